From an optimization exercise on the open Yosys and OpenROAD flow, aimed at a short achievable clock period and few clock cycles per item; shortcuts taken in it are not production practice.
At most, simulation tests tie the RTL to the original design; equivalence was not proved.
Order is by start time. A run may have started before the one above it ended, and the first run may already hold edits.
The series may have gaps, and a smaller design here may also do less where the tests do not look.
Function not checked in runs 1, 3, 4 and 6: the RTL went through the layout flow alone.
Power is estimated from default activity; no workload was simulated.

==> design.v <==
`timescale 1ns/100ps
`timescale 1ns/100ps
`timescale 1ns/100ps
`timescale 1ns/100ps
`timescale 1ns/100ps
`timescale 1ns/100ps
`timescale 1ns/100ps
`timescale 1ns/100ps
`timescale 1ns/100ps
module lc4_cpu (
   input  logic        gwe,
   input  logic        i_arst_n,
   input  logic [15:0] i_imem_insn,
   output logic [15:0] o_imem_addr,
   input  logic [15:0] i_dmem_data,
   output logic [15:0] o_dmem_addr,
   output logic        o_dmem_we,
   output logic [15:0] o_dmem_wdata,
   output logic        o_retire_valid,
   output logic [15:0] o_retire_pc,
   output logic [15:0] o_retire_insn,
   output logic        o_retire_we,
   output logic [2:0]  o_retire_wsel,
   output logic [15:0] o_retire_data
);
   localparam int NB = 8;    
   function automatic logic [2:0] flags_of(input logic [15:0] w);
      flags_of = {w[15], w == 16'h0000, !w[15] && w != 16'h0000};
   endfunction
   function automatic logic [15:0] add16(input logic [15:0] a, input logic [15:0] b,
                                         input logic cin);
      logic [15:0] p, g, gp, pp, gn, pn;
      p  = a ^ b;
      g  = a & b;
      gp = g;
      pp = p;
      gp[0] = g[0] | (p[0] & cin);
      for (int l = 0; l < 4; l++) begin
         for (int i = 0; i < 16; i++) begin
            if (i >= (1 << l)) begin
               gn[i] = gp[i] | (pp[i] & gp[i - (1 << l)]);
               pn[i] = pp[i] & pp[i - (1 << l)];
            end else begin
               gn[i] = gp[i];
               pn[i] = pp[i];
            end
         end
         gp = gn;
         pp = pn;
      end
      add16 = p ^ {gp[14:0], cin};
   endfunction
   logic [15:0] pc_q;
   logic [15:0] regs [8];
   logic [2:0]  nzp_q;           
   logic        fx_valid;
   logic [15:0] fx_pc, fx_pc1, fx_insn, fx_imm, fx_tgt;
   logic [15:0] fx_a, fx_b, fx_d;    
   logic        fx_we, fx_ld, fx_st, fx_br, fx_jmp, fx_jmpr;
   logic        fx_sub;
   logic [4:0]  fx_op;               
   logic        fx_pass;             
   logic [3:0]  fx_sa, fx_sd;
   logic [4:0]  fx_sb;               
   logic        fx_pred;             
   logic        fx_stt;              
   logic [NB-1:0] fx_hit;
   logic        fx_ins_ok;           
   logic        xm_valid;
   logic [15:0] xm_pc, xm_insn, xm_alu, xm_sd;
   logic        xm_we, xm_ld, xm_st;
   logic        r_valid;
   logic [15:0] r_pc, r_insn, r_data;
   logic        r_we;
   logic [NB-1:0] bt_v;
   logic [15:0]   bt_tag [NB];
   logic [15:0]   bt_tgt [NB];
   logic [15:0]   bt_ins [NB];
   logic [NB-1:0] bt_fifo;           
   logic          bu_v;
   logic [NB-1:0] bu_sel;
   logic          bu_new;
   logic [15:0]   bu_tag, bu_tgt, bu_ins;
   logic [15:0] insn;
   logic [3:0]  op;
   logic [2:0]  rs, rt, rd;
   logic        d_we, d_ld, d_st, d_br, d_jmp, d_jmpr, d_bimm, d_sub, d_pass;
   logic [4:0]  d_op;
   logic [15:0] d_imm, pc1, joff, st_tgt;
   logic        st_taken;
   assign insn = i_imem_insn;
   assign op   = insn[15:12];
   assign rs   = insn[8:6];
   assign rt   = insn[2:0];
   assign rd   = insn[11:9];
   assign pc1  = pc_q + 16'd1;
   always_comb begin
      d_we = 1'b0; d_ld = 1'b0; d_st = 1'b0; d_br = 1'b0; d_jmp = 1'b0; d_jmpr = 1'b0;
      d_bimm = 1'b1; d_sub = 1'b0; d_pass = 1'b0; d_op = 5'b00001;
      d_imm = {{11{insn[4]}}, insn[4:0]};
      unique case (op)
         4'b0001: begin
            d_we   = insn[5] || !insn[3];
            d_bimm = insn[5];
            d_sub  = !insn[5] && insn[4];
         end
         4'b0101: begin
            d_we   = 1'b1;
            d_bimm = insn[5];
            if (insn[5]) d_op = 5'b00010;
            else unique case (insn[4:3])
               2'b00:   d_op = 5'b00010;
               2'b01:   d_op = 5'b10000;
               2'b10:   d_op = 5'b00100;
               default: d_op = 5'b01000;
            endcase
         end
         4'b0110: begin
            d_we = 1'b1; d_ld = 1'b1;
            d_imm = {{10{insn[5]}}, insn[5:0]};
         end
         4'b0111: begin
            d_st = 1'b1;
            d_imm = {{10{insn[5]}}, insn[5:0]};
         end
         4'b1001: begin
            d_we = 1'b1; d_pass = 1'b1;
            d_imm = {{7{insn[8]}}, insn[8:0]};
         end
         4'b0000: begin
            d_br  = insn[11:9] != 3'b000;
         end
         4'b1100: begin
            d_jmp  = insn[11];
            d_jmpr = !insn[11];
         end
         default: ;
      endcase
   end
   assign joff     = insn[14] ? {{5{insn[10]}}, insn[10:0]} : {{7{insn[8]}}, insn[8:0]};
   assign st_tgt   = add16(pc1, joff, 1'b0);
   assign st_taken = d_jmp || (d_br && insn[8]);
   logic [NB-1:0] hit;
   logic          hit_any;
   logic [15:0]   hit_tgt;
   logic          ins_ok;
   always_comb begin
      hit_tgt = '0;
      ins_ok  = 1'b1;
      for (int j = 0; j < NB; j++) begin
         hit[j] = bt_v[j] && bt_tag[j] == pc_q;
         hit_tgt = hit_tgt | ({16{hit[j]}} & bt_tgt[j]);
         if (hit[j] && bt_ins[j] != insn) ins_ok = 1'b0;
      end
      hit_any = |hit;
   end
   logic x_wr, m_wr;
   logic xa, xb, xd, ma, mb, md;
   assign x_wr = fx_valid && fx_we;
   assign m_wr = xm_valid && xm_we;
   assign xa = x_wr && rs == fx_insn[11:9];
   assign xb = x_wr && rt == fx_insn[11:9];
   assign xd = x_wr && rd == fx_insn[11:9];
   assign ma = m_wr && rs == xm_insn[11:9];
   assign mb = m_wr && rt == xm_insn[11:9];
   assign md = m_wr && rd == xm_insn[11:9];
   logic        mispredict, taken, pred_ok, tgt_ok, cond;
   logic [15:0] a_fwd, opb, d_fwd, alu, sum, target, next_pc;
   logic [2:0]  nzp_eff;
   assign a_fwd = ({16{fx_sa[0]}} & xm_alu) | ({16{fx_sa[1]}} & i_dmem_data)
                | ({16{fx_sa[2]}} & r_data) | ({16{fx_sa[3]}} & fx_a);
   assign opb   = ({16{fx_sb[0]}} & xm_alu) | ({16{fx_sb[1]}} & i_dmem_data)
                | ({16{fx_sb[2]}} & r_data) | ({16{fx_sb[3]}} & fx_b)
                | ({16{fx_sb[4]}} & fx_imm);
   assign d_fwd = ({16{fx_sd[0]}} & xm_alu) | ({16{fx_sd[1]}} & i_dmem_data)
                | ({16{fx_sd[2]}} & r_data) | ({16{fx_sd[3]}} & fx_d);
   assign sum = add16(a_fwd, opb ^ {16{fx_sub}}, fx_sub);
   always_comb begin
      alu = ({16{fx_op[0]}} & sum)
          | ({16{fx_op[1]}} & (a_fwd & opb))
          | ({16{fx_op[2]}} & (a_fwd | opb))
          | ({16{fx_op[3]}} & (a_fwd ^ opb))
          | ({16{fx_op[4]}} & ~a_fwd);
      if (fx_pass) alu = fx_imm;
   end
   assign nzp_eff = m_wr ? flags_of(xm_ld ? i_dmem_data : xm_alu)
                  : (r_valid && r_we) ? flags_of(r_data) : nzp_q;
   assign cond    = |(fx_insn[11:9] & nzp_eff);
   assign taken   = fx_jmp || fx_jmpr || (fx_br && cond);
   assign target  = fx_jmpr ? a_fwd : fx_tgt;
   assign tgt_ok  = fx_jmpr ? (a_fwd == pc_q) : fx_ins_ok;
   assign pred_ok = taken ? (fx_pred && tgt_ok) : !fx_pred;
   assign mispredict = fx_valid && !pred_ok;
   assign next_pc = taken ? target : fx_pc1;
   logic [15:0] res_m;
   assign res_m        = xm_ld ? i_dmem_data : xm_alu;
   assign o_dmem_addr  = xm_alu;
   assign o_dmem_we    = xm_st;
   assign o_dmem_wdata = xm_sd;
   assign o_imem_addr  = pc_q;
   assign o_retire_valid = r_valid;
   assign o_retire_pc    = r_pc;
   assign o_retire_insn  = r_insn;
   assign o_retire_we    = r_we;
   assign o_retire_wsel  = r_insn[11:9];
   assign o_retire_data  = r_data;
   always_ff @(posedge gwe or negedge i_arst_n) begin
      if (!i_arst_n)
         pc_q <= 16'h8200;
      else if (mispredict)
         pc_q <= next_pc;
      else if (hit_any)
         pc_q <= hit_tgt;
      else if (st_taken)
         pc_q <= st_tgt;
      else
         pc_q <= pc1;
   end
   always_ff @(posedge gwe or negedge i_arst_n) begin
      if (!i_arst_n) begin
         fx_valid <= 1'b0;
         fx_pc <= '0; fx_pc1 <= '0; fx_insn <= '0; fx_imm <= '0; fx_tgt <= '0;
         fx_a <= '0; fx_b <= '0; fx_d <= '0;
         fx_we <= 1'b0; fx_ld <= 1'b0; fx_st <= 1'b0; fx_br <= 1'b0; fx_jmp <= 1'b0;
         fx_jmpr <= 1'b0; fx_sub <= 1'b0; fx_op <= '0; fx_pass <= 1'b0;
         fx_sa <= '0; fx_sb <= '0; fx_sd <= '0;
         fx_pred <= 1'b0; fx_stt <= 1'b0; fx_hit <= '0; fx_ins_ok <= 1'b0;
      end else begin
         fx_valid <= !mispredict;
         fx_pc    <= pc_q;
         fx_pc1   <= pc1;
         fx_insn  <= insn;
         fx_imm   <= d_imm;
         fx_tgt   <= st_tgt;
         fx_a     <= regs[rs];
         fx_b     <= regs[rt];
         fx_d     <= regs[rd];
         fx_we <= d_we; fx_ld <= d_ld; fx_st <= d_st; fx_br <= d_br; fx_jmp <= d_jmp;
         fx_jmpr <= d_jmpr; fx_sub <= d_sub; fx_op <= d_op; fx_pass <= d_pass;
         fx_sa <= {!xa && !ma, !xa && ma, xa && fx_ld, xa && !fx_ld};
         fx_sd <= {!xd && !md, !xd && md, xd && fx_ld, xd && !fx_ld};
         fx_sb <= d_bimm ? 5'b10000
                         : {1'b0, !xb && !mb, !xb && mb, xb && fx_ld, xb && !fx_ld};
         fx_pred   <= hit_any || st_taken;
         fx_stt    <= !hit_any && st_taken;
         fx_hit    <= hit;
         fx_ins_ok <= hit_any ? ins_ok : 1'b1;
      end
   end
   always_ff @(posedge gwe or negedge i_arst_n) begin
      if (!i_arst_n) begin
         xm_valid <= 1'b0;
         xm_pc <= '0; xm_insn <= '0; xm_alu <= '0; xm_sd <= '0;
         xm_we <= 1'b0; xm_ld <= 1'b0; xm_st <= 1'b0;
      end else begin
         xm_valid <= fx_valid;
         xm_pc    <= fx_pc;
         xm_insn  <= fx_insn;
         xm_alu   <= alu;
         xm_sd    <= d_fwd;
         xm_we    <= fx_we;
         xm_ld    <= fx_ld;
         xm_st    <= fx_valid && fx_st;
      end
   end
   always_ff @(posedge gwe or negedge i_arst_n) begin
      if (!i_arst_n) begin
         for (int i = 0; i < 8; i++) regs[i] <= '0;
         nzp_q   <= 3'b010;
         r_valid <= 1'b0;
         r_pc <= '0; r_insn <= '0; r_data <= '0; r_we <= 1'b0;
      end else begin
         if (m_wr) regs[xm_insn[11:9]] <= res_m;
         if (r_valid && r_we) nzp_q <= flags_of(r_data);
         r_valid <= xm_valid;
         r_pc    <= xm_pc;
         r_insn  <= xm_insn;
         r_we    <= m_wr;
         r_data  <= m_wr ? res_m : 16'h0000;
      end
   end
   always_ff @(posedge gwe or negedge i_arst_n) begin
      if (!i_arst_n) begin
         bt_v    <= '0;
         bt_fifo <= {{(NB-1){1'b0}}, 1'b1};
         for (int j = 0; j < NB; j++) begin
            bt_tag[j] <= '0; bt_tgt[j] <= '0; bt_ins[j] <= '0;
         end
         bu_v <= 1'b0; bu_sel <= '0; bu_new <= 1'b0;
         bu_tag <= '0; bu_tgt <= '0; bu_ins <= '0;
      end else begin
         bu_v   <= fx_valid && taken && !(fx_stt && (fx_jmp || fx_br));
         bu_sel <= (fx_pred && !fx_stt) ? fx_hit : bt_fifo;
         bu_new <= !(fx_pred && !fx_stt);
         bu_tag <= fx_pc;
         bu_tgt <= target;
         bu_ins <= fx_insn;
         if (bu_v) begin
            for (int j = 0; j < NB; j++) begin
               if (bu_sel[j]) begin
                  bt_v[j]   <= 1'b1;
                  bt_tag[j] <= bu_tag;
                  bt_tgt[j] <= bu_tgt;
                  bt_ins[j] <= bu_ins;
               end
            end
            if (bu_new) bt_fifo <= {bt_fifo[NB-2:0], bt_fifo[NB-1]};
         end
      end
   end
endmodule
==> run.sh <==
#!/bin/bash
# synth_recipe.tcl (not shown) runs the flow's synth.tcl, then flattens the netlist and writes it again
# the make line also repeats each setting of config.mk as NAME=value (left out here)
make -C /OpenROAD-flow-scripts/flow DESIGN_CONFIG=/design/flow/config.mk WORK_HOME=/design/flow/orfs CLKGATE_MAP_FILE= SYNTH_SCRIPT=/design/flow/synth_recipe.tcl finish
==> config.mk <==
export PLATFORM = sky130hd
export DESIGN_NAME = lc4_cpu
export DESIGN_NICKNAME = lc4_cpu
export VERILOG_FILES = /design/flow/design.v
export SDC_FILE = /design/flow/constraint.sdc
export NUM_CORES = 4
export LEC_CHECK = 0
export ABC_CLOCK_PERIOD_IN_PS = 2000
export CAP_MARGIN = 20
export CORE_MARGIN = 2
export CORE_UTILIZATION = 40
export PLACE_DENSITY = 0.6
export SETUP_SLACK_MARGIN = 3.0
export SLEW_MARGIN = 20
==> constraint.sdc <==
create_clock -name core_clock -period 5.2 [get_ports {gwe}]
set_input_delay 1.0400 -clock core_clock [delete_from_list [all_inputs] [get_ports {gwe}]]
set_output_delay 1.0400 -clock core_clock [all_outputs]
set_load 0.01 [all_outputs]
==> results of run 1 <==
==> routing by layer <==
layer  track usage  routed length [um]
met1         0.355               57100
met5             0                   0
met3        0.0421                9090
met4        0.0996                5400
met2         0.404               61700
==> power by group <==
| group | leakage (nW) | switching, W | internal, W |
|---|---|---|---|
| clock network | 1.54 | 0.00278 | 0.00398 |
| logic | 11.2 | 0.00416 | 0.00374 |
| registers | 10.7 | 0.00135 | 0.00775 |
| total | 23.4 | 0.00829 | 0.0155 |
==> synthesized netlist by cell type (5+ instances only) <==
master and count:
nor3_1 15, a221oi_1 72, dfrtp_1 841, o21a_1 5
a22o_1 50, mux2_2 419, and2_1 21, nand3_1 47
a22oi_1 108, o22ai_1 17, a31oi_1 14, xor2_1 185
mux4_2 19, clkinv_1 5, nand2b_1 23, inv_1 75
buf_2 23, buf_1 32, o21ai_0 70, nor2_1 261
a21o_1 10, a222oi_1 8, a221oi_2 7, clkbuf_1 169
a211oi_1 21, a21oi_1 214, o22a_1 14, nor2b_1 12
o211ai_1 15, nand2_1 174, ha_1 62, nor4_1 53
xnor2_1 162, mux2i_1 74, nand4_1 45, and3_1 23
buf_4 6
==> sequential cells by signal, summed over array words and instances (netlist names), 11 cells and up <==
| register | cells |
|---|---|
| regs | 128 |
| fx_d | 16 |
| r_insn | 16 |
| fx_a | 16 |
| bt_tgt | 128 |
| fx_pc1 | 16 |
| r_pc | 16 |
| fx_tgt | 16 |
| fx_pc | 16 |
| xm_sd | 16 |
| bu_tgt | 16 |
| fx_b | 16 |
| bt_ins | 128 |
| xm_alu | 16 |
| bt_tag | 128 |
| bu_ins | 16 |
| r_data | 16 |
| pc_q | 16 |
| fx_insn | 11 |
| bu_tag | 16 |
==> repair_timing <==
| action | in CTS | in global routing |
|---|---|---|
| resized for setup | 825 | 177 |
| setup buffers | 198 | 66 |
| setup endpoints to repair | 476 | 332 |
| cloned | 2 | 2 |
| pin swaps | 89 | 95 |
==> worst register-to-register path: stages, from the launching register on <==
cell and delay, ns:
dfrtp_4 0.52, buf_12 0.16, a222oi_1 0.31, nand2_1 0.17, xnor2_2 0.26, ha_4 0.24
o21a_1 0.19, o21a_1 0.20, o221ai_2 0.20, a21oi_2 0.09, or4_1 0.42, a31oi_1 0.21
xor2_1 0.17, o22ai_1 0.10
==> final cells by class <==
| cell class | instances | area [sq um] |
|---|---|---|
| Timing Repair Buffer | 493 | 4830 |
| Sequential cell | 845 | 21300 |
| Multi-Input combinational cell | 2276 | 19100 |
| Tap cell | 1287 | 1610 |
| Timing Repair inverter | 1 | 6.26 |
| Inverter | 82 | 344 |
| Fill cell | 8485 | 48200 |
| Clock buffer | 138 | 2720 |
| Clock inverter | 31 | 435 |
| Antenna cell | 1 | 2.50 |
==> cell families (layout without fill, tap and decap cells) <==
group | after synthesis | count (layout)
other | 0 | 1
buffers and inverters | 312 | 745
DFF | 845 | 845
and+or+nand+nor | 696 | 698
adders and majority gates | 64 | 64
AOI/OAI and AO/OA | 652 | 652
muxes | 515 | 515
xor gates and xnor gates | 347 | 347
==> worst max-delay path by stage <==
stage                    from          to  slack (ns)  depth (start not counted)
3_5_place_dp   i_dmem_data[0]  xm_alu[14]        0.83                         14
3_3_place_gp   i_dmem_data[1]  xm_alu[12]        0.85                         15
5_1_grt              fx_sb[0]  xm_alu[14]        1.74                         13
2_1_floorplan  i_dmem_data[1]  xm_alu[15]        1.68                         13
6_report             fx_sb[0]  xm_alu[14]        1.86                         13
4_1_cts              fx_sb[0]  xm_alu[15]        1.88                         13
==> cell usage in the layout, fill, tap and decap left out, types with 17 or more instances in the layout <==
master	netlist	routed
dfrtp_1	841	783
mux2_2	419	418
nor2_1	261	245
buf_4	6	213
a21oi_1	214	205
xor2_1	185	174
nand2_1	174	159
buf_6	0	140
xnor2_1	162	139
a22oi_1	108	96
clkbuf_16	0	94
inv_1	75	69
mux2i_1	74	69
o21ai_0	70	61
buf_2	23	59
a22o_1	50	49
ha_1	62	48
a221oi_1	72	47
dfrtp_2	0	47
nand4_1	45	45
buf_12	0	45
nor4_1	53	37
nand3_1	47	33
a221oi_2	7	27
nand2b_1	23	23
clkbuf_1	169	23
clkbuf_8	0	22
mux4_2	19	19
xnor2_2	0	18
o22ai_1	17	17
clkinv_2	0	17
==> through the flow <==
step / worst slack, ns / hold slack (ns) / total power (W) / cell area [sq um] / util
2_1_floorplan: 1.68 / 0.331 / 0.0122 / 40600 / -
3_3_place_gp: 0.847 / 0.331 / 0.0149 / 43000 / 0.436
3_5_place_dp: 0.835 / 0.335 / 0.0149 / 43000 / 0.437
4_1_cts: 1.88 / 0.348 / 0.0230 / 49000 / 0.497
5_1_grt: 1.74 / 0.349 / 0.0248 / 50300 / 0.510
6_report: 1.86 / 0.345 / 0.0238 / 50300 / 0.510
==> impl_results.md, run 1 <==
- Hold buffer count at cts: 0
- Syn avg cell area: 11.6 sq um
- Ports: 136
- Bufs and invs on worst path: 1
- Initial antenna violation count: 2
- RR Endpoint: xm_alu[14]
- Residual DRC count: 0
- Hold Path Sink: bu_tag[11]
- Status: timing/DRC/antenna clean
- Complex-gate fraction of the synthesized area: 0.111
- Worst Hold Launch: fx_pc[11]
- Hold path depth: 0
- Yosys synthesis warning count: 5
- Setup total negative slack: 0 ns
- Core Box Area: 98600 sq um
- Min-Delay Path Class: flop to flop
- Nets: 3888
- # setup viols final: 0
- Commonest register cell after synthesis: dfrtp_1
- Starting Density: 0.404
- Slew margin rel.: 0.199
- Worst-path cell chain: buf_12 > a222oi_1 > nand2_1 > xnor2_2 > ha_4 > o21a_1 > o21a_1 > o221ai_2 > a21oi_2 > or4_1 > a31oi_1 > xor2_1 > o22ai_1
- Number of synthesized flops with an enable pin: 0
- Highest Clock Rate: 299 MHz
- Drt initial violations: 2719
- P&R area growth vs syn: 26.2%
- Power density cells: 472 nW/um^2
- Startpoint class of the critical path: flop
- Die Area: 102000 sq um
- Post-synthesis xor/xnor area fraction: 0.0762
- Register area share after synthesis: 0.531
- Largest family of logic cells by synthesized area: multiplexers
- Synth unique cells: 65
- Critical path fanouts, max: 8
- Clk pin slew, worst setup/hold paths: 0.06 ns
- Unrepaired setup endpoints after global routing: true
- Multiplexer share of the synthesized area: 0.149
- Per-cell via count in the routed design: 5.77
- TritonCTS clock tree: done
- Routed len/inst: 25.9 um
- Non-Filler Instances: 5154
- Clock Root Buffer: clkbuf_16
- Leak: 23.4 nW
- Synthesized-area fraction occupied by adder cells: 0.0205
- Fin. Hold Viols: 0
- DR vias: 29.8k
- Mapped Area: 39900 sq um
- Critical Path RT: 5.73 ns
- Critical path's slowest cell: dfrtp_4
- Clock Skew: 0.0384 ns
- Top delay family on crit path: compound AO/OA/AOI/OAI gates
- Detailed Place HPWL: 84100 um
- Post-Synthesis Cells: 3431
- Max VDD drop: 0.293 mV
- Top cell type's share of synthesized area: 0.528
- Simple-gate area share of the yosys netlist: 0.0820
- Total wire length: 133000 um
- RR Startpoint: fx_sb[0]
- Crit path top cell by count: o21a_1
- Largest net degree at the start of global routing: 157
- Total of max-cap violations: 0
- Data arrival, critical path: 3.87 ns
- Number of H-tree levels: 3
- Grt ovf: 0
- Vias in the first global route: 29.4k
- Area contributors post-synth: dfrtp_1 53%, mux2_2 12%, xor2_1 4.1%
- # port buffers: 135
- Syn Nets: 3529
- Die Y: 320 um
- Area leader, netlist: dfrtp_1
- Slew Limit Fails: 0
- Die width: 320 um
- Post-Place Cells: 4716
- Post-DRT Antenna Nets: 0
- CP Class: flop to flop
- Layout cell share with drive strength beyond 1: 0.358
- Crit path capture type: flop
- Final GP Congestion: 0.927
- First-pass GRT wire length: 197000 um
- Flop-to-flop setup slack: 1.86 ns
- Worst skew pair latency: 0.67 ns
- Min Clock Period, post-route: 3.34 ns
- Initial DRT Pass Iterations: 6
- R2R depth: 13
- Critical path's largest stage delay: 0.52 ns
- Period utilisation layout: 0.642
- Async SR Flop Fraction: 1.00
- # clock sinks: 845
- Synthesis-stage register bit count: 845
- GRT Resource Usage Total: 0.256
- CTS Buf Count: 91
- Slew @ Worst Pin: 1.17 ns
- Clock Path Buffers: 3
- # rows: 115
==> run 2: changes to the inputs <==
--- a/design.v
+++ b/design.v
@@ -29,25 +29,2 @@
    endfunction
-   function automatic logic [15:0] add16(input logic [15:0] a, input logic [15:0] b,
-                                         input logic cin);
-      logic [15:0] p, g, gp, pp, gn, pn;
-      p  = a ^ b;
-      g  = a & b;
-      gp = g;
-      pp = p;
-      gp[0] = g[0] | (p[0] & cin);
-      for (int l = 0; l < 4; l++) begin
-         for (int i = 0; i < 16; i++) begin
-            if (i >= (1 << l)) begin
-               gn[i] = gp[i] | (pp[i] & gp[i - (1 << l)]);
-               pn[i] = pp[i] & pp[i - (1 << l)];
-            end else begin
-               gn[i] = gp[i];
-               pn[i] = pp[i];
-            end
-         end
-         gp = gn;
-         pp = pn;
-      end
-      add16 = p ^ {gp[14:0], cin};
-   endfunction
    logic [15:0] pc_q;
@@ -56,5 +33,6 @@
    logic        fx_valid;
-   logic [15:0] fx_pc, fx_pc1, fx_insn, fx_imm, fx_tgt;
+   logic [15:0] fx_pc, fx_pc1, fx_insn, fx_imm;
    logic [15:0] fx_a, fx_b, fx_d;    
    logic        fx_we, fx_ld, fx_st, fx_br, fx_jmp, fx_jmpr;
+   logic        fx_bimm;             
    logic        fx_sub;
@@ -62,6 +40,5 @@
    logic        fx_pass;             
-   logic [3:0]  fx_sa, fx_sd;
-   logic [4:0]  fx_sb;               
+   logic        fx_fxa, fx_fra, fx_fxb, fx_frb, fx_fxd, fx_frd;    
+   logic        fx_stall;            
    logic        fx_pred;             
-   logic        fx_stt;              
    logic [NB-1:0] fx_hit;
@@ -70,3 +47,3 @@
    logic [15:0] xm_pc, xm_insn, xm_alu, xm_sd;
-   logic        xm_we, xm_ld, xm_st;
+   logic        xm_we, xm_ld, xm_st, xm_sfix;
    logic        r_valid;
@@ -88,4 +65,4 @@
    logic [4:0]  d_op;
-   logic [15:0] d_imm, pc1, joff, st_tgt;
-   logic        st_taken;
+   logic        d_ause, d_buse;      
+   logic [15:0] d_imm;
    assign insn = i_imem_insn;
@@ -95,3 +72,2 @@
    assign rd   = insn[11:9];
-   assign pc1  = pc_q + 16'd1;
    always_comb begin
@@ -99,2 +75,3 @@
       d_bimm = 1'b1; d_sub = 1'b0; d_pass = 1'b0; d_op = 5'b00001;
+      d_ause = 1'b0; d_buse = 1'b0;
       d_imm = {{11{insn[4]}}, insn[4:0]};
@@ -103,2 +80,4 @@
             d_we   = insn[5] || !insn[3];
+            d_ause = d_we;
+            d_buse = d_we && !insn[5];
             d_bimm = insn[5];
@@ -108,3 +87,5 @@
             d_we   = 1'b1;
+            d_ause = 1'b1;
             d_bimm = insn[5];
+            d_buse = !insn[5] && insn[4:3] != 2'b01;
             if (insn[5]) d_op = 5'b00010;
@@ -118,3 +99,3 @@
          4'b0110: begin
-            d_we = 1'b1; d_ld = 1'b1;
+            d_we = 1'b1; d_ld = 1'b1; d_ause = 1'b1;
             d_imm = {{10{insn[5]}}, insn[5:0]};
@@ -122,3 +103,3 @@
          4'b0111: begin
-            d_st = 1'b1;
+            d_st = 1'b1; d_ause = 1'b1;
             d_imm = {{10{insn[5]}}, insn[5:0]};
@@ -131,2 +112,3 @@
             d_br  = insn[11:9] != 3'b000;
+            d_imm = {{7{insn[8]}}, insn[8:0]};
          end
@@ -135,2 +117,4 @@
             d_jmpr = !insn[11];
+            d_ause = !insn[11];
+            d_imm  = {{5{insn[10]}}, insn[10:0]};
          end
@@ -139,5 +123,2 @@
    end
-   assign joff     = insn[14] ? {{5{insn[10]}}, insn[10:0]} : {{7{insn[8]}}, insn[8:0]};
-   assign st_tgt   = add16(pc1, joff, 1'b0);
-   assign st_taken = d_jmp || (d_br && insn[8]);
    logic [NB-1:0] hit;
@@ -157,22 +138,13 @@
    logic x_wr, m_wr;
-   logic xa, xb, xd, ma, mb, md;
    assign x_wr = fx_valid && fx_we;
    assign m_wr = xm_valid && xm_we;
-   assign xa = x_wr && rs == fx_insn[11:9];
-   assign xb = x_wr && rt == fx_insn[11:9];
-   assign xd = x_wr && rd == fx_insn[11:9];
-   assign ma = m_wr && rs == xm_insn[11:9];
-   assign mb = m_wr && rt == xm_insn[11:9];
-   assign md = m_wr && rd == xm_insn[11:9];
-   logic        mispredict, taken, pred_ok, tgt_ok, cond;
-   logic [15:0] a_fwd, opb, d_fwd, alu, sum, target, next_pc;
+   logic        stall, mispredict, taken, pred_ok, tgt_ok, cond;
+   logic [15:0] a_fwd, b_fwd, d_fwd, opb, sum, alu, br_tgt, target, next_pc;
    logic [2:0]  nzp_eff;
-   assign a_fwd = ({16{fx_sa[0]}} & xm_alu) | ({16{fx_sa[1]}} & i_dmem_data)
-                | ({16{fx_sa[2]}} & r_data) | ({16{fx_sa[3]}} & fx_a);
-   assign opb   = ({16{fx_sb[0]}} & xm_alu) | ({16{fx_sb[1]}} & i_dmem_data)
-                | ({16{fx_sb[2]}} & r_data) | ({16{fx_sb[3]}} & fx_b)
-                | ({16{fx_sb[4]}} & fx_imm);
-   assign d_fwd = ({16{fx_sd[0]}} & xm_alu) | ({16{fx_sd[1]}} & i_dmem_data)
-                | ({16{fx_sd[2]}} & r_data) | ({16{fx_sd[3]}} & fx_d);
-   assign sum = add16(a_fwd, opb ^ {16{fx_sub}}, fx_sub);
+   assign stall = fx_valid && fx_stall;
+   assign a_fwd = fx_fxa ? xm_alu : fx_fra ? r_data : fx_a;
+   assign b_fwd = fx_fxb ? xm_alu : fx_frb ? r_data : fx_b;
+   assign d_fwd = fx_fxd ? xm_alu : fx_frd ? r_data : fx_d;
+   assign opb = fx_bimm ? fx_imm : b_fwd;
+   assign sum = a_fwd + (opb ^ {16{fx_sub}}) + {15'd0, fx_sub};
    always_comb begin
@@ -185,10 +157,10 @@
    end
-   assign nzp_eff = m_wr ? flags_of(xm_ld ? i_dmem_data : xm_alu)
-                  : (r_valid && r_we) ? flags_of(r_data) : nzp_q;
+   assign nzp_eff = m_wr ? flags_of(xm_alu) : (r_valid && r_we) ? flags_of(r_data) : nzp_q;
    assign cond    = |(fx_insn[11:9] & nzp_eff);
    assign taken   = fx_jmp || fx_jmpr || (fx_br && cond);
-   assign target  = fx_jmpr ? a_fwd : fx_tgt;
+   assign br_tgt  = fx_pc1 + fx_imm;
+   assign target  = fx_jmpr ? a_fwd : br_tgt;
    assign tgt_ok  = fx_jmpr ? (a_fwd == pc_q) : fx_ins_ok;
    assign pred_ok = taken ? (fx_pred && tgt_ok) : !fx_pred;
-   assign mispredict = fx_valid && !pred_ok;
+   assign mispredict = fx_valid && !stall && !pred_ok;
    assign next_pc = taken ? target : fx_pc1;
@@ -197,4 +169,4 @@
    assign o_dmem_addr  = xm_alu;
-   assign o_dmem_we    = xm_st;
-   assign o_dmem_wdata = xm_sd;
+   assign o_dmem_we    = xm_valid && xm_st;
+   assign o_dmem_wdata = xm_sfix ? r_data : xm_sd;
    assign o_imem_addr  = pc_q;
@@ -207,12 +179,9 @@
    always_ff @(posedge gwe or negedge i_arst_n) begin
-      if (!i_arst_n)
+      if (!i_arst_n) begin
          pc_q <= 16'h8200;
-      else if (mispredict)
+      end else if (mispredict) begin
          pc_q <= next_pc;
-      else if (hit_any)
-         pc_q <= hit_tgt;
-      else if (st_taken)
-         pc_q <= st_tgt;
-      else
-         pc_q <= pc1;
+      end else if (!stall) begin
+         pc_q <= hit_any ? hit_tgt : pc_q + 16'd1;
+      end
    end
@@ -221,8 +190,14 @@
          fx_valid <= 1'b0;
-         fx_pc <= '0; fx_pc1 <= '0; fx_insn <= '0; fx_imm <= '0; fx_tgt <= '0;
+         fx_pc <= '0; fx_pc1 <= '0; fx_insn <= '0; fx_imm <= '0;
          fx_a <= '0; fx_b <= '0; fx_d <= '0;
          fx_we <= 1'b0; fx_ld <= 1'b0; fx_st <= 1'b0; fx_br <= 1'b0; fx_jmp <= 1'b0;
-         fx_jmpr <= 1'b0; fx_sub <= 1'b0; fx_op <= '0; fx_pass <= 1'b0;
-         fx_sa <= '0; fx_sb <= '0; fx_sd <= '0;
-         fx_pred <= 1'b0; fx_stt <= 1'b0; fx_hit <= '0; fx_ins_ok <= 1'b0;
+         fx_jmpr <= 1'b0; fx_bimm <= 1'b0; fx_sub <= 1'b0; fx_op <= '0; fx_pass <= 1'b0;
+         fx_fxa <= 1'b0; fx_fra <= 1'b0; fx_fxb <= 1'b0; fx_frb <= 1'b0;
+         fx_fxd <= 1'b0; fx_frd <= 1'b0;
+         fx_stall <= 1'b0; fx_pred <= 1'b0; fx_hit <= '0; fx_ins_ok <= 1'b0;
+      end else if (stall) begin
+         fx_a <= a_fwd; fx_b <= b_fwd; fx_d <= d_fwd;
+         fx_fra <= fx_fxa; fx_frb <= fx_fxb; fx_frd <= fx_fxd;
+         fx_fxa <= 1'b0; fx_fxb <= 1'b0; fx_fxd <= 1'b0;
+         fx_stall <= 1'b0;
       end else begin
@@ -230,6 +205,5 @@
          fx_pc    <= pc_q;
-         fx_pc1   <= pc1;
+         fx_pc1   <= pc_q + 16'd1;
          fx_insn  <= insn;
          fx_imm   <= d_imm;
-         fx_tgt   <= st_tgt;
          fx_a     <= regs[rs];
@@ -238,11 +212,15 @@
          fx_we <= d_we; fx_ld <= d_ld; fx_st <= d_st; fx_br <= d_br; fx_jmp <= d_jmp;
-         fx_jmpr <= d_jmpr; fx_sub <= d_sub; fx_op <= d_op; fx_pass <= d_pass;
-         fx_sa <= {!xa && !ma, !xa && ma, xa && fx_ld, xa && !fx_ld};
-         fx_sd <= {!xd && !md, !xd && md, xd && fx_ld, xd && !fx_ld};
-         fx_sb <= d_bimm ? 5'b10000
-                         : {1'b0, !xb && !mb, !xb && mb, xb && fx_ld, xb && !fx_ld};
-         fx_pred   <= hit_any || st_taken;
-         fx_stt    <= !hit_any && st_taken;
+         fx_jmpr <= d_jmpr; fx_bimm <= d_bimm; fx_sub <= d_sub; fx_op <= d_op;
+         fx_pass <= d_pass;
+         fx_fxa <= x_wr && rs == fx_insn[11:9];
+         fx_fra <= m_wr && rs == xm_insn[11:9];
+         fx_fxb <= x_wr && rt == fx_insn[11:9];
+         fx_frb <= m_wr && rt == xm_insn[11:9];
+         fx_fxd <= x_wr && rd == fx_insn[11:9];
+         fx_frd <= m_wr && rd == xm_insn[11:9];
+         fx_stall <= x_wr && fx_ld &&
+                     ((d_ause && rs == fx_insn[11:9]) || (d_buse && rt == fx_insn[11:9]) || d_br);
+         fx_pred   <= hit_any;
          fx_hit    <= hit;
-         fx_ins_ok <= hit_any ? ins_ok : 1'b1;
+         fx_ins_ok <= ins_ok;
       end
@@ -253,5 +231,5 @@
          xm_pc <= '0; xm_insn <= '0; xm_alu <= '0; xm_sd <= '0;
-         xm_we <= 1'b0; xm_ld <= 1'b0; xm_st <= 1'b0;
+         xm_we <= 1'b0; xm_ld <= 1'b0; xm_st <= 1'b0; xm_sfix <= 1'b0;
       end else begin
-         xm_valid <= fx_valid;
+         xm_valid <= fx_valid && !stall;
          xm_pc    <= fx_pc;
@@ -262,3 +240,4 @@
          xm_ld    <= fx_ld;
-         xm_st    <= fx_valid && fx_st;
+         xm_st    <= fx_st;
+         xm_sfix  <= fx_fxd && xm_ld;    
       end
@@ -291,5 +270,5 @@
       end else begin
-         bu_v   <= fx_valid && taken && !(fx_stt && (fx_jmp || fx_br));
-         bu_sel <= (fx_pred && !fx_stt) ? fx_hit : bt_fifo;
-         bu_new <= !(fx_pred && !fx_stt);
+         bu_v   <= fx_valid && !stall && taken;
+         bu_sel <= fx_pred ? fx_hit : bt_fifo;
+         bu_new <= !fx_pred;
          bu_tag <= fx_pc;
==> run 2 against run 1 <==
Net effect: sequential power fell by 2%; via count is 8.1% higher; setup slack worse by 0.10 ns; global-route usage grew 0.94 points; total power is 0.15% higher; cell count rose by 8.0%; wire length up 7.5%; sequential share of layout area down 2.4 points; cell area rose by 3.6%; critical endpoint is now xm_alu[15]; largest power group unchanged; highest routed layer is now met5.
==> impl_results.md, run 2 <==
- Nets: 4216 (was 3888)
- Mapped Area: 41100 sq um (was 39900 sq um)
- Commonest register cell after synthesis: dfrtp_1 (unchanged)
- First-pass GRT wire length: 213000 um (was 197000 um)
- Min Clock Period, post-route: 3.44 ns (was 3.34 ns)
- Total wire length: 143000 um (was 133000 um)
- Syn Nets: 3873 (was 3529)
- Synthesis-stage register bit count: 826 (was 845)
- Detailed Place HPWL: 90000 um (was 84100 um)
- # port buffers: 135 (unchanged)
- Post-Place Cells: 5103 (was 4716)
- GRT Resource Usage Total: 0.266 (was 0.256)
- CP Class: flop to flop (unchanged)
- Initial antenna violation count: 6 (was 2)
- Clk pin slew, worst setup/hold paths: 0.06 ns (about the same)
- Synth unique cells: 74 (was 65)
- Most frequent cells in the layout: 759 x dfrtp_1, 429 x mux2_2, 302 x nand2_1, 225 x nor2_1, 218 x a21oi_1 (was 783 x dfrtp_1, 418 x mux2_2, 245 x nor2_1, 213 x buf_4, 205 x a21oi_1)
- Setup total negative slack: 0 ns (unchanged)
- Clock Skew: 0.0283 ns (was 0.0384 ns)
- Drt initial violations: 3266 (was 2719)
- Unrepaired setup endpoints after global routing: true (unchanged)
- Starting Density: 0.404 (about the same)
- Syn avg cell area: 10.9 sq um (was 11.6 sq um)
- Residual DRC count: 0 (unchanged)
- Worst Setup EP: xm_alu[15] (was xm_alu[14])
- Leak: 23.9 nW (was 23.4 nW)
- Hold buffer count at cts: 0 (unchanged)
- Fin. Hold Viols: 0 (unchanged)
- DR vias: 32.2k (was 29.8k)
- Total of max-cap violations: 0 (unchanged)
- Clock Path Buffers: 3 (unchanged)
- Critical Path RT: 5.77 ns (was 5.73 ns)
- Max VDD drop: 0.282 mV (was 0.293 mV)
- TritonCTS clock tree: done (unchanged)
- Worst skew pair latency: 0.68 ns (was 0.67 ns)
- Hold slack: 0.367 ns (was 0.345 ns)
- Slew Limit Fails: 0 (unchanged)
- Data arrival, critical path: 4.01 ns (was 3.87 ns)
- # setup viols final: 0 (unchanged)
- Die Y: 325 um (was 320 um)
- Power density cells: 456 nW/um^2 (was 472 nW/um^2)
- Slew margin rel.: 0.259 (was 0.199)
- Highest Clock Rate: 291 MHz (was 299 MHz)
- Most common cell after layout, fill and taps aside: dfrtp_1 (unchanged)
- # rows: 117 (was 115)
- R2R depth: 17 (was 13)
- Ports: 136 (unchanged)
- CTS Buf Count: 91 (unchanged)
- Yosys synthesis warning count: 5 (unchanged)
- Clock Root Buffer: clkbuf_16 (unchanged)
- Grt ovf: 0 (unchanged)
- Largest net degree at the start of global routing: 122 (was 157)
- Die width: 325 um (was 320 um)
- Per-cell via count in the routed design: 5.78 (was 5.77)
- Register area share after synthesis: 0.503 (was 0.531)
- Critical Path Source: fx_frb (was fx_sb[0])
- RR Endpoint: xm_alu[15] (was xm_alu[14])
- Critical path fanouts, max: 3 (was 8)
- Non-Filler Instances: 5564 (was 5154)
- Min-Delay Path Class: flop to flop (unchanged)
- Layout cell share with drive strength beyond 1: 0.350 (was 0.358)
- Vias in the first global route: 32.0k (was 29.4k)
- RR Startpoint: fx_frb (was fx_sb[0])
- Hold path depth: 0 (unchanged)
- Most common cell in the netlist: dfrtp_1 (unchanged)
- # clock sinks: 826 (was 845)
- Area contributors post-synth: dfrtp_1 50%, mux2_2 12%, xor2_1 4.6% (was dfrtp_1 53%, mux2_2 12%, xor2_1 4.1%)
- Routed len/inst: 25.7 um (was 25.9 um)
- Initial DRT Pass Iterations: 5 (was 6)
- Number of synthesized flops with an enable pin: 0 (unchanged)
- Flop-to-flop setup slack: 1.76 ns (was 1.86 ns)
- Die Area: 105000 sq um (was 102000 sq um)
- Startpoint class of the critical path: flop (unchanged)
- Final GP Congestion: 0.904 (was 0.927)
- Area leader, netlist: dfrtp_1 (unchanged)
- Post-DRT Antenna Nets: 0 (unchanged)
- Post-Synthesis Cells: 3772 (was 3431)
- Async SR Flop Fraction: 1.00 (unchanged)
- Top cell type's share of synthesized area: 0.500 (was 0.528)
- Period utilisation layout: 0.662 (was 0.642)
- Slew @ Worst Pin: 1.08 ns (was 1.17 ns)
- Top cells by count, synth: 822 x dfrtp_1, 436 x mux2_2, 327 x nand2_1, 250 x a21oi_1, 246 x nor2_1 (was 841 x dfrtp_1, 419 x mux2_2, 261 x nor2_1, 214 x a21oi_1, 185 x xor2_1)
- Crit path capture type: flop (unchanged)
- P&R area growth vs syn: 26.7% (was 26.2%)
- Number of H-tree levels: 3 (unchanged)
- Status: timing/DRC/antenna clean (unchanged)
- Core Box Area: 102000 sq um (was 98600 sq um)
-- run 2: kinds of logic after synthesis --
| kind of cell | after synthesis | share of synthesized area |
|---|---|---|
| compound gates | 776 | 0.119 |
| mux | 575 | 0.159 |
| buf+inv | 350 | 0.0334 |
| fa+ha+maj | 67 | 0.0207 |
| flops | 826 | 0.503 |
| xor+xnor | 340 | 0.0724 |
| simple gates | 838 | 0.0934 |
-- run 2: report_power, final --
part           total (W)  switching (W)  internal [W]
clock network    0.00678        0.00282       0.00397
logic            0.00806        0.00440       0.00365
registers        0.00895        0.00142       0.00754
total             0.0238        0.00864        0.0152
-- run 2: final cells by class --
class                      instances  area, sq um
fill                            9013        49800
multi-input combinational       2597        20900
sequential                       826        20800
timing repair buffer             508         5230
clock buffer                     138         2700
tap                             1368         1710
clock inverter                    34          435
inverter                          88          358
timing repair inverter             3         37.5
antenna                            2         5.00
-- run 2: critical path: stages (launching register included) --
cell and delay (ns):
dfrtp_2 0.43, buf_6 0.14, mux2i_1 0.18, nor2_2 0.06
a21oi_2 0.15, nor2_2 0.07, a21oi_2 0.18, xnor2_2 0.10
ha_1 0.35, nand2_2 0.08, o211ai_1 0.26, nor3_1 0.10
or2_4 0.25, o31ai_4 0.18, and2_4 0.20, nor4_4 0.04
or4b_4 0.50, o211ai_1 0.09
-- run 2: per-stage QoR --
stage	cell area (sq um)	setup slack, ns	util	power (W)
6_report	52100	1.76	0.512	0.0238
5_1_grt	52100	1.61	0.512	0.0247
3_5_place_dp	44300	1.18	0.435	0.0150
2_1_floorplan	42000	1.99	-	0.0121
3_3_place_gp	44300	1.25	0.435	0.0149
4_1_cts	51000	1.92	0.500	0.0233
-- run 2: how the worst min path moves through the flow --
stage / slack (ns) / start / to
floorplan: 0.35 / xm_insn[10] / r_insn[10]
global placement: 0.36 / fx_insn[5] / xm_insn[5]
detailed placement: 0.36 / fx_pc[7] / bu_tag[7]
CTS: 0.37 / fx_pc[7] / bu_tag[7]
global route: 0.38 / fx_insn[6] / xm_insn[6]
finish: 0.37 / fx_pc[5] / bu_tag[5]
-- run 2: repair_timing --
action	4_1_cts	5_1_grt
setup buffers	225	49
gates cloned	10	3
resized for setup	919	183
pin swaps	104	73
setup endpoints to repair	446	259
-- run 2: per-layer routing --
metal  vias up  routed length (um)  global-route usage
met4         4                6080               0.106
met2      1311               67200               0.426
met3       319               10100              0.0478
met1     16456               59900               0.357
met5         -                  30                   0
li1      14075                   -                   -
Testbench counts for the RTL of run 2, summed over its fixed seeds: cycles 4,170, instrs 3,763.
==> run 3: changes to the inputs <==
==> design.v (replaced) <==
`timescale 1ns/100ps
`timescale 1ns/100ps
`timescale 1ns/100ps
`timescale 1ns/100ps
`timescale 1ns/100ps
`timescale 1ns/100ps
`timescale 1ns/100ps
`timescale 1ns/100ps
`timescale 1ns/100ps
module lc4_cpu (
   input  logic        gwe,
   input  logic        i_arst_n,
   input  logic [15:0] i_imem_insn,
   output logic [15:0] o_imem_addr,
   input  logic [15:0] i_dmem_data,
   output logic [15:0] o_dmem_addr,
   output logic        o_dmem_we,
   output logic [15:0] o_dmem_wdata,
   output logic        o_retire_valid,
   output logic [15:0] o_retire_pc,
   output logic [15:0] o_retire_insn,
   output logic        o_retire_we,
   output logic [2:0]  o_retire_wsel,
   output logic [15:0] o_retire_data
);
   localparam int NB = 8;     
   localparam int TB = 10;    
   function automatic logic [2:0] flags_of(input logic [15:0] w);
      flags_of = {w[15], w == 16'h0000, !w[15] && w != 16'h0000};
   endfunction
   logic [15:0] pc_q;            
   logic [15:0] pco_q;           
   logic [15:0] regs [8];
   logic [2:0]  nzp_q;           
   logic        fx_valid;
   logic [15:0] fx_pc, fx_pc1, fx_insn, fx_imm, fx_tgt;
   logic [15:0] fx_a, fx_b, fx_d;    
   logic        fx_we, fx_ld, fx_st, fx_br, fx_jmp, fx_jmpr;
   logic        fx_sub;
   logic [4:0]  fx_op;               
   logic        fx_pass;             
   logic [2:0]  fx_sa, fx_sd;
   logic [3:0]  fx_sb;               
   logic        fx_pred;             
   logic        fx_stt;              
   logic [NB-1:0] fx_hit;
   logic        fx_ins_ok;           
   logic        xm_valid, xm_wr, xm_st;
   logic [15:0] xm_pc, xm_insn, xm_alu, xm_addr, xm_sd;
   logic        xm_ld;
   logic        r_valid, r_we;
   logic [15:0] r_pc, r_insn, r_data;
   logic [NB-1:0] bt_v;
   logic [TB-1:0] bt_tag [NB];
   logic [15:0]   bt_tgt [NB];
   logic [15:0]   bt_ins [NB];
   logic [NB-1:0] bt_fifo;           
   logic          bu_v;
   logic [NB-1:0] bu_sel;
   logic          bu_new;
   logic [15:0]   bu_tag, bu_tgt, bu_ins;
   logic [15:0] insn;
   logic [3:0]  op;
   logic [2:0]  rs, rt, rd;
   logic        d_we, d_ld, d_st, d_br, d_jmp, d_jmpr, d_bimm, d_sub, d_pass;
   logic [4:0]  d_op;
   logic [15:0] d_imm, pc1, joff, st_tgt;
   logic        st_taken;
   assign insn = i_imem_insn;
   assign op   = insn[15:12];
   assign rs   = insn[8:6];
   assign rt   = insn[2:0];
   assign rd   = insn[11:9];
   assign pc1  = pc_q + 16'd1;
   always_comb begin
      d_we = 1'b0; d_ld = 1'b0; d_st = 1'b0; d_br = 1'b0; d_jmp = 1'b0; d_jmpr = 1'b0;
      d_bimm = 1'b1; d_sub = 1'b0; d_pass = 1'b0; d_op = 5'b00001;
      d_imm = {{11{insn[4]}}, insn[4:0]};
      unique case (op)
         4'b0001: begin
            d_we   = insn[5] || !insn[3];
            d_bimm = insn[5];
            d_sub  = !insn[5] && insn[4];
         end
         4'b0101: begin
            d_we   = 1'b1;
            d_bimm = insn[5];
            if (insn[5]) d_op = 5'b00010;
            else unique case (insn[4:3])
               2'b00:   d_op = 5'b00010;
               2'b01:   d_op = 5'b10000;
               2'b10:   d_op = 5'b00100;
               default: d_op = 5'b01000;
            endcase
         end
         4'b0110: begin
            d_we = 1'b1; d_ld = 1'b1;
            d_imm = {{10{insn[5]}}, insn[5:0]};
         end
         4'b0111: begin
            d_st = 1'b1;
            d_imm = {{10{insn[5]}}, insn[5:0]};
         end
         4'b1001: begin
            d_we = 1'b1; d_pass = 1'b1;
            d_imm = {{7{insn[8]}}, insn[8:0]};
         end
         4'b0000: begin
            d_br  = insn[11:9] != 3'b000;
         end
         4'b1100: begin
            d_jmp  = insn[11];
            d_jmpr = !insn[11];
         end
         default: ;
      endcase
   end
   assign joff     = insn[14] ? {{5{insn[10]}}, insn[10:0]} : {{7{insn[8]}}, insn[8:0]};
   assign st_tgt   = pc1 + joff;
   assign st_taken = d_jmp || (d_br && insn[8]);
   logic [NB-1:0] hit;
   logic          hit_any;
   logic [15:0]   hit_tgt;
   logic          ins_ok;
   always_comb begin
      hit_tgt = '0;
      ins_ok  = 1'b1;
      for (int j = 0; j < NB; j++) begin
         hit[j] = bt_v[j] && bt_tag[j] == pc_q[TB-1:0];
         hit_tgt = hit_tgt | ({16{hit[j]}} & bt_tgt[j]);
         if (hit[j] && bt_ins[j] != insn) ins_ok = 1'b0;
      end
      hit_any = |hit;
   end
   logic [15:0] res_m;
   assign res_m = xm_ld ? i_dmem_data : xm_alu;
   logic m_wr, ma, mb, md;
   logic [15:0] ra, rb, rdd;
   assign m_wr = xm_valid && xm_wr;
   assign ma   = m_wr && rs == xm_insn[11:9];
   assign mb   = m_wr && rt == xm_insn[11:9];
   assign md   = m_wr && rd == xm_insn[11:9];
   assign ra   = ma ? res_m : regs[rs];
   assign rb   = mb ? res_m : regs[rt];
   assign rdd  = md ? res_m : regs[rd];
   logic x_wr, xa, xb, xd;
   assign x_wr = fx_valid && fx_we;
   assign xa   = x_wr && rs == fx_insn[11:9];
   assign xb   = x_wr && rt == fx_insn[11:9];
   assign xd   = x_wr && rd == fx_insn[11:9];
   logic        mispredict, taken, pred_ok, tgt_ok, cond;
   logic [15:0] a_fwd, opb, d_fwd, alu, sum, target, next_pc;
   logic [2:0]  nzp_eff;
   assign a_fwd = ({16{fx_sa[0]}} & xm_alu) | ({16{fx_sa[1]}} & i_dmem_data)
                | ({16{fx_sa[2]}} & fx_a);
   assign opb   = ({16{fx_sb[0]}} & xm_alu) | ({16{fx_sb[1]}} & i_dmem_data)
                | ({16{fx_sb[2]}} & fx_b) | ({16{fx_sb[3]}} & fx_imm);
   assign d_fwd = ({16{fx_sd[0]}} & xm_alu) | ({16{fx_sd[1]}} & i_dmem_data)
                | ({16{fx_sd[2]}} & fx_d);
   assign sum = a_fwd + (opb ^ {16{fx_sub}}) + {15'd0, fx_sub};
   always_comb begin
      alu = ({16{fx_op[0]}} & sum)
          | ({16{fx_op[1]}} & (a_fwd & opb))
          | ({16{fx_op[2]}} & (a_fwd | opb))
          | ({16{fx_op[3]}} & (a_fwd ^ opb))
          | ({16{fx_op[4]}} & ~a_fwd);
      if (fx_pass) alu = fx_imm;
   end
   assign nzp_eff = m_wr ? flags_of(res_m) : nzp_q;
   assign cond    = |(fx_insn[11:9] & nzp_eff);
   assign taken   = fx_jmp || fx_jmpr || (fx_br && cond);
   assign target  = fx_jmpr ? a_fwd : fx_tgt;
   assign tgt_ok  = fx_jmpr ? (a_fwd == pc_q) : fx_ins_ok;
   assign pred_ok = taken ? (fx_pred && tgt_ok) : !fx_pred;
   assign mispredict = fx_valid && !pred_ok;
   assign next_pc = taken ? target : fx_pc1;
   assign o_imem_addr  = pco_q;
   assign o_dmem_addr  = xm_addr;
   assign o_dmem_we    = xm_st;
   assign o_dmem_wdata = xm_sd;
   assign o_retire_valid = r_valid;
   assign o_retire_pc    = r_pc;
   assign o_retire_insn  = r_insn;
   assign o_retire_we    = r_we;
   assign o_retire_wsel  = r_insn[11:9];
   assign o_retire_data  = r_data;
   logic [15:0] pc_d;
   always_comb begin
      if (mispredict)   pc_d = next_pc;
      else if (hit_any) pc_d = hit_tgt;
      else if (st_taken) pc_d = st_tgt;
      else              pc_d = pc1;
   end
   always_ff @(posedge gwe or negedge i_arst_n) begin
      if (!i_arst_n) pc_q <= 16'h8200;
      else           pc_q <= pc_d;
   end
   always_ff @(posedge gwe) begin
      pco_q <= i_arst_n ? pc_d : 16'h8200;
   end
   always_ff @(posedge gwe or negedge i_arst_n) begin
      if (!i_arst_n) fx_valid <= 1'b0;
      else           fx_valid <= !mispredict;
   end
   always_ff @(posedge gwe) begin
      fx_pc    <= pc_q;
      fx_pc1   <= pc1;
      fx_insn  <= insn;
      fx_imm   <= d_imm;
      fx_tgt   <= st_tgt;
      fx_a     <= ra;
      fx_b     <= rb;
      fx_d     <= rdd;
      fx_we <= d_we; fx_ld <= d_ld; fx_st <= d_st; fx_br <= d_br; fx_jmp <= d_jmp;
      fx_jmpr <= d_jmpr; fx_sub <= d_sub; fx_op <= d_op; fx_pass <= d_pass;
      fx_sa <= {!xa, xa && fx_ld, xa && !fx_ld};
      fx_sd <= {!xd, xd && fx_ld, xd && !fx_ld};
      fx_sb <= d_bimm ? 4'b1000 : {1'b0, !xb, xb && fx_ld, xb && !fx_ld};
      fx_pred   <= hit_any || st_taken;
      fx_stt    <= !hit_any && st_taken;
      fx_hit    <= hit;
      fx_ins_ok <= hit_any ? ins_ok : 1'b1;
   end
   always_ff @(posedge gwe or negedge i_arst_n) begin
      if (!i_arst_n) begin
         xm_valid <= 1'b0;
         xm_st    <= 1'b0;
         xm_addr  <= '0;
      end else begin
         xm_valid <= fx_valid;
         xm_st    <= fx_valid && fx_st;
         xm_addr  <= alu;
      end
   end
   always_ff @(posedge gwe) begin
      xm_pc   <= fx_pc;
      xm_insn <= fx_insn;
      xm_alu  <= alu;
      xm_sd   <= d_fwd;
      xm_wr   <= fx_we;
      xm_ld   <= fx_ld;
   end
   always_ff @(posedge gwe or negedge i_arst_n) begin
      if (!i_arst_n) begin
         for (int i = 0; i < 8; i++) regs[i] <= '0;
         nzp_q   <= 3'b010;
         r_valid <= 1'b0;
      end else begin
         if (m_wr) begin
            regs[xm_insn[11:9]] <= res_m;
            nzp_q <= flags_of(res_m);
         end
         r_valid <= xm_valid;
      end
   end
   always_ff @(posedge gwe) begin
      r_pc   <= xm_pc;
      r_insn <= xm_insn;
      r_we   <= m_wr;
      r_data <= m_wr ? res_m : 16'h0000;
   end
   always_ff @(posedge gwe or negedge i_arst_n) begin
      if (!i_arst_n) begin
         bt_v    <= '0;
         bt_fifo <= {{(NB-1){1'b0}}, 1'b1};
         bu_v    <= 1'b0;
      end else begin
         bu_v <= fx_valid && taken && !(fx_stt && (fx_jmp || fx_br));
         if (bu_v) begin
            bt_v <= bt_v | bu_sel;
            if (bu_new) bt_fifo <= {bt_fifo[NB-2:0], bt_fifo[NB-1]};
         end
      end
   end
   always_ff @(posedge gwe) begin
      bu_sel <= (fx_pred && !fx_stt) ? fx_hit : bt_fifo;
      bu_new <= !(fx_pred && !fx_stt);
      bu_tag <= fx_pc;
      bu_tgt <= target;
      bu_ins <= fx_insn;
      for (int j = 0; j < NB; j++) begin
         if (bu_v && bu_sel[j]) begin
            bt_tag[j] <= bu_tag[TB-1:0];
            bt_tgt[j] <= bu_tgt;
            bt_ins[j] <= bu_ins;
         end
      end
   end
endmodule
==> run 3 against run 2 <==
Net effect: still clean on timing, DRC and antenna; fmax grew 4.7%; via count shrank 17%; core utilization rose by 0.40 points; combinational power decreased by 9.2%; total power down 1.8%; clock skew up 0.0063 ns; cell area down 14%; sequential share of layout area rose by 6.8 points; synthesized cell count is 20% lower; largest cell class is now registers.
==> impl_results.md, run 3 <==
- Status: timing/DRC/antenna clean (unchanged)
- Clk pin slew, worst setup/hold paths: 0.07 ns (was 0.06 ns)
- First-pass GRT wire length: 176000 um (was 213000 um)
- Critical path fanouts, max: 3 (unchanged)
- Routed len/inst: 26.5 um (was 25.7 um)
- Hold buffer count at cts: 0 (unchanged)
- GRT Resource Usage Total: 0.262 (was 0.266)
- Top cells by count, synth: 336 x edfxtp_1, 306 x dfxtp_1, 236 x nor2_1, 216 x a21oi_1, 180 x dfrtp_1 (was 822 x dfrtp_1, 436 x mux2_2, 327 x nand2_1, 250 x a21oi_1, 246 x nor2_1)
- R2R depth: 15 (was 17)
- RR Endpoint: pco_q[12] (was xm_alu[15])
- Slew margin rel.: 0.300 (was 0.259)
- Starting Density: 0.404 (about the same)
- Total of max-cap violations: 0 (unchanged)
- Clock Root Buffer: clkbuf_16 (unchanged)
- Most frequent cells in the layout: 336 x edfxtp_1, 278 x dfxtp_1, 241 x buf_4, 220 x nor2_1, 197 x a21oi_1 (was 759 x dfrtp_1, 429 x mux2_2, 302 x nand2_1, 225 x nor2_1, 218 x a21oi_1)
- Leak: 17.6 nW (was 23.9 nW)
- Area contributors post-synth: edfxtp_1 29%, dfxtp_1 17%, dfrtp_1 13% (was dfrtp_1 50%, mux2_2 12%, xor2_1 4.6%)
- Crit path top cell by count: buf_4
- Final core occ: 0.516 (was 0.512)
- Register area share after synthesis: 0.593 (was 0.503)
- Period utilisation layout: 0.632 (was 0.662)
- Hold slack: 0.320 ns (was 0.367 ns)
- Synth unique cells: 78 (was 74)
- Syn Nets: 3108 (was 3873)
- RR Startpoint: pc_q[5] (was fx_frb)
- Hold path depth: 0 (unchanged)
- Clock Path Buffers: 3 (unchanged)
- Number of synthesized flops with an enable pin: 336 (was 0)
- Async SR Flop Fraction: 0.223 (was 1.00)
- Initial DRT Pass Iterations: 9 (was 5)
- Worst-path cell chain: buf_12 > and4_4 > nand4_1 > xnor2_2 > ha_1 > a21o_1 > a21o_4 > a2111oi_4 > buf_4 > o31ai_2 > buf_4 > xor2_2 > and2_4 > o21ai_1 > mux2i_1 (was buf_6 > mux2i_1 > nor2_2 > a21oi_2 > nor2_2 > a21oi_2 > xnor2_2 > ha_1 > nand2_2 > o211ai_1 > nor3_1 > or2_4 > o31ai_4 > and2_4 > nor4_4 > or4b_4 > o211ai_1)
- Fin. Hold Viols: 0 (unchanged)
- CP Class: flop to flop (unchanged)
- Die Area: 90100 sq um (was 105000 sq um)
- Yosys synthesis warning count: 5 (unchanged)
- Core Box Area: 86900 sq um (was 102000 sq um)
- Synthesis-stage register bit count: 826 (unchanged)
- Grt ovf: 0 (unchanged)
- Post-DRT Antenna Nets: 0 (unchanged)
- Worst skew pair latency: 0.65 ns (was 0.68 ns)
- Bufs and invs on worst path: 3 (was 1)
- Startpoint class of the critical path: flop (unchanged)
- Most common cell in the netlist: edfxtp_1 (was dfrtp_1)
- Ports: 136 (unchanged)
- Crit path capture type: flop (unchanged)
- Number of H-tree levels: 3 (unchanged)
- # setup viols final: 0 (unchanged)
- Data arrival, critical path: 3.82 ns (was 4.01 ns)
- # clock sinks: 826 (unchanged)
- # fillers: 7428 (was 9013)
- Most common cell after layout, fill and taps aside: edfxtp_1 (was dfrtp_1)
- DR vias: 26.6k (was 32.2k)
- Residual DRC count: 0 (unchanged)
- Min-Delay Path Class: flop to flop (unchanged)
- Setup total negative slack: 0 ns (unchanged)
- Commonest register cell after synthesis: edfxtp_1 (was dfrtp_1)
- Max VDD drop: 0.283 mV (was 0.282 mV)
- Slew Limit Fails: 0 (unchanged)
- Layout cell share with drive strength beyond 1: 0.276 (was 0.350)
- P&R area growth vs syn: 27.6% (was 26.7%)
- Final GP Congestion: 0.920 (was 0.904)
- Nets: 3471 (was 4216)
- Mapped Area: 35100 sq um (was 41100 sq um)
- Biggest regs: bt_ins (128), bt_tgt (128), regs (128)
- Per-cell via count in the routed design: 5.79 (was 5.78)
- Worst Hold Launch: fx_pc[14] (was fx_pc[5])
- Die Y: 300 um (was 325 um)
- Flop-to-flop setup slack: 1.91 ns (was 1.76 ns)
- Initial antenna violation count: 2 (was 6)
- Top delay family on crit path: compound AO/OA/AOI/OAI gates (was simple AND/OR/NAND/NOR gates)
- Syn avg cell area: 11.7 sq um (was 10.9 sq um)
- Critical path's slowest cell: dfrtp_1 (was or4b_4)
- Detailed Place HPWL: 75600 um (was 90000 um)
- Drt initial violations: 2924 (was 3266)
- # port buffers: 135 (unchanged)
- Worst setup margin: 1.91 ns (was 1.76 ns)
- TritonCTS clock tree: done (unchanged)
- # rows: 108 (was 117)
- Clock Skew: 0.0346 ns (was 0.0283 ns)
- Slew @ Worst Pin: 1.05 ns (was 1.08 ns)
- Die width: 300 um (was 325 um)
- Power density cells: 522 nW/um^2 (was 456 nW/um^2)
- Critical Path RT: 5.73 ns (was 5.77 ns)
- Highest Clock Rate: 304 MHz (was 291 MHz)
- Largest net degree at the start of global routing: 60 (was 122)
- CTS Buf Count: 85 (was 91)
- Min Clock Period, post-route: 3.29 ns (was 3.44 ns)
- Area leader, netlist: edfxtp_1 (was dfrtp_1)
- Post-Synthesis Cells: 3010 (was 3772)
- Critical path's largest stage delay: 0.37 ns (was 0.50 ns)
- Vias in the first global route: 26.3k (was 32.0k)
- Total wire length: 122000 um (was 143000 um)
- Top cell type's share of synthesized area: 0.288 (was 0.500)
- Hold Path Sink: bu_tag[14] (was bu_tag[5])
- Unrepaired setup endpoints after global routing: true (unchanged)
- Worst slack at placement: 0.698 ns (was 1.18 ns)
## run 3: changes by cell type after synthesis, sizes merged, moves of 33 or more
cell	previous run	this run
o21ai	209	124
mux2	436	29
a21oi	250	217
dfrtp	822	180
nand2	327	176
dfxtp	0	306
edfxtp	0	336
o211ai	55	20
clkbuf	191	150
nor4	84	44
xor2	218	166
## run 3: timing repair
item	CTS	global route
pin swaps	114	104
resized for setup	812	128
setup endpoints to repair	325	140
gates cloned	11	4
setup buffers	141	84
## run 3: per-stage QoR
stage	std cells	instance area, sq um	total power, W
global placement	4200	38200	0.0153
finish	4601	44800	0.0234
global route	4599	44800	0.0243
CTS	4509	43500	0.0227
floorplan	3010	36000	0.0130
detailed placement	4200	38200	0.0155
## run 3: worst max path at each step
stage	start	depth (start not counted)	slack (ns)	to
6_report	pc_q[5]	15	1.91	pco_q[12]
5_1_grt	pc_q[4]	14	1.83	pco_q[14]
4_1_cts	pc_q[5]	13	2.01	pco_q[14]
3_5_place_dp	i_dmem_data[1]	12	0.70	xm_addr[15]
3_3_place_gp	i_dmem_data[0]	14	0.77	xm_addr[14]
2_1_floorplan	i_dmem_data[6]	10	1.55	xm_addr[12]
## run 3: kinds of logic (layout without fill, tap and decap cells)
group | Yosys count | after routing | synth area share
AO/OA/AOI/OAI | 675 | 675 | 0.126
XOR/XNOR | 297 | 297 | 0.0741
adder cells (fa/ha/maj) | 64 | 64 | 0.0232
buffers and inverters | 304 | 734 | 0.0344
flip-flops | 826 | 826 | 0.593
multiplexers | 166 | 166 | 0.0585
other | 0 | 3 | 0
AND/OR/NAND/NOR | 678 | 681 | 0.0901
## run 3: final cells by class
cell class / instances / area, sq um / area share
Clock inverter: 29 / 414 / 0.00925
Tap cell: 1155 / 1450 / 0.0323
Sequential cell: 826 / 20900 / 0.467
Timing Repair Buffer: 471 / 4420 / 0.0987
Antenna cell: 3 / 7.51 / 0.000168
Timing Repair inverter: 2 / 20.0 / 0.000447
Inverter: 104 / 442 / 0.00986
Multi-Input combinational cell: 1883 / 14600 / 0.326
Clock buffer: 128 / 2520 / 0.0562
## run 3: routing by layer
layer,GRT usage,share of wire,vias to the layer above
met5,0,0.00011,-
met4,0.103,0.039,2
met3,0.0440,0.083,278
li1,-,-,11649
met1,0.363,0.42,13354
met2,0.412,0.45,1351
## run 3: worst reg2reg max path: stages, from the launching register on
cell and delay, ns:
dfrtp_1 0.37, buf_12 0.11, and4_4 0.23, nand4_1 0.12, xnor2_2 0.29, ha_1 0.32, a21o_1 0.18, a21o_4 0.22
a2111oi_4 0.31, buf_4 0.19, o31ai_2 0.09, buf_4 0.15, xor2_2 0.16, and2_4 0.18, o21ai_1 0.16, mux2i_1 0.10
## run 3: power by group
part / leakage [nW] / total (W) / internal, W / switching [W]
registers: 7.63 / 0.00969 / 0.00833 / 0.00136
clock network: 1.42 / 0.00635 / 0.00372 / 0.00263
logic: 8.52 / 0.00732 / 0.00343 / 0.00389
==> run 4: changes to the inputs <==
==> design.v (replaced) <==
`timescale 1ns/100ps
`timescale 1ns/100ps
`timescale 1ns/100ps
`timescale 1ns/100ps
`timescale 1ns/100ps
`timescale 1ns/100ps
`timescale 1ns/100ps
`timescale 1ns/100ps
`timescale 1ns/100ps
module lc4_cpu (
   input  logic        gwe,
   input  logic        i_arst_n,
   input  logic [15:0] i_imem_insn,
   output logic [15:0] o_imem_addr,
   input  logic [15:0] i_dmem_data,
   output logic [15:0] o_dmem_addr,
   output logic        o_dmem_we,
   output logic [15:0] o_dmem_wdata,
   output logic        o_retire_valid,
   output logic [15:0] o_retire_pc,
   output logic [15:0] o_retire_insn,
   output logic        o_retire_we,
   output logic [2:0]  o_retire_wsel,
   output logic [15:0] o_retire_data
);
   localparam int NB = 8;     
   localparam int TB = 10;    
   function automatic logic [2:0] flags_of(input logic [15:0] w);
      flags_of = {w[15], w == 16'h0000, !w[15] && w != 16'h0000};
   endfunction
   function automatic logic [15:0] add16(input logic [15:0] a, input logic [15:0] b,
                                         input logic cin);
      logic [15:0] p, g, gp, pp, gn, pn;
      p  = a ^ b;
      g  = a & b;
      gp = g;
      pp = p;
      gp[0] = g[0] | (p[0] & cin);
      for (int l = 0; l < 4; l++) begin
         for (int i = 0; i < 16; i++) begin
            if (i >= (1 << l)) begin
               gn[i] = gp[i] | (pp[i] & gp[i - (1 << l)]);
               pn[i] = pp[i] & pp[i - (1 << l)];
            end else begin
               gn[i] = gp[i];
               pn[i] = pp[i];
            end
         end
         gp = gn;
         pp = pn;
      end
      add16 = p ^ {gp[14:0], cin};
   endfunction
   logic [15:0] pc_q;            
   logic [15:0] pcn_q;           
   logic [15:0] pco_q;           
   logic [15:0] regs [8];
   logic [2:0]  nzp_q;           
   logic        fx_valid;
   logic [15:0] fx_pc, fx_pc1, fx_insn, fx_tgt;
   logic [15:0] fx_a, fx_b, fx_d;    
   logic        fx_we, fx_ld, fx_st, fx_br, fx_jmp, fx_jmpr;
   logic [6:0]  fx_op;               
   logic        fx_ad, fx_bd, fx_dd;   
   logic        fx_stall;            
   logic        fx_pred;             
   logic        fx_stt;              
   logic [NB-1:0] fx_hit;
   logic        xm_valid, xm_wr, xm_st;
   logic [15:0] xm_pc, xm_insn, xm_alu, xm_addr, xm_sd;
   logic        xm_ld;
   logic        xm_z;                
   logic        r_valid, r_we;
   logic [15:0] r_pc, r_insn, r_data;
   logic [NB-1:0] bt_v;
   logic [TB-1:0] bt_tag [NB];
   logic [15:0]   bt_tgt [NB];
   logic [NB-1:0] bt_fifo;           
   logic          bu_v;
   logic [NB-1:0] bu_sel;
   logic          bu_new;
   logic [15:0]   bu_tag, bu_tgt;
   logic [15:0] insn;
   logic [3:0]  op;
   logic [2:0]  rs, rt, rd;
   logic        d_we, d_ld, d_st, d_br, d_jmp, d_jmpr, d_bimm, d_usea, d_useb;
   logic [6:0]  d_op;
   logic [15:0] d_imm, pc1, st_tgt;
   logic        st_taken;
   assign insn = i_imem_insn;
   assign op   = insn[15:12];
   assign rs   = insn[8:6];
   assign rt   = insn[2:0];
   assign rd   = insn[11:9];
   assign pc1  = pc_q + 16'd1;
   always_comb begin
      d_we = 1'b0; d_ld = 1'b0; d_st = 1'b0; d_br = 1'b0; d_jmp = 1'b0; d_jmpr = 1'b0;
      d_bimm = 1'b1; d_usea = 1'b0; d_useb = 1'b0; d_op = 7'b0000001;
      d_imm = {{11{insn[4]}}, insn[4:0]};
      unique case (op)
         4'b0001: begin
            d_we   = insn[5] || !insn[3];
            d_bimm = insn[5];
            d_usea = d_we;
            d_useb = d_we && !insn[5];
            if (!insn[5] && insn[4]) d_op = 7'b0000010;
         end
         4'b0101: begin
            d_we   = 1'b1;
            d_bimm = insn[5];
            d_usea = 1'b1;
            d_useb = !insn[5] && insn[4:3] != 2'b01;
            if (insn[5]) d_op = 7'b0000100;
            else unique case (insn[4:3])
               2'b00:   d_op = 7'b0000100;
               2'b01:   d_op = 7'b0100000;
               2'b10:   d_op = 7'b0001000;
               default: d_op = 7'b0010000;
            endcase
         end
         4'b0110: begin
            d_we = 1'b1; d_ld = 1'b1; d_usea = 1'b1;
            d_imm = {{10{insn[5]}}, insn[5:0]};
         end
         4'b0111: begin
            d_st = 1'b1; d_usea = 1'b1;
            d_imm = {{10{insn[5]}}, insn[5:0]};
         end
         4'b1001: begin
            d_we = 1'b1; d_op = 7'b1000000;
            d_imm = {{7{insn[8]}}, insn[8:0]};
         end
         4'b0000: begin
            d_br  = insn[11:9] != 3'b000;
         end
         4'b1100: begin
            d_jmp  = insn[11];
            d_jmpr = !insn[11];
         end
         default: ;
      endcase
   end
   logic [15:0] t9, t11;
   assign t9       = add16(pc_q, {{7{insn[8]}}, insn[8:0]}, 1'b1);
   assign t11      = add16(pc_q, {{5{insn[10]}}, insn[10:0]}, 1'b1);
   assign st_tgt   = insn[14] ? t11 : t9;
   assign st_taken = d_jmp || (d_br && insn[8]);
   logic [NB-1:0] hit;
   logic          hit_any;
   logic [15:0]   hit_tgt;
   always_comb begin
      hit_tgt = '0;
      for (int j = 0; j < NB; j++) begin
         hit[j] = bt_v[j] && bt_tag[j] == pc_q[TB-1:0];
         hit_tgt = hit_tgt | ({16{hit[j]}} & bt_tgt[j]);
      end
      hit_any = |hit;
   end
   logic [15:0] pred_pc;
   assign pred_pc = hit_any ? hit_tgt : st_taken ? st_tgt : pc1;
   logic [15:0] res_m;
   assign res_m = xm_ld ? i_dmem_data : xm_alu;
   logic m_wr, ma, mb, md;
   logic [15:0] ra, rb, rdd;
   assign m_wr = xm_valid && xm_wr;
   assign ma   = m_wr && rs == xm_insn[11:9];
   assign mb   = m_wr && rt == xm_insn[11:9];
   assign md   = m_wr && rd == xm_insn[11:9];
   assign ra   = ma ? res_m : regs[rs];
   assign rb   = mb ? res_m : regs[rt];
   assign rdd  = md ? res_m : regs[rd];
   logic x_wr, xa, xb, xd;
   assign x_wr = fx_valid && fx_we;
   assign xa   = x_wr && rs == fx_insn[11:9];
   assign xb   = x_wr && rt == fx_insn[11:9];
   assign xd   = x_wr && rd == fx_insn[11:9];
   logic        stall, xv, mispredict, taken, mis_t, mis_n, cond;
   logic [15:0] a_j, d_fwd, alu, sum, dif, lres, target, pc_t, pc_n;
   logic [15:0] ps, gs;
   logic        z_add, z_x;
   logic [2:0]  nzp_eff;
   assign stall = fx_valid && fx_stall;
   assign a_j   = fx_ad ? i_dmem_data : fx_a;
   assign d_fwd = fx_dd ? i_dmem_data : fx_d;
   assign sum = fx_a + fx_b;
   assign dif = fx_a - fx_b;
   assign lres = ({16{fx_op[2]}} & (fx_a & fx_b))
               | ({16{fx_op[3]}} & (fx_a | fx_b))
               | ({16{fx_op[4]}} & (fx_a ^ fx_b))
               | ({16{fx_op[5]}} & ~fx_a)
               | ({16{fx_op[6]}} & fx_b);
   assign alu = ({16{fx_op[0]}} & sum) | ({16{fx_op[1]}} & dif) | lres;
   assign ps    = fx_a ^ fx_b;
   assign gs    = fx_a | fx_b;
   assign z_add = !ps[0] && ps[15:1] == gs[14:0];
   assign z_x   = fx_op[0] ? z_add : fx_op[1] ? fx_a == fx_b : lres == 16'h0000;
   assign nzp_eff = m_wr ? {xm_alu[15], xm_z, !xm_alu[15] && !xm_z} : nzp_q;
   assign cond    = |(fx_insn[11:9] & nzp_eff);
   assign taken   = fx_jmp || fx_jmpr || (fx_br && cond);
   assign target  = fx_jmpr ? a_j : fx_tgt;
   assign mis_t   = !fx_pred || (fx_jmpr ? a_j != pc_q : fx_tgt != pc_q);
   assign mis_n   = fx_pred;
   assign xv      = fx_valid && !stall;
   assign mispredict = xv && (taken ? mis_t : mis_n);
   assign pc_t    = mis_t ? target : pred_pc;
   assign pc_n    = mis_n ? fx_pc1 : pred_pc;
   assign o_imem_addr  = pco_q;
   assign o_dmem_addr  = xm_addr;
   assign o_dmem_we    = xm_st;
   assign o_dmem_wdata = xm_sd;
   assign o_retire_valid = r_valid;
   assign o_retire_pc    = r_pc;
   assign o_retire_insn  = r_insn;
   assign o_retire_we    = r_we;
   assign o_retire_wsel  = r_insn[11:9];
   assign o_retire_data  = r_data;
   logic [15:0] pc_d;
   always_comb begin
      if (stall)        pc_d = pc_q;
      else if (!fx_valid) pc_d = pred_pc;
      else if (taken)   pc_d = pc_t;
      else              pc_d = pc_n;
   end
   always_ff @(posedge gwe or negedge i_arst_n) begin
      if (!i_arst_n) begin
         pcn_q <= ~16'h8200;
         pco_q <= 16'h8200;
      end else begin
         pcn_q <= ~pc_d;
         pco_q <= pc_d;
      end
   end
   assign pc_q = ~pcn_q;
   always_ff @(posedge gwe or negedge i_arst_n) begin
      if (!i_arst_n)  fx_valid <= 1'b0;
      else if (!stall) fx_valid <= !mispredict;
   end
   always_ff @(posedge gwe) begin
      if (stall) begin
         if (fx_ad) fx_a <= i_dmem_data;
         if (fx_bd) fx_b <= i_dmem_data;
         if (fx_dd) fx_d <= i_dmem_data;
         fx_ad <= 1'b0; fx_bd <= 1'b0; fx_dd <= 1'b0;
         fx_stall <= 1'b0;
      end else begin
         fx_pc    <= pc_q;
         fx_pc1   <= pc1;
         fx_insn  <= insn;
         fx_tgt   <= st_tgt;
         fx_a     <= xa ? alu : ra;
         fx_b     <= d_bimm ? d_imm : xb ? alu : rb;
         fx_d     <= xd ? alu : rdd;
         fx_we <= d_we; fx_ld <= d_ld; fx_st <= d_st; fx_br <= d_br; fx_jmp <= d_jmp;
         fx_jmpr <= d_jmpr; fx_op <= d_op;
         fx_ad <= xa && fx_ld;
         fx_bd <= xb && fx_ld && !d_bimm;
         fx_dd <= xd && fx_ld;
         fx_stall <= fx_ld && ((xa && d_usea) || (xb && d_useb) || (x_wr && d_br));
         fx_pred   <= hit_any || st_taken;
         fx_stt    <= !hit_any && st_taken;
         fx_hit    <= hit;
      end
   end
   always_ff @(posedge gwe or negedge i_arst_n) begin
      if (!i_arst_n) begin
         xm_valid <= 1'b0;
         xm_st    <= 1'b0;
         xm_addr  <= '0;
      end else begin
         xm_valid <= fx_valid && !stall;
         xm_st    <= fx_valid && !stall && fx_st;
         xm_addr  <= alu;
      end
   end
   always_ff @(posedge gwe) begin
      xm_pc   <= fx_pc;
      xm_insn <= fx_insn;
      xm_alu  <= alu;
      xm_sd   <= d_fwd;
      xm_wr   <= fx_we;
      xm_ld   <= fx_ld;
      xm_z    <= z_x;
   end
   always_ff @(posedge gwe or negedge i_arst_n) begin
      if (!i_arst_n) begin
         for (int i = 0; i < 8; i++) regs[i] <= '0;
         nzp_q   <= 3'b010;
         r_valid <= 1'b0;
      end else begin
         if (m_wr) begin
            regs[xm_insn[11:9]] <= res_m;
            nzp_q <= xm_ld ? flags_of(i_dmem_data) : {xm_alu[15], xm_z, !xm_alu[15] && !xm_z};
         end
         r_valid <= xm_valid;
      end
   end
   always_ff @(posedge gwe) begin
      r_pc   <= xm_pc;
      r_insn <= xm_insn;
      r_we   <= m_wr;
      r_data <= m_wr ? res_m : 16'h0000;
   end
   always_ff @(posedge gwe or negedge i_arst_n) begin
      if (!i_arst_n) begin
         bt_v    <= '0;
         bt_fifo <= {{(NB-1){1'b0}}, 1'b1};
         bu_v    <= 1'b0;
      end else begin
         bu_v <= fx_valid && !stall && taken && !(fx_stt && (fx_jmp || fx_br));
         if (bu_v) begin
            bt_v <= bt_v | bu_sel;
            if (bu_new) bt_fifo <= {bt_fifo[NB-2:0], bt_fifo[NB-1]};
         end
      end
   end
   always_ff @(posedge gwe) begin
      bu_sel <= (fx_pred && !fx_stt) ? fx_hit : bt_fifo;
      bu_new <= !(fx_pred && !fx_stt);
      bu_tag <= fx_pc;
      bu_tgt <= target;
      for (int j = 0; j < NB; j++) begin
         if (bu_v && bu_sel[j]) begin
            bt_tag[j] <= bu_tag[TB-1:0];
            bt_tgt[j] <= bu_tgt;
         end
      end
   end
endmodule
==> run 4 against run 3 <==
Net effect: critical path depth fell by 4; sequential power fell by 8.6%; core utilization rose by 2.0 points; die area fell by 5.7%; clock skew rose by 0.0011 ns; via count rose by 6.2%; register-to-register slack improved by 0.09 ns.
==> impl_results.md, run 4 <==
- Setup total negative slack: 0 ns (unchanged)
- # setup viols final: 0 (unchanged)
- TritonCTS clock tree: done (unchanged)
- RR Endpoint: pco_q[12] (unchanged)
- Max VDD drop: 0.275 mV (was 0.283 mV)
- Die Area: 85000 sq um (was 90100 sq um)
- Area contributors post-synth: edfxtp_1 28%, dfrtp_1 14%, dfxtp_1 11% (was edfxtp_1 29%, dfxtp_1 17%, dfrtp_1 13%)
- Slew Limit Fails: 0 (unchanged)
- Vias in the first global route: 27.7k (was 26.3k)
- Biggest regs: bt_tgt (128), regs (128), bt_tag (80) (was bt_ins (128), bt_tgt (128), regs (128))
- Commonest register cell after synthesis: edfxtp_1 (unchanged)
- First-pass GRT wire length: 187000 um (was 176000 um)
- Total wire length: 131000 um (was 122000 um)
- Complex-gate fraction of the synthesized area: 0.163 (was 0.126)
- # port buffers: 135 (unchanged)
- Crit path capture type: flop (unchanged)
- Status: timing/DRC/antenna clean (unchanged)
- Startpoint class of the critical path: flop (unchanged)
- Top cells by count, synth: 311 x edfxtp_1, 257 x nor2_1, 222 x a21oi_1, 209 x nand2_1, 182 x dfrtp_1 (was 336 x edfxtp_1, 306 x dfxtp_1, 236 x nor2_1, 216 x a21oi_1, 180 x dfrtp_1)
- CP Depth: 11 (was 15)
- Min Clock Period, post-route: 3.20 ns (was 3.29 ns)
- # fillers: 6992 (was 7428)
- Post-DRT Antenna Nets: 0 (unchanged)
- Number of H-tree levels: 3 (unchanged)
- Most common cell after layout, fill and taps aside: edfxtp_1 (unchanged)
- Critical path's largest stage delay: 0.64 ns (was 0.37 ns)
- Largest family of logic cells by synthesized area: compound AO/OA/AOI/OAI gates (unchanged)
- Post-Synthesis Cells: 3036 (was 3010)
- Register area share after synthesis: 0.542 (was 0.593)
- Async SR Flop Fraction: 0.291 (was 0.223)
- Worst skew pair latency: 0.65 ns (about the same)
- Routed len/inst: 28.5 um (was 26.5 um)
- Clock Skew: 0.0357 ns (was 0.0346 ns)
- Top cell type's share of synthesized area: 0.282 (was 0.288)
- GRT Resource Usage Total: 0.296 (was 0.262)
- Synth unique cells: 87 (was 78)
- Area leader, netlist: edfxtp_1 (unchanged)
- Syn avg cell area: 10.9 sq um (was 11.7 sq um)
- Number of synthesized flops with an enable pin: 311 (was 336)
- Hold buffer count at cts: 0 (unchanged)
- Min-Delay Path Class: flop to flop (unchanged)
- Top delay family on crit path: compound AO/OA/AOI/OAI gates (unchanged)
- Non-Filler Instances: 4583 (was 4601)
- Die Y: 292 um (was 300 um)
- Starting Density: 0.403 (was 0.404)
- Ports: 136 (unchanged)
- Post-synthesis xor/xnor area fraction: 0.0413 (was 0.0741)
- Detailed Place HPWL: 82100 um (was 75600 um)
- Final core occ: 0.536 (was 0.516)
- Total of max-cap violations: 0 (unchanged)
- CP Class: flop to flop (unchanged)
- Grt ovf: 0 (unchanged)
- Simple-gate area share of the yosys netlist: 0.113 (was 0.0901)
- Clock Path Buffers: 3 (unchanged)
- Period utilisation layout: 0.615 (was 0.632)
- Final GP Congestion: 0.989 (was 0.920)
- Most frequent cells in the layout: 311 x edfxtp_1, 264 x buf_4, 234 x nor2_1, 190 x a21oi_1, 189 x nand2_1 (was 336 x edfxtp_1, 278 x dfxtp_1, 241 x buf_4, 220 x nor2_1, 197 x a21oi_1)
- Slew @ Worst Pin: 1.18 ns (was 1.05 ns)
- Multiplexer share of the synthesized area: 0.0725 (was 0.0585)
- CTS Buf Count: 75 (was 85)
- Leak: 17.1 nW (was 17.6 nW)
- Bufs and invs on worst path: 1 (was 3)
- Post-Place Cells: 4113 (was 4200)
- Critical Path RT: 5.72 ns (was 5.73 ns)
- Power density cells: 542 nW/um^2 (was 522 nW/um^2)
- Synthesis-stage register bit count: 688 (was 826)
- Syn Nets: 3142 (was 3108)
- Critical path's slowest cell: dfstp_4 (was dfrtp_1)
- Nets: 3553 (was 3471)
- Clock Root Buffer: clkbuf_16 (unchanged)
- Worst slack at placement: 0.758 ns (was 0.698 ns)
- Mapped Area: 33100 sq um (was 35100 sq um)
- Clk pin slew, worst setup/hold paths: 0.07 ns (about the same)
- Slew margin rel.: 0.205 (was 0.300)
- Worst setup margin: 2.00 ns (was 1.91 ns)
- Die width: 292 um (was 300 um)
- Initial antenna violation count: 8 (was 2)
- Synthesized-area fraction occupied by adder cells: 0.0279 (was 0.0232)
- Worst Setup EP: pco_q[12] (unchanged)
- Critical path fanouts, max: 4 (was 3)
- DR vias: 28.3k (was 26.6k)
- Per-cell via count in the routed design: 6.17 (was 5.79)
- Layout cell share with drive strength beyond 1: 0.338 (was 0.276)
- Unrepaired setup endpoints after global routing: true (unchanged)
- # clock sinks: 688 (was 826)
- Largest net degree at the start of global routing: 94 (was 60)
- Core Box Area: 82000 sq um (was 86900 sq um)
- Drt initial violations: 3394 (was 2924)
- Residual DRC count: 0 (unchanged)
- R2R depth: 11 (was 15)
- Pwr Total: 0.0238 W (was 0.0234 W)
- P&R area growth vs syn: 32.8% (was 27.6%)
- Initial DRT Pass Iterations: 6 (was 9)
- # rows: 105 (was 108)
- Most common cell in the netlist: edfxtp_1 (unchanged)
- Flop-to-flop setup slack: 2.00 ns (was 1.91 ns)
- Fin. Hold Viols: 0 (unchanged)
- Data arrival, critical path: 3.72 ns (was 3.82 ns)
- Worst-path cell chain: clkinvlp_4 > fa_2 > a21o_1 > a21oi_2 > o21ai_2 > a311o_1 > a311o_1 > a22o_1 > mux2i_1 > o21ai_1 > a21o_1 (was buf_12 > and4_4 > nand4_1 > xnor2_2 > ha_1 > a21o_1 > a21o_4 > a2111oi_4 > buf_4 > o31ai_2 > buf_4 > xor2_2 > and2_4 > o21ai_1 > mux2i_1)
- Highest Clock Rate: 313 MHz (was 304 MHz)
- Yosys synthesis warning count: 4 (was 5)
==> run 4: cell types whose count changed in the layout (fill, tap and decap cells not counted), sizes merged, moves of 22 or more <==
| cell | before | now |
|---|---|---|
| xnor2 | 131 | 66 |
| dfxtp | 306 | 177 |
| xor2 | 166 | 90 |
| clkbuf | 137 | 105 |
| nor3 | 31 | 68 |
| mux2 | 29 | 58 |
| edfxtp | 336 | 311 |
| buf | 445 | 509 |
| o21ai | 124 | 146 |
| nand2 | 176 | 209 |
==> run 4: repair_timing <==
item	4_1_cts	5_1_grt
gates resized for setup	849	229
gates cloned	11	5
setup buffers	211	100
setup endpoints to repair	409	197
pin swaps	141	126
==> run 4: where the power goes <==
group / switching, W / internal (W)
logic: 0.00517 / 0.00422
registers: 0.00147 / 0.00738
clock network: 0.00237 / 0.00319
total: 0.00901 / 0.0148
==> run 4: cell type report <==
type,count,area [sq um],area share
clock buffers,97,2080,0.0474
well taps,1070,1340,0.0305
diodes,3,7.51,0.000171
repair buffers,540,5130,0.117
multi-input cells,2019,16300,0.371
clock inverters,43,504,0.0115
inverters,123,551,0.0125
flip-flops and latches,688,18000,0.410
==> run 4: through the flow <==
step                area, sq um  hold slack, ns
global route              43900           0.330
global placement          36000           0.311
detailed placement        36000           0.314
floorplan                 34000           0.310
finish                    43900           0.323
CTS                       42000           0.327
==> run 4: how the worst min path moves through the flow <==
stage / depth (start not counted) / end / slack (ns) / startpoint
3_5_place_dp: 0 / r_insn[4] / 0.31 / xm_insn[4]
2_1_floorplan: 0 / r_insn[0] / 0.31 / xm_insn[0]
3_3_place_gp: 0 / r_insn[15] / 0.31 / xm_insn[15]
5_1_grt: 0 / r_insn[1] / 0.33 / xm_insn[1]
6_report: 0 / bu_tag[2] / 0.32 / fx_pc[2]
4_1_cts: 0 / r_insn[4] / 0.33 / xm_insn[4]
==> run 4: cell families after synthesis <==
| logic type | after synthesis |
|---|---|
| buffers and inverters | 333 |
| AOI/OAI and AO/OA | 807 |
| and+or+nand+nor | 790 |
| muxes | 190 |
| DFF | 688 |
| adders and majority gates | 72 |
| xor gates and xnor gates | 156 |
==> run 4: routing by layer <==
metal	vias up	share of wire	wire (um)	track usage
met2	1717	0.47	61000	0.484
li1	12078	-	-	-
met3	517	0.088	11500	0.0549
met4	2	0.074	9730	0.181
met1	13971	0.37	48500	0.363
met5	-	0.00012	16	0
==> run 5: changes to the inputs <==
--- a/design.v
+++ b/design.v
@@ -54,3 +54,2 @@
    logic [15:0] pc_q;            
-   logic [15:0] pcn_q;           
    logic [15:0] pco_q;           
@@ -63,6 +62,5 @@
    logic [6:0]  fx_op;               
-   logic        fx_ad, fx_bd, fx_dd;   
+   logic        fx_ad, fx_dd;        
    logic        fx_stall;            
    logic        fx_pred;             
-   logic        fx_stt;              
    logic [NB-1:0] fx_hit;
@@ -88,3 +86,2 @@
    logic [15:0] d_imm, pc1, st_tgt;
-   logic        st_taken;
    assign insn = i_imem_insn;
@@ -142,7 +139,4 @@
    end
-   logic [15:0] t9, t11;
-   assign t9       = add16(pc_q, {{7{insn[8]}}, insn[8:0]}, 1'b1);
-   assign t11      = add16(pc_q, {{5{insn[10]}}, insn[10:0]}, 1'b1);
-   assign st_tgt   = insn[14] ? t11 : t9;
-   assign st_taken = d_jmp || (d_br && insn[8]);
+   assign st_tgt = add16(pc_q, insn[14] ? {{5{insn[10]}}, insn[10:0]} : {{7{insn[8]}}, insn[8:0]},
+                         1'b1);
    logic [NB-1:0] hit;
@@ -159,3 +153,3 @@
    logic [15:0] pred_pc;
-   assign pred_pc = hit_any ? hit_tgt : st_taken ? st_tgt : pc1;
+   assign pred_pc = hit_any ? hit_tgt : pc1;
    logic [15:0] res_m;
@@ -184,4 +178,4 @@
    assign d_fwd = fx_dd ? i_dmem_data : fx_d;
-   assign sum = fx_a + fx_b;
-   assign dif = fx_a - fx_b;
+   assign sum = add16(fx_a, fx_b, 1'b0);
+   assign dif = add16(fx_a, ~fx_b, 1'b1);
    assign lres = ({16{fx_op[2]}} & (fx_a & fx_b))
@@ -200,3 +194,4 @@
    assign target  = fx_jmpr ? a_j : fx_tgt;
-   assign mis_t   = !fx_pred || (fx_jmpr ? a_j != pc_q : fx_tgt != pc_q);
+   assign mis_t   = !fx_pred || (!fx_jmpr ? fx_tgt != pc_q
+                                 : fx_ad ? i_dmem_data != pc_q : fx_a != pc_q);
    assign mis_n   = fx_pred;
@@ -218,3 +213,3 @@
    always_comb begin
-      if (stall)        pc_d = pc_q;
+      if (stall)        pc_d = fx_pc;
       else if (!fx_valid) pc_d = pred_pc;
@@ -223,24 +218,16 @@
    end
-   always_ff @(posedge gwe or negedge i_arst_n) begin
-      if (!i_arst_n) begin
-         pcn_q <= ~16'h8200;
-         pco_q <= 16'h8200;
-      end else begin
-         pcn_q <= ~pc_d;
-         pco_q <= pc_d;
-      end
+   always_ff @(posedge gwe) begin
+      pc_q     <= i_arst_n ? pc_d : 16'h8200;
+      fx_valid <= i_arst_n && !mispredict && !stall;
+      if (!i_arst_n)
+         nzp_q <= 3'b010;
+      else if (m_wr)
+         nzp_q <= xm_ld ? flags_of(i_dmem_data) : {xm_alu[15], xm_z, !xm_alu[15] && !xm_z};
    end
-   assign pc_q = ~pcn_q;
    always_ff @(posedge gwe or negedge i_arst_n) begin
-      if (!i_arst_n)  fx_valid <= 1'b0;
-      else if (!stall) fx_valid <= !mispredict;
+      if (!i_arst_n) pco_q <= 16'h8200;
+      else           pco_q <= pc_d;
    end
    always_ff @(posedge gwe) begin
-      if (stall) begin
-         if (fx_ad) fx_a <= i_dmem_data;
-         if (fx_bd) fx_b <= i_dmem_data;
-         if (fx_dd) fx_d <= i_dmem_data;
-         fx_ad <= 1'b0; fx_bd <= 1'b0; fx_dd <= 1'b0;
-         fx_stall <= 1'b0;
-      end else begin
+      begin
          fx_pc    <= pc_q;
@@ -255,7 +242,5 @@
          fx_ad <= xa && fx_ld;
-         fx_bd <= xb && fx_ld && !d_bimm;
          fx_dd <= xd && fx_ld;
          fx_stall <= fx_ld && ((xa && d_usea) || (xb && d_useb) || (x_wr && d_br));
-         fx_pred   <= hit_any || st_taken;
-         fx_stt    <= !hit_any && st_taken;
+         fx_pred   <= hit_any;
          fx_hit    <= hit;
@@ -286,9 +271,5 @@
          for (int i = 0; i < 8; i++) regs[i] <= '0;
-         nzp_q   <= 3'b010;
          r_valid <= 1'b0;
       end else begin
-         if (m_wr) begin
-            regs[xm_insn[11:9]] <= res_m;
-            nzp_q <= xm_ld ? flags_of(i_dmem_data) : {xm_alu[15], xm_z, !xm_alu[15] && !xm_z};
-         end
+         if (m_wr) regs[xm_insn[11:9]] <= res_m;
          r_valid <= xm_valid;
@@ -308,3 +289,3 @@
       end else begin
-         bu_v <= fx_valid && !stall && taken && !(fx_stt && (fx_jmp || fx_br));
+         bu_v <= fx_valid && !stall && taken;
          if (bu_v) begin
@@ -316,4 +297,4 @@
    always_ff @(posedge gwe) begin
-      bu_sel <= (fx_pred && !fx_stt) ? fx_hit : bt_fifo;
-      bu_new <= !(fx_pred && !fx_stt);
+      bu_sel <= fx_pred ? fx_hit : bt_fifo;
+      bu_new <= !fx_pred;
       bu_tag <= fx_pc;
--- a/config.mk
+++ b/config.mk
@@ -7,3 +7,2 @@
 export LEC_CHECK = 0
-export ABC_CLOCK_PERIOD_IN_PS = 2000
 export CAP_MARGIN = 20
@@ -12,3 +11,3 @@
 export PLACE_DENSITY = 0.6
-export SETUP_SLACK_MARGIN = 3.0
+export SETUP_SLACK_MARGIN = 4.5
 export SLEW_MARGIN = 20
==> run 5 against run 4 <==
Net effect: synthesized cell count fell by 5.5%; hold slack worse by 0.056 ns; clock-buffer cell count is 8 higher; clock skew up 0.0028 ns; flip-flop and latch count down 2; critical endpoint is now pc_q[15]; sequential power fell by 19%; fmax rose by 16%; combinational power is 37% lower; largest cell class is now multi-input combinational cells; die area fell by 7.0%.
==> impl_results.md, run 5 <==
- Int Pwr: 0.0124 W (was 0.0148 W)
- GRT Resource Usage Total: 0.336 (was 0.296)
- RR Startpoint: fx_ad
- Period utilisation layout: 0.529 (was 0.615)
- Die width: 281 um (was 292 um)
- Starting Density: 0.404 (was 0.403)
- Clock Root Buffer: clkbuf_16 (unchanged)
- Critical path's largest stage delay: 0.37 ns (was 0.64 ns)
- P&R area growth vs syn: 54.3% (was 32.8%)
- Post-Synthesis Cells: 2870 (was 3036)
- Synthesis-stage register bit count: 686 (was 688)
- Clk pin slew, worst setup/hold paths: 0.06 ns (was 0.07 ns)
- Total of max-cap violations: 0 (unchanged)
- # clock sinks: 686 (was 688)
- # port buffers: 135 (unchanged)
- Leak: 18.4 nW (was 17.1 nW)
- Syn Nets: 2970 (was 3142)
- Core Box Area: 75900 sq um (was 82000 sq um)
- Largest net degree at the start of global routing: 36 (was 94)
- Number of synthesized flops with an enable pin: 208 (was 311)
- Residual DRC count: 0 (unchanged)
- Nets: 3577 (was 3553)
- Grt ovf: 0 (unchanged)
- Top cell type's share of synthesized area: 0.203 (was 0.282)
- Biggest regs: bt_tgt (128), regs (128), bt_tag (80) (unchanged)
- # setup viols final: 0 (unchanged)
- Top cells by count, synth: 298 x dfxtp_1, 239 x nand2_1, 232 x nor2_1, 213 x a21oi_1, 208 x edfxtp_1 (was 311 x edfxtp_1, 257 x nor2_1, 222 x a21oi_1, 209 x nand2_1, 182 x dfrtp_1)
- Top delay family on crit path: buffers and inverters (was compound AO/OA/AOI/OAI gates)
- Vias in the first global route: 27.6k (was 27.7k)
- Initial antenna violation count: 4 (was 8)
- Final GP Congestion: 0.922 (was 0.989)
- DR vias: 28.1k (was 28.3k)
- Slew margin rel.: 0.408 (was 0.205)
- Most frequent cells in the layout: 238 x buf_6, 236 x buf_4, 208 x edfxtp_1, 188 x nand2_1, 175 x dfrtp_1 (was 311 x edfxtp_1, 264 x buf_4, 234 x nor2_1, 190 x a21oi_1, 189 x nand2_1)
- Area contributors post-synth: edfxtp_1 20%, dfxtp_1 19%, dfrtp_1 14% (was edfxtp_1 28%, dfrtp_1 14%, dfxtp_1 11%)
- Commonest register cell after synthesis: dfxtp_1 (was edfxtp_1)
- Worst-path cell chain: buf_4 > buf_4 > mux2i_4 > mux2_4 > o22ai_1 > or3_4 > buf_6 > nor2_4 > a211oi_4 > buf_6 > a41oi_4 > or3_1 (was clkinvlp_4 > fa_2 > a21o_1 > a21oi_2 > o21ai_2 > a311o_1 > a311o_1 > a22o_1 > mux2i_1 > o21ai_1 > a21o_1)
- Post-DRT Antenna Nets: 0 (unchanged)
- # fillers: 5623 (was 6992)
- Initial DRT Pass Iterations: 8 (was 6)
- Die Y: 281 um (was 292 um)
- Sequential power share: 0.384 (was 0.372)
- Max VDD drop: 0.266 mV (was 0.275 mV)
- Slew @ Worst Pin: 0.881 ns (was 1.18 ns)
- Mapped Area: 30700 sq um (was 33100 sq um)
- Ant diodes: 0 (was 3)
- # rows: 101 (was 105)
- Worst skew pair latency: 0.66 ns (was 0.65 ns)
- Logic gate share of total power: 0.314 (was 0.394)
- Min-Delay Path Class: input pin to async pin (was flop to flop)
- Final core occ: 0.624 (was 0.536)
- Layout cell share with drive strength beyond 1: 0.501 (was 0.338)
- CP Class: flop to flop (unchanged)
- Die Area: 79000 sq um (was 85000 sq um)
- Yosys synthesis warning count: 4 (unchanged)
- Unrepaired setup endpoints after global routing: true (unchanged)
- Highest Clock Rate: 364 MHz (was 313 MHz)
- Number of H-tree levels: 3 (unchanged)
- Data arrival, critical path: 3.27 ns (was 3.72 ns)
- Most common cell after layout, fill and taps aside: buf_6 (was edfxtp_1)
- Clock Skew: 0.0385 ns (was 0.0357 ns)
- Clock Path Buffers: 3 (unchanged)
- P_sw: 0.00633 W (was 0.00901 W)
- Register area share after synthesis: 0.544 (was 0.542)
- Routed len/inst: 30.4 um (was 28.5 um)
- Drt initial violations: 3602 (was 3394)
- Syn avg cell area: 10.7 sq um (was 10.9 sq um)
- Total wire length: 139000 um (was 131000 um)
- Fin. Hold Viols: 0 (unchanged)
- Min Clock Period, post-route: 2.75 ns (was 3.20 ns)
- Critical path fanouts, max: 4 (unchanged)
- Slew Limit Fails: 0 (unchanged)
- Per-cell via count in the routed design: 6.16 (was 6.17)
- Detailed Place HPWL: 70900 um (was 82100 um)
- Critical Path RT: 5.72 ns (about the same)
- Critical path's slowest cell: or3_1 (was dfstp_4)
- CTS Buf Count: 76 (was 75)
- Power density cells: 394 nW/um^2 (was 542 nW/um^2)
- Startpoint class of the critical path: flop (unchanged)
- Most common cell in the netlist: dfxtp_1 (was edfxtp_1)
- Area leader, netlist: edfxtp_1 (unchanged)
- Bufs and invs on worst path: 4 (was 1)
- Status: timing/DRC/antenna clean (unchanged)
- Setup total negative slack: 0 ns (unchanged)
- Critical Path Source: fx_ad
- First-pass GRT wire length: 192000 um (was 187000 um)
- Synth unique cells: 90 (was 87)
- Crit path capture type: flop (unchanged)
- Sw frac: 0.338 (was 0.379)
- Clock power share: 0.301 (was 0.234)
- TritonCTS clock tree: done (unchanged)
- Async SR Flop Fraction: 0.262 (was 0.291)
- Ports: 136 (unchanged)
run 5: cell types whose count changed after synthesis, sizes merged, moves of 21 or more:
| cell | before | now |
|---|---|---|
| dfxtp | 177 | 298 |
| edfxtp | 311 | 208 |
| xnor2 | 66 | 133 |
| xor2 | 90 | 46 |
| a211oi | 54 | 19 |
| nand2 | 209 | 240 |
| clkbuf | 157 | 130 |
| nor3 | 68 | 42 |
| nor2 | 257 | 232 |
| nand3 | 37 | 61 |
| o211ai | 34 | 11 |
| o21ai | 146 | 167 |
run 5: worst paths after layout:
path                                    to  slack (ns)  cells past startpoint
worst max-delay path              pc_q[15]        2.45                     12
worst min-delay path                  bu_v        0.27                      1
worst max register to register    pc_q[15]        2.45                     12
worst min register to register  r_insn[14]        0.31                      0
max in group asynchronous       regs[4][1]        4.44                      2
min in group core_clock         r_insn[14]        0.31                      0
run 5: repair_timing:
item	in CTS	in global routing
cloned	72	12
pin swaps	219	157
hold buffers	0	0
setup endpoints to repair	991	762
resized for setup	1378	319
endpoints found under the hold margin	0	0
setup buffers	335	112
run 5: final cells by class:
cell class | instances | area (sq um) | share of cell area
clock buffer | 105 | 2160 | 0.0456
tap | 1030 | 1290 | 0.0272
timing repair buffer | 693 | 8500 | 0.179
timing repair inverter | 1 | 16.3 | 0.000343
inverter | 128 | 584 | 0.0123
sequential | 686 | 17000 | 0.359
multi-input combinational | 1891 | 17400 | 0.367
clock inverter | 37 | 443 | 0.00934
run 5: logic make-up after synthesis:
kind of cell,Yosys count,synth area share
xor gates and xnor gates,179,0.0510
AOI/OAI and AO/OA,709,0.151
adders and majority gates,66,0.0276
buffers and inverters,319,0.0429
and+or+nand+nor,734,0.111
DFF,686,0.544
muxes,177,0.0727
run 5: per-stage QoR:
step / std cells / setup WS [ns] / total power, W / hold slack, ns / cell area (sq um)
after floorplan: 2870 / 2.29 / 0.00964 / 0.310 / 33900
after global placement: 3898 / 1.07 / 0.0109 / 0.311 / 35200
after detailed placement: 3898 / 1.02 / 0.0110 / 0.312 / 35200
after CTS: 4447 / 2.55 / 0.0179 / 0.238 / 44900
after global routing: 4571 / 2.42 / 0.0192 / 0.254 / 47400
final: 4571 / 2.45 / 0.0187 / 0.267 / 47400
run 5: worst reg2reg max path, stage by stage (launching register included):
cell and delay (ns):
dfxtp_4 0.36, buf_4 0.17, buf_4 0.17, mux2i_4 0.22
mux2_4 0.32, o22ai_1 0.19, or3_4 0.18, buf_6 0.10
nor2_4 0.03, a211oi_4 0.34, buf_6 0.17, a41oi_4 0.04
or3_1 0.37
run 5: power groups by stage:
| stage | sequential, W | combinational [W] | clock (W) |
|---|---|---|---|
| finish | 0.00718 | 0.00587 | 0.00563 |
| detailed placement | 0.00713 | 0.00385 | 0 |
| global route | 0.00722 | 0.00613 | 0.00589 |
| floorplan | 0.00687 | 0.00276 | 0 |
| CTS | 0.00705 | 0.00516 | 0.00566 |
| global placement | 0.00710 | 0.00381 | 0 |
run 5: layer usage:
layer | routed length, um | up-vias | global-route usage
met3 | 16100 | 630 | 0.0953
met5 | 131 | - | 0.00625
li1 | - | 11651 | -
met4 | 11100 | 10 | 0.197
met2 | 61100 | 1980 | 0.521
met1 | 50700 | 13869 | 0.418
Testbench counts for the RTL of run 5, summed over its fixed seeds: cycles 4,110, instrs 3,763.
==> run 6: changes to the inputs <==
--- a/design.v
+++ b/design.v
@@ -63,3 +63,3 @@
    logic        fx_ad, fx_dd;        
-   logic        fx_stall;            
+   logic        fx_dx;               
    logic        fx_pred;             
@@ -70,2 +70,4 @@
    logic        xm_z;                
+   logic        xm_jchk;             
+   logic [15:0] xm_ptgt;
    logic        r_valid, r_we;
@@ -170,4 +172,6 @@
    assign xd   = x_wr && rd == fx_insn[11:9];
-   logic        stall, xv, mispredict, taken, mis_t, mis_n, cond;
-   logic [15:0] a_j, d_fwd, alu, sum, dif, lres, target, pc_t, pc_n;
+   logic stall;
+   assign stall = fx_ld && ((xa && d_usea) || (xb && d_useb) || (x_wr && d_br));
+   logic        xv, mispredict, taken, mis_t, mis_n, cond;
+   logic [15:0] a_j, d_fwd, alu, sum, dif, lres, target;
    logic [15:0] ps, gs;
@@ -175,5 +179,4 @@
    logic [2:0]  nzp_eff;
-   assign stall = fx_valid && fx_stall;
    assign a_j   = fx_ad ? i_dmem_data : fx_a;
-   assign d_fwd = fx_dd ? i_dmem_data : fx_d;
+   assign d_fwd = fx_dd ? i_dmem_data : fx_dx ? xm_alu : fx_d;
    assign sum = add16(fx_a, fx_b, 1'b0);
@@ -194,9 +197,8 @@
    assign target  = fx_jmpr ? a_j : fx_tgt;
-   assign mis_t   = !fx_pred || (!fx_jmpr ? fx_tgt != pc_q
-                                 : fx_ad ? i_dmem_data != pc_q : fx_a != pc_q);
+   assign mis_t   = !fx_pred || (!fx_jmpr ? fx_tgt != pc_q : !fx_ad && fx_a != pc_q);
    assign mis_n   = fx_pred;
-   assign xv      = fx_valid && !stall;
+   assign xv      = fx_valid;
    assign mispredict = xv && (taken ? mis_t : mis_n);
-   assign pc_t    = mis_t ? target : pred_pc;
-   assign pc_n    = mis_n ? fx_pc1 : pred_pc;
+   logic mis_m;
+   assign mis_m = xm_valid && xm_jchk && r_data != xm_ptgt;
    assign o_imem_addr  = pco_q;
@@ -213,6 +215,6 @@
    always_comb begin
-      if (stall)        pc_d = fx_pc;
-      else if (!fx_valid) pc_d = pred_pc;
-      else if (taken)   pc_d = pc_t;
-      else              pc_d = pc_n;
+      if (mis_m)        pc_d = r_data;
+      else if (mispredict) pc_d = taken ? target : fx_pc1;
+      else if (stall)   pc_d = pc_q;
+      else              pc_d = pred_pc;
    end
@@ -220,3 +222,3 @@
       pc_q     <= i_arst_n ? pc_d : 16'h8200;
-      fx_valid <= i_arst_n && !mispredict && !stall;
+      fx_valid <= i_arst_n && !mispredict && !stall && !mis_m;
       if (!i_arst_n)
@@ -238,3 +240,3 @@
          fx_b     <= d_bimm ? d_imm : xb ? alu : rb;
-         fx_d     <= xd ? alu : rdd;
+         fx_d     <= rdd;
          fx_we <= d_we; fx_ld <= d_ld; fx_st <= d_st; fx_br <= d_br; fx_jmp <= d_jmp;
@@ -243,3 +245,3 @@
          fx_dd <= xd && fx_ld;
-         fx_stall <= fx_ld && ((xa && d_usea) || (xb && d_useb) || (x_wr && d_br));
+         fx_dx <= xd && !fx_ld;
          fx_pred   <= hit_any;
@@ -254,4 +256,4 @@
       end else begin
-         xm_valid <= fx_valid && !stall;
-         xm_st    <= fx_valid && !stall && fx_st;
+         xm_valid <= xv && !mis_m;
+         xm_st    <= xv && !mis_m && fx_st;
          xm_addr  <= alu;
@@ -267,2 +269,4 @@
       xm_z    <= z_x;
+      xm_jchk <= fx_jmpr && fx_ad && fx_pred;
+      xm_ptgt <= pc_q;
    end
@@ -289,3 +293,3 @@
       end else begin
-         bu_v <= fx_valid && !stall && taken;
+         bu_v <= xv && !mis_m && taken;
          if (bu_v) begin
--- a/config.mk
+++ b/config.mk
@@ -9,4 +9,4 @@
 export CORE_MARGIN = 2
-export CORE_UTILIZATION = 40
-export PLACE_DENSITY = 0.6
+export CORE_UTILIZATION = 65
+export PLACE_DENSITY = 0.8
 export SETUP_SLACK_MARGIN = 4.5
==> run 6 against run 5 <==
Net effect: the flow now stops in clock tree synthesis; synthesized cell count increased by 1.0%; synthesized area increased by 1.3%.
==> impl_results.md, run 6 <==
- Post-Synthesis Cells: 2900 (was 2870)
- Error: [ERROR DPL-0033] detailed placement checks failed during check placement.
- Starting Density: 0.655 (was 0.404)
- Ports: 136 (unchanged)
- Clock Root Buffer: clkbuf_16 (unchanged)
- Area contributors post-synth: edfxtp_1 20%, dfxtp_1 19%, dfrtp_1 14% (unchanged)
- # rows: 80 (was 101)
- Final GP Congestion: 0.998 (was 0.922)
- Syn Nets: 3000 (was 2970)
- # clock sinks: 687 (was 686)
- Cts repair resizes: 1502 (was 1378)
- Post-synthesis xor/xnor area fraction: 0.0543 (was 0.0510)
- # port buffers: 135 (unchanged)
- Synthesis-stage register bit count: 687 (was 686)
- Detailed Place HPWL: 66600 um (was 70900 um)
- Async SR Flop Fraction: 0.262 (about the same)
- Mapped Area: 31100 sq um (was 30700 sq um)
- Status: stopped before the end (was timing/DRC/antenna clean)
- Placed instance area: 34500 sq um (was 35200 sq um)
- CTS Buf Count: 72 (was 76)
- Die Y: 223 um (was 281 um)
- Number of synthesized flops with an enable pin: 208 (unchanged)
- Setup Buffers After CTS: 460 (was 335)
- Synthesized-area fraction occupied by adder cells: 0.0273 (was 0.0276)
- Most common cell in the netlist: dfxtp_1 (unchanged)
- Die width: 223 um (was 281 um)
- Hold buffer count at cts: 0 (unchanged)
- Clock Path Buffers: 3 (unchanged)
- Top cell type's share of synthesized area: 0.201 (was 0.203)
- Complex-gate fraction of the synthesized area: 0.149 (was 0.151)
- Register area share after synthesis: 0.538 (was 0.544)
- Simple-gate area share of the yosys netlist: 0.113 (was 0.111)
- Area leader, netlist: edfxtp_1 (unchanged)
- Largest family of logic cells by synthesized area: compound AO/OA/AOI/OAI gates (unchanged)
- Yosys synthesis warning count: 4 (unchanged)
- Number of H-tree levels: 3 (unchanged)
- Top cells by count, synth: 299 x dfxtp_1, 246 x nor2_1, 220 x nand2_1, 208 x edfxtp_1, 188 x a21oi_1 (was 298 x dfxtp_1, 239 x nand2_1, 232 x nor2_1, 213 x a21oi_1, 208 x edfxtp_1)
- Commonest register cell after synthesis: dfxtp_1 (unchanged)
- Last stage: clock tree synthesis
- Syn avg cell area: 10.7 sq um (about the same)
- Multiplexer share of the synthesized area: 0.0774 (was 0.0727)
- Synth unique cells: 87 (was 90)
==> run 6: power by group through the flow <==
stage / Clock [W] / Sequential [W] / Combinational [W]
after floorplan: 0 / 0.00682 / 0.00250
after global placement: 0 / 0.00701 / 0.00331
after detailed placement: 0 / 0.00705 / 0.00338
==> run 6: worst max path at each step <==
stage / slack [ns] / endpoint / cells past startpoint
after global placement: 1.27 / pc_q[1] / 9
after detailed placement: 1.19 / pco_q[2] / 9
after floorplan: 2.09 / fx_tgt[14] / 15
==> run 6: cell families after synthesis <==
group,count (synthesis)
AOI/OAI and AO/OA,705
xor gates and xnor gates,193
adders and majority gates,66
buffers and inverters,299
DFF,687
muxes,202
and+or+nand+nor,748
==> run 6: metrics by stage <==
step / instances / total power (W) / setup WS [ns]
after global placement: 3490 / 0.0103 / 1.27
after floorplan: 2900 / 0.00932 / 2.09
after detailed placement: 3490 / 0.0104 / 1.19
==> run 7: changes to the inputs <==
--- a/design.v
+++ b/design.v
@@ -63,4 +63,5 @@
    logic        fx_ad, fx_dd;        
-   logic        fx_dx;               
+   logic        fx_ax, fx_dx;        
    logic        fx_pred;             
+   logic        fx_tok;              
    logic [NB-1:0] fx_hit;
@@ -71,3 +72,3 @@
    logic        xm_jchk;             
-   logic [15:0] xm_ptgt;
+   logic [15:0] xm_jtgt, xm_ptgt;
    logic        r_valid, r_we;
@@ -76,3 +77,6 @@
    logic [TB-1:0] bt_tag [NB];
+   logic [15-TB:0] bt_taghi [NB];
    logic [15:0]   bt_tgt [NB];
+   logic [10:0]   bt_off [NB];
+   logic [NB-1:0] bt_ofit;
    logic [NB-1:0] bt_fifo;           
@@ -82,2 +86,4 @@
    logic [15:0]   bu_tag, bu_tgt;
+   logic [10:0]   bu_off;
+   logic          bu_ofit;
    logic [15:0] insn;
@@ -88,2 +94,3 @@
    logic [15:0] d_imm, pc1, st_tgt;
+   logic [10:0] off;
    assign insn = i_imem_insn;
@@ -141,9 +148,10 @@
    end
-   assign st_tgt = add16(pc_q, insn[14] ? {{5{insn[10]}}, insn[10:0]} : {{7{insn[8]}}, insn[8:0]},
-                         1'b1);
+   assign off    = insn[14] ? insn[10:0] : {{2{insn[8]}}, insn[8:0]};
+   assign st_tgt = add16(pc_q, {{5{off[10]}}, off}, 1'b1);
    logic [NB-1:0] hit;
-   logic          hit_any;
-   logic [15:0]   hit_tgt;
+   logic          hit_any, tok;
+   logic [15:0]   hit_tgt, pred_pc;
    always_comb begin
       hit_tgt = '0;
+      tok     = 1'b1;
       for (int j = 0; j < NB; j++) begin
@@ -151,2 +159,4 @@
          hit_tgt = hit_tgt | ({16{hit[j]}} & bt_tgt[j]);
+         if (hit[j] && !(bt_ofit[j] && bt_off[j] == off && bt_taghi[j] == pc_q[15:TB]))
+            tok = 1'b0;
       end
@@ -154,3 +164,2 @@
    end
-   logic [15:0] pred_pc;
    assign pred_pc = hit_any ? hit_tgt : pc1;
@@ -167,10 +176,10 @@
    assign rdd  = md ? res_m : regs[rd];
-   logic x_wr, xa, xb, xd;
-   assign x_wr = fx_valid && fx_we;
-   assign xa   = x_wr && rs == fx_insn[11:9];
-   assign xb   = x_wr && rt == fx_insn[11:9];
-   assign xd   = x_wr && rd == fx_insn[11:9];
-   logic stall;
-   assign stall = fx_ld && ((xa && d_usea) || (xb && d_useb) || (x_wr && d_br));
-   logic        xv, mispredict, taken, mis_t, mis_n, cond;
+   logic x_wr, x_slow, xa, xb, xd, stall;
+   assign x_wr   = fx_valid && fx_we;
+   assign x_slow = fx_ld || fx_op[0] || fx_op[1];
+   assign xa     = x_wr && rs == fx_insn[11:9];
+   assign xb     = x_wr && rt == fx_insn[11:9];
+   assign xd     = x_wr && rd == fx_insn[11:9];
+   assign stall  = (x_slow && ((xa && d_usea) || (xb && d_useb))) || (x_wr && fx_ld && d_br);
+   logic        mispredict, taken, mis_t, mis_n, cond;
    logic [15:0] a_j, d_fwd, alu, sum, dif, lres, target;
@@ -179,3 +188,3 @@
    logic [2:0]  nzp_eff;
-   assign a_j   = fx_ad ? i_dmem_data : fx_a;
+   assign a_j   = fx_ad ? i_dmem_data : fx_ax ? xm_alu : fx_a;
    assign d_fwd = fx_dd ? i_dmem_data : fx_dx ? xm_alu : fx_d;
@@ -197,8 +206,7 @@
    assign target  = fx_jmpr ? a_j : fx_tgt;
-   assign mis_t   = !fx_pred || (!fx_jmpr ? fx_tgt != pc_q : !fx_ad && fx_a != pc_q);
+   assign mis_t   = !fx_pred || (!fx_jmpr && !fx_tok);
    assign mis_n   = fx_pred;
-   assign xv      = fx_valid;
-   assign mispredict = xv && (taken ? mis_t : mis_n);
+   assign mispredict = fx_valid && (taken ? mis_t : mis_n);
    logic mis_m;
-   assign mis_m = xm_valid && xm_jchk && r_data != xm_ptgt;
+   assign mis_m = xm_valid && xm_jchk && xm_jtgt != xm_ptgt;
    assign o_imem_addr  = pco_q;
@@ -215,6 +223,6 @@
    always_comb begin
-      if (mis_m)        pc_d = r_data;
+      if (mis_m)           pc_d = xm_jtgt;
       else if (mispredict) pc_d = taken ? target : fx_pc1;
-      else if (stall)   pc_d = pc_q;
-      else              pc_d = pred_pc;
+      else if (stall)      pc_d = pc_q;
+      else                 pc_d = pred_pc;
    end
@@ -222,3 +230,3 @@
       pc_q     <= i_arst_n ? pc_d : 16'h8200;
-      fx_valid <= i_arst_n && !mispredict && !stall && !mis_m;
+      fx_valid <= i_arst_n && !mis_m && !mispredict && !stall;
       if (!i_arst_n)
@@ -233,18 +241,18 @@
    always_ff @(posedge gwe) begin
-      begin
-         fx_pc    <= pc_q;
-         fx_pc1   <= pc1;
-         fx_insn  <= insn;
-         fx_tgt   <= st_tgt;
-         fx_a     <= xa ? alu : ra;
-         fx_b     <= d_bimm ? d_imm : xb ? alu : rb;
-         fx_d     <= rdd;
-         fx_we <= d_we; fx_ld <= d_ld; fx_st <= d_st; fx_br <= d_br; fx_jmp <= d_jmp;
-         fx_jmpr <= d_jmpr; fx_op <= d_op;
-         fx_ad <= xa && fx_ld;
-         fx_dd <= xd && fx_ld;
-         fx_dx <= xd && !fx_ld;
-         fx_pred   <= hit_any;
-         fx_hit    <= hit;
-      end
+      fx_pc    <= pc_q;
+      fx_pc1   <= pc1;
+      fx_insn  <= insn;
+      fx_tgt   <= st_tgt;
+      fx_a     <= (xa && !x_slow) ? lres : ra;
+      fx_b     <= d_bimm ? d_imm : (xb && !x_slow) ? lres : rb;
+      fx_d     <= rdd;
+      fx_we <= d_we; fx_ld <= d_ld; fx_st <= d_st; fx_br <= d_br; fx_jmp <= d_jmp;
+      fx_jmpr <= d_jmpr; fx_op <= d_op;
+      fx_ad <= xa && fx_ld;
+      fx_ax <= xa && !fx_ld;
+      fx_dd <= xd && fx_ld;
+      fx_dx <= xd && !fx_ld;
+      fx_pred <= hit_any;
+      fx_tok  <= tok;
+      fx_hit  <= hit;
    end
@@ -256,4 +264,4 @@
       end else begin
-         xm_valid <= xv && !mis_m;
-         xm_st    <= xv && !mis_m && fx_st;
+         xm_valid <= fx_valid && !mis_m;
+         xm_st    <= fx_valid && !mis_m && fx_st;
          xm_addr  <= alu;
@@ -269,3 +277,4 @@
       xm_z    <= z_x;
-      xm_jchk <= fx_jmpr && fx_ad && fx_pred;
+      xm_jchk <= fx_jmpr && fx_pred;
+      xm_jtgt <= a_j;
       xm_ptgt <= pc_q;
@@ -293,3 +302,3 @@
       end else begin
-         bu_v <= xv && !mis_m && taken;
+         bu_v <= fx_valid && !mis_m && taken;
          if (bu_v) begin
@@ -305,6 +314,11 @@
       bu_tgt <= target;
+      bu_off <= fx_insn[14] ? fx_insn[10:0] : {{2{fx_insn[8]}}, fx_insn[8:0]};
+      bu_ofit <= !fx_jmpr;
       for (int j = 0; j < NB; j++) begin
          if (bu_v && bu_sel[j]) begin
-            bt_tag[j] <= bu_tag[TB-1:0];
-            bt_tgt[j] <= bu_tgt;
+            bt_tag[j]   <= bu_tag[TB-1:0];
+            bt_taghi[j] <= bu_tag[15:TB];
+            bt_tgt[j]   <= bu_tgt;
+            bt_off[j]   <= bu_off;
+            bt_ofit[j]  <= bu_ofit;
          end
==> run 7 against run 6 <==
Net effect: the flow stops in global routing; synthesized area rose by 19%; synthesized cell count rose by 9.4%.
==> impl_results.md, run 7 <==
- Status: stopped before the end (unchanged)
- Last stage: global routing (was clock tree synthesis)
- Error: [ERROR GRT-0232] Routing congestion too high. Check the congestion heatmap in the GUI. (was [ERROR DPL-0033] detailed placement checks failed during check placement.)
- Detailed Place HPWL: 74600 um (was 66600 um)
- Ports: 136 (unchanged)
- Top cell type's share of synthesized area: 0.285 (was 0.201)
- Number of synthesized flops with an enable pin: 352 (was 208)
- Number of H-tree levels: 3 (unchanged)
- # port buffers: 135 (unchanged)
- Hold buffer count at cts: 0 (unchanged)
- Commonest register cell after synthesis: edfxtp_1 (was dfxtp_1)
- Grt ovf: 6404
- Yosys synthesis warning count: 6 (was 4)
- Die Y: 243 um (was 223 um)
- Worst slack at placement: 1.20 ns (was 1.19 ns)
- Clock Path Buffers: 3 (unchanged)
- Area leader, netlist: edfxtp_1 (unchanged)
- Most common cell in the netlist: edfxtp_1 (was dfxtp_1)
- Final GP Congestion: 0.989 (was 0.998)
- Starting Density: 0.658 (was 0.655)
- Mapped Area: 37100 sq um (was 31100 sq um)
- Synthesis-stage register bit count: 852 (was 687)
- Syn Nets: 3272 (was 3000)
- Syn avg cell area: 11.7 sq um (was 10.7 sq um)
- Async SR Flop Fraction: 0.211 (was 0.262)
- Register area share after synthesis: 0.579 (was 0.538)
- # rows: 87 (was 80)
- Synth unique cells: 88 (was 87)
- Die width: 243 um (was 223 um)
- GRT Resource Usage Total: 1.10
- Clock Root Buffer: clkbuf_16 (unchanged)
- Area contributors post-synth: edfxtp_1 28%, dfxtp_1 17%, dfrtp_1 12% (was edfxtp_1 20%, dfxtp_1 19%, dfrtp_1 14%)
- Top cells by count, synth: 352 x edfxtp_1, 320 x dfxtp_1, 224 x nand2_1, 224 x nor2_1, 177 x dfrtp_1 (was 299 x dfxtp_1, 246 x nor2_1, 220 x nand2_1, 208 x edfxtp_1, 188 x a21oi_1)
- # clock sinks: 852 (was 687)
- Post-Place Cells: 3895 (was 3490)
- Post-Synthesis Cells: 3172 (was 2900)
- CTS Buf Count: 83 (was 72)
- Largest net degree at the start of global routing: 35
==> run 7: cell types whose count changed after synthesis, moves of 21 or more <==
cell	change
dfxtp_1	+21
edfxtp_1	+144
mux2i_1	-37
mux4_2	+28
nor2_1	-22
o21ai_0	+22
xnor2_1	+43
xor2_1	+76
==> run 7: per-stage QoR <==
| step | hold slack [ns] | util | area (sq um) | total power [W] |
|---|---|---|---|---|
| floorplan | 0.310 | - | 40200 | 0.0111 |
| global placement | 0.310 | 0.724 | 40800 | 0.0121 |
| detailed placement | 0.312 | 0.724 | 40800 | 0.0123 |
| CTS | 0.261 | 0.943 | 53200 | 0.0199 |
==> run 7: logic make-up after synthesis <==
kind of cell / count (synthesis) / synth area share
AO/OA/AOI/OAI: 651 / 0.112
XOR/XNOR: 312 / 0.0737
adder cells (fa/ha/maj): 66 / 0.0229
buffers and inverters: 294 / 0.0323
flip-flops: 852 / 0.579
multiplexers: 214 / 0.0784
AND/OR/NAND/NOR: 783 / 0.101
==> run 7: worst min-delay path by stage <==
| stage | to | slack, ns | depth (start not counted) |
|---|---|---|---|
| 3_3_place_gp | xm_insn[0] | 0.31 | 0 |
| 4_1_cts | pco_q[14] | 0.26 | 1 |
| 2_1_floorplan | r_insn[12] | 0.31 | 0 |
| 3_5_place_dp | xm_insn[0] | 0.31 | 0 |
==> run 7: repair_timing <==
item | 4_1_cts
cloned | 113
setup buffers | 419
setup endpoints to repair | 1309
hold endpoints to repair | 0
pin swaps | 275
resized for setup | 1647
==> run 7: routing by layer <==
metal	track usage	GRT overflow
met1	0.971	205
met2	1.37	4587
met3	0.922	236
met4	1.19	1335
met5	0.820	41
==> run 7: power by group through the flow <==
stage | Sequential (W) | Clock [W] | Combinational (W)
CTS | 0.00862 | 0.00645 | 0.00483
detailed placement | 0.00871 | 0 | 0.00356
global placement | 0.00866 | 0 | 0.00348
floorplan | 0.00839 | 0 | 0.00271
Testbench counts for the RTL of run 7, summed over its fixed seeds: cycles 4,089, instrs 3,763.
==> run 8: changes to the inputs <==
--- a/design.v
+++ b/design.v
@@ -25,4 +25,4 @@
 );
-   localparam int NB = 8;     
-   localparam int TB = 10;    
+   localparam int NB = 4;     
+   localparam int TB = 8;     
    function automatic logic [2:0] flags_of(input logic [15:0] w);
@@ -54,3 +54,2 @@
    logic [15:0] pc_q;            
-   logic [15:0] pco_q;           
    logic [15:0] regs [8];
@@ -58,4 +57,9 @@
    logic        fx_valid;
-   logic [15:0] fx_pc, fx_pc1, fx_insn, fx_tgt;
+   logic [15:0] fx_pc, fx_pc1, fx_insn;
+   logic [10:0] fx_tlo9, fx_tlo11;
+   logic        fx_tc9, fx_tc11;
+   logic [15:11] fx_thp, fx_thm;
    logic [15:0] fx_a, fx_b, fx_d;    
+   logic [15:0] fx_bx;               
+   logic        fx_sub, fx_arith;    
    logic        fx_we, fx_ld, fx_st, fx_br, fx_jmp, fx_jmpr;
@@ -67,2 +71,4 @@
    logic [NB-1:0] fx_hit;
+   logic [7:0]  fx_slow;             
+   logic        fx_ldw;              
    logic        xm_valid, xm_wr, xm_st;
@@ -72,3 +78,3 @@
    logic        xm_jchk;             
-   logic [15:0] xm_jtgt, xm_ptgt;
+   logic [15:0] xm_jtgt;             
    logic        r_valid, r_we;
@@ -93,3 +99,3 @@
    logic [6:0]  d_op;
-   logic [15:0] d_imm, pc1, st_tgt;
+   logic [15:0] d_imm, pc1;
    logic [10:0] off;
@@ -148,4 +154,6 @@
    end
-   assign off    = insn[14] ? insn[10:0] : {{2{insn[8]}}, insn[8:0]};
-   assign st_tgt = add16(pc_q, {{5{off[10]}}, off}, 1'b1);
+   logic [15:0] tlo9, tlo11;
+   assign off   = insn[14] ? insn[10:0] : {{2{insn[8]}}, insn[8:0]};
+   assign tlo9  = add16({5'd0, pc_q[10:0]}, {5'd0, {2{insn[8]}}, insn[8:0]}, 1'b1);
+   assign tlo11 = add16({5'd0, pc_q[10:0]}, {5'd0, insn[10:0]}, 1'b1);
    logic [NB-1:0] hit;
@@ -182,5 +190,6 @@
    assign xd     = x_wr && rd == fx_insn[11:9];
-   assign stall  = (x_slow && ((xa && d_usea) || (xb && d_useb))) || (x_wr && fx_ld && d_br);
+   assign stall  = fx_valid && ((fx_slow[rs] && d_usea) || (fx_slow[rt] && d_useb) ||
+                                (fx_ldw && d_br));
    logic        mispredict, taken, mis_t, mis_n, cond;
-   logic [15:0] a_j, d_fwd, alu, sum, dif, lres, target;
+   logic [15:0] a_j, d_fwd, alu, sum, lres, target, br_tgt;
    logic [15:0] ps, gs;
@@ -190,4 +199,3 @@
    assign d_fwd = fx_dd ? i_dmem_data : fx_dx ? xm_alu : fx_d;
-   assign sum = add16(fx_a, fx_b, 1'b0);
-   assign dif = add16(fx_a, ~fx_b, 1'b1);
+   assign sum = add16(fx_a, fx_bx, fx_sub);
    assign lres = ({16{fx_op[2]}} & (fx_a & fx_b))
@@ -197,3 +205,3 @@
                | ({16{fx_op[6]}} & fx_b);
-   assign alu = ({16{fx_op[0]}} & sum) | ({16{fx_op[1]}} & dif) | lres;
+   assign alu = fx_arith ? sum : lres;
    assign ps    = fx_a ^ fx_b;
@@ -205,3 +213,10 @@
    assign taken   = fx_jmp || fx_jmpr || (fx_br && cond);
-   assign target  = fx_jmpr ? a_j : fx_tgt;
+   logic [10:0] tlo_x;
+   logic        tc_x, ts_x;
+   assign tlo_x = fx_insn[14] ? fx_tlo11 : fx_tlo9;
+   assign tc_x  = fx_insn[14] ? fx_tc11 : fx_tc9;
+   assign ts_x  = fx_insn[14] ? fx_insn[10] : fx_insn[8];
+   assign br_tgt[10:0]  = tlo_x;
+   assign br_tgt[15:11] = tc_x == ts_x ? fx_pc[15:11] : tc_x ? fx_thp : fx_thm;
+   assign target  = fx_jmpr ? a_j : br_tgt;
    assign mis_t   = !fx_pred || (!fx_jmpr && !fx_tok);
@@ -210,4 +225,4 @@
    logic mis_m;
-   assign mis_m = xm_valid && xm_jchk && xm_jtgt != xm_ptgt;
-   assign o_imem_addr  = pco_q;
+   assign mis_m = xm_valid && xm_jchk;
+   assign o_imem_addr  = pc_q;
    assign o_dmem_addr  = xm_addr;
@@ -221,11 +236,12 @@
    assign o_retire_data  = r_data;
-   logic [15:0] pc_d;
+   logic [15:0] pc_r, pc_d;
+   logic        redirect;
+   assign redirect = mis_m || mispredict;
    always_comb begin
-      if (mis_m)           pc_d = xm_jtgt;
-      else if (mispredict) pc_d = taken ? target : fx_pc1;
-      else if (stall)      pc_d = pc_q;
-      else                 pc_d = pred_pc;
+      if (mis_m)           pc_r = xm_jtgt;
+      else if (mispredict) pc_r = taken ? target : fx_pc1;
+      else                 pc_r = pred_pc;
    end
+   assign pc_d = (stall && !redirect) ? pc_q : pc_r;
    always_ff @(posedge gwe) begin
-      pc_q     <= i_arst_n ? pc_d : 16'h8200;
       fx_valid <= i_arst_n && !mis_m && !mispredict && !stall;
@@ -237,4 +253,4 @@
    always_ff @(posedge gwe or negedge i_arst_n) begin
-      if (!i_arst_n) pco_q <= 16'h8200;
-      else           pco_q <= pc_d;
+      if (!i_arst_n) pc_q <= 16'h8200;
+      else           pc_q <= pc_d;
    end
@@ -244,5 +260,13 @@
       fx_insn  <= insn;
-      fx_tgt   <= st_tgt;
+      fx_tlo9  <= tlo9[10:0];
+      fx_tc9   <= tlo9[11];
+      fx_tlo11 <= tlo11[10:0];
+      fx_tc11  <= tlo11[11];
+      fx_thp   <= pc_q[15:11] + 5'd1;
+      fx_thm   <= pc_q[15:11] - 5'd1;
       fx_a     <= (xa && !x_slow) ? lres : ra;
       fx_b     <= d_bimm ? d_imm : (xb && !x_slow) ? lres : rb;
+      fx_bx    <= (d_bimm ? d_imm : (xb && !x_slow) ? lres : rb) ^ {16{d_op[1]}};
+      fx_sub   <= d_op[1];
+      fx_arith <= d_op[0] || d_op[1];
       fx_d     <= rdd;
@@ -257,2 +281,5 @@
       fx_hit  <= hit;
+      for (int i = 0; i < 8; i++)
+         fx_slow[i] <= d_we && (d_ld || d_op[0] || d_op[1]) && rd == 3'(i);
+      fx_ldw <= d_ld;
    end
@@ -277,5 +304,4 @@
       xm_z    <= z_x;
-      xm_jchk <= fx_jmpr && fx_pred;
+      xm_jchk <= fx_jmpr && fx_pred && a_j != pc_q;
       xm_jtgt <= a_j;
-      xm_ptgt <= pc_q;
    end
--- a/config.mk
+++ b/config.mk
@@ -9,4 +9,4 @@
 export CORE_MARGIN = 2
-export CORE_UTILIZATION = 65
-export PLACE_DENSITY = 0.8
+export CORE_UTILIZATION = 40
+export PLACE_DENSITY = 0.6
 export SETUP_SLACK_MARGIN = 4.5
==> run 8 against run 7 <==
Net effect: now clean on timing, DRC and antenna; synthesized area down 19%; synthesized cell count down 12%.
==> impl_results.md, run 8 <==
- Status: timing/DRC/antenna clean (was stopped before the end)
- Top cell type's share of synthesized area: 0.220 (was 0.285)
- Core Box Area: 74300 sq um
- Vias in the first global route: 26.8k
- Ant diodes: 0
- Crit path capture type: flop
- Starting Density: 0.403 (was 0.658)
- Setup total negative slack: 0 ns
- # port buffers: 135 (unchanged)
- Area leader, netlist: dfxtp_1 (was edfxtp_1)
- Largest Register: regs
- Synthesis-stage register bit count: 677 (was 852)
- Flop-to-flop setup slack: 2.61 ns
- Biggest regs: regs (128), bt_tgt (64), bt_off (44)
- Syn avg cell area: 10.7 sq um (was 11.7 sq um)
- TritonCTS clock tree: done
- Min-Delay Path Class: input pin to async pin
- Initial DRT Pass Iterations: 7
- Worst slack at placement: 1.33 ns (was 1.20 ns)
- Synth unique cells: 89 (was 88)
- # clock sinks: 677 (was 852)
- Post-DRT Antenna Nets: 0
- Clock Root Buffer: clkbuf_16 (unchanged)
- Fin. Hold Viols: 0
- Number of H-tree levels: 3 (unchanged)
- Slew @ Worst Pin: 0.749 ns
- CP Class: flop to flop
- Multiplexer share of the synthesized area: 0.0793 (was 0.0784)
- Syn Nets: 2895 (was 3272)
- Synthesized-area fraction occupied by adder cells: 0.0279 (was 0.0229)
- Sequential power share: 0.360
- First-pass GRT wire length: 189000 um
- Data arrival, critical path: 3.13 ns
- Most common cell after layout, fill and taps aside: buf_6
- Clock power share: 0.260
- Residual DRC count: 0
- Drt initial violations: 3453
- Total of max-cap violations: 0
- Grt ovf: 0
- RR Endpoint: fx_tlo9[10]
- Routed len/inst: 30.7 um
- Most frequent cells in the layout: 295 x buf_6, 212 x buf_4, 204 x dfxtp_1, 176 x edfxtp_1, 164 x nor2_1
- Layout cell share with drive strength beyond 1: 0.536
- # fillers: 5162
- Logic gate share of total power: 0.381
- Commonest register cell after synthesis: dfxtp_1 (was edfxtp_1)
- Largest net degree at the start of global routing: 48
- Max VDD drop: 0.284 mV
- Slew Limit Fails: 0
- Area contributors post-synth: dfxtp_1 22%, edfxtp_1 18%, dfrtp_1 14% (was edfxtp_1 28%, dfxtp_1 17%, dfrtp_1 12%)
- Critical path fanouts, max: 4
- Clk pin slew, worst setup/hold paths: 0.07 ns
- Complex-gate fraction of the synthesized area: 0.141 (was 0.112)
- Die Area: 77000 sq um
- Min Clock Period, post-route: 2.59 ns
- Clock Skew: 0.0382 ns
- Leak: 19.2 nW
- Unrepaired setup endpoints after global routing: true
- DR vias: 27.9k
- Per-cell via count in the routed design: 6.21
- Worst setup margin: 2.61 ns
- Clock Path Buffers: 3 (unchanged)
- Detailed Place HPWL: 67800 um (was 74600 um)
- RR Startpoint: pc_q[0]
- Int Pwr: 0.0145 W
- Simple-gate area share of the yosys netlist: 0.113 (was 0.101)
- Pwr Total: 0.0224 W
- # rows: 100 (was 87)
- Non-Filler Instances: 4494
- CTS Buf Count: 75 (was 83)
- Die width: 278 um (was 243 um)
- Initial antenna violation count: 3
- # setup viols final: 0
- Number of synthesized flops with an enable pin: 176 (was 352)
- Worst skew pair latency: 0.66 ns
- Die Y: 278 um (was 243 um)
- P_sw: 0.00794 W
- Post-Synthesis Cells: 2796 (was 3172)
- Top cells by count, synth: 329 x dfxtp_1, 247 x nor2_1, 217 x a21oi_1, 197 x nand2_1, 176 x edfxtp_1 (was 352 x edfxtp_1, 320 x dfxtp_1, 224 x nand2_1, 224 x nor2_1, 177 x dfrtp_1)
- Post-Place Cells: 3757 (was 3895)
- GRT Resource Usage Total: 0.333
- Mapped Area: 29900 sq um (was 37100 sq um)
- Most common cell in the netlist: dfxtp_1 (was edfxtp_1)
- Async SR Flop Fraction: 0.254 (was 0.211)
- Nets: 3562
- Ports: 136 (unchanged)
- Placed instance area: 34200 sq um (was 40800 sq um)
- Largest family of logic cells by synthesized area: compound AO/OA/AOI/OAI gates (unchanged)
- Post-synthesis xor/xnor area fraction: 0.0597 (was 0.0737)
- Sw frac: 0.355
- Startpoint class of the critical path: flop
- Slew margin rel.: 0.496
- Max reg flops: 128
- Critical Path RT: 5.73 ns
- Final GP Congestion: 0.960 (was 0.989)
- Register area share after synthesis: 0.541 (was 0.579)
- P&R area growth vs syn: 61.4%
- Power density cells: 464 nW/um^2
- Final instance area: 48300 sq um
- Total wire length: 138000 um
- R2R depth: 12
- Highest Clock Rate: 385 MHz
- Period utilisation layout: 0.499
- Yosys synthesis warning count: 6 (unchanged)
## run 8: cell count changes after synthesis, sizes merged, moves of 17 or more
cell	before	now
mux2	61	41
xnor2	157	133
nand4	53	29
nor4	45	28
o21ai	178	150
edfxtp	352	176
mux4	55	30
mux2i	98	123
a21oi	169	217
nand2	225	198
nor2	225	247
clkbuf	158	126
xor2	155	71
## run 8: kinds of logic (layout without fill, tap and decap cells)
family          count (synthesis)  count (layout)
simple gates                  720             749
flops                         677             677
xor+xnor                      204             204
buf+inv                       287             987
mux                           194             194
compound gates                649             649
fa+ha+maj                      65              65
## run 8: what timing repair did
action,CTS,global route
hold buffers,0,0
gates cloned,80,7
endpoints found under the setup margin,898,778
pin swaps,275,158
setup buffers,398,113
gates resized for setup,1613,282
## run 8: worst max-delay path by stage
stage / start / endpoint / slack [ns]
after floorplan: i_imem_insn[0] / fx_tlo9[10] / 2.10
after global placement: i_imem_insn[5] / pc_q[12] / 1.42
after detailed placement: i_imem_insn[1] / pc_q[12] / 1.33
after CTS: pc_q[0] / fx_tlo9[10] / 2.71
after global routing: pc_q[0] / fx_tlo9[10] / 2.52
final: pc_q[0] / fx_tlo9[10] / 2.61
## run 8: per-layer routing
metal  up-vias  part of all wire  track usage
li1      11470                 -            -
met1     13800              0.38        0.449
met2      2038              0.44        0.504
met3       618              0.11       0.0747
met4         0             0.069        0.171
met5         -                 0            0
## run 8: cell type report
cell class                 instances  area [sq um]  area share
multi-input combinational       1861         17800       0.369
tap                              969          1210      0.0251
timing repair inverter             1          7.51    0.000155
clock inverter                    43           653      0.0135
sequential                       677         16500       0.340
inverter                          97           472     0.00976
clock buffer                      96          2040      0.0422
timing repair buffer             750          9670       0.200
## run 8: per-stage QoR
| stage | hold WS, ns | utilization |
|---|---|---|
| finish | 0.235 | 0.650 |
| global route | 0.226 | 0.650 |
| CTS | 0.284 | 0.619 |
| detailed placement | 0.312 | 0.460 |
| global placement | 0.310 | 0.460 |
| floorplan | 0.310 | - |
## run 8: worst max-delay path: stages, from the launching register on
cell,delay (ns)
dfrtp_4,0.50
buf_6,0.14
inv_4,0.05
ha_4,0.14
inv_2,0.04
fa_2,0.36
a21o_1,0.20
a21oi_2,0.19
o21ai_2,0.09
a21oi_2,0.23
o21ai_4,0.10
a2111o_1,0.37
o311ai_1,0.08
## run 8: power by group through the flow
stage	combinational [W]	clock (W)	sequential (W)
after floorplan	0.00372	0	0.00755
after global placement	0.00480	0	0.00813
after detailed placement	0.00488	0	0.00817
after CTS	0.00740	0.00582	0.00792
after global routing	0.00883	0.00606	0.00813
final	0.00853	0.00581	0.00806
Testbench counts for the RTL of run 8, summed over its fixed seeds: cycles 4,089, instrs 3,763.
==> run 9: changes to the inputs <==
--- a/design.v
+++ b/design.v
@@ -54,2 +54,3 @@
    logic [15:0] pc_q;            
+   logic [15:0] pco_q;           
    logic [15:0] regs [8];
@@ -226,3 +227,3 @@
    assign mis_m = xm_valid && xm_jchk;
-   assign o_imem_addr  = pc_q;
+   assign o_imem_addr  = pco_q;
    assign o_dmem_addr  = xm_addr;
@@ -246,2 +247,3 @@
    always_ff @(posedge gwe) begin
+      pc_q     <= i_arst_n ? pc_d : 16'h8200;
       fx_valid <= i_arst_n && !mis_m && !mispredict && !stall;
@@ -253,4 +255,4 @@
    always_ff @(posedge gwe or negedge i_arst_n) begin
-      if (!i_arst_n) pc_q <= 16'h8200;
-      else           pc_q <= pc_d;
+      if (!i_arst_n) pco_q <= 16'h8200;
+      else           pco_q <= pc_d;
    end
==> run 9 against run 8 <==
Net effect: clock-buffer cell count rose by 5; hold slack improved by 0.0081 ns; first-iteration DRC count rose by 5.2%; critical endpoint is now fx_bx[4]; highest routed layer unchanged.
==> impl_results.md, run 9 <==
- Die width: 280 um (was 278 um)
- Hold buffer count at cts: 0 (unchanged)
- Worst skew pair latency: 0.65 ns (was 0.66 ns)
- Post-DRT Antenna Nets: 0 (unchanged)
- Routed len/inst: 31.4 um (was 30.7 um)
- Synthesis-stage register bit count: 693 (was 677)
- Area contributors post-synth: dfxtp_1 23%, edfxtp_1 17%, dfrtp_1 14% (was dfxtp_1 22%, edfxtp_1 18%, dfrtp_1 14%)
- Max reg flops: 128 (unchanged)
- Total of max-cap violations: 0 (unchanged)
- Slew Limit Fails: 0 (unchanged)
- Highest Clock Rate: 354 MHz (was 385 MHz)
- Initial antenna violation count: 3 (unchanged)
- Placed instance area: 34400 sq um (was 34200 sq um)
- Final instance area: 49600 sq um (was 48300 sq um)
- # port buffers: 135 (unchanged)
- Largest net degree at the start of global routing: 37 (was 48)
- Commonest register cell after synthesis: dfxtp_1 (unchanged)
- Starting Density: 0.402 (was 0.403)
- Top cell type's share of synthesized area: 0.227 (was 0.220)
- Power density cells: 380 nW/um^2 (was 464 nW/um^2)
- Final GP Congestion: 0.945 (was 0.960)
- Area leader, netlist: dfxtp_1 (unchanged)
- Crit path capture type: flop (unchanged)
- Biggest regs: regs (128), bt_tgt (64), bt_off (44) (unchanged)
- Critical path fanouts, max: 12 (was 4)
- Post-Synthesis Cells: 2828 (was 2796)
- Most common cell in the netlist: dfxtp_1 (unchanged)
- Max VDD drop: 0.234 mV (was 0.284 mV)
- Final core occ: 0.655 (was 0.650)
- Slew @ Worst Pin: 0.729 ns (was 0.749 ns)
- Status: timing/DRC/antenna clean (unchanged)
- Min-Delay Path Class: input pin to async pin (unchanged)
- Detailed Place HPWL: 69600 um (was 67800 um)
- Period utilisation layout: 0.543 (was 0.499)
- Syn avg cell area: 10.8 sq um (was 10.7 sq um)
- Critical Path RT: 5.78 ns (was 5.73 ns)
- First-pass GRT wire length: 193000 um (was 189000 um)
- Die Area: 78400 sq um (was 77000 sq um)
- Largest Register: regs (unchanged)
- Setup total negative slack: 0 ns (unchanged)
- Syn Nets: 2927 (was 2895)
- CP Class: input pin to flop (was flop to flop)
- Mapped Area: 30500 sq um (was 29900 sq um)
- Clock Path Buffers: 3 (unchanged)
- CTS Buf Count: 77 (was 75)
- Residual DRC count: 0 (unchanged)
- Data arrival, critical path: 3.40 ns (was 3.13 ns)
- Synth unique cells: 93 (was 89)
- GRT Resource Usage Total: 0.338 (was 0.333)
- Total wire length: 144000 um (was 138000 um)
- Min Clock Period, post-route: 2.82 ns (was 2.59 ns)
- Async SR Flop Fraction: 0.248 (was 0.254)
- Clk pin slew, worst setup/hold paths: 0.06 ns (was 0.07 ns)
- Die Y: 280 um (was 278 um)
- P&R area growth vs syn: 62.8% (was 61.4%)
- Register area share after synthesis: 0.542 (was 0.541)
- Clock Root Buffer: clkbuf_16 (unchanged)
- Initial DRT Pass Iterations: 10 (was 7)
- Most common cell after layout, fill and taps aside: buf_6 (unchanged)
- DR vias: 28.8k (was 27.9k)
- Ports: 136 (unchanged)
- # clock sinks: 693 (was 677)
- Layout cell share with drive strength beyond 1: 0.535 (was 0.536)
- # setup viols final: 0 (unchanged)
- TritonCTS clock tree: done (unchanged)
- Slew margin rel.: 0.514 (was 0.496)
- Most frequent cells in the layout: 267 x buf_6, 242 x buf_4, 216 x dfxtp_1, 176 x edfxtp_1, 167 x dfrtp_1 (was 295 x buf_6, 212 x buf_4, 204 x dfxtp_1, 176 x edfxtp_1, 164 x nor2_1)
- Fin. Hold Viols: 0 (unchanged)
- Clock Skew: 0.0293 ns (was 0.0382 ns)
- Drt initial violations: 3633 (was 3453)
- Yosys synthesis warning count: 6 (unchanged)
- Per-cell via count in the routed design: 6.28 (was 6.21)
- # fillers: 5049 (was 5162)
- # rows: 101 (was 100)
- Number of H-tree levels: 3 (unchanged)
- Core Box Area: 75700 sq um (was 74300 sq um)
- Top cells by count, synth: 345 x dfxtp_1, 235 x nand2_1, 219 x nor2_1, 183 x a21oi_1, 176 x edfxtp_1 (was 329 x dfxtp_1, 247 x nor2_1, 217 x a21oi_1, 197 x nand2_1, 176 x edfxtp_1)
- Number of synthesized flops with an enable pin: 176 (unchanged)
- Unrepaired setup endpoints after global routing: true (unchanged)
- Leak: 19.8 nW (was 19.2 nW)
- Vias in the first global route: 27.7k (was 26.8k)
- Startpoint class of the critical path: input pin (was flop)
- Nets: 3648 (was 3562)
- Grt ovf: 0 (unchanged)
-- run 9: changes by cell type after synthesis, moves of 16 or more --
cell      delta
o21ai_1     -22
o211ai_1    +23
nor2_1      -28
nand2_1     +38
o21ai_0     +30
a21oi_1     -34
dfxtp_1     +16
-- run 9: timing repair --
| item | CTS | global route |
|---|---|---|
| setup endpoints to repair | 872 | 843 |
| setup buffers | 390 | 156 |
| gates cloned | 97 | 12 |
| pin swaps | 221 | 220 |
| gates resized for setup | 1544 | 432 |
-- run 9: metrics by stage --
step	power [W]	cells	setup WS, ns	hold slack [ns]
after floorplan	0.00948	2828	2.12	0.310
after global placement	0.0106	3793	0.967	0.310
after detailed placement	0.0107	3793	0.886	0.312
after CTS	0.0178	4422	2.72	0.223
after global routing	0.0193	4591	2.39	0.236
final	0.0189	4591	2.38	0.244
-- run 9: final timing paths --
path | end | start | slack [ns] | depth (start not counted)
max | fx_bx[4] | i_imem_insn[2] | 2.38 | 9
min | pco_q[0] | i_arst_n | 0.24 | 1
max reg2reg | pc_q[13] | xm_valid | 2.50 | 11
min reg2reg | xm_insn[7] | fx_insn[7] | 0.32 | 0
max in group asynchronous | regs[1][0] | i_arst_n | 4.31 | 5
min in group core_clock | xm_insn[7] | fx_insn[7] | 0.32 | 0
-- run 9: area by class of cell --
type | count | area, sq um | share of cell area
Clock inverter | 41 | 429 | 0.00865
Inverter | 89 | 449 | 0.00906
Antenna cell | 1 | 2.50 | 0.0000505
Tap cell | 978 | 1220 | 0.0247
Multi-Input combinational cell | 1894 | 18200 | 0.367
Clock buffer | 101 | 2150 | 0.0433
Timing Repair Buffer | 794 | 10400 | 0.209
Sequential cell | 693 | 16800 | 0.338
-- run 9: kinds of logic (layout without fill, tap and decap cells) --
logic type	count (synthesis)	after routing	share of synthesized area
compound gates	648	648	0.139
xor+xnor	209	209	0.0601
fa+ha+maj	65	65	0.0274
buf+inv	277	1025	0.0378
flops	693	693	0.542
mux	191	191	0.0792
other cells	0	1	0
simple gates	745	781	0.115
-- run 9: where the power goes --
group	leakage, nW	internal, W	switching, W
registers	6.34	0.00635	0.00101
logic	12.2	0.00287	0.00302
clock network	1.27	0.00320	0.00242
total	19.8	0.0124	0.00645
-- run 9: routing by layer --
metal	global-route usage	wire [um]	share of wire	vias to the layer above
li1	-	-	-	11712
met1	0.432	54000	0.37	14201
met2	0.503	61700	0.43	2160
met3	0.108	17100	0.12	773
met4	0.199	11400	0.079	0
met5	0	0	0	-
-- run 9: worst max-delay path, stage by stage --
cell	delay [ns]
buf_16	0.16
inv_1	0.14
buf_4	0.34
o2bb2ai_1	0.20
a221oi_2	0.67
nor3_4	0.15
o31ai_4	0.25
mux2i_1	0.25
o22a_1	0.15
Testbench counts for the RTL of run 9, summed over its fixed seeds: cycles 4,089, instrs 3,763.
==> run 10: changes to the inputs <==
--- a/config.mk
+++ b/config.mk
@@ -9,4 +9,4 @@
 export CORE_MARGIN = 2
-export CORE_UTILIZATION = 40
-export PLACE_DENSITY = 0.6
+export CORE_UTILIZATION = 50
+export PLACE_DENSITY = 0.7
 export SETUP_SLACK_MARGIN = 4.5
==> run 10 against run 9 <==
Net effect: still clean; sequential power about the same; cell count decreased by 5.4%; register-to-register slack got worse by 0.54 ns; critical path depth decreased by 1; first-iteration DRC count increased by 32%; fmax decreased by 13%; clock-buffer cell count increased by 2; non-clock buffer count decreased by 45; largest cell class unchanged; highest routed layer is now met5.
==> impl_results.md, run 10 <==
- Status: timing/DRC/antenna clean (unchanged)
- Pwr Total: 0.0186 W (was 0.0189 W)
- Yosys synthesis warning count: 6 (unchanged)
- Initial antenna violation count: 5 (was 3)
- Critical path fanouts, max: 7 (was 12)
- Total wire length: 149000 um (was 144000 um)
- Detailed Place HPWL: 67400 um (was 69600 um)
- Clock Path Buffers: 3 (unchanged)
- Initial DRT Pass Iterations: 10 (unchanged)
- # fillers: 2998 (was 5049)
- Largest Register: regs (unchanged)
- Logic gate share of total power: 0.308 (was 0.312)
- Hold buffer count at cts: 0 (unchanged)
- Non-Filler Instances: 4342 (was 4591)
- Most frequent cells in the layout: 249 x buf_4, 230 x buf_6, 218 x dfxtp_1, 176 x edfxtp_1, 167 x dfrtp_1 (was 267 x buf_6, 242 x buf_4, 216 x dfxtp_1, 176 x edfxtp_1, 167 x dfrtp_1)
- Critical path's largest stage delay: 0.99 ns (was 0.67 ns)
- Critical Path Source: xm_valid (was i_imem_insn[2])
- Sequential power share: 0.397 (was 0.390)
- RR Startpoint: xm_valid (unchanged)
- Top cells by count, synth: 345 x dfxtp_1, 235 x nand2_1, 219 x nor2_1, 183 x a21oi_1, 176 x edfxtp_1 (unchanged)
- # clock sinks: 693 (unchanged)
- Highest Clock Rate: 309 MHz (was 354 MHz)
- Slew Limit Fails: 0 (unchanged)
- # setup viols final: 0 (unchanged)
- Largest net degree at the start of global routing: 37 (unchanged)
- Number of H-tree levels: 3 (unchanged)
- Biggest regs: regs (128), bt_tgt (64), bt_off (44) (unchanged)
- Async SR Flop Fraction: 0.248 (unchanged)
- Post-DRT Antenna Nets: 0 (unchanged)
- Synthesis-stage register bit count: 693 (unchanged)
- Multi-input gate area: 17900 sq um (was 18200 sq um)
- Number of synthesized flops with an enable pin: 176 (unchanged)
- Setup total negative slack: 0 ns (unchanged)
- Crit path capture type: flop (unchanged)
- Data arrival, critical path: 3.76 ns (was 3.40 ns)
- Worst-path cell chain: nor4bb_4 > o21a_1 > o31a_4 > buf_4 > o21ai_0 > a41oi_1 > o21ai_0 > a211oi_2 (was buf_16 > inv_1 > buf_4 > o2bb2ai_1 > a221oi_2 > nor3_4 > o31ai_4 > mux2i_1 > o22a_1)
- Layout cell share with drive strength beyond 1: 0.516 (was 0.535)
- GRT Resource Usage Total: 0.415 (was 0.338)
- Critical Path RT: 5.72 ns (was 5.78 ns)
- Post-Synthesis Cells: 2828 (unchanged)
- Commonest register cell after synthesis: dfxtp_1 (unchanged)
- Min Clock Period, post-route: 3.24 ns (was 2.82 ns)
- Crit path top cell by count: o21ai_0
- Max VDD drop: 0.250 mV (was 0.234 mV)
- Post-Place Cells: 3601 (was 3793)
- Unrepaired setup endpoints after global routing: true (unchanged)
- Clock power share: 0.295 (was 0.298)
- Routing usage on met2: 0.603 (was 0.503)
- Bufs and invs on worst path: 1 (was 3)
- First-pass GRT wire length: 189000 um (was 193000 um)
- Critical path's slowest cell: o21ai_0 (was a221oi_2)
- Clk pin slew, worst setup/hold paths: 0.07 ns (was 0.06 ns)
- CTS Buf Count: 72 (was 77)
- Per-cell via count in the routed design: 6.97 (was 6.28)
- Startpoint class of the critical path: flop (was input pin)
- # rows: 90 (was 101)
- Most common cell in the netlist: dfxtp_1 (unchanged)
- Period utilisation layout: 0.623 (was 0.543)
- Die Y: 251 um (was 280 um)
- Sw frac: 0.345 (was 0.342)
- Total of max-cap violations: 0 (unchanged)
- Clock Skew: 0.0277 ns (was 0.0293 ns)
- Area contributors post-synth: dfxtp_1 23%, edfxtp_1 17%, dfrtp_1 14% (unchanged)
- Leak: 19.4 nW (was 19.8 nW)
- Register area share after synthesis: 0.542 (unchanged)
- Fin. Hold Viols: 0 (unchanged)
- Most common cell after layout, fill and taps aside: buf_4 (was buf_6)
- Ports: 136 (unchanged)
- Int Pwr: 0.0122 W (was 0.0124 W)
- Power density cells: 386 nW/um^2 (was 380 nW/um^2)
- Top cell type's share of synthesized area: 0.227 (unchanged)
- Worst skew pair latency: 0.66 ns (was 0.65 ns)
- Core Box Area: 60200 sq um (was 75700 sq um)
- Hold slack: 0.232 ns (was 0.244 ns)
- Clock Root Buffer: clkbuf_16 (unchanged)
- Syn avg cell area: 10.8 sq um (unchanged)
- CP Class: flop to flop (was input pin to flop)
- Final GP Congestion: 0.959 (was 0.945)
- Die width: 251 um (was 280 um)
- Min-Delay Path Class: input pin to async pin (unchanged)
- Die Area: 62900 sq um (was 78400 sq um)
- Slew margin rel.: 0.132 (was 0.514)
- Mapped Area: 30500 sq um (unchanged)
- Residual DRC count: 0 (unchanged)
- Drt initial violations: 4782 (was 3633)
- Starting Density: 0.506 (was 0.402)
- Top delay family on crit path: compound AO/OA/AOI/OAI gates (unchanged)
- Synth unique cells: 93 (unchanged)
- Grt ovf: 0 (unchanged)
- P&R area growth vs syn: 58.2% (was 62.8%)
- Nets: 3598 (was 3648)
- Max reg flops: 128 (unchanged)
- Area leader, netlist: dfxtp_1 (unchanged)
- TritonCTS clock tree: done (unchanged)
- Met1 Usage GRT: 0.518 (was 0.432)
- Routed len/inst: 34.2 um (was 31.4 um)
- Slew @ Worst Pin: 1.29 ns (was 0.729 ns)
- P_sw: 0.00642 W (was 0.00645 W)
- Vias in the first global route: 27.9k (was 27.7k)
- Met3 Usage GRT: 0.159 (was 0.108)
- Syn Nets: 2927 (unchanged)
- # port buffers: 135 (unchanged)
- Register area: 16800 sq um (about the same)
- Global route hottest layer: met2 (unchanged)
- DR vias: 30.3k (was 28.8k)
==> run 10: power groups by stage <==
stage               sequential [W]  clock (W)  combinational, W
detailed placement         0.00721          0           0.00352
floorplan                  0.00696          0           0.00252
finish                     0.00738    0.00549           0.00573
global route               0.00739    0.00568           0.00588
CTS                        0.00715    0.00541           0.00471
global placement           0.00718          0           0.00346
==> run 10: path summary, 6_finish.rpt <==
path,end,slack [ns],cells past startpoint
max in group asynchronous,regs[3][1],4.12,7
min in group core_clock,xm_insn[4],0.33,0
min reg2reg,xm_insn[4],0.33,0
max,pc_q[13],1.96,8
max reg2reg,pc_q[13],1.96,8
min,xm_valid,0.23,1
==> run 10: area by class of cell <==
type | count | share of cell area
clock buffers | 103 | 0.0431
inverters | 89 | 0.00955
flip-flops and latches | 693 | 0.348
repair inverters | 2 | 0.000337
multi-input cells | 1892 | 0.372
diodes | 1 | 0.0000519
repair buffers | 749 | 0.199
well taps | 782 | 0.0203
clock inverters | 31 | 0.00802
==> run 10: metal layers <==
layer | vias to the layer above | share of wire
li1 | 11612 | -
met1 | 14590 | 0.33
met2 | 2930 | 0.41
met3 | 1119 | 0.16
met4 | 8 | 0.099
met5 | - | 0.0011
==> run 10: cell families (layout without fill, tap and decap cells) <==
family,after synthesis,count (layout),synth area share
flip-flops,693,693,0.542
XOR/XNOR,209,209,0.0601
AO/OA/AOI/OAI,648,648,0.139
other,0,1,0
multiplexers,191,191,0.0792
buffers and inverters,277,974,0.0378
adder cells (fa/ha/maj),65,65,0.0274
AND/OR/NAND/NOR,745,779,0.115
==> run 10: through the flow <==
step                      worst slack, ns  area (sq um)   util
after floorplan                      2.12         33200      -
after global placement              0.961         34200  0.567
after detailed placement            0.890         34200  0.568
after CTS                            2.63         44900  0.745
after global routing                 2.10         48200  0.800
final                                1.96         48200  0.800
==> run 10: repair_timing <==
action                                 4_1_cts  5_1_grt
cloned                                      91       14
resized for setup                         1421      430
setup endpoints to repair                  873      850
setup buffers                              364      137
endpoints found under the hold margin        0        0
pin swaps                                  198      184
==> run 11: changes to the inputs <==
--- a/design.v
+++ b/design.v
@@ -54,3 +54,2 @@
    logic [15:0] pc_q;            
-   logic [15:0] pco_q;           
    logic [15:0] regs [8];
@@ -227,3 +226,3 @@
    assign mis_m = xm_valid && xm_jchk;
-   assign o_imem_addr  = pco_q;
+   assign o_imem_addr  = pc_q;
    assign o_dmem_addr  = xm_addr;
@@ -247,3 +246,2 @@
    always_ff @(posedge gwe) begin
-      pc_q     <= i_arst_n ? pc_d : 16'h8200;
       fx_valid <= i_arst_n && !mis_m && !mispredict && !stall;
@@ -255,4 +253,4 @@
    always_ff @(posedge gwe or negedge i_arst_n) begin
-      if (!i_arst_n) pco_q <= 16'h8200;
-      else           pco_q <= pc_d;
+      if (!i_arst_n) pc_q <= 16'h8200;
+      else           pc_q <= pc_d;
    end
--- a/config.mk
+++ b/config.mk
@@ -9,4 +9,4 @@
 export CORE_MARGIN = 2
-export CORE_UTILIZATION = 50
-export PLACE_DENSITY = 0.7
+export CORE_UTILIZATION = 35
+export PLACE_DENSITY = 0.55
 export SETUP_SLACK_MARGIN = 4.5
==> run 11 against run 10 <==
Net effect: still clean; critical path depth rose by 3; synthesized area shrank 1.8%; flip-flop and latch count decreased by 16; first-iteration DRC count fell by 40%; cell count increased by 7.8%; wire length shrank 8.8%; die area is 40% higher; global-route usage down 13 points; combinational power increased by 51%; total power increased by 22%; sequential share of layout area is 1.6 points lower; via count fell by 9.9%.
==> impl_results.md, run 11 <==
- Worst setup margin: 2.61 ns (was 1.96 ns)
- Min Clock Period, post-route: 2.59 ns (was 3.24 ns)
- Most common cell in the netlist: dfxtp_1 (unchanged)
- Data arrival, critical path: 3.09 ns (was 3.76 ns)
- Final GP Congestion: 0.914 (was 0.959)
- Post-DRT Antenna Nets: 0 (unchanged)
- Top cell type's share of synthesized area: 0.220 (was 0.227)
- Critical path's largest stage delay: 0.35 ns (was 0.99 ns)
- Power density cells: 457 nW/um^2 (was 386 nW/um^2)
- Crit path top cell by count: fa_2 (was o21ai_0)
- Drt initial violations: 2882 (was 4782)
- Number of synthesized flops with an enable pin: 176 (unchanged)
- Pwr Total: 0.0226 W (was 0.0186 W)
- R2R depth: 11 (was 8)
- CP Class: flop to flop (unchanged)
- Register area share after synthesis: 0.541 (was 0.542)
- # rows: 107 (was 90)
- P&R area growth vs syn: 65.5% (was 58.2%)
- Status: timing/DRC/antenna clean (unchanged)
- Critical path fanouts, max: 2 (was 7)
- Initial antenna violation count: 2 (was 5)
- Total of max-cap violations: 0 (unchanged)
- Worst skew pair latency: 0.66 ns (about the same)
- Flop-to-flop setup slack: 2.61 ns (was 1.96 ns)
- Ant diodes: 0 (was 1)
- Die Y: 296 um (was 251 um)
- Area contributors post-synth: dfxtp_1 22%, edfxtp_1 18%, dfrtp_1 14% (was dfxtp_1 23%, edfxtp_1 17%, dfrtp_1 14%)
- Final instance area: 49600 sq um (was 48200 sq um)
- Largest Register: regs (unchanged)
- Non-Filler Instances: 4681 (was 4342)
- Min-Delay Path Class: input pin to async pin (unchanged)
- Met3 Usage GRT: 0.0579 (was 0.159)
- Per-cell via count in the routed design: 5.82 (was 6.97)
- Die width: 296 um (was 251 um)
- # setup viols final: 0 (unchanged)
- Bufs and invs on worst path: 2 (was 1)
- Core Box Area: 85000 sq um (was 60200 sq um)
- Clock Skew: 0.0447 ns (was 0.0277 ns)
- Largest net degree at the start of global routing: 40 (was 37)
- TritonCTS clock tree: done (unchanged)
- First-pass GRT wire length: 182000 um (was 189000 um)
- Complex-gate fraction of the synthesized area: 0.141 (was 0.139)
- GRT Resource Usage Total: 0.286 (was 0.415)
- Clock Root Buffer: clkbuf_16 (unchanged)
- Area leader, netlist: dfxtp_1 (unchanged)
- # clock sinks: 677 (was 693)
- Ports: 136 (unchanged)
- Simple-gate area share of the yosys netlist: 0.113 (was 0.115)
- Hold buffer count at cts: 0 (unchanged)
- # port buffers: 135 (unchanged)
- Crit path capture type: flop (unchanged)
- Starting Density: 0.352 (was 0.506)
- Die Area: 87900 sq um (was 62900 sq um)
- Total wire length: 136000 um (was 149000 um)
- Max VDD drop: 0.289 mV (was 0.250 mV)
- Vias in the first global route: 25.7k (was 27.9k)
- Most frequent cells in the layout: 265 x buf_6, 225 x buf_4, 213 x dfxtp_1, 176 x edfxtp_1, 155 x dfrtp_1 (was 249 x buf_4, 230 x buf_6, 218 x dfxtp_1, 176 x edfxtp_1, 167 x dfrtp_1)
- Critical path's slowest cell: dfxtp_4 (was o21ai_0)
- Clk pin slew, worst setup/hold paths: 0.06 ns (was 0.07 ns)
- Leak: 19.4 nW (about the same)
- Syn avg cell area: 10.7 sq um (was 10.8 sq um)
- Post-Synthesis Cells: 2796 (was 2828)
- Fin. Hold Viols: 0 (unchanged)
- Period utilisation layout: 0.497 (was 0.623)
- Synthesis-stage register bit count: 677 (was 693)
- Most common cell after layout, fill and taps aside: buf_6 (was buf_4)
- Top delay family on crit path: compound AO/OA/AOI/OAI gates (unchanged)
- Top cells by count, synth: 329 x dfxtp_1, 247 x nor2_1, 217 x a21oi_1, 197 x nand2_1, 176 x edfxtp_1 (was 345 x dfxtp_1, 235 x nand2_1, 219 x nor2_1, 183 x a21oi_1, 176 x edfxtp_1)
- Setup total negative slack: 0 ns (unchanged)
- Routing usage on met2: 0.441 (was 0.603)
- Slew margin rel.: 0.370 (was 0.132)
- Commonest register cell after synthesis: dfxtp_1 (unchanged)
- DR vias: 27.3k (was 30.3k)
- Nets: 3573 (was 3598)
- Initial DRT Pass Iterations: 9 (was 10)
- Post-synthesis xor/xnor area fraction: 0.0597 (was 0.0601)
- Post-Place Cells: 3929 (was 3601)
- Met1 Usage GRT: 0.381 (was 0.518)
- Critical Path RT: 5.71 ns (was 5.72 ns)
- Unrepaired setup endpoints after global routing: true (unchanged)
- Grt ovf: 0 (unchanged)
- Startpoint class of the critical path: flop (unchanged)
- Worst-path cell chain: fa_2 > inv_2 > fa_2 > nor2b_2 > o21ai_2 > a21oi_2 > o2111ai_2 > a311oi_2 > o2111a_1 > nor3_2 > buf_4 (was nor4bb_4 > o21a_1 > o31a_4 > buf_4 > o21ai_0 > a41oi_1 > o21ai_0 > a211oi_2)
- Syn Nets: 2895 (was 2927)
- CTS Buf Count: 76 (was 72)
- Yosys synthesis warning count: 6 (unchanged)
- Placed instance area: 34400 sq um (was 34200 sq um)
- RR Startpoint: fx_op[1] (was xm_valid)
- Clock Path Buffers: 3 (unchanged)
- RR Endpoint: xm_addr[14] (was pc_q[13])
- Layout cell share with drive strength beyond 1: 0.558 (was 0.516)
- Residual DRC count: 0 (unchanged)
- Highest Clock Rate: 387 MHz (was 309 MHz)
- Routed len/inst: 29.0 um (was 34.2 um)
- Max reg flops: 128 (unchanged)
- Largest family of logic cells by synthesized area: compound AO/OA/AOI/OAI gates (unchanged)
- Async SR Flop Fraction: 0.254 (was 0.248)
- Worst slack at placement: 1.17 ns (was 0.890 ns)
- Synth unique cells: 89 (was 93)
- Mapped Area: 29900 sq um (was 30500 sq um)
- Synthesized-area fraction occupied by adder cells: 0.0279 (was 0.0274)
- Slew @ Worst Pin: 0.945 ns (was 1.29 ns)
- Number of H-tree levels: 3 (unchanged)
- Global route hottest layer: met2 (unchanged)
- Slew Limit Fails: 0 (unchanged)
- Biggest regs: regs (128), bt_tgt (64), bt_off (44) (unchanged)
- Multiplexer share of the synthesized area: 0.0793 (was 0.0792)
- Detailed Place HPWL: 69600 um (was 67400 um)
-- run 11: cell count changes in the layout (fill, tap and decap cells not counted), sizes merged, moves of 10 or more --
cell / previous run / this run
mux2: 31 / 41
a21oi: 183 / 217
a31oi: 22 / 11
a22oi: 46 / 57
a221oi: 19 / 29
o211ai: 29 / 8
and3: 10 / 23
nand2: 240 / 202
nor2: 221 / 248
inv: 81 / 92
dfxtp: 345 / 329
-- run 11: worst max path at each step --
stage,startpoint,to,slack [ns],depth (start not counted)
finish,fx_op[1],xm_addr[14],2.61,11
global route,fx_op[1],xm_addr[14],2.53,11
CTS,pc_q[0],fx_tlo9[10],2.67,12
detailed placement,i_imem_insn[13],pc_q[12],1.17,9
global placement,i_imem_insn[13],pc_q[12],1.19,9
floorplan,i_imem_insn[0],fx_tlo9[10],2.10,13
-- run 11: repair_timing --
action                                  4_1_cts  5_1_grt
resized for setup                          1556      505
gates cloned                                 73       19
endpoints found under the setup margin      901      760
pin swaps                                   212      251
setup buffers                               375      144
-- run 11: kinds of logic after synthesis --
logic type,after synthesis
buffers and inverters,287
adders and majority gates,65
xor gates and xnor gates,204
DFF,677
and+or+nand+nor,720
muxes,194
AOI/OAI and AO/OA,649
-- run 11: worst register-to-register path: stages, from the launching register on --
cell,delay (ns)
dfxtp_4,0.35
fa_2,0.24
inv_2,0.05
fa_2,0.35
nor2b_2,0.14
o21ai_2,0.08
a21oi_2,0.23
o2111ai_2,0.20
a311oi_2,0.32
o2111a_1,0.27
nor3_2,0.05
buf_4,0.15
-- run 11: per-stage QoR --
stage | hold WS [ns] | util
floorplan | 0.310 | -
global placement | 0.310 | 0.405
detailed placement | 0.312 | 0.405
CTS | 0.270 | 0.538
global route | 0.203 | 0.583
finish | 0.206 | 0.583
-- run 11: report_power, final --
| part | total (W) | internal, W | switching (W) | leakage (nW) |
|---|---|---|---|---|
| Sequential | 0.00817 | 0.00677 | 0.00140 | 6.19 |
| Combinational | 0.00863 | 0.00448 | 0.00415 | 11.8 |
| Clock | 0.00582 | 0.00347 | 0.00235 | 1.32 |
-- run 11: final cells by class --
class                   count  area, sq um
fillers                  6495        35500
multi-input cells        1863        18600
flip-flops and latches    677        16500
repair buffers            758         9910
clock buffers             100         2130
well taps                1144         1430
clock inverters            41          563
inverters                  97          468
repair inverters            1         7.51
-- run 11: layer usage --
metal,wire [um],up-vias
li1,-,11511
met1,54200,13661
met2,60500,1631
met3,12300,461
met4,8470,0
met5,0,-
Testbench counts for the RTL of run 11, summed over its fixed seeds: cycles 4,089, instrs 3,763.
==> run 12: changes to the inputs <==
--- a/design.v
+++ b/design.v
@@ -54,2 +54,3 @@
    logic [15:0] pc_q;            
+   logic [15:0] pco_q;           
    logic [15:0] regs [8];
@@ -226,3 +227,3 @@
    assign mis_m = xm_valid && xm_jchk;
-   assign o_imem_addr  = pc_q;
+   assign o_imem_addr  = pco_q;
    assign o_dmem_addr  = xm_addr;
@@ -246,2 +247,3 @@
    always_ff @(posedge gwe) begin
+      pc_q     <= i_arst_n ? pc_d : 16'h8200;
       fx_valid <= i_arst_n && !mis_m && !mispredict && !stall;
@@ -253,4 +255,4 @@
    always_ff @(posedge gwe or negedge i_arst_n) begin
-      if (!i_arst_n) pc_q <= 16'h8200;
-      else           pc_q <= pc_d;
+      if (!i_arst_n) pco_q <= 16'h8200;
+      else           pco_q <= pc_d;
    end
==> run 12 against run 11 <==
Net effect: largest power group is now sequential cells; core utilization hardly changed; flip-flop and latch count up 16; synthesized cell count increased by 1.1%; first-iteration DRC count up 33%; global-route usage increased by 1.1 points; register-to-register slack better by 0.06 ns; clock power decreased by 2%; sequential share of layout area rose by 0.057 points; hold slack gained 0.047 ns.
==> impl_results.md, run 12 <==
- Status: timing/DRC/antenna clean (unchanged)
- Register area: 16800 sq um (was 16500 sq um)
- CP Class: input pin to flop (was flop to flop)
- Clock Root Buffer: clkbuf_16 (unchanged)
- Setup total negative slack: 0 ns (unchanged)
- Startpoint class of the critical path: input pin (was flop)
- Register area share after synthesis: 0.542 (was 0.541)
- Largest net degree at the start of global routing: 37 (was 40)
- Clock Skew: 0.0416 ns (was 0.0447 ns)
- Top cells by count, synth: 345 x dfxtp_1, 235 x nand2_1, 219 x nor2_1, 183 x a21oi_1, 176 x edfxtp_1 (was 329 x dfxtp_1, 247 x nor2_1, 217 x a21oi_1, 197 x nand2_1, 176 x edfxtp_1)
- Residual DRC count: 0 (unchanged)
- Initial antenna violation count: 2 (unchanged)
- Max reg flops: 128 (unchanged)
- # setup viols final: 0 (unchanged)
- Post-Synthesis Cells: 2828 (was 2796)
- CTS Buf Count: 75 (was 76)
- # rows: 108 (was 107)
- Crit path top cell by count: buf_12 (was fa_2)
- Ports: 136 (unchanged)
- Largest Register: regs (unchanged)
- Core Box Area: 86500 sq um (was 85000 sq um)
- Leak: 20.1 nW (was 19.4 nW)
- Post-DRT Antenna Nets: 0 (unchanged)
- Worst-path cell chain: buf_12 > nor2_4 > nand2_1 > o2111a_1 > a311oi_4 > o211a_4 > buf_12 > a22oi_2 > a21oi_1 (was fa_2 > inv_2 > fa_2 > nor2b_2 > o21ai_2 > a21oi_2 > o2111ai_2 > a311oi_2 > o2111a_1 > nor3_2 > buf_4)
- Synth unique cells: 93 (was 89)
- Most common cell after layout, fill and taps aside: buf_6 (unchanged)
- # clock sinks: 693 (was 677)
- Layout cell share with drive strength beyond 1: 0.551 (was 0.558)
- Max VDD drop: 0.227 mV (was 0.289 mV)
- Critical path fanouts, max: 8 (was 2)
- Hold buffer count at cts: 0 (unchanged)
- Critical path's slowest cell: a311oi_4 (was dfxtp_4)
- Slew margin rel.: 0.595 (was 0.370)
- Most common cell in the netlist: dfxtp_1 (unchanged)
- Starting Density: 0.352 (about the same)
- Nets: 3672 (was 3573)
- Vias in the first global route: 26.9k (was 25.7k)
- Syn avg cell area: 10.8 sq um (was 10.7 sq um)
- Post-Place Cells: 3974 (was 3929)
- Die Y: 299 um (was 296 um)
- Biggest regs: regs (128), bt_tgt (64), bt_off (44) (unchanged)
- Drt initial violations: 3826 (was 2882)
- Async SR Flop Fraction: 0.248 (was 0.254)
- Number of synthesized flops with an enable pin: 176 (unchanged)
- Per-cell via count in the routed design: 5.94 (was 5.82)
- Detailed Place HPWL: 72600 um (was 69600 um)
- Top cell type's share of synthesized area: 0.227 (was 0.220)
- Routed len/inst: 30.5 um (was 29.0 um)
- Fin. Hold Viols: 0 (unchanged)
- Min Clock Period, post-route: 2.68 ns (was 2.59 ns)
- Non-Filler Instances: 4792 (was 4681)
- Highest Clock Rate: 373 MHz (was 387 MHz)
- Worst skew pair latency: 0.67 ns (was 0.66 ns)
- Critical path's largest stage delay: 0.58 ns (was 0.35 ns)
- Die width: 299 um (was 296 um)
- # fillers: 6563 (was 6495)
- Clock Path Buffers: 3 (unchanged)
- Commonest register cell after synthesis: dfxtp_1 (unchanged)
- Multi-input gate area: 18300 sq um (was 18600 sq um)
- First-pass GRT wire length: 194000 um (was 182000 um)
- GRT Resource Usage Total: 0.297 (was 0.286)
- Slew Limit Fails: 0 (unchanged)
- Crit path capture type: flop (unchanged)
- Number of H-tree levels: 3 (unchanged)
- Clk pin slew, worst setup/hold paths: 0.07 ns (was 0.06 ns)
- TritonCTS clock tree: done (unchanged)
- Total wire length: 146000 um (was 136000 um)
- Total of max-cap violations: 0 (unchanged)
- Unrepaired setup endpoints after global routing: true (unchanged)
- Min-Delay Path Class: input pin to async pin (unchanged)
- Data arrival, critical path: 3.27 ns (was 3.09 ns)
- Critical Path RT: 5.79 ns (was 5.71 ns)
- Power density cells: 379 nW/um^2 (was 457 nW/um^2)
- Synthesis-stage register bit count: 693 (was 677)
- Area leader, netlist: dfxtp_1 (unchanged)
- Final GP Congestion: 0.928 (was 0.914)
- Slew @ Worst Pin: 0.590 ns (was 0.945 ns)
- P&R area growth vs syn: 65.5% (about the same)
- Yosys synthesis warning count: 6 (unchanged)
- Mapped Area: 30500 sq um (was 29900 sq um)
- Area contributors post-synth: dfxtp_1 23%, edfxtp_1 17%, dfrtp_1 14% (was dfxtp_1 22%, edfxtp_1 18%, dfrtp_1 14%)
- Period utilisation layout: 0.515 (was 0.497)
- Initial DRT Pass Iterations: 8 (was 9)
- Most frequent cells in the layout: 268 x buf_6, 266 x buf_4, 216 x dfxtp_1, 176 x edfxtp_1, 167 x dfrtp_1 (was 265 x buf_6, 225 x buf_4, 213 x dfxtp_1, 176 x edfxtp_1, 155 x dfrtp_1)
- Die Area: 89400 sq um (was 87900 sq um)
- Syn Nets: 2927 (was 2895)
- # port buffers: 135 (unchanged)
- Grt ovf: 0 (unchanged)
- DR vias: 28.5k (was 27.3k)
## run 12: cell types whose count changed in the layout (fill, tap and decap cells not counted), sizes merged, moves of 10 or more
| cell | change |
|---|---|
| nor2 | -27 |
| a21oi | -34 |
| and3 | -13 |
| o211ai | +21 |
| mux2 | -10 |
| buf | +60 |
| a31oi | +11 |
| a221oi | -10 |
| a22oi | -11 |
| dfxtp | +16 |
| nand2 | +36 |
## run 12: path summary, 6_finish.rpt
| kind | startpoint | endpoint | slack, ns | depth (start not counted) |
|---|---|---|---|---|
| max | i_imem_insn[8] | pc_q[7] | 2.52 | 9 |
| min | i_arst_n | bt_fifo[2] | 0.25 | 1 |
| max reg2reg | xm_valid | pc_q[10] | 2.67 | 9 |
| min reg2reg | fx_pc[4] | bu_tag[4] | 0.29 | 0 |
| max in group asynchronous | i_arst_n | regs[0][15] | 4.35 | 4 |
| min in group core_clock | fx_pc[4] | bu_tag[4] | 0.29 | 0 |
## run 12: final cells by class
class,instances,area share
sequential,693,0.333
inverter,89,0.00906
antenna,2,0.0000993
multi-input combinational,1887,0.364
timing repair buffer,827,0.214
tap,1155,0.0287
clock inverter,39,0.0104
clock buffer,100,0.0419
## run 12: routing by layer
| metal | vias to the layer above | global-route usage | wire length [um] |
|---|---|---|---|
| met5 | - | 0 | 91 |
| met1 | 14007 | 0.403 | 57400 |
| met4 | 4 | 0.142 | 9430 |
| met3 | 638 | 0.0770 | 16500 |
| met2 | 2041 | 0.442 | 62700 |
| li1 | 11764 | - | - |
## run 12: critical path: cells and delay by family
family | cells | cell delay, ns
AOI/OAI and AO/OA | 5 | 1.38
buffers and inverters | 2 | 0.28
and+or+nand+nor | 2 | 0.53
## run 12: power by group
group	internal (W)	switching (W)	leakage, nW	total [W]
Combinational	0.00301	0.00301	12.5	0.00602
Clock	0.00327	0.00245	1.26	0.00572
Sequential	0.00635	0.00104	6.34	0.00739
## run 12: what timing repair did
item	in CTS	in global routing
endpoints found under the setup margin	873	826
setup buffers	392	179
gates cloned	86	20
gates resized for setup	1587	472
pin swaps	228	256
endpoints found under the hold margin	0	0
## run 12: kinds of logic (layout without fill, tap and decap cells)
kind of cell,count (synthesis),after routing,synth area share
flip-flops,693,693,0.542
XOR/XNOR,209,209,0.0601
multiplexers,191,191,0.0792
adder cells (fa/ha/maj),65,65,0.0274
AO/OA/AOI/OAI,648,648,0.139
other,0,2,0
buffers and inverters,277,1055,0.0378
AND/OR/NAND/NOR,745,774,0.115
## run 12: per-stage QoR
stage               setup slack (ns)  hold WS [ns]  total power, W  cell area (sq um)   util
finish                          2.52         0.253          0.0191              50400  0.583
global route                    2.56         0.241          0.0196              50400  0.583
CTS                             2.73         0.236          0.0180              46300  0.536
detailed placement             0.831         0.312          0.0108              34700  0.401
global placement               0.900         0.310          0.0107              34700  0.401
floorplan                       2.12         0.310         0.00948              33200      -
Testbench counts for the RTL of run 12, summed over its fixed seeds: cycles 4,089, instrs 3,763.

## separate check: timing with driven ports
Ports are ideal in the flow. The routed layouts listed here were re-timed in OpenROAD.
Step 1 sets driving cells, clkbuf_16 on the clock port and buf_2 on the other inputs (assumed; they add their load-dependent delay and slew).
Step 2 also shifts input and output timing later by t, the mid clock arrival at the registers, as if the neighbouring blocks saw the same clock.
Slacks: no drivers / after step 1 / after step 2; pairs: no drivers / after step 1.
run | t (ns) | slack for setup (ns) | worst data-port slew with drivers (ns) | pins driven straight from the clock port
run 1 | 0.724 | 1.859 / 1.859 / 1.161 | 0.15 | 1
run 2 | 0.739 | 1.759 / 1.759 / 1.759 | 0.08 | 1
run 3 | 0.708 | 1.914 / 1.914 / 1.386 | 0.06 | 1
run 4 | 0.704 | 2.003 / 2.003 / 1.410 | 0.16 | 1
run 5 | 0.707 | 2.450 / 2.450 / 1.777 | 0.39 | 1
run 8 | 0.710 | 2.605 / 2.605 / 1.896 | 0.42 | 1
run 9 | 0.703 | 2.378 / 2.305 / 1.602 | 0.22 | 1
run 10 | 0.714 | 1.960 / 1.960 / 1.794 | 0.24 | 1
run 11 | 0.710 | 2.614 / 2.614 / 1.918 | 0.44 | 1
run 12 | 0.718 | 2.521 / 2.439 / 1.721 | 0.27 | 1
After both steps setup and hold are still met in every run listed. The setup slack of run 12, which loses most, moves by -0.082 ns with the drivers and by -0.800 ns with both steps.
